What follows belongs to an exercise in optimizing a design on an open flow for a short achievable clock period and few clock cycles; a production flow would make more cautious choices.
At most, simulation tests tie the RTL to the original design; equivalence was not proved.
Order is by start time. A run may have started before the one above it ended, and the first run may already hold edits.
Some runs may be left out. An edit can pass the tests and still lose a function that they never use.
Only the layout flow was run in runs 3, 7 and 9 to 15; the RTL was not checked for function there.
No driver is modelled on the clock port, so clocking that relies on it looks cheaper here than on a real chip.

[config.mk]
export PLATFORM = sky130hd
export DESIGN_NAME = vfifo_top
export DESIGN_NICKNAME = vfifo_top
export VERILOG_FILES = /design/flow/design.v
export SDC_FILE = /design/flow/constraint.sdc
export NUM_CORES = 4
export LEC_CHECK = 0
export CAP_MARGIN = 20
export CORE_MARGIN = 2
export CORE_UTILIZATION = 40
export PLACE_DENSITY = 0.6
export SLEW_MARGIN = 20
[constraint.sdc]
create_clock -name core_clock -period 5.0 [get_ports {clk_axi}]
set_input_delay 1.0000 -clock core_clock [delete_from_list [all_inputs] [get_ports {clk_axi}]]
set_output_delay 1.0000 -clock core_clock [all_outputs]
set_load 0.01 [all_outputs]
[design.v]
`default_nettype none
package vfifo_cfg_pkg;
	localparam int word_width = 32;
	localparam int addr_width = 12;
	localparam int burst_beats = 16;
	localparam int beat_width = $clog2(burst_beats);
	localparam int burst_bytes = burst_beats * word_width / 8;
	localparam int region_base = 0;
	localparam int region_words = 256;
	localparam int region_end = region_base + region_words * word_width / 8;
	localparam int max_occupancy = region_words;
	localparam int buf_depth = 2 * burst_beats;
	localparam int buf_ptr_width = $clog2(buf_depth);
	localparam int level_width = $clog2(buf_depth + 1);
	localparam int occ_width = $clog2(max_occupancy + 1);
	typedef logic [word_width-1:0] word_t;
	function automatic logic [addr_width-1:0] next_burst_addr(input logic [addr_width-1:0] ptr);
		if (ptr == addr_width'(region_end - burst_bytes)) begin
			next_burst_addr = addr_width'(region_base);
		end else begin
			next_burst_addr = ptr + addr_width'(burst_bytes);
		end
	endfunction
endpackage
`default_nettype wire
`timescale 1ns/1ps
`default_nettype none
module stream_buffer (
	input logic clk_axi,
	input logic rst_axi_n,
	input vfifo_cfg_pkg::word_t wr_data,
	input logic wr_valid,
	output logic wr_ready,
	output vfifo_cfg_pkg::word_t rd_data,
	output logic rd_valid,
	input logic rd_ready,
	output logic [vfifo_cfg_pkg::level_width-1:0] level
);
	localparam int buf_depth = vfifo_cfg_pkg::buf_depth;
	localparam int buf_ptr_width = vfifo_cfg_pkg::buf_ptr_width;
	localparam int level_width = vfifo_cfg_pkg::level_width;
	typedef vfifo_cfg_pkg::word_t word_t;
	word_t mem [buf_depth];
	logic [buf_ptr_width-1:0] wr_ptr;
	logic [buf_ptr_width-1:0] rd_ptr;
	logic [level_width-1:0] count;
	logic push;
	logic pop;
	assign wr_ready = count < level_width'(buf_depth);
	assign push = wr_valid && wr_ready;
	assign rd_valid = count != '0;
	assign rd_data = mem[rd_ptr];
	assign pop = rd_valid && rd_ready;
	assign level = count;
	always_ff @(posedge clk_axi) begin
		if (push) begin
			mem[wr_ptr] <= wr_data;
		end
	end
	always_ff @(posedge clk_axi) begin
		if (!rst_axi_n) begin
			wr_ptr <= '0;
			rd_ptr <= '0;
			count <= '0;
		end else begin
			if (push) begin
				wr_ptr <= wr_ptr + 1'b1;
			end
			if (pop) begin
				rd_ptr <= rd_ptr + 1'b1;
			end
			count <= count + level_width'(push) - level_width'(pop);
		end
	end
endmodule
`default_nettype wire
`timescale 1ns/1ps
`default_nettype none
module burst_writer (
	input logic clk_axi,
	input logic rst_axi_n,
	input logic start,
	output logic busy,
	input vfifo_cfg_pkg::word_t src_data,
	input logic src_valid,
	output logic src_ready,
	output logic [vfifo_cfg_pkg::addr_width-1:0] awaddr,
	output logic [7:0] awlen,
	output logic awvalid,
	input logic awready,
	output vfifo_cfg_pkg::word_t wdata,
	output logic wlast,
	output logic wvalid,
	input logic wready,
	input logic [1:0] bresp,
	input logic bvalid,
	output logic bready
);
	localparam int addr_width = vfifo_cfg_pkg::addr_width;
	localparam int burst_beats = vfifo_cfg_pkg::burst_beats;
	localparam int beat_width = vfifo_cfg_pkg::beat_width;
	localparam int region_base = vfifo_cfg_pkg::region_base;
	typedef enum logic [1:0] {
		idle,
		addr,
		data,
		resp
	} engine_state_e;
	engine_state_e state;
	logic [addr_width-1:0] wr_ptr;
	logic [beat_width-1:0] beat;
	assign busy = state != idle;
	assign awaddr = wr_ptr;
	assign awlen = 8'(burst_beats - 1);
	assign awvalid = state == addr;
	assign wdata = src_data;
	assign wvalid = (state == data) && src_valid;
	assign wlast = beat == beat_width'(burst_beats - 1);
	assign src_ready = (state == data) && wready;
	assign bready = state == resp;
	always_ff @(posedge clk_axi) begin
		if (!rst_axi_n) begin
			state <= idle;
			wr_ptr <= addr_width'(region_base);
			beat <= '0;
		end else begin
			case (state)
				idle: begin
					if (start) begin
						state <= addr;
					end
				end
				addr: begin
					if (awready) begin
						state <= data;
						beat <= '0;
					end
				end
				data: begin
					if (wvalid && wready) begin
						beat <= beat + 1'b1;
						if (wlast) begin
							state <= resp;
						end
					end
				end
				resp: begin
					if (bvalid) begin
						state <= idle;
						wr_ptr <= vfifo_cfg_pkg::next_burst_addr(wr_ptr);
					end
				end
				default: state <= idle;
			endcase
		end
	end
endmodule
`default_nettype wire
`timescale 1ns/1ps
`default_nettype none
module burst_reader (
	input logic clk_axi,
	input logic rst_axi_n,
	input logic start,
	output logic busy,
	output vfifo_cfg_pkg::word_t dst_data,
	output logic dst_valid,
	input logic dst_ready,
	output logic [vfifo_cfg_pkg::addr_width-1:0] araddr,
	output logic [7:0] arlen,
	output logic arvalid,
	input logic arready,
	input vfifo_cfg_pkg::word_t rdata,
	input logic [1:0] rresp,
	input logic rlast,
	input logic rvalid,
	output logic rready
);
	localparam int addr_width = vfifo_cfg_pkg::addr_width;
	localparam int burst_beats = vfifo_cfg_pkg::burst_beats;
	localparam int beat_width = vfifo_cfg_pkg::beat_width;
	localparam int region_base = vfifo_cfg_pkg::region_base;
	typedef enum logic [1:0] {
		idle,
		addr,
		data,
		resp
	} engine_state_e;
	engine_state_e state;
	logic [addr_width-1:0] rd_ptr;
	logic [beat_width-1:0] beat;
	logic last_beat;
	assign busy = state != idle;
	assign araddr = rd_ptr;
	assign arlen = 8'(burst_beats - 1);
	assign arvalid = state == addr;
	assign dst_data = rdata;
	assign dst_valid = (state == data) && rvalid;
	assign rready = (state == data) && dst_ready;
	assign last_beat = beat == beat_width'(burst_beats - 1);
	always_ff @(posedge clk_axi) begin
		if (!rst_axi_n) begin
			state <= idle;
			rd_ptr <= addr_width'(region_base);
			beat <= '0;
		end else begin
			case (state)
				idle: begin
					if (start) begin
						state <= addr;
					end
				end
				addr: begin
					if (arready) begin
						state <= data;
						beat <= '0;
					end
				end
				data: begin
					if (rvalid && rready) begin
						beat <= beat + 1'b1;
						if (last_beat) begin
							state <= idle;
							rd_ptr <= vfifo_cfg_pkg::next_burst_addr(rd_ptr);
						end
					end
				end
				default: state <= idle;
			endcase
		end
	end
endmodule
`default_nettype wire
`timescale 1ns/1ps
`default_nettype none
module vfifo_top (
	input logic clk_axi,
	input logic rst_axi_n,
	input vfifo_cfg_pkg::word_t in_data,
	input logic in_valid,
	output logic in_ready,
	output vfifo_cfg_pkg::word_t out_data,
	output logic out_valid,
	input logic out_ready,
	output logic [vfifo_cfg_pkg::occ_width-1:0] occupancy,
	output logic [vfifo_cfg_pkg::addr_width-1:0] awaddr,
	output logic [7:0] awlen,
	output logic awvalid,
	input logic awready,
	output vfifo_cfg_pkg::word_t wdata,
	output logic wlast,
	output logic wvalid,
	input logic wready,
	input logic [1:0] bresp,
	input logic bvalid,
	output logic bready,
	output logic [vfifo_cfg_pkg::addr_width-1:0] araddr,
	output logic [7:0] arlen,
	output logic arvalid,
	input logic arready,
	input vfifo_cfg_pkg::word_t rdata,
	input logic [1:0] rresp,
	input logic rlast,
	input logic rvalid,
	output logic rready
);
	localparam int burst_beats = vfifo_cfg_pkg::burst_beats;
	localparam int buf_depth = vfifo_cfg_pkg::buf_depth;
	localparam int level_width = vfifo_cfg_pkg::level_width;
	localparam int occ_width = vfifo_cfg_pkg::occ_width;
	localparam int max_occupancy = vfifo_cfg_pkg::max_occupancy;
	typedef vfifo_cfg_pkg::word_t word_t;
	typedef enum logic [1:0] {
		setup_write,
		write_mem,
		setup_read,
		read_mem
	} sched_state_e;
	sched_state_e state;
	logic write_start;
	logic write_busy;
	logic read_start;
	logic read_busy;
	logic [level_width-1:0] ingress_level;
	logic [level_width-1:0] egress_level;
	logic [occ_width-1:0] occ;
	word_t ingress_data;
	logic ingress_valid;
	logic ingress_ready;
	word_t egress_data;
	logic egress_valid;
	logic egress_ready;
	assign occupancy = occ;
	always_ff @(posedge clk_axi) begin
		if (!rst_axi_n) begin
			state <= setup_write;
			write_start <= 1'b0;
			read_start <= 1'b0;
			occ <= '0;
		end else begin
			case (state)
				setup_write: begin
					if (occ < occ_width'(max_occupancy) &&
							ingress_level >= level_width'(burst_beats)) begin
						state <= write_mem;
						write_start <= 1'b1;
					end else begin
						state <= setup_read;
					end
				end
				write_mem: begin
					if (!write_start && !write_busy) begin
						state <= setup_read;
						occ <= occ + occ_width'(burst_beats);
					end
					write_start <= 1'b0;
				end
				setup_read: begin
					if (occ != '0 && egress_level <= level_width'(buf_depth - burst_beats)) begin
						state <= read_mem;
						read_start <= 1'b1;
					end else begin
						state <= setup_write;
					end
				end
				read_mem: begin
					if (!read_start && !read_busy) begin
						state <= setup_write;
						occ <= occ - occ_width'(burst_beats);
					end
					read_start <= 1'b0;
				end
				default: state <= setup_write;
			endcase
		end
	end
	stream_buffer ingress_buffer (
		.clk_axi(clk_axi),
		.rst_axi_n(rst_axi_n),
		.wr_data(in_data),
		.wr_valid(in_valid),
		.wr_ready(in_ready),
		.rd_data(ingress_data),
		.rd_valid(ingress_valid),
		.rd_ready(ingress_ready),
		.level(ingress_level)
	);
	burst_writer burst_writer_inst (
		.clk_axi(clk_axi),
		.rst_axi_n(rst_axi_n),
		.start(write_start),
		.busy(write_busy),
		.src_data(ingress_data),
		.src_valid(ingress_valid),
		.src_ready(ingress_ready),
		.awaddr(awaddr),
		.awlen(awlen),
		.awvalid(awvalid),
		.awready(awready),
		.wdata(wdata),
		.wlast(wlast),
		.wvalid(wvalid),
		.wready(wready),
		.bresp(bresp),
		.bvalid(bvalid),
		.bready(bready)
	);
	burst_reader burst_reader_inst (
		.clk_axi(clk_axi),
		.rst_axi_n(rst_axi_n),
		.start(read_start),
		.busy(read_busy),
		.dst_data(egress_data),
		.dst_valid(egress_valid),
		.dst_ready(egress_ready),
		.araddr(araddr),
		.arlen(arlen),
		.arvalid(arvalid),
		.arready(arready),
		.rdata(rdata),
		.rresp(rresp),
		.rlast(rlast),
		.rvalid(rvalid),
		.rready(rready)
	);
	stream_buffer egress_buffer (
		.clk_axi(clk_axi),
		.rst_axi_n(rst_axi_n),
		.wr_data(egress_data),
		.wr_valid(egress_valid),
		.wr_ready(egress_ready),
		.rd_data(out_data),
		.rd_valid(out_valid),
		.rd_ready(out_ready),
		.level(egress_level)
	);
endmodule
`default_nettype wire
[run.sh]
#!/bin/bash
# synth_recipe.tcl (not shown) runs the flow's synth.tcl, then flattens the netlist and writes it again
# the make line also repeats each setting of config.mk as NAME=value (left out here)
make -C /OpenROAD-flow-scripts/flow DESIGN_CONFIG=/design/flow/config.mk WORK_HOME=/design/flow/orfs CLKGATE_MAP_FILE= SYNTH_SCRIPT=/design/flow/synth_recipe.tcl finish
==> results of run 1 <==
-- per-stage QoR --
stage          instances  cell area (µm²)  utilization (%)
4_1_cts             7639            96000             46.5
3_5_place_dp        7247            89200             43.1
6_report            7645            96000             46.4
5_1_grt             7643            95900             46.4
3_3_place_gp        7247            89200             43.1
2_1_floorplan       4481            83100                -
-- critical path, delay by kind of cell, from the launching register on --
kind                   cells  cell delay (ps)
AOI/OAI and AO/OA          2              270
DFF                        1              600
and+or+nand+nor            3             1320
buffers and inverters      1              620
-- worst max path at each step --
stage                     startpoint                                  end  slack (ps)  cells after the start
after global placement      register                            wdata[30]         870                      7
after detailed placement    register                            wdata[30]         890                      7
after CTS                   register                          out_data[1]           9                      6
final                       register                            wdata[27]         240                      6
after floorplan             in_valid  ingress_buffer.mem[31][0]$_DFFE_PP_        1530                      4
after global routing        register                             wdata[3]          10                      7
-- metal layers --
metal	share of wire, %	up-vias	global-route usage [%]	routed length (µm)
met5	0.063	-	0	128
met4	2.6	24	5.39	5200
met3	6.1	327	3.56	12400
met2	49	1233	31.5	99700
met1	42	22000	25.8	85500
li1	-	18400	-	-
-- layout make-up --
cell class / instances / area [µm²] / share of cell area [%]
antenna: 3 / 7.51 / 0.00782
clock buffer: 268 / 5570 / 5.80
clock inverter: 124 / 1270 / 1.33
inverter: 32 / 120 / 0.125
multi-input combinational: 2052 / 19000 / 19.8
sequential: 2123 / 63000 / 65.7
tap: 2704 / 3380 / 3.53
timing repair buffer: 339 / 3600 / 3.75
-- state kept, by name, summed over array words and instances, names as in the netlist, 2 cells and up, named ones only --
signal                    flops
ingress_buffer.rd_ptr         5
burst_writer_inst.wr_ptr      6
egress_buffer.wr_ptr          5
burst_reader_inst.state       2
burst_writer_inst.state       2
burst_reader_inst.beat        4
ingress_buffer.wr_ptr         5
egress_buffer.count           6
occ                           5
state                         2
egress_buffer.rd_ptr          5
ingress_buffer.mem         1024
burst_writer_inst.beat        4
ingress_buffer.count          6
burst_reader_inst.rd_ptr      6
egress_buffer.mem          1024
-- kinds of logic after synthesis --
group	Yosys count	synth area share, %
AOI/OAI and AO/OA	569	4.52
xor gates and xnor gates	33	0.348
adders and majority gates	46	0.721
buffers and inverters	306	2.02
DFF	2123	75.9
muxes	646	11.7
other	2	0.00905
and+or+nand+nor	726	4.82
-- cell usage in the layout, fill, tap and decap left out, drive strengths merged, types with 4 or more instances in the layout --
cell / instances
and2: 6
nor2: 136
ha: 43
nand2b: 10
edfxtp: 2048
a22oi: 128
nor4: 4
a211oi: 129
clkinv: 98
nand2: 44
or3b: 5
buf: 198
nor3: 5
clkbuf: 268
nand4: 78
clkdlybuf4s50: 141
clkinvlp: 4
dfxtp: 75
xnor2: 13
a21oi: 282
xor2: 20
or3: 4
inv: 36
conb: 32
nand3b: 11
nor2b: 268
mux4: 256
mux2i: 388
o21ai: 6
a21o: 4
bufinv: 18
nand3: 140
o31ai: 6
-- repair_timing --
action	4_1_cts	5_1_grt
setup endpoints to repair	2	5
gates resized for setup	1	0
setup buffers	0	1
==> results by group, run 1 <==
Worst setup path
  • Reg-to-Reg Start: burst_reader_inst.state[0]$_SDFFE_PN0P_
  • Crit-path max cell delay: approximately 750 ps
  • Crit Path Category: reg -> out
  • Worst r2r dst: egress_buffer.mem[6][27]$_DFFE_PP_
  • R2R Setup Slk: roughly 1700 ps
  • Worst-path fanout max: 46
  • Critical path startpoint category: register
  • Slowest cell on the critical path: nand2b_4
  • CP arrival: about 3800 ps
  • Required @ worst endpoint: 4000 ps
  • R2R depth: 7
  • Critical path, cell by cell: nand2b_4, a211oi_1, a21oi_1, nand3_1, nand4_1, clkdlybuf4s50_1
  • Endpoint type of the worst setup path: output pin

Detailed routing
  • Initial drt markers: 3,886
  • Routed Antenna Nets: 0
  • Drt wl/cell: ~27 µm
  • Routed vias: roughly 42,000
  • DRC: 0
  • Drt pass-1 iters: 6
  • Via density: between 5 and 6
  • Routed wire length: a little over 200,000 µm

Synth
  • YS warnings: 4
  • Synth Flop Type: edfxtp_1
  • Synth cell count leaders: edfxtp_1, mux2i_1, nor2b_1, mux4_2, a21oi_1
  • Yosys top cell by area: edfxtp_1
  • Async SR Flop Fraction: 0%
  • Sequential-to-total area share from yosys stat: 75.9%
  • Mapped Avg Cell Area: 18.6 µm²
  • Top cells by area, synth: edfxtp_1, mux4_2, mux2i_1
  • Most common cell in the netlist: edfxtp_1
  • Yosys reg bits: about 2,100
  • Unique masters post-synth: just over 60
  • Synth top area share: 74.1%
  • Post-synth EDFFs: 2,048
  • Post-synthesis cell area: about 0.083 mm²
  • Syn Inst Count: roughly 4,500

Placement
  • Gpl congestion: ~0.75
  • Pre-CTS setup slack: around 890 ps
  • Port Buffer Count: 161
  • HPWL after DPL: roughly 110,000 µm

CTS
  • Longest Clk Path Bufs: 3
  • H-tree depth: 4
  • Root Buffer: clkbuf_16
  • # hold bufs at CTS: 0
  • Cts bufs inserted: about 210
  • CTS tree: done
  • Clock slew at reported path FFs: about 60 ps
  • Clk latency of the worst-skew pair: 850 ps
  • Num Clock Sinks: between 2,000 and 2,500

Global routing
  • Vias in the first global route: approximately 42,000
  • Pin count of the biggest net entering global routing: between 80 and 90
  • GR Overflow Total: 0
  • Tot GR Track Use: about a fifth
  • Global-route wire length before repair: just under 300,000 µm
  • Initial antenna violation count: 22

Timing
  • PnR worst setup slack: between 200 and 250 ps
  • Slew margin rel.: between 20% and 30%
  • Final Max Tran Viols: 0
  • Hold slack final: ~480 ps
  • Fin crit period: ~4800 ps
  • Worst Max-Slew Pin Slew: around 1100 ps
  • Fin. Hold Viols: 0
  • Clock Skew: around 75 ps
  • RSZ-0062 raised after global routing: no
  • Fmax: around 210 MHz
  • Setup-failing EPs final: 0
  • Final period util: 95.3%
  • Fin Setup TNS: 0 ps

Floorplan
  • I/O pin count: about 200
  • Die width: between 400 and 500 µm
  • Row cnt: around 170
  • Die area: approximately 0.21 mm²
  • Die Ht: around 460 µm
  • Initial Utilization: about 40%
  • CORE AREA: roughly 0.21 mm²

Hold path
  • Worst hold path type: reg -> reg
  • Hold depth: 2
  • Hold Path Sink: burst_reader_inst.beat[3]$_SDFFE_PN0P_
  • Min-Delay Startpoint: burst_reader_inst.beat[3]$_SDFFE_PN0P_

Cells and area
  • Area grow syn2layout: 15.6%
  • Fillers: around 17,000
  • NumNets Final: approximately 5,000
  • Share of cells above drive strength 1: 18.0%

Job
  • Number of max-cap violations: 0

Run status
  • Status: finished clean
Testbench counts, summed over its fixed seeds: cycles 41,223.
Power of run 1 is not shown: the default activity estimate is doubtful for this run.
==> run 2, diff against run 1 <==
==> design.v (replaced) <==
`default_nettype none
package vfifo_cfg_pkg;
	localparam int word_width = 32;
	localparam int addr_width = 12;
	localparam int burst_beats = 16;
	localparam int beat_width = $clog2(burst_beats);
	localparam int burst_bytes = burst_beats * word_width / 8;
	localparam int region_base = 0;
	localparam int region_words = 256;
	localparam int region_end = region_base + region_words * word_width / 8;
	localparam int max_occupancy = region_words;
	localparam int ring_slots = region_words / burst_beats;
	localparam int slot_width = $clog2(ring_slots);
	localparam int buf_depth = 2 * burst_beats;
	localparam int buf_ptr_width = $clog2(buf_depth);
	localparam int level_width = $clog2(buf_depth + 1);
	localparam int occ_width = $clog2(max_occupancy + 1);
	typedef logic [word_width-1:0] word_t;
endpackage
`default_nettype wire
`timescale 1ns/1ps
`default_nettype none
module stream_buffer #(
	parameter int width = 32
) (
	input logic clk_axi,
	input logic rst_axi_n,
	input logic [width-1:0] wr_data,
	input logic wr_en,
	input logic rd_allow,
	output logic rd_take,
	output logic [width-1:0] rd_data,
	output logic rd_valid,
	input logic rd_ready
);
	localparam int depth = vfifo_cfg_pkg::buf_depth;
	localparam int cnt_width = vfifo_cfg_pkg::level_width;
	localparam int queue = 3;
	logic [width-1:0] mem [depth];
	logic [depth-1:0] wr_sel;
	logic [depth-1:0] rd_sel;
	logic [cnt_width-1:0] count;
	logic [width-1:0] mem_word;
	logic [width-1:0] stage;
	logic stage_valid;
	logic [width-1:0] q [queue];
	logic [1:0] q_count;
	logic pop;
	assign pop = rd_valid && rd_ready;
	assign rd_data = q[0];
	assign rd_take = rd_allow && count != '0 &&
		(q_count == 2'd0 || q_count == 2'd1 || (q_count == 2'd2 && !stage_valid));
	always_comb begin
		mem_word = '0;
		for (int i = 0; i < depth; i++) begin
			mem_word = mem_word | ({width{rd_sel[i]}} & mem[i]);
		end
	end
	always_ff @(posedge clk_axi) begin
		for (int i = 0; i < depth; i++) begin
			if (wr_en && wr_sel[i]) begin
				mem[i] <= wr_data;
			end
		end
		if (rd_take) begin
			stage <= mem_word;
		end
		for (int i = 0; i < queue; i++) begin
			if (pop) begin
				q[i] <= (i + 1 < queue && i + 1 < int'(q_count)) ? q[(i + 1) % queue] : stage;
			end else begin
				q[i] <= (i < int'(q_count)) ? q[i] : stage;
			end
		end
	end
	always_ff @(posedge clk_axi) begin
		if (!rst_axi_n) begin
			wr_sel <= depth'(1);
			rd_sel <= depth'(1);
			count <= '0;
			stage_valid <= 1'b0;
			q_count <= '0;
			rd_valid <= 1'b0;
		end else begin
			if (wr_en) begin
				wr_sel <= {wr_sel[depth-2:0], wr_sel[depth-1]};
			end
			if (rd_take) begin
				rd_sel <= {rd_sel[depth-2:0], rd_sel[depth-1]};
			end
			count <= count + cnt_width'(wr_en) - cnt_width'(rd_take);
			stage_valid <= rd_take;
			q_count <= q_count - 2'(pop) + 2'(stage_valid);
			rd_valid <= q_count >= 2'd2 || stage_valid || (q_count == 2'd1 && !pop);
		end
	end
endmodule
`default_nettype wire
`timescale 1ns/1ps
`default_nettype none
module burst_writer (
	input logic clk_axi,
	input logic rst_axi_n,
	input logic commit,
	input logic slot_freed,
	output logic src_allow,
	input logic src_take,
	output logic [vfifo_cfg_pkg::addr_width-1:0] awaddr,
	output logic [7:0] awlen,
	output logic awvalid,
	input logic awready
);
	localparam int addr_width = vfifo_cfg_pkg::addr_width;
	localparam int burst_beats = vfifo_cfg_pkg::burst_beats;
	localparam int ring_slots = vfifo_cfg_pkg::ring_slots;
	localparam int slot_width = vfifo_cfg_pkg::slot_width;
	localparam int level_width = vfifo_cfg_pkg::level_width;
	logic [slot_width-1:0] slot;
	logic [1:0] pending;
	logic [slot_width:0] used;
	logic [level_width-1:0] credit;
	logic raise;
	assign awaddr = addr_width'({slot, 6'b0});
	assign awlen = 8'(burst_beats - 1);
	assign raise = (pending != '0 || commit) && used != (slot_width + 1)'(ring_slots) &&
		(!awvalid || awready);
	assign src_allow = credit != '0;
	always_ff @(posedge clk_axi) begin
		if (!rst_axi_n) begin
			slot <= '0;
			pending <= '0;
			used <= '0;
			credit <= '0;
			awvalid <= 1'b0;
		end else begin
			awvalid <= (awvalid && !awready) || raise;
			if (awvalid && awready) begin
				slot <= slot + 1'b1;
			end
			pending <= pending + 2'(commit) - 2'(raise);
			used <= used + (slot_width + 1)'(raise) - (slot_width + 1)'(slot_freed);
			credit <= credit + (commit ? level_width'(burst_beats) : '0) - level_width'(src_take);
		end
	end
endmodule
`default_nettype wire
`timescale 1ns/1ps
`default_nettype none
module burst_reader (
	input logic clk_axi,
	input logic rst_axi_n,
	input logic dst_pop,
	output vfifo_cfg_pkg::word_t dst_data,
	output logic dst_valid,
	output logic slot_written,
	output logic slot_freed,
	input logic [1:0] bresp,
	input logic bvalid,
	output logic bready,
	output logic [vfifo_cfg_pkg::addr_width-1:0] araddr,
	output logic [7:0] arlen,
	output logic arvalid,
	input logic arready,
	input vfifo_cfg_pkg::word_t rdata,
	input logic [1:0] rresp,
	input logic rlast,
	input logic rvalid,
	output logic rready
);
	localparam int addr_width = vfifo_cfg_pkg::addr_width;
	localparam int burst_beats = vfifo_cfg_pkg::burst_beats;
	localparam int beat_width = vfifo_cfg_pkg::beat_width;
	localparam int slot_width = vfifo_cfg_pkg::slot_width;
	localparam int buf_depth = vfifo_cfg_pkg::buf_depth;
	localparam int level_width = vfifo_cfg_pkg::level_width;
	logic [slot_width-1:0] slot;
	logic [slot_width:0] pending;
	logic [level_width-1:0] credit;
	logic [beat_width-1:0] beat;
	logic raise;
	assign bready = 1'b1;
	assign rready = 1'b1;
	assign araddr = addr_width'({slot, 6'b0});
	assign arlen = 8'(burst_beats - 1);
	assign slot_freed = dst_valid && beat == beat_width'(burst_beats - 1);
	assign raise = (pending != '0 || slot_written) && credit >= level_width'(burst_beats) &&
		(!arvalid || arready);
	always_ff @(posedge clk_axi) begin
		dst_data <= rdata;
	end
	always_ff @(posedge clk_axi) begin
		if (!rst_axi_n) begin
			slot <= '0;
			pending <= '0;
			credit <= level_width'(buf_depth);
			beat <= '0;
			arvalid <= 1'b0;
			dst_valid <= 1'b0;
			slot_written <= 1'b0;
		end else begin
			dst_valid <= rvalid;
			slot_written <= bvalid;
			if (dst_valid) begin
				beat <= beat + 1'b1;
			end
			arvalid <= (arvalid && !arready) || raise;
			if (arvalid && arready) begin
				slot <= slot + 1'b1;
			end
			pending <= pending + (slot_width + 1)'(slot_written) - (slot_width + 1)'(raise);
			credit <= credit + level_width'(dst_pop) - (raise ? level_width'(burst_beats) : '0);
		end
	end
endmodule
`default_nettype wire
`timescale 1ns/1ps
`default_nettype none
module vfifo_top (
	input logic clk_axi,
	input logic rst_axi_n,
	input vfifo_cfg_pkg::word_t in_data,
	input logic in_valid,
	output logic in_ready,
	output vfifo_cfg_pkg::word_t out_data,
	output logic out_valid,
	input logic out_ready,
	output logic [vfifo_cfg_pkg::occ_width-1:0] occupancy,
	output logic [vfifo_cfg_pkg::addr_width-1:0] awaddr,
	output logic [7:0] awlen,
	output logic awvalid,
	input logic awready,
	output vfifo_cfg_pkg::word_t wdata,
	output logic wlast,
	output logic wvalid,
	input logic wready,
	input logic [1:0] bresp,
	input logic bvalid,
	output logic bready,
	output logic [vfifo_cfg_pkg::addr_width-1:0] araddr,
	output logic [7:0] arlen,
	output logic arvalid,
	input logic arready,
	input vfifo_cfg_pkg::word_t rdata,
	input logic [1:0] rresp,
	input logic rlast,
	input logic rvalid,
	output logic rready
);
	localparam int word_width = vfifo_cfg_pkg::word_width;
	localparam int burst_beats = vfifo_cfg_pkg::burst_beats;
	localparam int beat_width = vfifo_cfg_pkg::beat_width;
	localparam int buf_depth = vfifo_cfg_pkg::buf_depth;
	localparam int level_width = vfifo_cfg_pkg::level_width;
	localparam int slot_width = vfifo_cfg_pkg::slot_width;
	typedef vfifo_cfg_pkg::word_t word_t;
	word_t in_word;
	logic in_taken;
	logic [beat_width-1:0] in_beat;
	logic commit;
	logic [level_width-1:0] in_count;
	logic push;
	logic w_fired;
	logic [level_width-1:0] in_left;
	logic ingress_allow;
	logic ingress_take;
	word_t egress_data;
	logic egress_valid;
	logic egress_take;
	logic out_popped;
	logic slot_written;
	logic slot_freed;
	logic [slot_width:0] occ_bursts;
	assign push = in_valid && in_ready;
	assign commit = in_taken && in_beat == beat_width'(burst_beats - 1);
	assign in_left = in_count - level_width'(w_fired);
	always_ff @(posedge clk_axi) begin
		in_word <= in_data;
	end
	always_ff @(posedge clk_axi) begin
		if (!rst_axi_n) begin
			in_taken <= 1'b0;
			in_beat <= '0;
			in_count <= '0;
			in_ready <= 1'b1;
			w_fired <= 1'b0;
			out_popped <= 1'b0;
			occ_bursts <= '0;
		end else begin
			in_taken <= push;
			if (in_taken) begin
				in_beat <= in_beat + 1'b1;
			end
			in_count <= in_left + level_width'(push);
			in_ready <= push ? in_left < level_width'(buf_depth - 1) : in_left < level_width'(buf_depth);
			w_fired <= wvalid && wready;
			out_popped <= out_valid && out_ready;
			occ_bursts <= occ_bursts + (slot_width + 1)'(slot_written) - (slot_width + 1)'(slot_freed);
		end
	end
	assign occupancy = {occ_bursts, 4'b0};
	stream_buffer #(.width(word_width + 1)) ingress_buffer (
		.clk_axi(clk_axi),
		.rst_axi_n(rst_axi_n),
		.wr_data({in_beat == beat_width'(burst_beats - 1), in_word}),
		.wr_en(in_taken),
		.rd_allow(ingress_allow),
		.rd_take(ingress_take),
		.rd_data({wlast, wdata}),
		.rd_valid(wvalid),
		.rd_ready(wready)
	);
	burst_writer burst_writer_inst (
		.clk_axi(clk_axi),
		.rst_axi_n(rst_axi_n),
		.commit(commit),
		.slot_freed(slot_freed),
		.src_allow(ingress_allow),
		.src_take(ingress_take),
		.awaddr(awaddr),
		.awlen(awlen),
		.awvalid(awvalid),
		.awready(awready)
	);
	burst_reader burst_reader_inst (
		.clk_axi(clk_axi),
		.rst_axi_n(rst_axi_n),
		.dst_pop(out_popped),
		.dst_data(egress_data),
		.dst_valid(egress_valid),
		.slot_written(slot_written),
		.slot_freed(slot_freed),
		.bresp(bresp),
		.bvalid(bvalid),
		.bready(bready),
		.araddr(araddr),
		.arlen(arlen),
		.arvalid(arvalid),
		.arready(arready),
		.rdata(rdata),
		.rresp(rresp),
		.rlast(rlast),
		.rvalid(rvalid),
		.rready(rready)
	);
	stream_buffer #(.width(word_width)) egress_buffer (
		.clk_axi(clk_axi),
		.rst_axi_n(rst_axi_n),
		.wr_data(egress_data),
		.wr_en(egress_valid),
		.rd_allow(1'b1),
		.rd_take(egress_take),
		.rd_data(out_data),
		.rd_valid(out_valid),
		.rd_ready(out_ready)
	);
endmodule
`default_nettype wire
--- a/config.mk
+++ b/config.mk
@@ -5,8 +5,10 @@
 export SDC_FILE = /design/flow/constraint.sdc
 export NUM_CORES = 4
 export LEC_CHECK = 0
+export ABC_CLOCK_PERIOD_IN_PS = 1800
 export CAP_MARGIN = 20
 export CORE_MARGIN = 2
 export CORE_UTILIZATION = 40
 export PLACE_DENSITY = 0.6
+export SETUP_SLACK_MARGIN = 3.2
 export SLEW_MARGIN = 20
==> run 2 against run 1 <==
Cell count is 24% higher. Setup slack better by 2000 ps. Maximum frequency grew 75%. Critical path type is now reg -> reg. Via count grew 45%. Cell area up 24%. Synthesized cell count grew 22%. Critical endpoint is now burst_writer_inst.credit[5]$_SDFF_PN0_.
==> results by group, run 2 <==
Synth
  • Synth top area share: 71.3% (-2.8 points)
  • Yosys reg bits: 2,611 (+23%)
  • Most common cell in the netlist: edfxtp_1
  • Post-synth EDFFs: 2,210 (+7.9%)
  • Top cells by area, synth: edfxtp_1, dfxtp_1, a22oi_1
  • Simple-gate share of the synthesized area: 4.71% (-0.11 points)
  • Main combinational cell family by area after synthesis: compound AO/OA/AOI/OAI gates
  • Mapped Avg Cell Area: 17.2 µm² (-8.0%)
  • Unique masters post-synth: 53 (-13%)
  • Sequential-to-total area share from yosys stat: 79.9% (+4.0 points)
  • YS warnings: 9 (+5)
  • Post-synthesis cell area: 0.0931 mm² (+12%)
  • Async SR Flop Fraction: 0% (unchanged)
  • Yosys top cell by area: edfxtp_1
  • Adder-Cell Fraction of Synth Area: 0.962% (+0.24 points)
  • Synth Flop Type: edfxtp_1
  • Xor and xnor area share after synthesis: 0.348% (about the same)
  • Syn Inst Count: 5,427 (+22%)
  • Mux cell area share after synthesis: 1.97% (-9.7 points)
  • Compound-Gate Fraction of Synth Area: 9.76% (+5.2 points)
  • Synth cell count leaders: edfxtp_1, a22oi_1, dfxtp_1, clkbuf_1, nor2_1

Cells and area
  • Largest Register: ingress_buffer.mem
  • Fillers: 18,400 (+5.7%)
  • Most frequent cells in the layout: edfxtp_1, a22oi_1, buf_4, clkbuf_16, dfxtp_1
  • Area grow syn2layout: 27.3%
  • Biggest regs: ingress_buffer.mem (1056), egress_buffer.mem (1024), ingress_buffer.q (99)
  • Most common cell after layout, fill and taps aside: edfxtp_1
  • Max reg flops: between 1,000 and 1,500
  • NumNets Final: 6,400 (+31%)
  • Non-Filler Instances: 9,516 (+24%)
  • Share of cells above drive strength 1: 30.6% (+13 points)

CTS
  • Longest Clk Path Bufs: 4 (+1)
  • Cts bufs inserted: 287 (+35%)
  • Clock slew at reported path FFs: 60 ps (about the same)
  • H-tree depth: 5 (+1)
  • Root Buffer: clkbuf_16
  • # hold bufs at CTS: 0 (unchanged)
  • Clk latency of the worst-skew pair: 960 ps (+110 ps)
  • Num Clock Sinks: 2,611 (+23%)
  • CTS tree: done

Global routing
  • GR Overflow Total: 0 (unchanged)
  • Initial antenna violation count: 28 (+27%)
  • Global-route wire length before repair: 459,000 µm (+57%)
  • Pin count of the biggest net entering global routing: 87 (+1.2%)
  • Vias in the first global route: 56,500 (+34%)
  • Tot GR Track Use: 28.1% (+9.1 points)

Worst setup path
  • R2R depth: 15 (+8)
  • Crit Path Category: reg -> reg
  • Worst-path fanout max: 2 (-96%)
  • Slowest cell on the critical path: or3_1
  • R2R Setup Slk: 2280 ps (+580 ps)
  • Crit-path max cell delay: 370 ps (-380 ps)
  • Endpoint type of the worst setup path: register
  • Critical path, cell by cell: inv_2, ha_1, or4bb_4, o211ai_4, clkinvlp_4, buf_4, buf_6, ha_4, inv_2, ha_4, fa_2, nor2b_4, o21a_1, or3_1, a21oi_1
  • CP arrival: 3550 ps (-210 ps)
  • Critical path startpoint category: register
  • Delay-heaviest family, CP: adder cells
  • Required @ worst endpoint: 5830 ps (+1830 ps)
  • Reg-to-Reg Start: ingress_buffer.count[2]$_SDFF_PN0_
  • Worst r2r dst: burst_writer_inst.credit[5]$_SDFF_PN0_
  • Number of buffers and inverters on the critical path: 5 (+4)

Hold path
  • Min-Delay Startpoint: in_count[5]$_SDFF_PN0_
  • Worst hold path type: reg -> reg
  • Hold depth: 2 (unchanged)
  • Hold Path Sink: in_count[5]$_SDFF_PN0_

Timing
  • Setup-failing EPs final: 0 (unchanged)
  • Final Max Tran Viols: 0 (unchanged)
  • Clock Skew: 64.0 ps (-10.7 ps)
  • Fin crit period: 2720 ps (-2040 ps)
  • Fin. Hold Viols: 0 (unchanged)
  • Fin Setup TNS: 0 ps (unchanged)
  • RSZ-0062 raised after global routing: yes
  • Fmax: 367 MHz (+75%)
  • Slew margin rel.: 27.6% (+0.43 points)
  • Final period util: 54.5% (-41 points)
  • Worst Max-Slew Pin Slew: 1080 ps (-4.49 ps)

Floorplan
  • Die width: 486 µm (+5.9%)
  • Initial Utilization: 40.1% (about the same)
  • Row cnt: 177 (+6.0%)
  • I/O pin count: 199 (unchanged)
  • Die area: 0.237 mm² (+12%)
  • Die Ht: 486 µm (+5.9%)
  • CORE AREA: 0.232 mm² (+12%)

Detailed routing
  • Via density: 6.39 (+16%)
  • Drt wl/cell: 37.3 µm (+41%)
  • Routed vias: 60,800 (+45%)
  • DRC: 0 (unchanged)
  • Initial drt markers: 10,200 (+160%)
  • Drt pass-1 iters: 6 (unchanged)
  • Routed wire length: 355,000 µm (+75%)
  • Routed Antenna Nets: 0 (unchanged)

Job
  • Number of max-cap violations: 0 (unchanged)

Run status
  • Status: finished clean

Placement
  • Gpl congestion: 0.804 (+7.8%)
  • Port Buffer Count: 155 (-3.7%)
  • HPWL after DPL: 149,000 µm (+30%)
  • Placed cells: 8,400 (+16%)
-- run 2: changes by cell type in the layout (fill, tap and decap cells not counted), sizes merged, moves of 256 or more --
cell | previous run | this run
mux4 | 256 | 0
dfxtp | 75 | 401
buf | 198 | 755
mux2i | 388 | 36
a22oi | 128 | 1040
nor2b | 268 | 5
-- run 2: area by class of cell --
| class | instances | area, µm² | share of cell area, % |
|---|---|---|---|
| flip-flops and latches | 2611 | 74700 | 63.0 |
| well taps | 3043 | 3810 | 3.21 |
| inverters | 73 | 332 | 0.280 |
| repair inverters | 1 | 7.51 | 0.00633 |
| clock buffers | 391 | 8020 | 6.76 |
| repair buffers | 841 | 10500 | 8.89 |
| multi-input cells | 2439 | 20000 | 16.9 |
| clock inverters | 111 | 1110 | 0.934 |
| diodes | 6 | 15.0 | 0.0127 |
-- run 2: logic make-up (layout without fill, tap and decap cells) --
kind of cell / Yosys count / in the layout
buf+inv: 450 / 1417
compound gates: 1262 / 1262
xor+xnor: 37 / 37
mux: 167 / 167
fa+ha+maj: 68 / 68
flops: 2611 / 2611
other cells: 2 / 44
simple gates: 830 / 867
-- run 2: through the flow --
stage / area [µm²] / utilization, % / hold WS, ps / worst slack [ps]
2_1_floorplan: 94400 / - / 431 / 1580
3_3_place_gp: 98700 / 42.5 / 438 / 1510
3_5_place_dp: 98700 / 42.5 / 447 / 1480
4_1_cts: 116000 / 49.9 / 463 / 2290
5_1_grt: 119000 / 51.1 / 479 / 2160
6_report: 119000 / 51.1 / 475 / 2280
-- run 2: worst register-to-register path, cell delays in order (launching register included) --
cell	delay, ps
dfxtp_2	330
inv_2	40
ha_1	180
or4bb_4	230
o211ai_4	80
clkinvlp_4	110
buf_4	130
buf_6	90
ha_4	110
inv_2	40
ha_4	150
fa_2	360
nor2b_4	130
o21a_1	170
or3_1	370
a21oi_1	140
-- run 2: repair_timing --
| action | 4_1_cts | 5_1_grt |
|---|---|---|
| pin swaps | 225 | 192 |
| setup buffers | 381 | 124 |
| endpoints found under the setup margin | 2628 | 1499 |
| gates resized for setup | 1053 | 277 |
| cloned | 72 | 29 |
-- run 2: worst max path at each step --
stage	start	end	slack [ps]	depth (start not counted)
floorplan	burst_writer_inst.credit[2]$_SDFF_PN0_	ingress_buffer.count[4]$_SDFF_PN0_	1580	16
global placement	wready	ingress_buffer.q[1][14]$_DFF_P_	1510	6
detailed placement	wready	ingress_buffer.q[1][16]$_DFF_P_	1480	6
CTS	burst_writer_inst.credit[3]$_SDFF_PN0_	ingress_buffer.count[4]$_SDFF_PN0_	2290	14
global route	ingress_buffer.count[4]$_SDFF_PN0_	burst_writer_inst.credit[5]$_SDFF_PN0_	2160	15
finish	ingress_buffer.count[2]$_SDFF_PN0_	burst_writer_inst.credit[5]$_SDFF_PN0_	2280	15
-- run 2: routing by layer --
metal	wire length, µm	GRT usage [%]	part of all wire [%]
met1	120000	36.0	34
met2	154000	42.9	43
met3	51200	7.64	14
met4	29700	16.5	8.4
met5	174	0	0.049
Testbench counts for the RTL of run 2, summed over its fixed seeds: cycles 17,205.
Power of run 2 is not shown: the default activity estimate is doubtful for this run.
==> run 3, diff against run 2 <==
--- a/design.v
+++ b/design.v
@@ -34,12 +34,11 @@
 	input logic rd_ready
 );
 	localparam int depth = vfifo_cfg_pkg::buf_depth;
-	localparam int cnt_width = vfifo_cfg_pkg::level_width;
 	localparam int queue = 3;
 	logic [width-1:0] mem [depth];
 	logic [depth-1:0] wr_sel;
 	logic [depth-1:0] rd_sel;
-	logic [cnt_width-1:0] count;
+	logic [depth-1:0] fill;
 	logic [width-1:0] mem_word;
 	logic [width-1:0] stage;
 	logic stage_valid;
@@ -48,7 +47,7 @@
 	logic pop;
 	assign pop = rd_valid && rd_ready;
 	assign rd_data = q[0];
-	assign rd_take = rd_allow && count != '0 &&
+	assign rd_take = rd_allow && fill[0] &&
 		(q_count == 2'd0 || q_count == 2'd1 || (q_count == 2'd2 && !stage_valid));
 	always_comb begin
 		mem_word = '0;
@@ -77,7 +76,7 @@
 		if (!rst_axi_n) begin
 			wr_sel <= depth'(1);
 			rd_sel <= depth'(1);
-			count <= '0;
+			fill <= '0;
 			stage_valid <= 1'b0;
 			q_count <= '0;
 			rd_valid <= 1'b0;
@@ -88,7 +87,11 @@
 			if (rd_take) begin
 				rd_sel <= {rd_sel[depth-2:0], rd_sel[depth-1]};
 			end
-			count <= count + cnt_width'(wr_en) - cnt_width'(rd_take);
+			if (wr_en && !rd_take) begin
+				fill <= {fill[depth-2:0], 1'b1};
+			end else if (rd_take && !wr_en) begin
+				fill <= {1'b0, fill[depth-1:1]};
+			end
 			stage_valid <= rd_take;
 			q_count <= q_count - 2'(pop) + 2'(stage_valid);
 			rd_valid <= q_count >= 2'd2 || stage_valid || (q_count == 2'd1 && !pop);
@@ -114,17 +117,16 @@
 	localparam int burst_beats = vfifo_cfg_pkg::burst_beats;
 	localparam int ring_slots = vfifo_cfg_pkg::ring_slots;
 	localparam int slot_width = vfifo_cfg_pkg::slot_width;
-	localparam int level_width = vfifo_cfg_pkg::level_width;
 	logic [slot_width-1:0] slot;
 	logic [1:0] pending;
-	logic [slot_width:0] used;
-	logic [level_width-1:0] credit;
+	logic [ring_slots-1:0] used;
+	logic [2*burst_beats-1:0] credit;
 	logic raise;
 	assign awaddr = addr_width'({slot, 6'b0});
 	assign awlen = 8'(burst_beats - 1);
-	assign raise = (pending != '0 || commit) && used != (slot_width + 1)'(ring_slots) &&
+	assign raise = (pending != '0 || commit) && !used[ring_slots-1] &&
 		(!awvalid || awready);
-	assign src_allow = credit != '0;
+	assign src_allow = credit[0];
 	always_ff @(posedge clk_axi) begin
 		if (!rst_axi_n) begin
 			slot <= '0;
@@ -138,8 +140,17 @@
 				slot <= slot + 1'b1;
 			end
 			pending <= pending + 2'(commit) - 2'(raise);
-			used <= used + (slot_width + 1)'(raise) - (slot_width + 1)'(slot_freed);
-			credit <= credit + (commit ? level_width'(burst_beats) : '0) - level_width'(src_take);
+			if (raise && !slot_freed) begin
+				used <= {used[ring_slots-2:0], 1'b1};
+			end else if (slot_freed && !raise) begin
+				used <= {1'b0, used[ring_slots-1:1]};
+			end
+			case ({commit, src_take})
+				2'b01: credit <= {1'b0, credit[2*burst_beats-1:1]};
+				2'b10: credit <= {credit[burst_beats-1:0], {burst_beats{1'b1}}};
+				2'b11: credit <= {credit[burst_beats:0], {(burst_beats-1){1'b1}}};
+				default: ;
+			endcase
 		end
 	end
 endmodule
@@ -171,11 +182,11 @@
 	localparam int burst_beats = vfifo_cfg_pkg::burst_beats;
 	localparam int beat_width = vfifo_cfg_pkg::beat_width;
 	localparam int slot_width = vfifo_cfg_pkg::slot_width;
+	localparam int ring_slots = vfifo_cfg_pkg::ring_slots;
 	localparam int buf_depth = vfifo_cfg_pkg::buf_depth;
-	localparam int level_width = vfifo_cfg_pkg::level_width;
 	logic [slot_width-1:0] slot;
-	logic [slot_width:0] pending;
-	logic [level_width-1:0] credit;
+	logic [ring_slots-1:0] pending;
+	logic [buf_depth-1:0] credit;
 	logic [beat_width-1:0] beat;
 	logic raise;
 	assign bready = 1'b1;
@@ -183,7 +194,7 @@
 	assign araddr = addr_width'({slot, 6'b0});
 	assign arlen = 8'(burst_beats - 1);
 	assign slot_freed = dst_valid && beat == beat_width'(burst_beats - 1);
-	assign raise = (pending != '0 || slot_written) && credit >= level_width'(burst_beats) &&
+	assign raise = (pending[0] || slot_written) && credit[burst_beats-1] &&
 		(!arvalid || arready);
 	always_ff @(posedge clk_axi) begin
 		dst_data <= rdata;
@@ -192,7 +203,7 @@
 		if (!rst_axi_n) begin
 			slot <= '0;
 			pending <= '0;
-			credit <= level_width'(buf_depth);
+			credit <= '1;
 			beat <= '0;
 			arvalid <= 1'b0;
 			dst_valid <= 1'b0;
@@ -207,8 +218,17 @@
 			if (arvalid && arready) begin
 				slot <= slot + 1'b1;
 			end
-			pending <= pending + (slot_width + 1)'(slot_written) - (slot_width + 1)'(raise);
-			credit <= credit + level_width'(dst_pop) - (raise ? level_width'(burst_beats) : '0);
+			if (slot_written && !raise) begin
+				pending <= {pending[ring_slots-2:0], 1'b1};
+			end else if (raise && !slot_written) begin
+				pending <= {1'b0, pending[ring_slots-1:1]};
+			end
+			case ({raise, dst_pop})
+				2'b01: credit <= {credit[buf_depth-2:0], 1'b1};
+				2'b10: credit <= {{burst_beats{1'b0}}, credit[buf_depth-1:burst_beats]};
+				2'b11: credit <= {{(burst_beats-1){1'b0}}, credit[buf_depth-1:burst_beats-1]};
+				default: ;
+			endcase
 		end
 	end
 endmodule
@@ -257,10 +277,9 @@
 	logic in_taken;
 	logic [beat_width-1:0] in_beat;
 	logic commit;
-	logic [level_width-1:0] in_count;
+	logic [buf_depth-1:0] in_count;
 	logic push;
 	logic w_fired;
-	logic [level_width-1:0] in_left;
 	logic ingress_allow;
 	logic ingress_take;
 	word_t egress_data;
@@ -272,7 +291,6 @@
 	logic [slot_width:0] occ_bursts;
 	assign push = in_valid && in_ready;
 	assign commit = in_taken && in_beat == beat_width'(burst_beats - 1);
-	assign in_left = in_count - level_width'(w_fired);
 	always_ff @(posedge clk_axi) begin
 		in_word <= in_data;
 	end
@@ -290,8 +308,16 @@
 			if (in_taken) begin
 				in_beat <= in_beat + 1'b1;
 			end
-			in_count <= in_left + level_width'(push);
-			in_ready <= push ? in_left < level_width'(buf_depth - 1) : in_left < level_width'(buf_depth);
+			if (push && !w_fired) begin
+				in_count <= {in_count[buf_depth-2:0], 1'b1};
+			end else if (w_fired && !push) begin
+				in_count <= {1'b0, in_count[buf_depth-1:1]};
+			end
+			if (push) begin
+				in_ready <= w_fired ? !in_count[buf_depth-1] : !in_count[buf_depth-2];
+			end else begin
+				in_ready <= w_fired || !in_count[buf_depth-1];
+			end
 			w_fired <= wvalid && wready;
 			out_popped <= out_valid && out_ready;
 			occ_bursts <= occ_bursts + (slot_width + 1)'(slot_written) - (slot_width + 1)'(slot_freed);
==> config.mk (replaced) <==
export PLATFORM = sky130hd
export DESIGN_NAME = vfifo_top
export DESIGN_NICKNAME = vfifo_top
export VERILOG_FILES = /design/flow/design.v
export SDC_FILE = /design/flow/constraint.sdc
export NUM_CORES = 4
export LEC_CHECK = 0
export ABC_CLOCK_PERIOD_IN_PS = 2000
export CAP_MARGIN = 20
export CORE_MARGIN = 2
export CORE_UTILIZATION = 65
export PLACE_DENSITY = 0.75
export SETUP_SLACK_MARGIN = 3.0
export SLEW_MARGIN = 20
==> run 3 against run 2 <==
Still clean on timing, DRC and antenna. Synthesized cell count grew 13%. Cell count shrank 9.0%. Utilization grew 24 points. Sequential cell count grew 152. Die area shrank 35%. Sequential share of layout area grew 5.5 points. Critical path type is now reg -> out.
==> results by group, run 3 <==
Worst setup path
  • Slowest cell on the critical path: edfxtp_1
  • Delay-heaviest family, CP: flip-flops
  • CP arrival: 1710 ps (-1840 ps)
  • Crit Path Category: reg -> out
  • Required @ worst endpoint: 4000 ps (-1830 ps)
  • Critical path, cell by cell: buf_2
  • Number of buffers and inverters on the critical path: 1 (-4)
  • Worst r2r dst: occ_bursts[4]$_SDFF_PN0_
  • Worst-path fanout max: 1 (-1)
  • Reg-to-Reg Start: burst_reader_inst.beat[1]$_SDFFE_PN0P_
  • Crit-path max cell delay: 590 ps (+220 ps)
  • Critical path startpoint category: register
  • R2R Setup Slk: 2670 ps (+390 ps)
  • Endpoint type of the worst setup path: output pin
  • R2R depth: 12 (-3)

Placement
  • HPWL after DPL: 147,000 µm (-1.2%)
  • Port Buffer Count: 155 (unchanged)
  • Gpl congestion: 0.843 (+4.8%)

Synth
  • Syn Inst Count: 6,147 (+13%)
  • Mapped Avg Cell Area: 16.0 µm² (-6.7%)
  • Yosys top cell by area: edfxtp_1
  • Top cells by area, synth: edfxtp_1, dfxtp_1, a22oi_1
  • Synth top area share: 67.4% (-3.8 points)
  • Sequential-to-total area share from yosys stat: 78.7% (-1.2 points)
  • Unique masters post-synth: 49 (-7.5%)
  • Most common cell in the netlist: edfxtp_1
  • YS warnings: 9 (unchanged)
  • Post-synthesis cell area: 0.0984 mm² (+5.7%)
  • Synth cell count leaders: edfxtp_1, a22oi_1, dfxtp_1, nor2_1, clkbuf_1
  • Yosys reg bits: 2,763 (+5.8%)
  • Synth Flop Type: edfxtp_1
  • Post-synth EDFFs: 2,210 (unchanged)
  • Async SR Flop Fraction: 0% (unchanged)

CTS
  • Root Buffer: clkbuf_16
  • Clk latency of the worst-skew pair: 930 ps (-30 ps)
  • # hold bufs at CTS: 0 (unchanged)
  • Cts bufs inserted: 280 (-2.4%)
  • H-tree depth: 5 (unchanged)
  • Clock slew at reported path FFs: 60 ps (about the same)
  • CTS tree: done
  • Num Clock Sinks: 2,763 (+5.8%)
  • Longest Clk Path Bufs: 4 (unchanged)

Global routing
  • Tot GR Track Use: 37.2% (+9.1 points)
  • Global-route wire length before repair: 405,000 µm (-12%)
  • GR Overflow Total: 0 (unchanged)
  • Pin count of the biggest net entering global routing: 160 (+84%)
  • Vias in the first global route: 58,000 (+2.6%)
  • Initial antenna violation count: 12 (-57%)

Floorplan
  • Die width: 393 µm (-19%)
  • Row cnt: 142 (-20%)
  • Die area: 0.155 mm² (-35%)
  • CORE AREA: 0.150 mm² (-35%)
  • Die Ht: 393 µm (-19%)
  • I/O pin count: 199 (unchanged)
  • Initial Utilization: 65.5% (+25 points)

Job
  • Number of max-cap violations: 0 (unchanged)

Detailed routing
  • Wire length on met2: 133,000 µm (-14%)
  • DRC: 0 (unchanged)
  • Met1 wire length: 94,100 µm (-21%)
  • Initial drt markers: 9,847 (-3.3%)
  • Top Layer Used: met5
  • Drt pass-1 iters: 8 (+2)
  • Metal3 WL: 44,900 µm (-12%)
  • Via density: 7.06 (+10%)
  • Drt wl/cell: 33.7 µm (-9.8%)
  • Routed vias: 61,100 (+0.49%)
  • Routed Antenna Nets: 0 (unchanged)
  • Routed wire length: 291,000 µm (-18%)

Cells and area
  • Share of cells above drive strength 1: 16.8% (-14 points)
  • Largest Register: ingress_buffer.mem
  • Biggest regs: ingress_buffer.mem (1056), egress_buffer.mem (1024), ingress_buffer.q (99)
  • Most common cell after layout, fill and taps aside: edfxtp_1
  • NumNets Final: 6,535 (+2.1%)
  • Fillers: 8,286 (-55%)
  • Most frequent cells in the layout: edfxtp_1, a22oi_1, nor2_1, dfxtp_1, a21oi_1
  • Area grow syn2layout: 15.3%
  • Max reg flops: 1,056 (unchanged)

Hold path
  • Worst hold path type: reg -> reg
  • Min-Delay Startpoint: egress_buffer.q[2][0]$_DFF_P_
  • Hold depth: 2 (unchanged)
  • Hold Path Sink: egress_buffer.q[1][0]$_DFF_P_

Run status
  • Status: finished clean

Timing
  • Worst Max-Slew Pin Slew: 1090 ps (+8.10 ps)
  • Fin Setup TNS: 0 ps (unchanged)
  • Final Max Tran Viols: 0 (unchanged)
  • Clock Skew: 72.8 ps (+8.76 ps)
  • Fmax: 370 MHz (+0.66%)
  • Slew margin rel.: 27.0% (-0.54 points)
  • Fin. Hold Viols: 0 (unchanged)
  • RSZ-0062 raised after global routing: yes
  • Fin crit period: 2710 ps (-17.8 ps)
  • Setup-failing EPs final: 0 (unchanged)
  • Final period util: 54.1% (-0.36 points)
run 3: cell types whose count changed in the layout (fill, tap and decap cells not counted), moves of 116 or more:
cell	previous run	this run
a22oi_2	283	13
mux2i_1	29	149
a22oi_1	757	1028
buf_12	155	38
nor2_1	270	475
buf_4	320	127
dfxtp_1	297	459
nand2_1	76	192
a21oi_1	104	300
run 3: final cells by class:
type | instances | area, µm² | area share, %
Antenna cell | 6 | 15.0 | 0.0132
Inverter | 24 | 151 | 0.133
Tap cell | 2016 | 2520 | 2.22
Timing Repair Buffer | 423 | 4610 | 4.06
Clock inverter | 90 | 727 | 0.641
Multi-Input combinational cell | 2944 | 19800 | 17.5
Sequential cell | 2763 | 77700 | 68.5
Clock buffer | 391 | 7890 | 6.96
run 3: worst max path at each step:
stage / startpoint / endpoint / depth (start not counted)
after floorplan: arready / burst_reader_inst.pending[11]$_SDFFE_PN0P_ / 12
after global placement: rst_axi_n / burst_reader_inst.credit[2]$_SDFFE_PN1P_ / 4
after detailed placement: rst_axi_n / burst_reader_inst.credit[14]$_SDFFE_PN1P_ / 4
after CTS: egress_buffer.q[0][30]$_DFFE_PP_ / out_data[30] / 1
after global routing: egress_buffer.q[0][24]$_DFFE_PP_ / out_data[24] / 1
final: egress_buffer.q[0][1]$_DFFE_PP_ / out_data[1] / 1
run 3: per-layer routing:
metal / vias up / GRT usage, %
li1: 24800 / -
met1: 29900 / 48.2
met2: 5219 / 58.0
met3: 1213 / 10.6
met4: 10 / 19.1
met5: - / 0
run 3: logic make-up (layout without fill, tap and decap cells):
logic type,Yosys count,count (layout),synth area share (%)
adder cells (fa/ha/maj),21,21,0.275
AO/OA/AOI/OAI,1476,1476,10.4
buffers and inverters,480,928,2.05
multiplexers,279,279,3.00
flip-flops,2763,2763,78.7
AND/OR/NAND/NOR,1107,1111,5.40
other,2,44,0.00763
XOR/XNOR,19,19,0.169
run 3: metrics by stage:
step	instances	cell area (µm²)	hold slack, ps	setup WS [ps]	util [%]
after global placement	8032	102000	439	1610	67.9
final	8657	113000	457	2290	75.5
after global routing	8651	113000	483	2270	75.5
after floorplan	6183	98900	431	2510	-
after detailed placement	8032	102000	451	1530	67.9
after CTS	8606	112000	454	2330	74.9
run 3: repair_timing:
item                                    4_1_cts  5_1_grt
endpoints found under the setup margin     2002      342
cloned                                        8        5
resized for setup                           679      111
pin swaps                                    15       29
setup buffers                                85       37
Power of run 3 is not shown: the default activity estimate is doubtful for this run.
==> run 4, diff against run 3 <==
--- a/design.v
+++ b/design.v
@@ -45,7 +45,13 @@
 	logic [width-1:0] q [queue];
 	logic [1:0] q_count;
 	logic pop;
+	logic head_hold;
+	logic head_next;
+	logic head_stage;
 	assign pop = rd_valid && rd_ready;
+	assign head_hold = !pop && q_count != 2'd0;
+	assign head_next = pop && q_count >= 2'd2;
+	assign head_stage = !head_hold && !head_next;
 	assign rd_data = q[0];
 	assign rd_take = rd_allow && fill[0] &&
 		(q_count == 2'd0 || q_count == 2'd1 || (q_count == 2'd2 && !stage_valid));
@@ -64,13 +70,15 @@
 		if (rd_take) begin
 			stage <= mem_word;
 		end
-		for (int i = 0; i < queue; i++) begin
+		for (int i = 1; i < queue; i++) begin
 			if (pop) begin
 				q[i] <= (i + 1 < queue && i + 1 < int'(q_count)) ? q[(i + 1) % queue] : stage;
 			end else begin
 				q[i] <= (i < int'(q_count)) ? q[i] : stage;
 			end
 		end
+		q[0] <= ({width{head_hold}} & q[0]) | ({width{head_next}} & q[1]) |
+			({width{head_stage}} & stage);
 	end
 	always_ff @(posedge clk_axi) begin
 		if (!rst_axi_n) begin
--- a/config.mk
+++ b/config.mk
@@ -8,7 +8,7 @@
 export ABC_CLOCK_PERIOD_IN_PS = 2000
 export CAP_MARGIN = 20
 export CORE_MARGIN = 2
-export CORE_UTILIZATION = 65
-export PLACE_DENSITY = 0.75
+export CORE_UTILIZATION = 80
+export PLACE_DENSITY = 0.88
 export SETUP_SLACK_MARGIN = 3.0
 export SLEW_MARGIN = 20
==> run 4 against run 3 <==
The flow now stops in 5_1_grt. Area after synthesis rose by 0.94%. Synthesized cell count grew 1.2%.
==> results by group, run 4 <==
Synth
  • Synth cell count leaders: edfxtp_1, a22oi_1, dfxtp_1, clkbuf_1, nor2_1
  • Yosys top cell by area: edfxtp_1
  • Mapped Avg Cell Area: 16.0 µm² (-0.24%)
  • Sequential-to-total area share from yosys stat: 78.0% (-0.73 points)
  • Post-synthesis cell area: 0.0993 mm² (+0.94%)
  • Async SR Flop Fraction: 0% (unchanged)
  • Syn Inst Count: 6,220 (+1.2%)
  • Unique masters post-synth: 48 (-2.0%)
  • Top cells by area, synth: edfxtp_1, dfxtp_1, a22oi_1
  • Synth Flop Type: edfxtp_1
  • Synth top area share: 66.8% (-0.63 points)
  • Most common cell in the netlist: edfxtp_1
  • YS warnings: 9 (unchanged)
  • Yosys reg bits: 2,763 (unchanged)
  • Post-synth EDFFs: 2,210 (unchanged)

Timing
  • Critical endpoint after global-route timing repair: out_data[4]
  • Worst ep type: top-level output

Placement
  • Gpl congestion: 0.854 (+1.3%)
  • Port Buffer Count: 155 (unchanged)
  • HPWL after DPL: 153,000 µm (+4.3%)

Floorplan
  • Die width: 356 µm (-9.3%)
  • Row cnt: 129 (-9.2%)
  • Die Ht: 356 µm (-9.3%)
  • Initial Utilization: 80.4% (+15 points)
  • I/O pin count: 199 (unchanged)

Global routing
  • GR Overflow Total: 5,751
  • Pin count of the biggest net entering global routing: 128
  • Tot GR Track Use: 101%

CTS
  • Longest Clk Path Bufs: 3 (-1)
  • Cts bufs inserted: 240 (-14%)
  • Num Clock Sinks: 2,763 (unchanged)
  • H-tree depth: 4 (-1)
  • Root Buffer: clkbuf_16

Run status
  • Status: aborted with a tool error
  • First Err: [ERROR GRT-0232] Routing congestion too high. Check the congestion heatmap in the GUI.
  • Failing step: 5_1_grt
## run 4: cells by family after synthesis
logic type      Yosys count  share of synthesized area (%)
flops                  2763                           78.0
compound gates         1474                           10.4
simple gates           1103                           5.42
buf+inv                 494                           2.09
mux                     344                           3.71
fa+ha+maj                21                          0.272
xor+xnor                 19                          0.168
other cells               2                        0.00756
## run 4: routing by layer
metal | overflow | track usage [%]
met5 | 112 | 84.7
met4 | 1561 | 108
met3 | 565 | 94.3
met2 | 2852 | 110
met1 | 661 | 97.1
## run 4: worst min-delay path by stage
stage                                                      endpoint  slack (ps)  cells past startpoint
after CTS                     ingress_buffer.wr_sel[0]$_SDFFE_PN1P_         460                      1
after detailed placement  burst_reader_inst.credit[10]$_SDFFE_PN1P_         450                      2
after global placement         egress_buffer.wr_sel[0]$_SDFFE_PN1P_         440                      1
after floorplan               ingress_buffer.wr_sel[0]$_SDFFE_PN1P_         430                      1
## run 4: stage by stage
stage,util [%],cells,worst slack [ps],instance area (µm²)
CTS,93.2,8420,2610,115000
detailed placement,83.1,7715,1320,103000
global placement,83.1,7715,1370,103000
floorplan,-,6256,2510,100000
## run 4: what timing repair did
action                                 4_1_cts
gates cloned                                26
pin swaps                                   48
setup buffers                              221
setup endpoints to repair                 2338
endpoints found under the hold margin        0
hold buffers                                 0
resized for setup                          979
Testbench counts for the RTL of run 4, summed over its fixed seeds: cycles 17,205.
==> run 5, diff against run 4 <==
--- a/config.mk
+++ b/config.mk
@@ -8,7 +8,7 @@
 export ABC_CLOCK_PERIOD_IN_PS = 2000
 export CAP_MARGIN = 20
 export CORE_MARGIN = 2
-export CORE_UTILIZATION = 80
-export PLACE_DENSITY = 0.88
+export CORE_UTILIZATION = 65
+export PLACE_DENSITY = 0.75
 export SETUP_SLACK_MARGIN = 3.0
 export SLEW_MARGIN = 20
==> run 5 against run 4 <==
The run now finishes clean. Area after synthesis unchanged. Synthesized cell count unchanged.
==> results by group, run 5 <==
Detailed routing
  • Initial drt markers: around 11,000
  • DRC: 0
  • Routed wire length: 308,000 µm
  • Routed vias: about 63,000
  • Via density: 7.16
  • Drt wl/cell: around 35 µm
  • Routed Antenna Nets: 0
  • Drt pass-1 iters: 6

Hold path
  • Hold depth: 3
  • Hold Path Sink: burst_reader_inst.slot[1]$_SDFFE_PN0P_
  • Worst hold path type: in -> reg
  • Min-Delay Startpoint: arready

Worst setup path
  • Endpoint type of the worst setup path: output pin
  • Delay-heaviest family, CP: flip-flops
  • Slowest cell on the critical path: dfxtp_4
  • CP arrival: approximately 1400 ps
  • Critical path startpoint category: register
  • Worst r2r dst: occ_bursts[4]$_SDFF_PN0_
  • Reg-to-Reg Start: burst_reader_inst.beat[1]$_SDFFE_PN0P_
  • Number of buffers and inverters on the critical path: 1
  • R2R depth: 12
  • Critical path, cell by cell: buf_6
  • Crit Path Category: reg -> out
  • Required @ worst endpoint: 4000 ps
  • Worst-path fanout max: 3
  • R2R Setup Slk: between 2000 and 3000 ps
  • Crit-path max cell delay: ~390 ps

Synth
  • Post-synth EDFFs: 2,210 (unchanged)
  • Yosys reg bits: 2,763 (unchanged)
  • Unique masters post-synth: 48 (unchanged)
  • YS warnings: 9 (unchanged)
  • Yosys top cell by area: edfxtp_1
  • Top cells by area, synth: edfxtp_1, dfxtp_1, a22oi_1
  • Most common cell in the netlist: edfxtp_1
  • Async SR Flop Fraction: 0% (unchanged)
  • Sequential-to-total area share from yosys stat: 78.0% (unchanged)
  • Synth Flop Type: edfxtp_1
  • Mapped Avg Cell Area: 16.0 µm² (unchanged)
  • Post-synthesis cell area: 0.0993 mm² (unchanged)
  • Synth cell count leaders: edfxtp_1, a22oi_1, dfxtp_1, clkbuf_1, nor2_1
  • Synth top area share: 66.8% (unchanged)
  • Syn Inst Count: 6,220 (unchanged)

Timing
  • Final Max Tran Viols: 0
  • Slew margin rel.: between 20% and 30%
  • RSZ-0062 raised after global routing: yes
  • Fin Setup TNS: 0 ps
  • Worst Max-Slew Pin Slew: around 1100 ps
  • Fin. Hold Viols: 0
  • Fin crit period: about 2400 ps
  • Clock Skew: 61.1 ps
  • Fmax: roughly 410 MHz
  • Final period util: between 40 and 50%
  • Setup-failing EPs final: 0

Global routing
  • Global-route wire length before repair: 426,000 µm
  • GR Overflow Total: 0
  • Pin count of the biggest net entering global routing: around 180
  • Tot GR Track Use: 38.5%
  • Initial antenna violation count: 20
  • Vias in the first global route: about 60,000

Cells and area
  • Most frequent cells in the layout: edfxtp_1, a22oi_1, dfxtp_1, nor2_1, a21oi_1
  • Most common cell after layout, fill and taps aside: edfxtp_1
  • Area grow syn2layout: 17.1%
  • NumNets Final: 6,709
  • Share of cells above drive strength 1: roughly a fifth
  • Max reg flops: 1,056
  • Non-Filler Instances: between 8,000 and 9,000
  • Biggest regs: ingress_buffer.mem (1056), egress_buffer.mem (1024), ingress_buffer.q (99)
  • Fillers: 8,113
  • Largest Register: ingress_buffer.mem

Placement
  • Gpl congestion: 0.830 (-2.8%)
  • Port Buffer Count: 155 (unchanged)
  • Placed cells: 8,100 (+5.0%)
  • HPWL after DPL: 146,000 µm (-4.9%)

CTS
  • Longest Clk Path Bufs: 4 (+1)
  • H-tree depth: 5 (+1)
  • Clock slew at reported path FFs: roughly 60 ps
  • Cts bufs inserted: 279 (+16%)
  • Root Buffer: clkbuf_16
  • CTS tree: done
  • Num Clock Sinks: 2,763 (unchanged)
  • Clk latency of the worst-skew pair: 930 ps

Floorplan
  • Die width: 395 µm (+11%)
  • CORE AREA: roughly 0.15 mm²
  • Row cnt: 143 (+11%)
  • I/O pin count: 199 (unchanged)
  • Die area: between 0.15 and 0.2 mm²
  • Die Ht: 395 µm (+11%)
  • Initial Utilization: 65.4% (-15 points)

Job
  • Number of max-cap violations: 0

Run status
  • Status: finished clean
[run 5: cell counts after synthesis]
Identical to the previous run, type by type.
[run 5: area by class of cell]
| type | count | area [µm²] | area share [%] |
|---|---|---|---|
| Clock inverter | 81 | 703 | 0.605 |
| Tap cell | 2030 | 2540 | 2.18 |
| Antenna cell | 8 | 20.0 | 0.0172 |
| Timing Repair Buffer | 528 | 6100 | 5.25 |
| Clock buffer | 400 | 7850 | 6.75 |
| Sequential cell | 2763 | 77800 | 66.9 |
| Timing Repair inverter | 3 | 25.0 | 0.0215 |
| Inverter | 24 | 191 | 0.165 |
| Multi-Input combinational cell | 3011 | 21100 | 18.1 |
[run 5: kinds of logic (layout without fill, tap and decap cells)]
family,after synthesis,after routing,synth area share (%)
buf+inv,494,1036,2.09
other cells,2,46,0.00756
xor+xnor,19,19,0.168
simple gates,1103,1114,5.42
mux,344,344,3.71
fa+ha+maj,21,21,0.272
compound gates,1474,1475,10.4
flops,2763,2763,78.0
[run 5: how the worst max path moves through the flow]
stage / start / end / slack [ps] / depth (start not counted)
2_1_floorplan: arready / burst_reader_inst.pending[11]$_SDFFE_PN0P_ / 2510 / 12
3_3_place_gp: out_ready / egress_buffer.q[1][8]$_DFFE_PP_ / 1560 / 6
3_5_place_dp: out_ready / egress_buffer.q[1][0]$_DFFE_PP_ / 1560 / 6
4_1_cts: egress_buffer.q[0][5]$_DFF_P_ / out_data[5] / 2520 / 1
5_1_grt: egress_buffer.q[0][5]$_DFF_P_ / out_data[5] / 2540 / 1
6_report: egress_buffer.q[0][5]$_DFF_P_ / out_data[5] / 2570 / 1
[run 5: timing repair]
item,in CTS,in global routing
gates resized for setup,896,121
hold endpoints to repair,0,0
pin swaps,28,37
hold buffers,0,0
setup buffers,162,66
cloned,22,9
setup endpoints to repair,2351,437
[run 5: layer usage]
metal | global-route usage [%] | part of all wire [%]
met1 | 51.7 | 33
met2 | 56.3 | 44
met3 | 15.7 | 18
met4 | 16.0 | 5.1
met5 | 0 | 0.062
[run 5: stage by stage]
| step | setup slack [ps] | area [µm²] | util, % | hold WS [ps] |
|---|---|---|---|---|
| CTS | 2520 | 115000 | 75.7 | 451 |
| global route | 2540 | 116000 | 76.5 | 449 |
| finish | 2570 | 116000 | 76.6 | 446 |
| detailed placement | 1560 | 103000 | 67.8 | 453 |
| floorplan | 2510 | 100000 | - | 431 |
| global placement | 1560 | 103000 | 67.8 | 440 |
[run 5: worst reg2reg max path, cell delays in order, from the launching register on]
cell	delay, ps
dfxtp_2	350
ha_4	140
nand4_1	180
inv_2	140
ha_4	210
inv_4	60
ha_4	130
inv_2	40
fa_2	340
nor2b_2	130
o21a_1	130
o21ai_0	80
nor3b_1	150
Power of run 5 is not shown: the default activity estimate is doubtful for this run.
==> run 6, diff against run 5 <==
--- a/design.v
+++ b/design.v
@@ -26,6 +26,7 @@
 	input logic clk_axi,
 	input logic rst_axi_n,
 	input logic [width-1:0] wr_data,
+	input logic wr_next,
 	input logic wr_en,
 	input logic rd_allow,
 	output logic rd_take,
@@ -37,24 +38,26 @@
 	localparam int queue = 3;
 	logic [width-1:0] mem [depth];
 	logic [depth-1:0] wr_sel;
+	logic [depth-1:0] wr_slot;
 	logic [depth-1:0] rd_sel;
 	logic [depth-1:0] fill;
 	logic [width-1:0] mem_word;
 	logic [width-1:0] stage;
 	logic stage_valid;
+	logic room;
 	logic [width-1:0] q [queue];
-	logic [1:0] q_count;
+	logic [queue-1:0] used;
 	logic pop;
 	logic head_hold;
 	logic head_next;
 	logic head_stage;
-	assign pop = rd_valid && rd_ready;
-	assign head_hold = !pop && q_count != 2'd0;
-	assign head_next = pop && q_count >= 2'd2;
-	assign head_stage = !head_hold && !head_next;
+	assign pop = used[0] && rd_ready;
 	assign rd_data = q[0];
-	assign rd_take = rd_allow && fill[0] &&
-		(q_count == 2'd0 || q_count == 2'd1 || (q_count == 2'd2 && !stage_valid));
+	assign room = !used[2] && !(used[1] && stage_valid);
+	assign rd_take = rd_allow && fill[0] && room;
+	assign head_hold = !pop && used[0];
+	assign head_next = pop && used[1];
+	assign head_stage = !head_hold && !head_next;
 	always_comb begin
 		mem_word = '0;
 		for (int i = 0; i < depth; i++) begin
@@ -63,7 +66,7 @@
 	end
 	always_ff @(posedge clk_axi) begin
 		for (int i = 0; i < depth; i++) begin
-			if (wr_en && wr_sel[i]) begin
+			if (wr_slot[i]) begin
 				mem[i] <= wr_data;
 			end
 		end
@@ -72,9 +75,9 @@
 		end
 		for (int i = 1; i < queue; i++) begin
 			if (pop) begin
-				q[i] <= (i + 1 < queue && i + 1 < int'(q_count)) ? q[(i + 1) % queue] : stage;
+				q[i] <= (i + 1 < queue && used[(i + 1) % queue]) ? q[(i + 1) % queue] : stage;
 			end else begin
-				q[i] <= (i < int'(q_count)) ? q[i] : stage;
+				q[i] <= used[i] ? q[i] : stage;
 			end
 		end
 		q[0] <= ({width{head_hold}} & q[0]) | ({width{head_next}} & q[1]) |
@@ -83,14 +86,18 @@
 	always_ff @(posedge clk_axi) begin
 		if (!rst_axi_n) begin
 			wr_sel <= depth'(1);
+			wr_slot <= '0;
 			rd_sel <= depth'(1);
 			fill <= '0;
 			stage_valid <= 1'b0;
-			q_count <= '0;
+			used <= '0;
 			rd_valid <= 1'b0;
 		end else begin
 			if (wr_en) begin
 				wr_sel <= {wr_sel[depth-2:0], wr_sel[depth-1]};
+				wr_slot <= {depth{wr_next}} & {wr_sel[depth-2:0], wr_sel[depth-1]};
+			end else begin
+				wr_slot <= {depth{wr_next}} & wr_sel;
 			end
 			if (rd_take) begin
 				rd_sel <= {rd_sel[depth-2:0], rd_sel[depth-1]};
@@ -101,8 +108,12 @@
 				fill <= {1'b0, fill[depth-1:1]};
 			end
 			stage_valid <= rd_take;
-			q_count <= q_count - 2'(pop) + 2'(stage_valid);
-			rd_valid <= q_count >= 2'd2 || stage_valid || (q_count == 2'd1 && !pop);
+			if (pop && !stage_valid) begin
+				used <= {1'b0, used[queue-1:1]};
+			end else if (stage_valid && !pop) begin
+				used <= {used[queue-2:0], 1'b1};
+			end
+			rd_valid <= used[1] || stage_valid || (used[0] && !pop);
 		end
 	end
 endmodule
@@ -130,10 +141,11 @@
 	logic [ring_slots-1:0] used;
 	logic [2*burst_beats-1:0] credit;
 	logic raise;
+	logic aw_busy;
 	assign awaddr = addr_width'({slot, 6'b0});
 	assign awlen = 8'(burst_beats - 1);
 	assign raise = (pending != '0 || commit) && !used[ring_slots-1] &&
-		(!awvalid || awready);
+		(!aw_busy || awready);
 	assign src_allow = credit[0];
 	always_ff @(posedge clk_axi) begin
 		if (!rst_axi_n) begin
@@ -142,9 +154,11 @@
 			used <= '0;
 			credit <= '0;
 			awvalid <= 1'b0;
+			aw_busy <= 1'b0;
 		end else begin
 			awvalid <= (awvalid && !awready) || raise;
-			if (awvalid && awready) begin
+			aw_busy <= (aw_busy && !awready) || raise;
+			if (aw_busy && awready) begin
 				slot <= slot + 1'b1;
 			end
 			pending <= pending + 2'(commit) - 2'(raise);
@@ -197,13 +211,15 @@
 	logic [buf_depth-1:0] credit;
 	logic [beat_width-1:0] beat;
 	logic raise;
+	logic beat_last;
+	logic ar_busy;
 	assign bready = 1'b1;
 	assign rready = 1'b1;
 	assign araddr = addr_width'({slot, 6'b0});
 	assign arlen = 8'(burst_beats - 1);
-	assign slot_freed = dst_valid && beat == beat_width'(burst_beats - 1);
-	assign raise = (pending[0] || slot_written) && credit[burst_beats-1] &&
-		(!arvalid || arready);
+	assign slot_freed = dst_valid && beat_last;
+	assign raise = (pending[0] || bvalid) && credit[burst_beats-1] &&
+		(!ar_busy || arready);
 	always_ff @(posedge clk_axi) begin
 		dst_data <= rdata;
 	end
@@ -214,6 +230,8 @@
 			credit <= '1;
 			beat <= '0;
 			arvalid <= 1'b0;
+			ar_busy <= 1'b0;
+			beat_last <= 1'b0;
 			dst_valid <= 1'b0;
 			slot_written <= 1'b0;
 		end else begin
@@ -221,14 +239,16 @@
 			slot_written <= bvalid;
 			if (dst_valid) begin
 				beat <= beat + 1'b1;
+				beat_last <= beat == beat_width'(burst_beats - 2);
 			end
 			arvalid <= (arvalid && !arready) || raise;
-			if (arvalid && arready) begin
+			ar_busy <= (ar_busy && !arready) || raise;
+			if (ar_busy && arready) begin
 				slot <= slot + 1'b1;
 			end
-			if (slot_written && !raise) begin
+			if (bvalid && !raise) begin
 				pending <= {pending[ring_slots-2:0], 1'b1};
-			end else if (raise && !slot_written) begin
+			end else if (raise && !bvalid) begin
 				pending <= {1'b0, pending[ring_slots-1:1]};
 			end
 			case ({raise, dst_pop})
@@ -284,9 +304,11 @@
 	word_t in_word;
 	logic in_taken;
 	logic [beat_width-1:0] in_beat;
+	logic in_last;
 	logic commit;
 	logic [buf_depth-1:0] in_count;
 	logic push;
+	logic in_open;
 	logic w_fired;
 	logic ingress_allow;
 	logic ingress_take;
@@ -297,23 +319,26 @@
 	logic slot_written;
 	logic slot_freed;
 	logic [slot_width:0] occ_bursts;
-	assign push = in_valid && in_ready;
-	assign commit = in_taken && in_beat == beat_width'(burst_beats - 1);
+	assign push = in_valid && in_open;
 	always_ff @(posedge clk_axi) begin
 		in_word <= in_data;
+		in_last <= in_beat == beat_width'(burst_beats - 1);
 	end
 	always_ff @(posedge clk_axi) begin
 		if (!rst_axi_n) begin
 			in_taken <= 1'b0;
 			in_beat <= '0;
+			commit <= 1'b0;
 			in_count <= '0;
 			in_ready <= 1'b1;
+			in_open <= 1'b1;
 			w_fired <= 1'b0;
 			out_popped <= 1'b0;
 			occ_bursts <= '0;
 		end else begin
 			in_taken <= push;
-			if (in_taken) begin
+			commit <= push && in_beat == beat_width'(burst_beats - 1);
+			if (push) begin
 				in_beat <= in_beat + 1'b1;
 			end
 			if (push && !w_fired) begin
@@ -323,19 +348,26 @@
 			end
 			if (push) begin
 				in_ready <= w_fired ? !in_count[buf_depth-1] : !in_count[buf_depth-2];
+				in_open <= !(w_fired ? in_count[buf_depth-1] : in_count[buf_depth-2]);
 			end else begin
 				in_ready <= w_fired || !in_count[buf_depth-1];
+				in_open <= !(!w_fired && in_count[buf_depth-1]);
 			end
 			w_fired <= wvalid && wready;
 			out_popped <= out_valid && out_ready;
-			occ_bursts <= occ_bursts + (slot_width + 1)'(slot_written) - (slot_width + 1)'(slot_freed);
+			case ({slot_written, slot_freed})
+				2'b10: occ_bursts <= occ_bursts + 1'b1;
+				2'b01: occ_bursts <= occ_bursts - 1'b1;
+				default: ;
+			endcase
 		end
 	end
 	assign occupancy = {occ_bursts, 4'b0};
 	stream_buffer #(.width(word_width + 1)) ingress_buffer (
 		.clk_axi(clk_axi),
 		.rst_axi_n(rst_axi_n),
-		.wr_data({in_beat == beat_width'(burst_beats - 1), in_word}),
+		.wr_data({in_last, in_word}),
+		.wr_next(push),
 		.wr_en(in_taken),
 		.rd_allow(ingress_allow),
 		.rd_take(ingress_take),
@@ -380,6 +412,7 @@
 		.clk_axi(clk_axi),
 		.rst_axi_n(rst_axi_n),
 		.wr_data(egress_data),
+		.wr_next(rvalid),
 		.wr_en(egress_valid),
 		.rd_allow(1'b1),
 		.rd_take(egress_take),
==> flow/run.sh (new file) <==
#!/bin/bash
# Own layout flow: the standard flow (standard.sh) with two changes.
#  1. Port buffers are sky130_fd_sc_hd__buf_4 (BUFFER_PORTS_ARGS) instead of the resizer's
#     default pick, a delay cell.
#  2. After CTS, the clock root buffer is split into 4 buffers that the clock port drives
#     directly (flow/split_root.tcl), one per quarter of the old root's sinks; the rest of
#     the tree is kept. Then the standard flow continues from global routing.
# Each tool's full output goes to a log file of its own in this folder.
set -euo pipefail
export BUFFER_PORTS_ARGS="-buffer_cell sky130_fd_sc_hd__buf_4"
R=orfs/results/${FLOW_PLATFORM}/vfifo_top/base

bash standard.sh cts > std_to_cts.log 2>&1

cp "$R/4_cts.odb" "$R/4_cts_std.odb"
PLATFORM_DIR="$FLOW_HOME/platforms/$FLOW_PLATFORM" ODB_IN="$R/4_cts_std.odb" \
	SDC_IN="$R/4_cts.sdc" ODB_OUT="$R/4_cts.odb" NROOT=4 \
	openroad -no_init -exit flow/split_root.tcl > split_root.log 2>&1

bash standard.sh finish > std_finish.log 2>&1
test -s out/final.def
==> flow/split_root.tcl (new file) <==
# Split the clock tree's root buffer into NROOT copies: the clock port drives NROOT
# clkbuf_16 roots, each placed at the middle of, and driving, the root's old sinks in one
# part of the die (split by recursive bisection, equal counts). The tree below is kept,
# so every register's clock path keeps its depth and stays balanced.
# Reads $::env(ODB_IN) and $::env(SDC_IN), writes $::env(ODB_OUT).
set p $::env(PLATFORM_DIR)
read_liberty $p/lib/sky130_fd_sc_hd__tt_025C_1v80.lib
read_db $::env(ODB_IN)
read_sdc $::env(SDC_IN)
source $p/setRC.tcl
set nroot $::env(NROOT)
set block [ord::get_db_block]
set db [ord::get_db]
set master [$db findMaster sky130_fd_sc_hd__clkbuf_16]
set clknet [$block findNet clk_axi]
# the root buffer: the one cell the clock port drives
set roots {}
foreach it [$clknet getITerms] { lappend roots [$it getInst] }
if {[llength $roots] != 1} { error "expected one root, got [llength $roots]" }
set root [lindex $roots 0]
set rootout [[$root findITerm X] getNet]
set sinks {}
foreach it [$rootout getITerms] {
  if {[$it isInputSignal] || [[$it getMTerm] getSigType] eq "CLOCK" || [$it getIoType] eq "INPUT"} {
    if {[$it getInst] ne $root} { lappend sinks $it }
  }
}
puts "root [$root getName] drives [llength $sinks] sinks"
proc loc {it} { set b [[$it getInst] getBBox]; return [list [expr {([$b xMin]+[$b xMax])/2}] [expr {([$b yMin]+[$b yMax])/2}]] }
# recursive bisection into nroot groups
proc bisect {items n axis} {
  if {$n <= 1} { return [list $items] }
  set sorted [lsort -integer -index 1 [lmap it $items {list $it [lindex [loc $it] $axis]}]]
  set half [expr {[llength $sorted] / 2}]
  set a [lmap x [lrange $sorted 0 [expr {$half-1}]] {lindex $x 0}]
  set b [lmap x [lrange $sorted $half end] {lindex $x 0}]
  set na [expr {$n / 2}]
  return [concat [bisect $a $na [expr {1-$axis}]] [bisect $b [expr {$n-$na}] [expr {1-$axis}]]]
}
set core [$block getCoreArea]
set axis [expr {([$core dx] >= [$core dy]) ? 0 : 1}]
set groups [bisect $sinks $nroot $axis]
set k 0
foreach g $groups {
  set sx 0; set sy 0
  foreach it $g { lassign [loc $it] x y; incr sx $x; incr sy $y }
  set cx [expr {$sx / [llength $g]}]; set cy [expr {$sy / [llength $g]}]
  if {$k == 0} {
    set buf $root
    set net $rootout
  } else {
    set buf [odb::dbInst_create $block $master "clkbuf_root_${k}_clk_axi"]
    set net [odb::dbNet_create $block "clknet_root_${k}_clk_axi"]
    $net setSigType CLOCK
    [$buf findITerm A] connect $clknet
    [$buf findITerm X] connect $net
    foreach it $g { $it disconnect; $it connect $net }
  }
  $buf setLocation [expr {$cx - [$master getWidth]/2}] [expr {$cy - [$master getHeight]/2}]
  $buf setPlacementStatus PLACED
  puts "group $k: [llength $g] sinks at ($cx, $cy)"
  incr k
}
detailed_placement
check_placement
estimate_parasitics -placement
set_propagated_clock [all_clocks]
report_clock_latency
write_db $::env(ODB_OUT)
==> standard.sh (new file) <==
#!/bin/bash
# synth_recipe.tcl (not shown) runs the flow's synth.tcl, then flattens the netlist and writes it again
# the make line also repeats each setting of config.mk as NAME=value (left out here)
make -C /OpenROAD-flow-scripts/flow DESIGN_CONFIG=/design/flow/config.mk WORK_HOME=/design/flow/orfs CLKGATE_MAP_FILE= SYNTH_SCRIPT=/design/flow/synth_recipe.tcl "${@:-finish}"
--- a/config.mk
+++ b/config.mk
@@ -9,6 +9,8 @@
 export CAP_MARGIN = 20
 export CORE_MARGIN = 2
 export CORE_UTILIZATION = 65
+export CTS_CLUSTER_DIAMETER = 60
+export CTS_CLUSTER_SIZE = 30
 export PLACE_DENSITY = 0.75
 export SETUP_SLACK_MARGIN = 3.0
 export SLEW_MARGIN = 20
removed: run.sh
==> run 6 against run 5 <==
Area after synthesis is 1.2% higher. Critical path depth unchanged. Still clean. Die area increased by 1.2%. Via count decreased by 5.0%. Setup slack improved by 300 ps. Utilization is 4.0 points lower. Cell count decreased by 3.5%. Cell area decreased by 4.0%. Maximum frequency increased by 14%.
==> results by group, run 6 <==
Run status
  • Status: finished clean

Global routing
  • GR Overflow Total: 0 (unchanged)
  • Tot GR Track Use: 35.1% (-3.5 points)
  • Initial antenna violation count: 9 (-55%)
  • Pin count of the biggest net entering global routing: 180 (+2.3%)
  • Global-route wire length before repair: 394,000 µm (-7.4%)
  • Vias in the first global route: 56,000 (-7.0%)

Floorplan
  • I/O pin count: 199 (unchanged)
  • Die Ht: 397 µm (+0.59%)
  • Die area: 0.158 mm² (+1.2%)
  • Die width: 397 µm (+0.59%)
  • Row cnt: 144 (+0.70%)
  • Initial Utilization: 65.3% (about the same)
  • CORE AREA: 0.154 mm² (+1.3%)

Synth
  • Mapped Avg Cell Area: 16.1 µm² (+0.95%)
  • Most common cell in the netlist: edfxtp_1
  • Post-synth EDFFs: 2,210 (unchanged)
  • Synth Flop Type: edfxtp_1
  • Unique masters post-synth: 48 (unchanged)
  • Top cells by area, synth: edfxtp_1, dfxtp_1, a22oi_1
  • Yosys top cell by area: edfxtp_1
  • Post-synthesis cell area: 0.101 mm² (+1.2%)
  • Sequential-to-total area share from yosys stat: 78.5% (+0.49 points)
  • Async SR Flop Fraction: 0% (unchanged)
  • Synth cell count leaders: edfxtp_1, a22oi_1, dfxtp_1, clkbuf_1, nor2_1
  • Syn Inst Count: 6,235 (+0.24%)
  • Synth top area share: 66.0% (-0.79 points)
  • YS warnings: 9 (unchanged)
  • Yosys reg bits: 2,834 (+2.6%)

Worst setup path
  • Number of buffers and inverters on the critical path: 1 (unchanged)
  • Crit-path max cell delay: 440 ps (+50 ps)
  • Required @ worst endpoint: 4000 ps (about the same)
  • Critical path, cell by cell: buf_6
  • Crit Path Category: reg -> out
  • R2R Setup Slk: 2940 ps (+170 ps)
  • Reg-to-Reg Start: egress_buffer.rd_sel[5]$_SDFFE_PN0P_
  • Endpoint type of the worst setup path: output pin
  • Delay-heaviest family, CP: flip-flops
  • Worst-path fanout max: 2 (-1)
  • Worst r2r dst: egress_buffer.stage[1]$_DFFE_PP_
  • CP arrival: 1130 ps (-300 ps)
  • Slowest cell on the critical path: dfxtp_4
  • R2R depth: 4 (-8)
  • Critical path startpoint category: register

Detailed routing
  • Via density: 7.05 (-1.6%)
  • DRC: 0 (unchanged)
  • Top Layer Used: met5
  • Routed wire length: 283,000 µm (-7.9%)
  • Wire length on met2: 130,000 µm (-3.4%)
  • Drt pass-1 iters: 8 (+2)
  • Initial drt markers: 9,065 (-15%)
  • Drt wl/cell: 33.2 µm (-4.6%)
  • Met1 wire length: 94,700 µm (-6.2%)
  • Routed Antenna Nets: 0 (unchanged)
  • Metal3 WL: 41,200 µm (-27%)
  • Routed vias: 60,200 (-5.0%)

Timing
  • Slew margin rel.: 20.9% (-2.4 points)
  • Fin Setup TNS: 0 ps (unchanged)
  • Final Max Tran Viols: 0 (unchanged)
  • Worst Max-Slew Pin Slew: 1190 ps (+39.5 ps)
  • Clock Skew: 37.9 ps (-23.3 ps)
  • Final period util: 42.7% (-6.0 points)
  • Fin crit period: 2130 ps (-300 ps)
  • Fmax: 468 MHz (+14%)
  • Setup-failing EPs final: 0 (unchanged)
  • Fin. Hold Viols: 0 (unchanged)
  • RSZ-0062 raised after global routing: yes

CTS
  • Clk latency of the worst-skew pair: 580 ps (-350 ps)
  • Root Buffer: clkbuf_16
  • # hold bufs at CTS: 0 (unchanged)
  • Num Clock Sinks: 2,834 (+2.6%)
  • Clock slew at reported path FFs: 100 ps (+40 ps)
  • CTS tree: done
  • H-tree depth: 4 (-1)
  • Longest Clk Path Bufs: 3 (-1)
  • Cts bufs inserted: 145 (-48%)

Cells and area
  • Most frequent cells in the layout: edfxtp_1, a22oi_1, dfxtp_1, nor2_1, nand2_1
  • Largest Register: ingress_buffer.mem
  • Max reg flops: 1,056 (unchanged)
  • Most common cell after layout, fill and taps aside: edfxtp_1
  • Share of cells above drive strength 1: 17.3% (-3.1 points)
  • Biggest regs: ingress_buffer.mem (1056), egress_buffer.mem (1024), ingress_buffer.q (99)
  • NumNets Final: 6,477 (-3.5%)
  • Area grow syn2layout: 11.1%
  • Fillers: 9,117 (+12%)

Placement
  • Gpl congestion: 0.800 (-3.6%)
  • Port Buffer Count: 155 (unchanged)
  • HPWL after DPL: 139,000 µm (-4.3%)

Hold path
  • Min-Delay Startpoint: egress_buffer.q[1][16]$_DFFE_PP_
  • Hold depth: 2 (-1)
  • Worst hold path type: reg -> reg
  • Hold Path Sink: egress_buffer.q[0][16]$_DFF_P_

Job
  • Number of max-cap violations: 0 (unchanged)
==> run 6: changes by cell type after synthesis, sizes merged, moves of 56 or more <==
cell,before,now
nand3,81,10
nand2,259,315
mux2i,149,217
dfxtp,553,624
mux2,195,131
a21oi,307,205
==> run 6: worst max-delay path by stage <==
| stage | start | endpoint | slack (ps) | cells past startpoint |
|---|---|---|---|---|
| floorplan | bvalid | burst_reader_inst.pending[11]$_SDFFE_PN0P_ | 2690 | 11 |
| global placement | rst_axi_n | egress_buffer.wr_slot[3]$_SDFF_PN0_ | 1930 | 5 |
| detailed placement | rst_axi_n | egress_buffer.wr_slot[3]$_SDFF_PN0_ | 1860 | 5 |
| CTS | egress_buffer.q[0][9]$_DFF_P_ | out_data[9] | 2620 | 1 |
| global route | egress_buffer.q[0][9]$_DFF_P_ | out_data[9] | 2860 | 1 |
| finish | egress_buffer.q[0][9]$_DFF_P_ | out_data[9] | 2870 | 1 |
==> run 6: logic make-up after synthesis <==
family / share of synthesized area, %
muxes: 3.96
other: 0.00747
and+or+nand+nor: 5.38
xor gates and xnor gates: 0.131
AOI/OAI and AO/OA: 9.76
buffers and inverters: 2.03
adders and majority gates: 0.269
DFF: 78.5
==> run 6: metrics by stage <==
| step | cell area (µm²) | setup WS, ps | hold slack [ps] | utilization, % | std cells |
|---|---|---|---|---|---|
| after detailed placement | 104000 | 1860 | 444 | 67.5 | 8142 |
| after floorplan | 101000 | 2690 | 432 | - | 6271 |
| after global placement | 104000 | 1930 | 438 | 67.5 | 8142 |
| final | 112000 | 2870 | 457 | 72.6 | 8542 |
| after CTS | 111000 | 2620 | 255 | 71.8 | 8473 |
| after global routing | 112000 | 2860 | 484 | 72.6 | 8539 |
==> run 6: final cells by class <==
type | count | area, µm² | area share [%]
Tap cell | 2044 | 2560 | 2.29
Clock buffer | 162 | 3840 | 3.44
Timing Repair Buffer | 414 | 4320 | 3.87
Antenna cell | 3 | 7.51 | 0.00672
Buffer | 3 | 75.1 | 0.0672
Inverter | 25 | 161 | 0.145
Timing Repair inverter | 3 | 31.3 | 0.0280
Sequential cell | 2834 | 79300 | 71.0
Clock inverter | 102 | 1160 | 1.04
Multi-Input combinational cell | 2952 | 20200 | 18.1
==> run 6: repair_timing <==
item / 4_1_cts / 5_1_grt
gates cloned: 3 / 4
hold endpoints to repair: 0 / 0
setup buffers: 64 / 59
endpoints found under the setup margin: 474 / 471
pin swaps: 9 / 12
resized for setup: 354 / 78
==> run 6: layer usage <==
layer	vias to the layer above	track usage (%)
met5	-	0
met3	1039	8.22
met4	4	15.9
met2	4754	55.1
met1	29700	47.2
li1	24700	-
Testbench counts for the RTL of run 6, summed over its fixed seeds: cycles 17,189.
Power of run 6 is not shown: the default activity estimate is doubtful for this run.
==> run 7, diff against run 6 <==
--- a/design.v
+++ b/design.v
@@ -40,6 +40,7 @@
 	logic [depth-1:0] wr_sel;
 	logic [depth-1:0] wr_slot;
 	logic [depth-1:0] rd_sel;
+	logic [depth-1:0] rd_sel_hi;
 	logic [depth-1:0] fill;
 	logic [width-1:0] mem_word;
 	logic [width-1:0] stage;
@@ -61,7 +62,9 @@
 	always_comb begin
 		mem_word = '0;
 		for (int i = 0; i < depth; i++) begin
-			mem_word = mem_word | ({width{rd_sel[i]}} & mem[i]);
+			mem_word[width/2-1:0] = mem_word[width/2-1:0] | ({(width/2){rd_sel[i]}} & mem[i][width/2-1:0]);
+			mem_word[width-1:width/2] = mem_word[width-1:width/2] |
+				({(width-width/2){rd_sel_hi[i]}} & mem[i][width-1:width/2]);
 		end
 	end
 	always_ff @(posedge clk_axi) begin
@@ -70,9 +73,7 @@
 				mem[i] <= wr_data;
 			end
 		end
-		if (rd_take) begin
-			stage <= mem_word;
-		end
+		stage <= mem_word;
 		for (int i = 1; i < queue; i++) begin
 			if (pop) begin
 				q[i] <= (i + 1 < queue && used[(i + 1) % queue]) ? q[(i + 1) % queue] : stage;
@@ -88,6 +89,7 @@
 			wr_sel <= depth'(1);
 			wr_slot <= '0;
 			rd_sel <= depth'(1);
+			rd_sel_hi <= depth'(1);
 			fill <= '0;
 			stage_valid <= 1'b0;
 			used <= '0;
@@ -101,6 +103,7 @@
 			end
 			if (rd_take) begin
 				rd_sel <= {rd_sel[depth-2:0], rd_sel[depth-1]};
+				rd_sel_hi <= {rd_sel_hi[depth-2:0], rd_sel_hi[depth-1]};
 			end
 			if (wr_en && !rd_take) begin
 				fill <= {fill[depth-2:0], 1'b1};
@@ -144,8 +147,7 @@
 	logic aw_busy;
 	assign awaddr = addr_width'({slot, 6'b0});
 	assign awlen = 8'(burst_beats - 1);
-	assign raise = (pending != '0 || commit) && !used[ring_slots-1] &&
-		(!aw_busy || awready);
+	assign raise = (pending != '0 || commit) && !used[ring_slots-1] && !aw_busy;
 	assign src_allow = credit[0];
 	always_ff @(posedge clk_axi) begin
 		if (!rst_axi_n) begin
@@ -218,8 +220,7 @@
 	assign araddr = addr_width'({slot, 6'b0});
 	assign arlen = 8'(burst_beats - 1);
 	assign slot_freed = dst_valid && beat_last;
-	assign raise = (pending[0] || bvalid) && credit[burst_beats-1] &&
-		(!ar_busy || arready);
+	assign raise = (pending[0] || slot_written) && credit[burst_beats-1] && !ar_busy;
 	always_ff @(posedge clk_axi) begin
 		dst_data <= rdata;
 	end
@@ -246,9 +247,9 @@
 			if (ar_busy && arready) begin
 				slot <= slot + 1'b1;
 			end
-			if (bvalid && !raise) begin
+			if (slot_written && !raise) begin
 				pending <= {pending[ring_slots-2:0], 1'b1};
-			end else if (raise && !bvalid) begin
+			end else if (raise && !slot_written) begin
 				pending <= {1'b0, pending[ring_slots-1:1]};
 			end
 			case ({raise, dst_pop})
==> flow/run.sh (replaced) <==
#!/bin/bash
# Own layout flow: the standard flow (standard.sh) with three changes.
#  1. Port buffers are sky130_fd_sc_hd__buf_4 (BUFFER_PORTS_ARGS) instead of the resizer's
#     default pick, a delay cell.
#  2. After placement, each output port's buffer is moved next to the register that drives
#     it (flow/move_out_buf.tcl) and the placement is legalized again.
#  3. After CTS, the clock root buffer is split into 4 buffers that the clock port drives
#     directly (flow/split_root.tcl), one per quarter of the old root's sinks; the rest of
#     the tree is kept. Then the standard flow continues from global routing.
# Each tool's full output goes to a log file of its own in this folder.
set -euo pipefail
export BUFFER_PORTS_ARGS="-buffer_cell sky130_fd_sc_hd__buf_4"
R=orfs/results/${FLOW_PLATFORM}/vfifo_top/base
PD="$FLOW_HOME/platforms/$FLOW_PLATFORM"

bash standard.sh place > std_to_place.log 2>&1

cp "$R/3_place.odb" "$R/3_place_std.odb"
PLATFORM_DIR="$PD" ODB_IN="$R/3_place_std.odb" SDC_IN="$R/3_place.sdc" ODB_OUT="$R/3_place.odb" \
	openroad -no_init -exit flow/move_out_buf.tcl > move_out_buf.log 2>&1

bash standard.sh cts > std_cts.log 2>&1

cp "$R/4_cts.odb" "$R/4_cts_std.odb"
PLATFORM_DIR="$PD" ODB_IN="$R/4_cts_std.odb" SDC_IN="$R/4_cts.sdc" ODB_OUT="$R/4_cts.odb" NROOT=4 \
	openroad -no_init -exit flow/split_root.tcl > split_root.log 2>&1

bash standard.sh finish > std_finish.log 2>&1
test -s out/final.def
==> flow/move_out_buf.tcl (new file) <==
# Place each output port's buffer next to the register that drives it, so that the register
# drives a short wire and the (stronger) port buffer drives the wire to the pin. Then legalize.
# Reads $::env(ODB_IN) and $::env(SDC_IN), writes $::env(ODB_OUT).
set p $::env(PLATFORM_DIR)
read_liberty $p/lib/sky130_fd_sc_hd__tt_025C_1v80.lib
read_db $::env(ODB_IN)
read_sdc $::env(SDC_IN)
source $p/setRC.tcl
set block [ord::get_db_block]
proc driver {net} {
  foreach it [$net getITerms] { if {[$it isOutputSignal]} { return $it } }
  return ""
}
set moved 0
foreach bt [$block getBTerms] {
  if {[$bt getIoType] ne "OUTPUT"} continue
  set d [driver [$bt getNet]]
  if {$d eq ""} continue
  set buf [$d getInst]
  set a [$buf findITerm A]
  if {$a eq "NULL" || $a eq ""} continue
  set fd [driver [$a getNet]]
  if {$fd eq ""} continue
  set ff [$fd getInst]
  if {![string match "*__df*" [[$ff getMaster] getName]]} continue
  lassign [$ff getLocation] fx fy
  $buf setLocation $fx $fy
  incr moved
}
puts "moved $moved output buffers"
detailed_placement
check_placement
write_db $::env(ODB_OUT)
==> run 7 against run 6 <==
Still clean. Maximum frequency up 1.0%. Utilization down 0.49 points. Wire length up 1.6%. Critical endpoint is now out_data[15].
==> results by group, run 7 <==
Run status
  • Status: finished clean

Hold path
  • Min-Delay Startpoint: ingress_buffer.q[1][1]$_DFFE_PP_
  • Hold depth: 2 (unchanged)
  • Hold Path Sink: ingress_buffer.q[0][1]$_DFF_P_
  • Worst hold path type: reg -> reg

CTS
  • Cts bufs inserted: 146 (+0.69%)
  • H-tree depth: 4 (unchanged)
  • Root Buffer: clkbuf_16
  • Clock slew at reported path FFs: 100 ps (about the same)
  • Longest Clk Path Bufs: 3 (unchanged)
  • Num Clock Sinks: 2,898 (+2.3%)
  • Clk latency of the worst-skew pair: 610 ps (+30 ps)
  • CTS tree: done

Floorplan
  • Die width: 400 µm (+0.79%)
  • Row cnt: 145 (+0.69%)
  • CORE AREA: 0.156 mm² (+1.5%)
  • Die Ht: 400 µm (+0.79%)
  • I/O pin count: 199 (unchanged)
  • Initial Utilization: 65.4% (about the same)
  • Die area: 0.160 mm² (+1.6%)

Cells and area
  • Largest Register: ingress_buffer.mem
  • Fin area: 0.113 mm² (+0.83%)
  • NumNets Final: 6,702 (+3.5%)
  • Finished Core Util: 72.1% (-0.49 points)
  • Most common cell after layout, fill and taps aside: edfxtp_1
  • Area grow syn2layout: 10.3%
  • Most frequent cells in the layout: edfxtp_1, a22oi_1, dfxtp_1, nand2_1, nor2_1
  • Max reg flops: 1,056 (unchanged)
  • Biggest regs: ingress_buffer.mem (1056), egress_buffer.mem (1024), ingress_buffer.q (99)
  • Share of cells above drive strength 1: 15.9% (-1.4 points)

Detailed routing
  • Drt wl/cell: 32.8 µm (-1.2%)
  • Wire length on met2: 133,000 µm (+2.3%)
  • Metal3 WL: 43,600 µm (+5.8%)
  • Via density: 7.04 (-0.20%)
  • Top Layer Used: met5
  • Initial drt markers: 9,682 (+6.8%)
  • Met1 wire length: 95,100 µm (+0.34%)
  • Drt pass-1 iters: 7 (-1)
  • DRC: 0 (unchanged)
  • Routed vias: 61,800 (+2.6%)
  • Routed wire length: 288,000 µm (+1.6%)
  • Routed Antenna Nets: 0 (unchanged)

Synth
  • Yosys top cell by area: edfxtp_1
  • Sequential-to-total area share from yosys stat: 77.8% (-0.62 points)
  • Synth Flop Type: edfxtp_1
  • Post-synth EDFFs: 2,145 (-2.9%)
  • Synth cell count leaders: edfxtp_1, a22oi_1, dfxtp_1, nand2_1, nor2_1
  • YS warnings: 9 (unchanged)
  • Top cells by area, synth: edfxtp_1, dfxtp_1, a22oi_1
  • Syn Inst Count: 6,490 (+4.1%)
  • Unique masters post-synth: 48 (unchanged)
  • Yosys reg bits: 2,898 (+2.3%)
  • Most common cell in the netlist: edfxtp_1
  • Synth top area share: 63.1% (-3.0 points)
  • Async SR Flop Fraction: 0% (unchanged)
  • Mapped Avg Cell Area: 15.7 µm² (-2.4%)
  • Post-synthesis cell area: 0.102 mm² (+1.6%)

Worst setup path
  • Worst-path fanout max: 2 (unchanged)
  • Endpoint type of the worst setup path: output pin
  • Critical path, cell by cell: buf_8
  • Crit Path Category: reg -> out
  • Crit-path max cell delay: 360 ps (-80 ps)
  • Reg-to-Reg Start: ingress_buffer.rd_sel[17]$_SDFFE_PN0P_
  • CP arrival: 1110 ps (-20 ps)
  • R2R depth: 4 (unchanged)
  • Delay-heaviest family, CP: flip-flops
  • Crit path depth: 1 (unchanged)
  • Number of buffers and inverters on the critical path: 1 (unchanged)
  • Required @ worst endpoint: 4000 ps (about the same)
  • Critical path startpoint category: register
  • Worst r2r dst: ingress_buffer.stage[10]$_DFF_P_
  • R2R Setup Slk: 2940 ps (about the same)
  • Slowest cell on the critical path: dfxtp_2

Global routing
  • GR Overflow Total: 0 (unchanged)
  • Vias in the first global route: 58,900 (+5.3%)
  • Pin count of the biggest net entering global routing: 175 (-2.8%)
  • Tot GR Track Use: 35.2% (+0.095 points)
  • Initial antenna violation count: 7 (-2)
  • Global-route wire length before repair: 407,000 µm (+3.2%)

Placement
  • HPWL after DPL: 146,000 µm (+4.9%)
  • Cell Area, Placed: 0.106 mm² (+1.8%)
  • Gpl congestion: 0.817 (+2.1%)
  • Port Buffer Count: 155 (unchanged)

Timing
  • RSZ-0062 raised after global routing: yes
  • Fin crit period: 2110 ps (-21.6 ps)
  • Hold slack final: 443 ps (-13.5 ps)
  • Fin. Hold Viols: 0 (unchanged)
  • Slew margin rel.: 30.2% (+9.3 points)
  • Fmax: 473 MHz (+1.0%)
  • Fin Setup TNS: 0 ps (unchanged)
  • Worst Max-Slew Pin Slew: 1050 ps (-140 ps)
  • Setup-failing EPs final: 0 (unchanged)
  • Clock Skew: 62.9 ps (+25.0 ps)
  • Final period util: 42.3% (-0.43 points)
  • Final Max Tran Viols: 0 (unchanged)

Job
  • Number of max-cap violations: 0 (unchanged)
## run 7: changes by cell type after synthesis, sizes merged, moves of 58 or more
cell	change
clkbuf	-58
nand2	+127
a21oi	+62
dfxtp	+129
buf	+79
edfxtp	-65
## run 7: cell type report
class | count | area [µm²]
multi-input combinational | 3122 | 20900
clock inverter | 101 | 1340
buffer | 3 | 75.1
fill | 9441 | 43600
timing repair buffer | 407 | 3840
sequential | 2898 | 79800
clock buffer | 168 | 3970
antenna | 3 | 7.51
timing repair inverter | 1 | 11.3
tap | 2058 | 2570
inverter | 24 | 131
## run 7: through the flow
step           instances  setup WS [ps]
6_report            8785           2890
4_1_cts             8753           2600
5_1_grt             8783           2850
2_1_floorplan       6526           2940
3_5_place_dp        8446           1880
3_3_place_gp        8446           1930
## run 7: logic make-up after synthesis
group,after synthesis,synth area share [%]
AO/OA/AOI/OAI,1418,9.72
flip-flops,2898,77.8
buffers and inverters,507,2.11
AND/OR/NAND/NOR,1264,5.82
XOR/XNOR,15,0.129
adder cells (fa/ha/maj),21,0.265
multiplexers,365,4.10
other,2,0.00735
## run 7: worst max-delay path by stage
stage	from	endpoint
global placement	out_ready	egress_buffer.q[1][5]$_DFFE_PP_
finish	egress_buffer.q[0][15]$_DFF_P_	out_data[15]
global route	out_ready	egress_buffer.q[1][19]$_DFFE_PP_
floorplan	rst_axi_n	burst_reader_inst.ar_busy$_SDFF_PN0_
CTS	egress_buffer.q[0][15]$_DFF_P_	out_data[15]
detailed placement	out_ready	egress_buffer.q[1][6]$_DFFE_PP_
## run 7: what timing repair did
item	CTS	global route
gates cloned	4	3
hold buffers	0	0
setup buffers	34	23
hold endpoints to repair	0	0
resized for setup	222	51
setup endpoints to repair	489	512
pin swaps	6	7
## run 7: routing by layer
layer,vias up,GRT usage (%)
li1,25300,-
met1,30500,46.4
met2,4834,55.3
met3,1099,9.25
met4,4,16.2
met5,-,0
## run 7: worst reg2reg max path: stages (launching register included)
cell and delay (ps):
dfxtp_1 530, buf_4 340, a22oi_1 240, nand4_1 160, or4_1 600
Power of run 7 is not shown: the default activity estimate is doubtful for this run.
==> run 8, diff against run 7 <==
==> design.v: back to that of run 6 <==
==> run 8 against run 7 <==
Die area decreased by 1.6%. Via count decreased by 2.6%. Highest routed layer unchanged. Still clean on timing, DRC and antenna. Hold slack got worse by 5.8 ps.
==> results by group, run 8 <==
Global routing
  • Most used routing layer: met2
  • Vias in the first global route: 55,700 (-5.5%)
  • Global routing met2 resource utilization: 55.5% (+0.20 points)
  • GR Util met3: 7.17% (-2.1 points)
  • Global-route wire length before repair: 395,000 µm (-3.0%)
  • GR Overflow Total: 0 (unchanged)
  • Pin count of the biggest net entering global routing: 180 (+2.9%)
  • Tot GR Track Use: 35.0% (-0.12 points)
  • Initial antenna violation count: 10 (+3)
  • Global Route met1 Usage: 47.6% (+1.2 points)

Worst setup path
  • Delay-heaviest family, CP: flip-flops
  • R2R depth: 4 (unchanged)
  • R2R Setup Slk: 2970 ps (+30 ps)
  • Number of buffers and inverters on the critical path: 1 (unchanged)
  • Critical path startpoint category: register
  • Slowest cell on the critical path: dfxtp_2
  • Worst-path fanout max: 2 (unchanged)
  • Endpoint type of the worst setup path: output pin
  • Reg-to-Reg Start: egress_buffer.rd_sel[5]$_SDFFE_PN0P_
  • Crit path from: egress_buffer.q[0][10]$_DFF_P_
  • Critical path, cell by cell: buf_6
  • Worst r2r dst: egress_buffer.stage[3]$_DFFE_PP_
  • Crit-path max cell delay: 350 ps (about the same)
  • Crit Path Category: reg -> out
  • Required @ worst endpoint: 4000 ps (about the same)
  • CP arrival: 1080 ps (-30 ps)

CTS
  • Clock slew at reported path FFs: 100 ps (about the same)
  • Clk latency of the worst-skew pair: 600 ps (about the same)
  • Longest Clk Path Bufs: 3 (unchanged)
  • CTS tree: done
  • # hold bufs at CTS: 0 (unchanged)
  • H-tree depth: 4 (unchanged)
  • Cts bufs inserted: 142 (-2.7%)
  • Root Buffer: clkbuf_16
  • Num Clock Sinks: 2,834 (-2.2%)

Synth
  • Yosys top cell by area: edfxtp_1
  • YS warnings: 9 (unchanged)
  • Sequential-to-total area share from yosys stat: 78.5% (+0.62 points)
  • Syn Inst Count: 6,235 (-3.9%)
  • Synth Flop Type: edfxtp_1
  • Async SR Flop Fraction: 0% (unchanged)
  • Unique masters post-synth: 48 (unchanged)
  • Mapped Avg Cell Area: 16.1 µm² (+2.5%)
  • Post-synthesis cell area: 0.101 mm² (-1.6%)
  • Synth top area share: 66.0% (+3.0 points)
  • Post-synth EDFFs: 2,210 (+3.0%)
  • Top cells by area, synth: edfxtp_1, dfxtp_1, a22oi_1
  • Synth cell count leaders: edfxtp_1, a22oi_1, dfxtp_1, clkbuf_1, nor2_1
  • Yosys reg bits: 2,834 (-2.2%)
  • Most common cell in the netlist: edfxtp_1

Detailed routing
  • Drt wl/cell: 33.1 µm (+1.0%)
  • Initial drt markers: 9,511 (-1.8%)
  • Routed vias: 60,200 (-2.6%)
  • Via density: 7.07 (+0.42%)
  • DRC: 0 (unchanged)
  • Routed wire length: 282,000 µm (-2.1%)
  • Routed Antenna Nets: 0 (unchanged)
  • Drt pass-1 iters: 8 (+1)

Floorplan
  • Die area: 0.158 mm² (-1.6%)
  • I/O pin count: 199 (unchanged)
  • CORE AREA: 0.154 mm² (-1.5%)
  • Initial Utilization: 65.3% (about the same)
  • Die Ht: 397 µm (-0.78%)
  • Row cnt: 144 (-0.69%)
  • Die width: 397 µm (-0.78%)

Placement
  • Gpl congestion: 0.800 (-2.1%)
  • Port Buffer Count: 155 (unchanged)
  • HPWL after DPL: 139,000 µm (-4.6%)
  • Cell Area, Placed: 0.104 mm² (-1.7%)

Timing
  • Fin crit period: 2080 ps (-29.4 ps)
  • Fmax: 480 MHz (+1.4%)
  • RSZ-0062 raised after global routing: yes
  • Final Max Tran Viols: 0 (unchanged)
  • Worst Max-Slew Pin Slew: 1180 ps (+129 ps)
  • Fin. Hold Viols: 0 (unchanged)
  • Hold slack final: 437 ps (-5.83 ps)
  • Clock Skew: 52.4 ps (-10.5 ps)
  • Final period util: 41.7% (-0.59 points)
  • Fin Setup TNS: 0 ps (unchanged)
  • Setup-failing EPs final: 0 (unchanged)
  • Slew margin rel.: 21.7% (-8.5 points)

Cells and area
  • Most frequent cells in the layout: edfxtp_1, a22oi_1, dfxtp_1, nor2_1, nand2_1
  • Max reg flops: 1,056 (unchanged)
  • Largest Register: ingress_buffer.mem
  • Area grow syn2layout: 10.7%
  • Fin area: 0.111 mm² (-1.2%)
  • NumNets Final: 6,450 (-3.8%)
  • Fillers: 9,164 (-2.9%)
  • Most common cell after layout, fill and taps aside: edfxtp_1
  • Biggest regs: ingress_buffer.mem (1056), egress_buffer.mem (1024), ingress_buffer.q (99)
  • Share of cells above drive strength 1: 17.0% (+1.1 points)

Hold path
  • Worst hold path type: reg -> reg
  • Min-Delay Startpoint: egress_buffer.q[1][28]$_DFFE_PP_
  • Hold depth: 2 (unchanged)
  • Hold Path Sink: egress_buffer.q[0][28]$_DFF_P_

Job
  • Number of max-cap violations: 0 (unchanged)

Run status
  • Status: finished clean
==> run 8: metrics by stage <==
stage | util (%) | worst slack, ps | cells
2_1_floorplan | - | 2690 | 6271
3_3_place_gp | 67.5 | 1930 | 8142
3_5_place_dp | 67.5 | 1860 | 8142
4_1_cts | 71.7 | 2670 | 8455
5_1_grt | 72.3 | 2900 | 8514
6_report | 72.3 | 2920 | 8518
==> run 8: worst max-delay path by stage <==
stage	cells after the start	to	slack [ps]
after floorplan	11	burst_reader_inst.pending[11]$_SDFFE_PN0P_	2690
after global routing	4	ingress_buffer.used[0]$_SDFFE_PN0P_	2900
after detailed placement	5	egress_buffer.wr_slot[3]$_SDFF_PN0_	1860
after CTS	1	out_data[10]	2670
final	1	out_data[10]	2920
after global placement	5	egress_buffer.wr_slot[3]$_SDFF_PN0_	1930
==> run 8: kinds of logic (layout without fill, tap and decap cells) <==
group,count (synthesis),count (layout),share of synthesized area [%]
mux,363,363,3.96
xor+xnor,15,15,0.131
compound gates,1385,1385,9.76
buf+inv,487,684,2.03
simple gates,1128,1130,5.38
fa+ha+maj,21,21,0.269
flops,2834,2834,78.5
other cells,2,42,0.00747
==> run 8: routing by layer <==
layer	up-vias	routed length, µm	share of wire [%]
met5	-	80	0.028
met4	8	16800	6.0
met3	1021	40800	14
met2	4865	130000	46
met1	29700	94000	33
li1	24600	-	-
==> run 8: repair_timing <==
item / 4_1_cts / 5_1_grt
setup buffers: 48 / 54
setup endpoints to repair: 474 / 455
pin swaps: 8 / 11
resized for setup: 346 / 64
cloned: 2 / 2
==> run 8: cell type report <==
cell class                      count  area [µm²]  area share, %
Multi-Input combinational cell   2952       20200           18.1
Antenna cell                        4        10.0        0.00900
Tap cell                         2044        2560           2.30
Timing Repair inverter              1        11.3         0.0101
Clock inverter                    102        1140           1.02
Timing Repair Buffer              392        4050           3.64
Inverter                           25         159          0.143
Clock buffer                      161        3790           3.40
Sequential cell                  2834       79300           71.3
Buffer                              3        75.1         0.0675
Testbench counts for the RTL of run 8, summed over its fixed seeds: cycles 17,189.
Power of run 8 is not shown: the default activity estimate is doubtful for this run.
==> run 9, diff against run 8 <==
--- a/design.v
+++ b/design.v
@@ -35,7 +35,7 @@
 	input logic rd_ready
 );
 	localparam int depth = vfifo_cfg_pkg::buf_depth;
-	localparam int queue = 3;
+	localparam int side = 3;
 	logic [width-1:0] mem [depth];
 	logic [depth-1:0] wr_sel;
 	logic [depth-1:0] wr_slot;
@@ -45,19 +45,26 @@
 	logic [width-1:0] stage;
 	logic stage_valid;
 	logic room;
-	logic [width-1:0] q [queue];
-	logic [queue-1:0] used;
-	logic pop;
-	logic head_hold;
-	logic head_next;
-	logic head_stage;
-	assign pop = used[0] && rd_ready;
-	assign rd_data = q[0];
-	assign room = !used[2] && !(used[1] && stage_valid);
+	logic [width-1:0] sq [side];
+	logic [side-1:0] sq_wr;
+	logic [side-1:0] sq_rd;
+	logic [side-1:0] sq_used;
+	logic [width-1:0] sq_word;
+	logic [width-1:0] head;
+	logic head_valid;
+	logic head_free;
+	logic sq_out;
+	assign head_free = !head_valid || rd_ready;
+	assign sq_out = sq_used[0] && head_free;
+	assign rd_data = head;
+	assign room = !sq_used[2] && !(sq_used[1] && stage_valid);
 	assign rd_take = rd_allow && fill[0] && room;
-	assign head_hold = !pop && used[0];
-	assign head_next = pop && used[1];
-	assign head_stage = !head_hold && !head_next;
+	always_comb begin
+		sq_word = '0;
+		for (int i = 0; i < side; i++) begin
+			sq_word = sq_word | ({width{sq_rd[i]}} & sq[i]);
+		end
+	end
 	always_comb begin
 		mem_word = '0;
 		for (int i = 0; i < depth; i++) begin
@@ -73,15 +80,12 @@
 		if (rd_take) begin
 			stage <= mem_word;
 		end
-		for (int i = 1; i < queue; i++) begin
-			if (pop) begin
-				q[i] <= (i + 1 < queue && used[(i + 1) % queue]) ? q[(i + 1) % queue] : stage;
-			end else begin
-				q[i] <= used[i] ? q[i] : stage;
+		for (int i = 0; i < side; i++) begin
+			if (stage_valid && sq_wr[i]) begin
+				sq[i] <= stage;
 			end
 		end
-		q[0] <= ({width{head_hold}} & q[0]) | ({width{head_next}} & q[1]) |
-			({width{head_stage}} & stage);
+		head <= ({width{!head_free}} & head) | ({width{head_free}} & sq_word);
 	end
 	always_ff @(posedge clk_axi) begin
 		if (!rst_axi_n) begin
@@ -90,7 +94,10 @@
 			rd_sel <= depth'(1);
 			fill <= '0;
 			stage_valid <= 1'b0;
-			used <= '0;
+			sq_wr <= side'(1);
+			sq_rd <= side'(1);
+			sq_used <= '0;
+			head_valid <= 1'b0;
 			rd_valid <= 1'b0;
 		end else begin
 			if (wr_en) begin
@@ -108,12 +115,19 @@
 				fill <= {1'b0, fill[depth-1:1]};
 			end
 			stage_valid <= rd_take;
-			if (pop && !stage_valid) begin
-				used <= {1'b0, used[queue-1:1]};
-			end else if (stage_valid && !pop) begin
-				used <= {used[queue-2:0], 1'b1};
+			if (stage_valid) begin
+				sq_wr <= {sq_wr[side-2:0], sq_wr[side-1]};
+			end
+			if (sq_out) begin
+				sq_rd <= {sq_rd[side-2:0], sq_rd[side-1]};
+			end
+			if (stage_valid && !sq_out) begin
+				sq_used <= {sq_used[side-2:0], 1'b1};
+			end else if (sq_out && !stage_valid) begin
+				sq_used <= {1'b0, sq_used[side-1:1]};
 			end
-			rd_valid <= used[1] || stage_valid || (used[0] && !pop);
+			head_valid <= sq_used[0] || (head_valid && !rd_ready);
+			rd_valid <= sq_used[0] || (rd_valid && !rd_ready);
 		end
 	end
 endmodule
==> run 9 against run 8 <==
Still clean on timing, DRC and antenna. Setup slack worse by 230 ps. First-iteration DRC count grew 9.6%. Cell count down 0.68%. Clock skew down 16 ps. Global-route usage fell by 0.19 points. Critical path type unchanged.
==> results by group, run 9 <==
Detailed routing
  • Via density: 7.15 (+1.2%)
  • Met1 wire length: 94,000 µm (about the same)
  • Routed wire length: 287,000 µm (+1.7%)
  • Initial drt markers: 10,400 (+9.6%)
  • Metal3 WL: 46,200 µm (+13%)
  • Drt wl/cell: 33.9 µm (+2.4%)
  • DRC: 0 (unchanged)
  • Routed vias: 60,500 (+0.46%)
  • Routed Antenna Nets: 0 (unchanged)
  • Wire length on met2: 131,000 µm (about the same)
  • Top Layer Used: met5
  • Drt pass-1 iters: 9 (+1)

CTS
  • Root Buffer: clkbuf_16
  • H-tree depth: 4 (unchanged)
  • Clock slew at reported path FFs: 100 ps (about the same)
  • Clk latency of the worst-skew pair: 610 ps (about the same)
  • # hold bufs at CTS: 0 (unchanged)
  • CTS tree: done
  • Cts bufs inserted: 144 (+1.4%)
  • Longest Clk Path Bufs: 3 (unchanged)
  • Num Clock Sinks: 2,913 (+2.8%)

Worst setup path
  • Delay-heaviest family, CP: flip-flops
  • Worst r2r dst: egress_buffer.stage[2]$_DFFE_PP_
  • R2R Setup Slk: 2980 ps (about the same)
  • Required @ worst endpoint: 4000 ps (about the same)
  • Critical path startpoint category: register
  • Crit Path Category: reg -> out
  • Endpoint type of the worst setup path: output pin
  • Slowest cell on the critical path: edfxtp_1
  • Critical path, cell by cell: buf_6
  • CP arrival: 1310 ps (+230 ps)
  • Crit-path max cell delay: 530 ps (+180 ps)
  • Reg-to-Reg Start: egress_buffer.rd_sel[13]$_SDFFE_PN0P_
  • R2R depth: 4 (unchanged)
  • Worst-path fanout max: 1 (-1)
  • Number of buffers and inverters on the critical path: 1 (unchanged)

Timing
  • Final Max Tran Viols: 0 (unchanged)
  • Hold slack final: 460 ps (+22.1 ps)
  • Clock Skew: 36.6 ps (-15.8 ps)
  • Fin Setup TNS: 0 ps (unchanged)
  • RSZ-0062 raised after global routing: yes
  • Final period util: 46.3% (+4.6 points)
  • Fin. Hold Viols: 0 (unchanged)
  • Setup-failing EPs final: 0 (unchanged)
  • Fmax: 432 MHz (-10%)
  • Worst Max-Slew Pin Slew: 1090 ps (-86.8 ps)
  • Slew margin rel.: 27.3% (+5.7 points)
  • Fin crit period: 2310 ps (+230 ps)

Floorplan
  • I/O pin count: 199 (unchanged)
  • Die Ht: 401 µm (+1.0%)
  • Die width: 401 µm (+1.0%)
  • Initial Utilization: 65.6% (+0.27 points)
  • CORE AREA: 0.156 mm² (+1.6%)
  • Row cnt: 145 (+0.69%)
  • Die area: 0.161 mm² (+2.0%)

Synth
  • Yosys top cell by area: edfxtp_1
  • Synth Flop Type: edfxtp_1
  • Post-synth EDFFs: 2,405 (+8.8%)
  • Unique masters post-synth: 47 (-2.1%)
  • Synth top area share: 70.4% (+4.4 points)
  • Most common cell in the netlist: edfxtp_1
  • Mapped Avg Cell Area: 16.7 µm² (+3.7%)
  • Sequential-to-total area share from yosys stat: 80.3% (+1.9 points)
  • Async SR Flop Fraction: 0% (unchanged)
  • Synth cell count leaders: edfxtp_1, a22oi_1, dfxtp_1, nor2_1, clkbuf_1
  • YS warnings: 9 (unchanged)
  • Syn Inst Count: 6,135 (-1.6%)
  • Post-synthesis cell area: 0.103 mm² (+2.1%)
  • Top cells by area, synth: edfxtp_1, dfxtp_1, a22oi_1
  • Yosys reg bits: 2,913 (+2.8%)

Cells and area
  • Max reg flops: 1,056 (unchanged)
  • Most common cell after layout, fill and taps aside: edfxtp_1
  • NumNets Final: 6,372 (-1.2%)
  • Biggest regs: ingress_buffer.mem (1056), egress_buffer.mem (1024), ingress_buffer.sq (99)
  • Most frequent cells in the layout: edfxtp_1, a22oi_1, nor2_1, dfxtp_1, nand4_1
  • Largest Register: ingress_buffer.mem
  • Area grow syn2layout: 10.9%
  • Share of cells above drive strength 1: 14.4% (-2.6 points)

Placement
  • Port Buffer Count: 155 (unchanged)
  • HPWL after DPL: 137,000 µm (-1.9%)
  • Gpl congestion: 0.803 (+0.29%)

Global routing
  • GR Overflow Total: 0 (unchanged)
  • Initial antenna violation count: 14 (+4)
  • Tot GR Track Use: 34.8% (-0.19 points)
  • Vias in the first global route: 56,400 (+1.3%)
  • Pin count of the biggest net entering global routing: 178 (-1.1%)
  • Global-route wire length before repair: 401,000 µm (+1.7%)

Hold path
  • Worst hold path type: reg -> reg
  • Hold Path Sink: egress_buffer.sq_wr[0]$_SDFFE_PN1P_
  • Min-Delay Startpoint: egress_buffer.sq_wr[0]$_SDFFE_PN1P_
  • Hold depth: 1 (-1)

Run status
  • Status: finished clean

Job
  • Number of max-cap violations: 0 (unchanged)
==> run 9: cell count changes after synthesis, sizes merged, moves of 3 or more <==
cell,before,now
a222oi,0,65
nand2b,5,9
mux2,131,1
edfxtp,2210,2405
nand3,10,18
buf,93,96
nand2,315,189
dfxtp,624,508
a21oi,205,219
clkbuf,369,356
inv,24,87
and2,51,55
a22oi,1105,1040
==> run 9: area by class of cell <==
| type | instances | area [µm²] |
|---|---|---|
| antenna | 6 | 15.0 |
| fill | 9074 | 42600 |
| sequential | 2913 | 82700 |
| timing repair buffer | 402 | 4230 |
| buffer | 3 | 75.1 |
| tap | 2058 | 2570 |
| clock inverter | 105 | 1500 |
| multi-input combinational | 2720 | 18600 |
| inverter | 88 | 398 |
| clock buffer | 162 | 3680 |
| timing repair inverter | 3 | 31.3 |
==> run 9: per-layer routing <==
metal,track usage [%],up-vias
met5,0,-
met4,14.5,8
met3,9.18,1023
met2,54.0,5085
met1,47.5,29800
li1,-,24500
==> run 9: stage by stage <==
step,std cells,setup WS (ps),util (%),cell area (µm²)
after floorplan,6171,2680,-,103000
after detailed placement,8067,1870,67.8,106000
after global routing,8454,2680,72.8,114000
after CTS,8392,2440,72.1,113000
final,8460,2690,72.8,114000
after global placement,8067,1900,67.8,106000
==> run 9: worst reg2reg max path, delay by kind of cell, from the launching register on <==
| family | cells | cell delay, ps |
|---|---|---|
| AOI/OAI and AO/OA | 1 | 280 |
| buffers and inverters | 1 | 260 |
| DFF | 1 | 370 |
| and+or+nand+nor | 2 | 810 |
==> run 9: worst max-delay path by stage <==
stage | from | end | slack [ps] | cells after the start
floorplan | bvalid | burst_reader_inst.pending[11]$_SDFFE_PN0P_ | 2680 | 11
global placement | ingress_buffer.stage_valid$_SDFF_PN0_ | burst_writer_inst.credit[23]$_SDFFE_PN0P_ | 1900 | 5
detailed placement | ingress_buffer.stage_valid$_SDFF_PN0_ | burst_writer_inst.credit[29]$_SDFFE_PN0P_ | 1870 | 5
CTS | register | out_data[11] | 2440 | 1
global route | register | out_data[11] | 2680 | 1
finish | register | out_data[11] | 2690 | 1
==> run 9: cells by family after synthesis <==
kind of cell	synth area share, %
xor+xnor	0.128
mux	2.44
flops	80.3
other cells	0.00732
simple gates	4.88
buf+inv	2.19
fa+ha+maj	0.239
compound gates	9.81
==> run 9: what timing repair did <==
item,in CTS,in global routing
gates cloned,6,1
setup buffers,52,58
setup endpoints to repair,422,454
pin swaps,8,15
resized for setup,278,80
Power of run 9 is not shown: the default activity estimate is doubtful for this run.
==> run 10, diff against run 9 <==
--- a/design.v
+++ b/design.v
@@ -41,7 +41,10 @@
 	logic [depth-1:0] wr_slot;
 	logic [depth-1:0] rd_sel;
 	logic [depth-1:0] fill;
-	logic [width-1:0] mem_word;
+	logic [width-1:0] mem_word_lo;
+	logic [width-1:0] mem_word_hi;
+	logic [width-1:0] stage_lo;
+	logic [width-1:0] stage_hi;
 	logic [width-1:0] stage;
 	logic stage_valid;
 	logic room;
@@ -66,20 +69,22 @@
 		end
 	end
 	always_comb begin
-		mem_word = '0;
-		for (int i = 0; i < depth; i++) begin
-			mem_word = mem_word | ({width{rd_sel[i]}} & mem[i]);
+		mem_word_lo = '0;
+		mem_word_hi = '0;
+		for (int i = 0; i < depth / 2; i++) begin
+			mem_word_lo = mem_word_lo | ({width{rd_sel[i]}} & mem[i]);
+			mem_word_hi = mem_word_hi | ({width{rd_sel[depth/2+i]}} & mem[depth/2+i]);
 		end
 	end
+	assign stage = stage_lo | stage_hi;
 	always_ff @(posedge clk_axi) begin
 		for (int i = 0; i < depth; i++) begin
 			if (wr_slot[i]) begin
 				mem[i] <= wr_data;
 			end
 		end
-		if (rd_take) begin
-			stage <= mem_word;
-		end
+		stage_lo <= mem_word_lo;
+		stage_hi <= mem_word_hi;
 		for (int i = 0; i < side; i++) begin
 			if (stage_valid && sq_wr[i]) begin
 				sq[i] <= stage;
==> run 10 against run 9 <==
Count of clock-buffer cells in the layout up 1. Utilization down 0.88 points. Via count down 4.6%. First-iteration DRC count down 17%. Wire length down 12%. Clock skew up 7.6 ps. Register-to-register slack about the same. Die area up 1.0%. Non-clock buffer count down 38.
==> results by group, run 10 <==
Detailed routing
  • Routed wire length: 252,000 µm (-12%)
  • Drt pass-1 iters: 7 (-2)
  • DRC: 0 (unchanged)
  • Routed vias: 57,700 (-4.6%)
  • Via density: 6.89 (-3.6%)
  • Routed Antenna Nets: 0 (unchanged)
  • Drt wl/cell: 30.1 µm (-11%)
  • Initial drt markers: 8,622 (-17%)

Cells and area
  • Area grow syn2layout: 9.86%
  • Fillers: 9,349 (+3.0%)
  • Register area: 0.0833 mm² (+0.68%)
  • NumNets Final: 6,268 (-1.6%)
  • Most common cell after layout, fill and taps aside: edfxtp_1
  • Most frequent cells in the layout: edfxtp_1, a221oi_1, a22o_1, dfxtp_1, nor2_1
  • Non-Filler Instances: 8,373 (-1.0%)
  • Biggest regs: ingress_buffer.mem (1056), egress_buffer.mem (1024), ingress_buffer.sq (99)
  • Largest Register: ingress_buffer.mem
  • Multi-input gate area: 0.0187 mm² (+0.78%)
  • Max reg flops: 1,056 (unchanged)
  • Share of cells above drive strength 1: 14.2% (-0.18 points)

Timing
  • Slew margin rel.: 21.8% (-5.5 points)
  • PnR worst setup slack: 2750 ps (+60.0 ps)
  • Fin crit period: 2250 ps (-60.0 ps)
  • Final period util: 45.1% (-1.2 points)
  • Clock Skew: 44.2 ps (+7.56 ps)
  • Fin Setup TNS: 0 ps (unchanged)
  • Fmax: 444 MHz (+2.7%)
  • Final Max Tran Viols: 0 (unchanged)
  • Fin. Hold Viols: 0 (unchanged)
  • RSZ-0062 raised after global routing: yes
  • Worst Max-Slew Pin Slew: 1170 ps (+84.7 ps)
  • Setup-failing EPs final: 0 (unchanged)
  • Hold slack final: 464 ps (+4.72 ps)

Placement
  • Pre-CTS setup slack: 1630 ps (-241 ps)
  • Port Buffer Count: 155 (unchanged)
  • HPWL after DPL: 128,000 µm (-6.3%)
  • Placed cells: 8,019 (-0.60%)
  • Gpl congestion: 0.780 (-2.8%)

Floorplan
  • Row cnt: 146 (+0.69%)
  • CORE AREA: 0.158 mm² (+1.3%)
  • Die area: 0.163 mm² (+1.0%)
  • Die Ht: 403 µm (+0.50%)
  • I/O pin count: 199 (unchanged)
  • Die width: 403 µm (+0.50%)
  • Initial Utilization: 65.4% (-0.16 points)

Synth
  • Synth top area share: 67.8% (-2.6 points)
  • Post-synthesis cell area: 0.104 mm² (+1.0%)
  • Unique masters post-synth: 49 (+4.3%)
  • Post-synth EDFFs: 2,340 (-2.7%)
  • Yosys reg bits: 2,978 (+2.2%)
  • Most common cell in the netlist: edfxtp_1
  • Mux cell area share after synthesis: 2.44% (-0.0029 points)
  • Top cells by area, synth: edfxtp_1, dfxtp_1, a221oi_1
  • Yosys top cell by area: edfxtp_1
  • Synth Flop Type: edfxtp_1
  • Xor and xnor area share after synthesis: 0.127% (-0.0013 points)
  • Syn Inst Count: 6,070 (-1.1%)
  • Synth cell count leaders: edfxtp_1, dfxtp_1, a221oi_1, a22o_1, clkbuf_1
  • Main combinational cell family by area after synthesis: compound AO/OA/AOI/OAI gates
  • Mapped Avg Cell Area: 17.1 µm² (+2.1%)
  • Compound-Gate Fraction of Synth Area: 11.0% (+1.2 points)
  • Simple-gate share of the synthesized area: 3.95% (-0.93 points)
  • Sequential-to-total area share from yosys stat: 80.1% (-0.18 points)
  • YS warnings: 9 (unchanged)
  • Async SR Flop Fraction: 0% (unchanged)
  • Adder-Cell Fraction of Synth Area: 0.237% (-0.0024 points)

Global routing
  • Global-route wire length before repair: 362,000 µm (-9.7%)
  • GR Overflow Total: 0 (unchanged)
  • Tot GR Track Use: 30.4% (-4.4 points)
  • Initial antenna violation count: 17 (+3)
  • Vias in the first global route: 54,300 (-3.8%)
  • Pin count of the biggest net entering global routing: 143 (-20%)

Worst setup path
  • Slowest cell on the critical path: edfxtp_1
  • Crit-path max cell delay: 500 ps (-30 ps)
  • Number of buffers and inverters on the critical path: 1 (unchanged)
  • Required @ worst endpoint: 4000 ps (about the same)
  • Crit Path Category: reg -> out
  • CP arrival: 1250 ps (-60 ps)
  • Worst-path fanout max: 1 (unchanged)
  • Critical path startpoint category: register
  • Delay-heaviest family, CP: flip-flops
  • Endpoint type of the worst setup path: output pin
  • Critical path, cell by cell: buf_6

CTS
  • H-tree depth: 4 (unchanged)
  • Longest Clk Path Bufs: 3 (unchanged)
  • Num Clock Sinks: 2,978 (+2.2%)
  • Cts bufs inserted: 146 (+1.4%)
  • Root Buffer: clkbuf_16
  • Clk latency of the worst-skew pair: 610 ps (about the same)
  • CTS tree: done
  • Clock slew at reported path FFs: 90 ps (about the same)
  • # hold bufs at CTS: 0 (unchanged)

Job
  • Number of max-cap violations: 0 (unchanged)

Run status
  • Status: finished clean

Hold path
  • Worst hold path type: reg -> reg
-- run 10: changes by cell type after synthesis, sizes merged, moves of 12 or more --
cell | before | now
a221oi | 14 | 534
nand4 | 263 | 133
a22o | 0 | 520
edfxtp | 2405 | 2340
a22oi | 1040 | 0
or4 | 66 | 1
or2 | 0 | 65
clkbuf | 356 | 368
dfxtp | 508 | 638
buf | 96 | 84
-- run 10: final timing paths --
| path | from | endpoint | slack [ps] | depth (start not counted) |
|---|---|---|---|---|
| worst max-delay path | register | out_data[19] | 2750 | 1 |
| worst min-delay path | egress_buffer.sq_wr[0]$_SDFFE_PN1P_ | egress_buffer.sq_wr[0]$_SDFFE_PN1P_ | 460 | 1 |
| worst max register to register | egress_buffer.sq_rd[0]$_SDFFE_PN1P_ | register | 2980 | 3 |
| worst min register to register | egress_buffer.sq_wr[0]$_SDFFE_PN1P_ | egress_buffer.sq_wr[0]$_SDFFE_PN1P_ | 460 | 1 |
-- run 10: what timing repair did --
item                       CTS  global route
pin swaps                    9             9
setup buffers               32            34
cloned                       3             3
hold endpoints to repair     0             0
gates resized for setup    121            47
setup endpoints to repair  336           423
-- run 10: final cells by class --
type	instances	area share, %
sequential	2978	73.1
multi-input combinational	2588	16.4
clock buffer	163	3.30
timing repair buffer	364	3.03
tap	2072	2.28
clock inverter	108	1.34
inverter	88	0.357
buffer	3	0.0659
timing repair inverter	2	0.0198
antenna	7	0.0154
-- run 10: cells by family (layout without fill, tap and decap cells) --
group	Yosys count	after routing
flops	2978	2978
compound gates	1401	1401
simple gates	884	884
buf+inv	540	728
mux	231	231
fa+ha+maj	19	19
xor+xnor	15	15
other cells	2	45
-- run 10: through the flow --
stage               area [µm²]  util (%)
floorplan               104000         -
global route            114000      71.9
detailed placement      107000      67.6
CTS                     113000      71.4
global placement        107000      67.6
finish                  114000      71.9
-- run 10: per-layer routing --
metal / vias to the layer above / GRT usage (%) / routed length, µm
met5: - / 0 / 47
met4: 6 / 6.45 / 5290
met3: 381 / 5.90 / 32200
met2: 3790 / 47.1 / 117000
met1: 29200 / 45.8 / 97300
li1: 24300 / - / -
Power of run 10 is not shown: the default activity estimate is doubtful for this run.
==> run 11, diff against run 10 <==
--- a/design.v
+++ b/design.v
@@ -83,6 +83,7 @@
 				mem[i] <= wr_data;
 			end
 		end
+		wr_slot <= {depth{wr_next}} & (wr_en ? {wr_sel[depth-2:0], wr_sel[depth-1]} : wr_sel);
 		stage_lo <= mem_word_lo;
 		stage_hi <= mem_word_hi;
 		for (int i = 0; i < side; i++) begin
@@ -90,12 +91,13 @@
 				sq[i] <= stage;
 			end
 		end
-		head <= ({width{!head_free}} & head) | ({width{head_free}} & sq_word);
+		if (head_free) begin
+			head <= sq_word;
+		end
 	end
 	always_ff @(posedge clk_axi) begin
 		if (!rst_axi_n) begin
 			wr_sel <= depth'(1);
-			wr_slot <= '0;
 			rd_sel <= depth'(1);
 			fill <= '0;
 			stage_valid <= 1'b0;
@@ -107,9 +109,6 @@
 		end else begin
 			if (wr_en) begin
 				wr_sel <= {wr_sel[depth-2:0], wr_sel[depth-1]};
-				wr_slot <= {depth{wr_next}} & {wr_sel[depth-2:0], wr_sel[depth-1]};
-			end else begin
-				wr_slot <= {depth{wr_next}} & wr_sel;
 			end
 			if (rd_take) begin
 				rd_sel <= {rd_sel[depth-2:0], rd_sel[depth-1]};
--- a/flow/move_out_buf.tcl
+++ b/flow/move_out_buf.tcl
@@ -22,7 +22,7 @@
   set fd [driver [$a getNet]]
   if {$fd eq ""} continue
   set ff [$fd getInst]
-  if {![string match "*__df*" [[$ff getMaster] getName]]} continue
+  if {![string match "*dfxtp*" [[$ff getMaster] getName]]} continue
   lassign [$ff getLocation] fx fy
   $buf setLocation $fx $fy
   incr moved
==> run 11 against run 10 <==
Now fails the layout checks on antenna violations. Global-route usage shrank 0.13 points. Area after synthesis is essentially flat. Critical path depth is the same. Critical endpoint is now out_data[17]. Largest cell class unchanged.
==> results by group, run 11 <==
Worst setup path
  • Slowest cell on the critical path: edfxtp_1
  • Crit Path Category: reg -> out
  • Delay-heaviest family, CP: flip-flops
  • Required @ worst endpoint: 4000 ps (about the same)
  • Crit-path max cell delay: 420 ps (-80 ps)
  • Endpoint type of the worst setup path: output pin
  • Critical path startpoint category: register
  • Critical path, cell by cell: buf_6
  • Number of buffers and inverters on the critical path: 1 (unchanged)
  • CP arrival: 1160 ps (-90 ps)
  • Worst-path fanout max: 1 (unchanged)

Placement
  • Placed cells: 8,014 (-0.062%)
  • Pre-CTS setup slack: 1660 ps (+28.5 ps)
  • Cell Area, Placed: 0.107 mm² (about the same)
  • Gpl congestion: 0.780 (about the same)
  • HPWL after DPL: 127,000 µm (-0.66%)
  • Port Buffer Count: 155 (unchanged)

Detailed routing
  • DRC: 0 (unchanged)
  • Drt wl/cell: 30.0 µm (-0.14%)
  • Drt pass-1 iters: 6 (-1)
  • Initial drt markers: 8,459 (-1.9%)
  • Routed wire length: 252,000 µm (-0.14%)
  • Via density: 6.85 (-0.56%)
  • Routed vias: 57,400 (-0.56%)
  • Routed Antenna Nets: 1 (+1)

Synth
  • Most common cell in the netlist: edfxtp_1
  • Sequential-to-total area share from yosys stat: 80.2% (about the same)
  • Synth Flop Type: edfxtp_1
  • Synth cell count leaders: edfxtp_1, dfxtp_1, a221oi_1, a22o_1, nor2_1
  • Yosys top cell by area: edfxtp_1
  • Synth top area share: 67.8% (about the same)
  • Unique masters post-synth: 50 (+2.0%)
  • Mapped Avg Cell Area: 17.1 µm² (about the same)
  • Yosys reg bits: 2,978 (unchanged)
  • Async SR Flop Fraction: 0% (unchanged)
  • Post-synth EDFFs: 2,340 (unchanged)
  • Top cells by area, synth: edfxtp_1, dfxtp_1, a221oi_1
  • Post-synthesis cell area: 0.104 mm² (about the same)
  • Syn Inst Count: 6,067 (-0.049%)
  • YS warnings: 9 (unchanged)

Floorplan
  • Die area: 0.163 mm² (about the same)
  • Row cnt: 146 (unchanged)
  • Die Ht: 403 µm (about the same)
  • I/O pin count: 199 (unchanged)
  • Initial Utilization: 65.4% (about the same)
  • Die width: 403 µm (about the same)
  • CORE AREA: 0.158 mm² (unchanged)

Cells and area
  • NumNets Final: 6,252 (-0.26%)
  • Biggest regs: ingress_buffer.mem (1056), egress_buffer.mem (1024), ingress_buffer.sq (99)
  • Area grow syn2layout: 9.94% (about the same)
  • Fin area: 0.114 mm² (about the same)
  • Max reg flops: 1,056 (unchanged)
  • Fillers: 9,424 (+0.80%)
  • Most common cell after layout, fill and taps aside: edfxtp_1
  • Non-Filler Instances: 8,373 (unchanged)
  • Share of cells above drive strength 1: 14.3% (+0.052 points)
  • Most frequent cells in the layout: edfxtp_1, a221oi_1, a22o_1, dfxtp_1, nor2_1
  • Largest Register: ingress_buffer.mem

CTS
  • Num Clock Sinks: 2,978 (unchanged)
  • Clk latency of the worst-skew pair: 600 ps (about the same)
  • # hold bufs at CTS: 0 (unchanged)
  • Clock slew at reported path FFs: 100 ps (about the same)
  • Longest Clk Path Bufs: 3 (unchanged)
  • Cts bufs inserted: 150 (+2.7%)
  • H-tree depth: 4 (unchanged)
  • CTS tree: done
  • Root Buffer: clkbuf_16

Timing
  • Final period util: 43.2% (-1.9 points)
  • Fin. Hold Viols: 0 (unchanged)
  • Fmax: 463 MHz (+4.4%)
  • Clock Skew: 39.0 ps (-5.22 ps)
  • Fin Setup TNS: 0 ps (unchanged)
  • Slew margin rel.: 19.1% (-2.7 points)
  • Setup-failing EPs final: 0 (unchanged)
  • Fin crit period: 2160 ps (-94.2 ps)
  • Worst Max-Slew Pin Slew: 1210 ps (+40.2 ps)
  • Final Max Tran Viols: 0 (unchanged)
  • RSZ-0062 raised after global routing: yes
  • PnR worst setup slack: 2840 ps (+94.2 ps)

Global routing
  • Initial antenna violation count: 9 (-8)
  • Vias in the first global route: 54,100 (-0.35%)
  • Global-route wire length before repair: 361,000 µm (-0.45%)
  • Pin count of the biggest net entering global routing: 174 (+22%)
  • Tot GR Track Use: 30.3% (-0.13 points)
  • GR Overflow Total: 0 (unchanged)

Job
  • Number of max-cap violations: 0 (unchanged)

Run status
  • Failing Checks: antenna violations
  • Status: finished with violations

Hold path
  • Worst hold path type: reg -> reg
[run 11: timing repair]
action	in CTS	in global routing
pin swaps	8	9
setup endpoints to repair	408	343
resized for setup	137	41
gates cloned	3	3
setup buffers	30	21
[run 11: layout make-up]
cell class | instances | area, µm² | area share, %
timing repair buffer | 344 | 3330 | 2.93
timing repair inverter | 1 | 11.3 | 0.00989
sequential | 2978 | 83300 | 73.1
multi-input combinational | 2589 | 18700 | 16.4
tap | 2072 | 2590 | 2.28
antenna | 16 | 40.0 | 0.0352
buffer | 3 | 75.1 | 0.0659
inverter | 88 | 390 | 0.343
clock inverter | 101 | 1330 | 1.17
clock buffer | 181 | 4090 | 3.59
[run 11: metal layers]
layer	global-route usage (%)	share of wire, %
met5	0	0.017
met2	46.0	45
met4	6.95	2.2
met3	6.60	13
met1	45.6	39
[run 11: final timing paths]
kind                                             start                                 end  slack, ps  depth (start not counted)
hold reg to reg    ingress_buffer.mem[24][2]$_DFFE_PP_  ingress_buffer.stage_hi[2]$_DFF_P_        470                          2
hold / removal     ingress_buffer.mem[24][2]$_DFFE_PP_  ingress_buffer.stage_hi[2]$_DFF_P_        470                          2
setup / recovery      egress_buffer.head[17]$_DFFE_PN_                        out_data[17]       2840                          1
setup reg to reg  egress_buffer.rd_sel[2]$_SDFFE_PN0P_   egress_buffer.stage_lo[1]$_DFF_P_       3000                          3
[run 11: kinds of logic after synthesis]
logic type      Yosys count  synth area share (%)
compound gates         1402                  11.0
simple gates            883                  3.90
other cells               2               0.00725
mux                     231                  2.44
buf+inv                 537                  2.14
xor+xnor                 15                 0.127
flops                  2978                  80.2
fa+ha+maj                19                 0.237
[run 11: through the flow]
stage	hold slack, ps	util (%)
finish	474	71.9
global route	478	71.9
CTS	201	71.5
detailed placement	451	67.5
global placement	441	67.5
floorplan	432	-
Power of run 11 is not shown: the default activity estimate is doubtful for this run.
==> run 12, diff against run 11 <==
--- a/design.v
+++ b/design.v
@@ -35,7 +35,7 @@
 	input logic rd_ready
 );
 	localparam int depth = vfifo_cfg_pkg::buf_depth;
-	localparam int side = 3;
+	localparam int queue = 3;
 	logic [width-1:0] mem [depth];
 	logic [depth-1:0] wr_sel;
 	logic [depth-1:0] wr_slot;
@@ -48,26 +48,19 @@
 	logic [width-1:0] stage;
 	logic stage_valid;
 	logic room;
-	logic [width-1:0] sq [side];
-	logic [side-1:0] sq_wr;
-	logic [side-1:0] sq_rd;
-	logic [side-1:0] sq_used;
-	logic [width-1:0] sq_word;
-	logic [width-1:0] head;
-	logic head_valid;
-	logic head_free;
-	logic sq_out;
-	assign head_free = !head_valid || rd_ready;
-	assign sq_out = sq_used[0] && head_free;
-	assign rd_data = head;
-	assign room = !sq_used[2] && !(sq_used[1] && stage_valid);
+	logic [width-1:0] q [queue];
+	logic [queue-1:0] used;
+	logic pop;
+	logic head_hold;
+	logic head_next;
+	logic head_stage;
+	assign pop = used[0] && rd_ready;
+	assign rd_data = q[0];
+	assign room = !used[2] && !(used[1] && stage_valid);
 	assign rd_take = rd_allow && fill[0] && room;
-	always_comb begin
-		sq_word = '0;
-		for (int i = 0; i < side; i++) begin
-			sq_word = sq_word | ({width{sq_rd[i]}} & sq[i]);
-		end
-	end
+	assign head_hold = !pop && used[0];
+	assign head_next = pop && used[1];
+	assign head_stage = !head_hold && !head_next;
 	always_comb begin
 		mem_word_lo = '0;
 		mem_word_hi = '0;
@@ -86,14 +79,15 @@
 		wr_slot <= {depth{wr_next}} & (wr_en ? {wr_sel[depth-2:0], wr_sel[depth-1]} : wr_sel);
 		stage_lo <= mem_word_lo;
 		stage_hi <= mem_word_hi;
-		for (int i = 0; i < side; i++) begin
-			if (stage_valid && sq_wr[i]) begin
-				sq[i] <= stage;
+		for (int i = 1; i < queue; i++) begin
+			if (pop) begin
+				q[i] <= (i + 1 < queue && used[(i + 1) % queue]) ? q[(i + 1) % queue] : stage;
+			end else begin
+				q[i] <= used[i] ? q[i] : stage;
 			end
 		end
-		if (head_free) begin
-			head <= sq_word;
-		end
+		q[0] <= ({width{head_hold}} & q[0]) | ({width{head_next}} & q[1]) |
+			({width{head_stage}} & stage);
 	end
 	always_ff @(posedge clk_axi) begin
 		if (!rst_axi_n) begin
@@ -101,10 +95,7 @@
 			rd_sel <= depth'(1);
 			fill <= '0;
 			stage_valid <= 1'b0;
-			sq_wr <= side'(1);
-			sq_rd <= side'(1);
-			sq_used <= '0;
-			head_valid <= 1'b0;
+			used <= '0;
 			rd_valid <= 1'b0;
 		end else begin
 			if (wr_en) begin
@@ -119,19 +110,12 @@
 				fill <= {1'b0, fill[depth-1:1]};
 			end
 			stage_valid <= rd_take;
-			if (stage_valid) begin
-				sq_wr <= {sq_wr[side-2:0], sq_wr[side-1]};
-			end
-			if (sq_out) begin
-				sq_rd <= {sq_rd[side-2:0], sq_rd[side-1]};
-			end
-			if (stage_valid && !sq_out) begin
-				sq_used <= {sq_used[side-2:0], 1'b1};
-			end else if (sq_out && !stage_valid) begin
-				sq_used <= {1'b0, sq_used[side-1:1]};
+			if (pop && !stage_valid) begin
+				used <= {1'b0, used[queue-1:1]};
+			end else if (stage_valid && !pop) begin
+				used <= {used[queue-2:0], 1'b1};
 			end
-			head_valid <= sq_used[0] || (head_valid && !rd_ready);
-			rd_valid <= sq_used[0] || (rd_valid && !rd_ready);
+			rd_valid <= used[1] || stage_valid || (used[0] && !pop);
 		end
 	end
 endmodule
--- a/flow/move_out_buf.tcl
+++ b/flow/move_out_buf.tcl
@@ -22,7 +22,7 @@
   set fd [driver [$a getNet]]
   if {$fd eq ""} continue
   set ff [$fd getInst]
-  if {![string match "*dfxtp*" [[$ff getMaster] getName]]} continue
+  if {![string match "*__df*" [[$ff getMaster] getName]]} continue
   lassign [$ff getLocation] fx fy
   $buf setLocation $fx $fy
   incr moved
==> run 12 against run 11 <==
The run now finishes clean. Area after synthesis decreased by 2.6%. Critical path depth stayed put. First-iteration DRC count fell by 11%. Count of clock-buffer cells in the layout is 9 lower. Register-to-register slack hardly changed. Global-route usage rose by 1.4 points. Die area decreased by 2.6%. Via count is 1.3% higher.
==> results by group, run 12 <==
CTS
  • CTS tree: done
  • Clock slew at reported path FFs: 100 ps (about the same)
  • Root Buffer: clkbuf_16
  • H-tree depth: 4 (unchanged)
  • Cts bufs inserted: 143 (-4.7%)
  • Longest Clk Path Bufs: 3 (unchanged)
  • Clk latency of the worst-skew pair: 610 ps (about the same)
  • Num Clock Sinks: 2,899 (-2.7%)

Hold path
  • Hold Path Sink: egress_buffer.q[0][0]$_DFF_P_
  • Worst hold path type: reg -> reg
  • Hold depth: 2 (unchanged)
  • Min-Delay Startpoint: egress_buffer.q[1][0]$_DFFE_PP_

Timing
  • Fin. Hold Viols: 0 (unchanged)
  • RSZ-0062 raised after global routing: yes
  • Fin crit period: 2100 ps (-62.5 ps)
  • Final Max Tran Viols: 0 (unchanged)
  • Worst Max-Slew Pin Slew: 1260 ps (+42.5 ps)
  • Fmax: 477 MHz (+3.0%)
  • Fin Setup TNS: 0 ps (unchanged)
  • Setup-failing EPs final: 0 (unchanged)
  • Slew margin rel.: 16.3% (-2.8 points)
  • Final period util: 41.9% (-1.3 points)
  • Clock Skew: 58.5 ps (+19.6 ps)

Worst setup path
  • R2R Setup Slk: 2990 ps (about the same)
  • Critical path, cell by cell: buf_8
  • Worst r2r dst: egress_buffer.stage_hi[14]$_DFF_P_
  • CP arrival: 1100 ps (-60 ps)
  • Crit Path Category: reg -> out
  • Slowest cell on the critical path: dfxtp_2
  • R2R depth: 4 (+1)
  • Worst-path fanout max: 2 (+1)
  • Required @ worst endpoint: 4000 ps (about the same)
  • Crit-path max cell delay: 360 ps (-60 ps)
  • Critical path startpoint category: register
  • Endpoint type of the worst setup path: output pin
  • Number of buffers and inverters on the critical path: 1 (unchanged)
  • Reg-to-Reg Start: egress_buffer.rd_sel[30]$_SDFFE_PN0P_
  • Delay-heaviest family, CP: flip-flops

Synth
  • Syn Inst Count: 6,243 (+2.9%)
  • Top cells by area, synth: edfxtp_1, dfxtp_1, a221oi_1
  • Most common cell in the netlist: edfxtp_1
  • YS warnings: 9 (unchanged)
  • Mapped Avg Cell Area: 16.2 µm² (-5.3%)
  • Sequential-to-total area share from yosys stat: 78.8% (-1.4 points)
  • Post-synthesis cell area: 0.101 mm² (-2.6%)
  • Synth cell count leaders: edfxtp_1, dfxtp_1, nor2_1, a221oi_1, a22o_1
  • Synth top area share: 63.8% (-4.0 points)
  • Synth Flop Type: edfxtp_1
  • Yosys top cell by area: edfxtp_1
  • Async SR Flop Fraction: 0% (unchanged)
  • Post-synth EDFFs: 2,145 (-8.3%)
  • Yosys reg bits: 2,899 (-2.7%)
  • Unique masters post-synth: 50 (unchanged)

Cells and area
  • Biggest regs: ingress_buffer.mem (1056), egress_buffer.mem (1024), ingress_buffer.q (99)
  • Multi-input gate area: 0.0197 mm² (+5.4%)
  • Most frequent cells in the layout: edfxtp_1, nor2_1, a221oi_1, a22o_1, dfxtp_1
  • Max reg flops: 1,056 (unchanged)
  • Largest Register: ingress_buffer.mem
  • Area grow syn2layout: 9.98% (about the same)
  • NumNets Final: 6,423 (+2.7%)
  • Share of cells above drive strength 1: 14.6% (+0.37 points)
  • Most common cell after layout, fill and taps aside: edfxtp_1
  • Fillers: 9,266 (-1.7%)
  • Register area: 0.0799 mm² (-4.1%)

Detailed routing
  • Drt wl/cell: 30.2 µm (+0.52%)
  • Routed wire length: 257,000 µm (+2.0%)
  • Via density: 6.83 (-0.26%)
  • Routed vias: 58,100 (+1.3%)
  • Initial drt markers: 7,492 (-11%)
  • Routed Antenna Nets: 0 (-1)
  • DRC: 0 (unchanged)
  • Drt pass-1 iters: 6 (unchanged)

Placement
  • Port Buffer Count: 155 (unchanged)
  • HPWL after DPL: 131,000 µm (+2.7%)
  • Gpl congestion: 0.799 (+2.4%)

Run status
  • Status: finished clean

Floorplan
  • Die width: 398 µm (-1.3%)
  • Die Ht: 398 µm (-1.3%)
  • I/O pin count: 199 (unchanged)
  • Die area: 0.158 mm² (-2.6%)
  • Initial Utilization: 65.5% (+0.091 points)
  • CORE AREA: 0.154 mm² (-2.7%)
  • Row cnt: 144 (-1.4%)

Global routing
  • Vias in the first global route: 54,900 (+1.6%)
  • Tot GR Track Use: 31.7% (+1.4 points)
  • Pin count of the biggest net entering global routing: 163 (-6.3%)
  • Initial antenna violation count: 8 (-1)
  • GR Overflow Total: 0 (unchanged)
  • Global-route wire length before repair: 364,000 µm (+1.1%)

Job
  • Number of max-cap violations: 0 (unchanged)
run 12: layer usage:
layer / routed length (µm) / GRT usage [%] / up-vias
met2: 120000 / 49.9 / 3698
met4: 6940 / 8.53 / 6
met5: 42 / 0 / -
met1: 95500 / 44.1 / 29200
li1: - / - / 24700
met3: 34600 / 8.67 / 452
run 12: area by class of cell:
class / instances / share of cell area (%)
inverters: 25 / 0.143
repair buffers: 363 / 3.23
plain buffers: 3 / 0.0677
clock buffers: 172 / 3.47
clock inverters: 96 / 0.965
repair inverters: 1 / 0.0101
multi-input cells: 2888 / 17.8
well taps: 2044 / 2.30
diodes: 9 / 0.0203
flip-flops and latches: 2899 / 72.0
run 12: what timing repair did:
action | in CTS | in global routing
pin swaps | 11 | 17
setup buffers | 40 | 32
hold buffers | 0 | 0
endpoints found under the setup margin | 307 | 398
cloned | 3 | 7
resized for setup | 218 | 63
run 12: through the flow:
step           hold WS, ps  area [µm²]  setup WS, ps  std cells  util, %
2_1_floorplan          441      101000          2680       6279        -
3_3_place_gp           446      104000          1640       8137     67.6
3_5_place_dp           457      104000          1570       8137     67.6
4_1_cts                205      110000          2600       8448     71.5
5_1_grt                480      111000          2880       8493     72.0
6_report               472      111000          2900       8500     72.0
run 12: worst max-delay path by stage:
| stage | from | to | slack [ps] | cells past startpoint |
|---|---|---|---|---|
| after floorplan | bvalid | burst_reader_inst.pending[11]$_SDFFE_PN0P_ | 2680 | 11 |
| after global placement | egress_buffer.used[2]$_SDFFE_PP0P_ | egress_buffer.fill[4]$_SDFFE_PN0P_ | 1640 | 7 |
| after detailed placement | egress_buffer.used[1]$_SDFFE_PN0P_ | egress_buffer.fill[13]$_SDFFE_PN0P_ | 1570 | 7 |
| after CTS | egress_buffer.rd_valid$_SDFF_PN0_ | out_valid | 2600 | 1 |
| after global routing | egress_buffer.rd_valid$_SDFF_PN0_ | out_valid | 2880 | 1 |
| final | egress_buffer.rd_valid$_SDFF_PN0_ | out_valid | 2900 | 1 |
run 12: cell families (layout without fill, tap and decap cells):
| kind of cell | count (synthesis) | in the layout | share of synthesized area (%) |
|---|---|---|---|
| flops | 2899 | 2899 | 78.8 |
| compound gates | 1583 | 1583 | 12.0 |
| simple gates | 996 | 998 | 4.25 |
| buf+inv | 494 | 660 | 2.03 |
| mux | 233 | 233 | 2.51 |
| fa+ha+maj | 21 | 21 | 0.268 |
| xor+xnor | 15 | 15 | 0.130 |
| other cells | 2 | 47 | 0.00744 |
Power of run 12 is not shown: the default activity estimate is doubtful for this run.
==> run 13, diff against run 12 <==
--- a/config.mk
+++ b/config.mk
@@ -12,5 +12,5 @@
 export CTS_CLUSTER_DIAMETER = 60
 export CTS_CLUSTER_SIZE = 30
 export PLACE_DENSITY = 0.75
-export SETUP_SLACK_MARGIN = 3.0
+export SETUP_SLACK_MARGIN = 3.3
 export SLEW_MARGIN = 20
==> run 13 against run 12 <==
Still clean. Synthesized cell count unchanged. Utilization grew 2.2 points. Cell area grew 3.0%. Setup slack better by 3.9 ps. Register-to-register slack improved by 50 ps. Count of clock-buffer cells in the layout up 2. Clock skew fell by 10 ps. Critical path type unchanged. Critical endpoint is now out_data[9]. Largest cell class unchanged. Highest routed layer unchanged.
==> results by group, run 13 <==
Run status
  • Status: finished clean

Hold path
  • Worst hold path type: reg -> reg
  • Hold Path Sink: ingress_buffer.rd_sel[19]$_SDFFE_PN0P_
  • Hold depth: 2 (unchanged)
  • Min-Delay Startpoint: ingress_buffer.rd_sel[18]$_SDFFE_PN0P_

Cells and area
  • Finished Core Util: 74.2% (+2.2 points)
  • Biggest regs: ingress_buffer.mem (1056), egress_buffer.mem (1024), ingress_buffer.q (99)
  • Share of cells above drive strength 1: 18.1% (+3.4 points)
  • Max reg flops: 1,056 (unchanged)
  • Area grow syn2layout: 13.3%
  • Most frequent cells in the layout: edfxtp_1, nor2_1, a22o_1, a221oi_1, dfxtp_1
  • NumNets Final: 6,561 (+2.1%)
  • Largest Register: ingress_buffer.mem
  • Most common cell after layout, fill and taps aside: edfxtp_1

Global routing
  • Global Route met1 Usage: 49.2% (+5.0 points)
  • Pin count of the biggest net entering global routing: 160 (-1.8%)
  • Vias in the first global route: 56,500 (+2.8%)
  • Initial antenna violation count: 12 (+4)
  • GR Overflow Total: 0 (unchanged)
  • Global routing met2 resource utilization: 51.9% (+2.0 points)
  • GR Util met3: 8.01% (-0.66 points)
  • Tot GR Track Use: 33.8% (+2.1 points)
  • Global-route wire length before repair: 387,000 µm (+6.2%)
  • Most used routing layer: met2

CTS
  • CTS tree: done
  • Longest Clk Path Bufs: 3 (unchanged)
  • Clk latency of the worst-skew pair: 600 ps (about the same)
  • Clock slew at reported path FFs: 110 ps (about the same)
  • # hold bufs at CTS: 0 (unchanged)
  • H-tree depth: 4 (unchanged)
  • Root Buffer: clkbuf_16
  • Cts bufs inserted: 145 (+1.4%)
  • Num Clock Sinks: 2,899 (unchanged)

Floorplan
  • CORE AREA: 0.154 mm² (unchanged)
  • Initial Utilization: 65.5% (unchanged)
  • Die Ht: 398 µm (unchanged)
  • Die area: 0.158 mm² (unchanged)
  • Row cnt: 144 (unchanged)
  • I/O pin count: 199 (unchanged)
  • Die width: 398 µm (unchanged)

Worst setup path
  • Critical path startpoint category: register
  • Worst-path fanout max: 2 (unchanged)
  • Worst r2r dst: occ_bursts[4]$_SDFFE_PN0P_
  • Delay-heaviest family, CP: flip-flops
  • Reg-to-Reg Start: burst_reader_inst.beat_last$_SDFFE_PN0P_
  • Endpoint type of the worst setup path: output pin
  • R2R Setup Slk: 3040 ps (+50 ps)
  • Slowest cell on the critical path: dfxtp_2
  • Number of buffers and inverters on the critical path: 1 (unchanged)
  • CP arrival: 1090 ps (about the same)
  • Required @ worst endpoint: 4000 ps (about the same)
  • R2R depth: 9 (+5)
  • Critical path, cell by cell: buf_6
  • Crit Path Category: reg -> out
  • Crit-path max cell delay: 360 ps (about the same)

Timing
  • Fmax: 478 MHz (+0.19%)
  • Final Max Tran Viols: 0 (unchanged)
  • Fin. Hold Viols: 0 (unchanged)
  • Final period util: 41.9% (-0.078 points)
  • Worst Max-Slew Pin Slew: 1200 ps (-56.6 ps)
  • PnR worst setup slack: 2910 ps (+3.89 ps)
  • Slew margin rel.: 20.1% (+3.8 points)
  • Setup-failing EPs final: 0 (unchanged)
  • Fin crit period: 2090 ps (-3.89 ps)
  • Clock Skew: 48.5 ps (-10.0 ps)
  • RSZ-0062 raised after global routing: yes
  • Fin Setup TNS: 0 ps (unchanged)

Synth
  • Unique masters post-synth: 50 (unchanged)
  • Yosys reg bits: 2,899 (unchanged)
  • Sequential-to-total area share from yosys stat: 78.8% (unchanged)
  • Synth Flop Type: edfxtp_1
  • Mapped Avg Cell Area: 16.2 µm² (unchanged)
  • Async SR Flop Fraction: 0% (unchanged)
  • Post-synthesis cell area: 0.101 mm² (unchanged)
  • Synth top area share: 63.8% (unchanged)
  • Most common cell in the netlist: edfxtp_1
  • Post-synth EDFFs: 2,145 (unchanged)
  • Top cells by area, synth: edfxtp_1, dfxtp_1, a221oi_1
  • Synth cell count leaders: edfxtp_1, dfxtp_1, nor2_1, a221oi_1, a22o_1
  • YS warnings: 9 (unchanged)
  • Yosys top cell by area: edfxtp_1
  • Syn Inst Count: 6,243 (unchanged)

Placement
  • Gpl congestion: 0.783 (-2.1%)
  • Port Buffer Count: 155 (unchanged)
  • Pre-CTS setup slack: 1880 ps (+315 ps)
  • HPWL after DPL: 132,000 µm (+1.0%)

Detailed routing
  • Routed wire length: 277,000 µm (+8.1%)
  • DRC: 0 (unchanged)
  • Routed vias: 60,200 (+3.7%)
  • Routed Antenna Nets: 0 (unchanged)
  • Via density: 6.97 (+2.0%)
  • Drt wl/cell: 32.1 µm (+6.3%)
  • Initial drt markers: 9,188 (+23%)
  • Drt pass-1 iters: 5 (-1)

Job
  • Number of max-cap violations: 0 (unchanged)
-- run 13: cell types whose count changed in the layout (fill, tap and decap cells not counted), sizes merged --
cell           delta
inv               -5
clkinv            +5
bufbuf            +4
nor2              +1
clkinvlp          +2
nand3             +6
nand2             +1
and3              +2
clkbuf            +9
clkdlybuf4s15     +1
bufinv            +4
buf             +109
-- run 13: cell families (layout without fill, tap and decap cells) --
logic type / after synthesis / after routing / synth area share (%)
fa+ha+maj: 21 / 21 / 0.268
buf+inv: 494 / 789 / 2.03
simple gates: 996 / 1008 / 4.25
xor+xnor: 15 / 15 / 0.130
compound gates: 1583 / 1583 / 12.0
flops: 2899 / 2899 / 78.8
other cells: 2 / 47 / 0.00744
mux: 233 / 233 / 2.51
-- run 13: how the worst max path moves through the flow --
stage                                         from                                         end  slack, ps  cells after the start
6_report             egress_buffer.q[0][9]$_DFF_P_                                 out_data[9]       2910                      1
5_1_grt             egress_buffer.q[0][20]$_DFF_P_                                out_data[20]       2900                      1
4_1_cts              egress_buffer.q[0][5]$_DFF_P_                                 out_data[5]       2630                      1
3_5_place_dp    egress_buffer.used[2]$_SDFFE_PP0P_         egress_buffer.fill[27]$_SDFFE_PN0P_       1880                      7
3_3_place_gp   ingress_buffer.used[1]$_SDFFE_PN0P_        ingress_buffer.fill[31]$_SDFFE_PN0P_       1960                      8
2_1_floorplan                               bvalid  burst_reader_inst.pending[10]$_SDFFE_PN0P_       2690                     11
-- run 13: final cells by class --
type | instances | area, µm²
antenna | 9 | 22.5
buffer | 3 | 75.1
clock buffer | 174 | 3980
clock inverter | 97 | 1250
fill | 8604 | 39700
inverter | 25 | 209
multi-input combinational | 2898 | 20500
sequential | 2899 | 80000
tap | 2044 | 2560
timing repair buffer | 484 | 5620
timing repair inverter | 6 | 78.8
-- run 13: layer usage --
metal	share of wire [%]	vias to the layer above	wire, µm
met4	3.4	4	9550
met1	37	30200	102000
met3	14	636	39500
li1	-	25000	-
met2	46	4315	127000
met5	0.0076	-	21
-- run 13: stage by stage --
stage	hold slack [ps]	instance area (µm²)	std cells
after floorplan	443	102000	6279
after global placement	446	104000	8131
after detailed placement	442	104000	8133
after CTS	204	112000	8543
after global routing	476	114000	8631
final	461	114000	8639
-- run 13: timing repair --
item,4_1_cts,5_1_grt
resized for setup,358,194
cloned,29,16
hold endpoints to repair,0,0
setup buffers,110,68
pin swaps,38,66
setup endpoints to repair,556,585
-- run 13: worst min-delay path: cells and delay by family, from the launching register on --
kind	cells	cell delay (ps)
flops	1	330
simple gates	1	50
compound gates	1	50
Power of run 13 is not shown: the default activity estimate is doubtful for this run.
==> run 14, diff against run 13 <==
--- a/flow/run.sh
+++ b/flow/run.sh
@@ -3,7 +3,8 @@
 #  1. Port buffers are sky130_fd_sc_hd__buf_4 (BUFFER_PORTS_ARGS) instead of the resizer's
 #     default pick, a delay cell.
 #  2. After placement, each output port's buffer is moved next to the register that drives
-#     it (flow/move_out_buf.tcl) and the placement is legalized again.
+#     it and sized up to buf_12, the register is sized up to drive strength 4
+#     (flow/move_out_buf.tcl), and the placement is legalized again.
 #  3. After CTS, the clock root buffer is split into 4 buffers that the clock port drives
 #     directly (flow/split_root.tcl), one per quarter of the old root's sinks; the rest of
 #     the tree is kept. Then the standard flow continues from global routing.
@@ -17,7 +18,7 @@
 
 cp "$R/3_place.odb" "$R/3_place_std.odb"
 PLATFORM_DIR="$PD" ODB_IN="$R/3_place_std.odb" SDC_IN="$R/3_place.sdc" ODB_OUT="$R/3_place.odb" \
-	openroad -no_init -exit flow/move_out_buf.tcl > move_out_buf.log 2>&1
+	BUF_MASTER=sky130_fd_sc_hd__buf_12 openroad -no_init -exit flow/move_out_buf.tcl > move_out_buf.log 2>&1
 
 bash standard.sh cts > std_cts.log 2>&1
 
--- a/flow/move_out_buf.tcl
+++ b/flow/move_out_buf.tcl
@@ -1,5 +1,6 @@
 # Place each output port's buffer next to the register that drives it, so that the register
-# drives a short wire and the (stronger) port buffer drives the wire to the pin. Then legalize.
+# drives a short wire and the port buffer, sized up to BUF_MASTER, drives the wire to the pin;
+# the register is sized up to its strongest drive (same function). Then legalize.
 # Reads $::env(ODB_IN) and $::env(SDC_IN), writes $::env(ODB_OUT).
 set p $::env(PLATFORM_DIR)
 read_liberty $p/lib/sky130_fd_sc_hd__tt_025C_1v80.lib
@@ -11,6 +12,8 @@
   foreach it [$net getITerms] { if {[$it isOutputSignal]} { return $it } }
   return ""
 }
+set db [ord::get_db]
+set bufm [$db findMaster $::env(BUF_MASTER)]
 set moved 0
 foreach bt [$block getBTerms] {
   if {[$bt getIoType] ne "OUTPUT"} continue
@@ -24,6 +27,11 @@
   set ff [$fd getInst]
   if {![string match "*__df*" [[$ff getMaster] getName]]} continue
   lassign [$ff getLocation] fx fy
+  $buf swapMaster $bufm
+  set fm [[$ff getMaster] getName]
+  if {[regsub {_[0-9]+$} $fm {_4} strong] && [$db findMaster $strong] ne "NULL"} {
+    $ff swapMaster [$db findMaster $strong]
+  }
   $buf setLocation $fx $fy
   incr moved
 }
--- a/config.mk
+++ b/config.mk
@@ -12,5 +12,5 @@
 export CTS_CLUSTER_DIAMETER = 60
 export CTS_CLUSTER_SIZE = 30
 export PLACE_DENSITY = 0.75
-export SETUP_SLACK_MARGIN = 3.3
+export SETUP_SLACK_MARGIN = 3.0
 export SLEW_MARGIN = 20
==> run 14 against run 13 <==
Wire length is 6.9% lower. Setup slack worse by 20 ps. Critical endpoint is now out_data[18]. Area after synthesis stayed put. Count of clock-buffer cells in the layout is 3 lower. Sequential cell count stayed put. Critical path type unchanged. Via count is 3.0% lower. Clock skew hardly changed. Critical path depth stayed put. Sequential share of layout area is 1.7 points higher. Highest routed layer unchanged. Register-to-register slack worse by 70 ps.
==> results by group, run 14 <==
Cells and area
  • Max reg flops: 1,056 (unchanged)
  • Largest Register: ingress_buffer.mem
  • Fillers: 9,079 (+5.5%)
  • Non-Filler Instances: 8,493 (-1.7%)
  • Most frequent cells in the layout: edfxtp_1, nor2_1, a221oi_1, a22o_1, dfxtp_1
  • Area grow syn2layout: 10.8%
  • Share of cells above drive strength 1: 14.4% (-3.6 points)
  • Finished Core Util: 72.6% (-1.6 points)
  • Most common cell after layout, fill and taps aside: edfxtp_1
  • Biggest regs: ingress_buffer.mem (1056), egress_buffer.mem (1024), ingress_buffer.q (99)
  • NumNets Final: 6,412 (-2.3%)

Timing
  • Clock Skew: 48.8 ps (+0.282 ps)
  • Final Max Tran Viols: 0 (unchanged)
  • Slew margin rel.: 17.2% (-2.8 points)
  • Fin crit period: 2110 ps (+19.9 ps)
  • RSZ-0062 raised after global routing: yes
  • Setup-failing EPs final: 0 (unchanged)
  • Fin. Hold Viols: 0 (unchanged)
  • Final period util: 42.3% (+0.40 points)
  • Fin Setup TNS: 0 ps (unchanged)
  • Fmax: 473 MHz (-0.94%)
  • Worst Max-Slew Pin Slew: 1240 ps (+42.6 ps)

Synth
  • Syn Inst Count: 6,243 (unchanged)
  • Synth cell count leaders: edfxtp_1, dfxtp_1, nor2_1, a221oi_1, a22o_1
  • Yosys reg bits: 2,899 (unchanged)
  • Sequential-to-total area share from yosys stat: 78.8% (unchanged)
  • Synth Flop Type: edfxtp_1
  • YS warnings: 9 (unchanged)
  • Most common cell in the netlist: edfxtp_1
  • Post-synthesis cell area: 0.101 mm² (unchanged)
  • Post-synth EDFFs: 2,145 (unchanged)
  • Mapped Avg Cell Area: 16.2 µm² (unchanged)
  • Yosys top cell by area: edfxtp_1
  • Synth top area share: 63.8% (unchanged)
  • Top cells by area, synth: edfxtp_1, dfxtp_1, a221oi_1
  • Unique masters post-synth: 50 (unchanged)
  • Async SR Flop Fraction: 0% (unchanged)

Hold path
  • Worst hold path type: reg -> reg
  • Hold Path Sink: egress_buffer.q[0][0]$_DFF_P_
  • Hold depth: 2 (unchanged)
  • Min-Delay Startpoint: egress_buffer.q[1][0]$_DFFE_PP_

Floorplan
  • CORE AREA: 0.154 mm² (unchanged)
  • I/O pin count: 199 (unchanged)
  • Die Ht: 398 µm (unchanged)
  • Die width: 398 µm (unchanged)
  • Row cnt: 144 (unchanged)
  • Die area: 0.158 mm² (unchanged)
  • Initial Utilization: 65.5% (unchanged)

Global routing
  • Pin count of the biggest net entering global routing: 163 (+1.9%)
  • Tot GR Track Use: 32.0% (-1.9 points)
  • Global-route wire length before repair: 368,000 µm (-4.8%)
  • Initial antenna violation count: 5 (-7)
  • Vias in the first global route: 55,200 (-2.2%)
  • GR Overflow Total: 0 (unchanged)

Job
  • Number of max-cap violations: 0 (unchanged)

Worst setup path
  • Required @ worst endpoint: 4000 ps (about the same)
  • Crit Path Category: reg -> out
  • Endpoint type of the worst setup path: output pin
  • Critical path startpoint category: register
  • Critical path, cell by cell: buf_12
  • Number of buffers and inverters on the critical path: 1 (unchanged)
  • Delay-heaviest family, CP: flip-flops
  • Crit-path max cell delay: 370 ps (about the same)
  • R2R Setup Slk: 2970 ps (-70 ps)
  • Reg-to-Reg Start: burst_reader_inst.dst_valid$_SDFF_PN0_
  • R2R depth: 9 (unchanged)
  • Crit path depth: 1 (unchanged)
  • CP arrival: 1110 ps (+20 ps)
  • Worst-path fanout max: 2 (unchanged)
  • Slowest cell on the critical path: dfxtp_4
  • Worst r2r dst: occ_bursts[4]$_SDFFE_PN0P_

Placement
  • Port Buffer Count: 155 (unchanged)
  • Placed cells: 8,137 (+0.049%)
  • Gpl congestion: 0.799 (+2.1%)
  • HPWL after DPL: 131,000 µm (-1.0%)

Detailed routing
  • Drt wl/cell: 30.4 µm (-5.3%)
  • Routed vias: 58,400 (-3.0%)
  • Via density: 6.87 (-1.4%)
  • Drt pass-1 iters: 6 (+1)
  • DRC: 0 (unchanged)
  • Initial drt markers: 7,717 (-16%)
  • Routed Antenna Nets: 0 (unchanged)
  • Routed wire length: 258,000 µm (-6.9%)

CTS
  • Clk latency of the worst-skew pair: 600 ps (about the same)
  • Root Buffer: clkbuf_16
  • Longest Clk Path Bufs: 3 (unchanged)
  • Clock slew at reported path FFs: 110 ps (about the same)
  • # hold bufs at CTS: 0 (unchanged)
  • H-tree depth: 4 (unchanged)
  • CTS tree: done
  • Cts bufs inserted: 143 (-1.4%)
  • Num Clock Sinks: 2,899 (unchanged)

Run status
  • Status: finished clean
run 14: cell counts after synthesis:
Identical to the previous run, type by type.
run 14: layout make-up:
class | instances | area (µm²) | share of cell area, %
tap | 2044 | 2560 | 2.29
sequential | 2899 | 80100 | 71.6
inverter | 25 | 156 | 0.140
timing repair buffer | 352 | 4180 | 3.74
multi-input combinational | 2888 | 19700 | 17.6
clock inverter | 97 | 1120 | 1.00
buffer | 3 | 75.1 | 0.0671
antenna | 13 | 32.5 | 0.0291
clock buffer | 171 | 3860 | 3.45
timing repair inverter | 1 | 11.3 | 0.0101
run 14: cells by family (layout without fill, tap and decap cells):
| family | count (synthesis) | after routing | synth area share, % |
|---|---|---|---|
| flip-flops | 2899 | 2899 | 78.8 |
| AO/OA/AOI/OAI | 1583 | 1583 | 12.0 |
| AND/OR/NAND/NOR | 996 | 998 | 4.25 |
| buffers and inverters | 494 | 649 | 2.03 |
| multiplexers | 233 | 233 | 2.51 |
| adder cells (fa/ha/maj) | 21 | 21 | 0.268 |
| XOR/XNOR | 15 | 15 | 0.130 |
| other | 2 | 51 | 0.00744 |
run 14: worst max-delay path by stage:
| stage | endpoint | startpoint | slack [ps] |
|---|---|---|---|
| after floorplan | burst_reader_inst.pending[11]$_SDFFE_PN0P_ | bvalid | 2680 |
| after global placement | egress_buffer.fill[4]$_SDFFE_PN0P_ | egress_buffer.used[2]$_SDFFE_PP0P_ | 1640 |
| after detailed placement | egress_buffer.fill[13]$_SDFFE_PN0P_ | egress_buffer.used[1]$_SDFFE_PN0P_ | 1570 |
| after CTS | out_valid | egress_buffer.rd_valid$_SDFF_PN0_ | 2600 |
| after global routing | out_data[1] | egress_buffer.q[0][1]$_DFF_P_ | 2880 |
| final | out_data[18] | egress_buffer.q[0][18]$_DFF_P_ | 2890 |
run 14: repair_timing:
action,CTS,global route
pin swaps,12,15
resized for setup,49,55
endpoints found under the setup margin,305,367
gates cloned,4,5
setup buffers,36,27
run 14: metal layers:
layer / vias up / global-route usage [%] / part of all wire, %
li1: 24700 / - / -
met3: 423 / 7.31 / 13
met2: 3803 / 50.9 / 47
met1: 29500 / 45.3 / 37
met4: 2 / 7.92 / 2.6
met5: - / 0 / 0.0054
run 14: per-stage QoR:
stage,hold slack [ps],cell area [µm²],setup WS [ps]
after CTS,205,111000,2600
final,472,112000,2890
after global placement,446,104000,1640
after floorplan,441,101000,2680
after global routing,479,112000,2880
after detailed placement,457,104000,1570
Power of run 14 is not shown: the default activity estimate is doubtful for this run.
==> run 15, diff against run 14 <==
--- a/flow/run.sh
+++ b/flow/run.sh
@@ -3,7 +3,7 @@
 #  1. Port buffers are sky130_fd_sc_hd__buf_4 (BUFFER_PORTS_ARGS) instead of the resizer's
 #     default pick, a delay cell.
 #  2. After placement, each output port's buffer is moved next to the register that drives
-#     it and sized up to buf_12, the register is sized up to drive strength 4
+#     it and sized up to buf_16, the register is sized up to drive strength 4
 #     (flow/move_out_buf.tcl), and the placement is legalized again.
 #  3. After CTS, the clock root buffer is split into 4 buffers that the clock port drives
 #     directly (flow/split_root.tcl), one per quarter of the old root's sinks; the rest of
@@ -18,7 +18,7 @@
 
 cp "$R/3_place.odb" "$R/3_place_std.odb"
 PLATFORM_DIR="$PD" ODB_IN="$R/3_place_std.odb" SDC_IN="$R/3_place.sdc" ODB_OUT="$R/3_place.odb" \
-	BUF_MASTER=sky130_fd_sc_hd__buf_12 openroad -no_init -exit flow/move_out_buf.tcl > move_out_buf.log 2>&1
+	BUF_MASTER=sky130_fd_sc_hd__buf_16 openroad -no_init -exit flow/move_out_buf.tcl > move_out_buf.log 2>&1
 
 bash standard.sh cts > std_cts.log 2>&1
 
==> run 15 against run 14 <==
Critical path type unchanged. First-iteration DRC count up 0.66%. Hold slack better by 5.7 ps. Still clean. Wire length is 0.18% higher. Synthesized cell count unchanged. Critical endpoint unchanged. Die area unchanged. Cell area grew 0.47%. Setup slack got worse by 1.3 ps. Largest cell class unchanged. Maximum frequency barely moved.
==> results by group, run 15 <==
Detailed routing
  • Routed Antenna Nets: 0 (unchanged)
  • Drt wl/cell: 30.5 µm (+0.30%)
  • Via density: 6.87 (about the same)
  • Routed vias: 58,300 (-0.16%)
  • Drt pass-1 iters: 5 (-1)
  • Routed wire length: 259,000 µm (+0.18%)
  • DRC: 0 (unchanged)
  • Initial drt markers: 7,768 (+0.66%)

Timing
  • Final period util: 42.3% (about the same)
  • Final Max Tran Viols: 0 (unchanged)
  • Setup-failing EPs final: 0 (unchanged)
  • Clock Skew: 49.7 ps (+0.938 ps)
  • Fin. Hold Viols: 0 (unchanged)
  • Fin Setup TNS: 0 ps (unchanged)
  • Fmax: 473 MHz (about the same)
  • Fin crit period: 2110 ps (+1.29 ps)
  • Slew margin rel.: 17.4% (+0.16 points)
  • PnR worst setup slack: 2890 ps (-1.29 ps)
  • Worst Max-Slew Pin Slew: 1240 ps (-2.40 ps)
  • RSZ-0062 raised after global routing: yes

Cells and area
  • Share of cells above drive strength 1: 14.3% (-0.12 points)
  • Most common cell after layout, fill and taps aside: edfxtp_1
  • Area grow syn2layout: 11.3%
  • Max reg flops: 1,056 (unchanged)
  • Largest Register: ingress_buffer.mem
  • NumNets Final: 6,402 (-0.16%)
  • Fin area: 0.112 mm² (+0.47%)
  • Most frequent cells in the layout: edfxtp_1, nor2_1, a221oi_1, a22o_1, dfxtp_1
  • Biggest regs: ingress_buffer.mem (1056), egress_buffer.mem (1024), ingress_buffer.q (99)

CTS
  • # hold bufs at CTS: 0 (unchanged)
  • Clk latency of the worst-skew pair: 600 ps (about the same)
  • Num Clock Sinks: 2,899 (unchanged)
  • CTS tree: done
  • H-tree depth: 4 (unchanged)
  • Longest Clk Path Bufs: 3 (unchanged)
  • Clock slew at reported path FFs: 110 ps (about the same)
  • Root Buffer: clkbuf_16
  • Cts bufs inserted: 143 (unchanged)

Floorplan
  • I/O pin count: 199 (unchanged)
  • Die width: 398 µm (unchanged)
  • Die Ht: 398 µm (unchanged)
  • CORE AREA: 0.154 mm² (unchanged)
  • Die area: 0.158 mm² (unchanged)
  • Initial Utilization: 65.5% (unchanged)
  • Row cnt: 144 (unchanged)

Synth
  • Async SR Flop Fraction: 0% (unchanged)
  • Syn Inst Count: 6,243 (unchanged)
  • Yosys top cell by area: edfxtp_1
  • Mapped Avg Cell Area: 16.2 µm² (unchanged)
  • Synth Flop Type: edfxtp_1
  • Synth top area share: 63.8% (unchanged)
  • Post-synthesis cell area: 0.101 mm² (unchanged)
  • Unique masters post-synth: 50 (unchanged)
  • Top cells by area, synth: edfxtp_1, dfxtp_1, a221oi_1
  • Sequential-to-total area share from yosys stat: 78.8% (unchanged)
  • Post-synth EDFFs: 2,145 (unchanged)
  • Yosys reg bits: 2,899 (unchanged)
  • Synth cell count leaders: edfxtp_1, dfxtp_1, nor2_1, a221oi_1, a22o_1
  • YS warnings: 9 (unchanged)
  • Most common cell in the netlist: edfxtp_1

Run status
  • Status: finished clean

Worst setup path
  • Worst-path fanout max: 2 (unchanged)
  • Crit-path max cell delay: 380 ps (about the same)
  • Critical path startpoint category: register
  • Number of buffers and inverters on the critical path: 1 (unchanged)
  • Endpoint type of the worst setup path: output pin
  • CP arrival: 1110 ps (about the same)
  • Slowest cell on the critical path: dfxtp_4
  • Critical path, cell by cell: buf_16
  • Required @ worst endpoint: 4000 ps (about the same)
  • Crit Path Category: reg -> out
  • Delay-heaviest family, CP: flip-flops

Global routing
  • Vias in the first global route: 55,400 (+0.32%)
  • Pin count of the biggest net entering global routing: 163 (unchanged)
  • GR Overflow Total: 0 (unchanged)
  • Initial antenna violation count: 6 (+1)
  • Global-route wire length before repair: 369,000 µm (+0.19%)
  • Tot GR Track Use: 32.0% (+0.075 points)

Placement
  • HPWL after DPL: 131,000 µm (unchanged)
  • Cell Area, Placed: 0.104 mm² (unchanged)
  • Port Buffer Count: 155 (unchanged)
  • Pre-CTS setup slack: 1570 ps (unchanged)
  • Gpl congestion: 0.799 (unchanged)

Job
  • Number of max-cap violations: 0 (unchanged)

Hold path
  • Worst hold path type: reg -> reg
run 15: cell counts after synthesis:
No cell type changed its count.
run 15: cells by family after synthesis:
kind of cell	share of synthesized area, %
simple gates	4.25
xor+xnor	0.130
buf+inv	2.03
mux	2.51
compound gates	12.0
flops	78.8
fa+ha+maj	0.268
other cells	0.00744
run 15: layout make-up:
| cell class | instances | area (µm²) |
|---|---|---|
| diodes | 13 | 32.5 |
| plain buffers | 3 | 75.1 |
| clock buffers | 169 | 3860 |
| clock inverters | 99 | 1110 |
| fillers | 8982 | 41700 |
| inverters | 25 | 156 |
| multi-input cells | 2888 | 19700 |
| flip-flops and latches | 2899 | 80100 |
| well taps | 2044 | 2560 |
| repair buffers | 342 | 4720 |
| repair inverters | 1 | 11.3 |
run 15: timing repair:
item | CTS | global route
resized for setup | 48 | 56
setup buffers | 30 | 23
pin swaps | 12 | 16
cloned | 4 | 5
setup endpoints to repair | 310 | 387
run 15: path summary, 6_finish.rpt:
path / startpoint / endpoint / slack (ps) / depth (start not counted)
setup / recovery: egress_buffer.q[0][18]$_DFF_P_ / out_data[18] / 2890 / 1
hold / removal: ingress_buffer.mem[27][13]$_DFFE_PP_ / ingress_buffer.stage_hi[13]$_DFF_P_ / 480 / 2
setup reg to reg: egress_buffer.rd_sel[30]$_SDFFE_PN0P_ / egress_buffer.stage_hi[14]$_DFF_P_ / 2980 / 4
hold reg to reg: ingress_buffer.mem[27][13]$_DFFE_PP_ / ingress_buffer.stage_hi[13]$_DFF_P_ / 480 / 2
run 15: per-stage QoR:
step                util (%)  hold WS [ps]  std cells
CTS                     72.5           207       8439
global placement        67.6           446       8137
detailed placement      67.6           457       8137
global route            72.9           481       8471
finish                  72.9           478       8483
floorplan                  -           441       6279
run 15: per-layer routing:
layer  track usage (%)  routed length [µm]  vias to the layer above
met1              45.4               97200                    29400
li1                  -                   -                    24700
met5                 0                  34                        -
met2              51.3              121000                     3804
met4              7.66                6690                        4
met3              7.09               33400                      440
Power of run 15 is not shown: the default activity estimate is doubtful for this run.
==> run 16, diff against run 15 <==
--- a/design.v
+++ b/design.v
@@ -41,10 +41,7 @@
 	logic [depth-1:0] wr_slot;
 	logic [depth-1:0] rd_sel;
 	logic [depth-1:0] fill;
-	logic [width-1:0] mem_word_lo;
-	logic [width-1:0] mem_word_hi;
-	logic [width-1:0] stage_lo;
-	logic [width-1:0] stage_hi;
+	logic [width-1:0] mem_word;
 	logic [width-1:0] stage;
 	logic stage_valid;
 	logic room;
@@ -62,23 +59,20 @@
 	assign head_next = pop && used[1];
 	assign head_stage = !head_hold && !head_next;
 	always_comb begin
-		mem_word_lo = '0;
-		mem_word_hi = '0;
-		for (int i = 0; i < depth / 2; i++) begin
-			mem_word_lo = mem_word_lo | ({width{rd_sel[i]}} & mem[i]);
-			mem_word_hi = mem_word_hi | ({width{rd_sel[depth/2+i]}} & mem[depth/2+i]);
+		mem_word = '0;
+		for (int i = 0; i < depth; i++) begin
+			mem_word = mem_word | ({width{rd_sel[i]}} & mem[i]);
 		end
 	end
-	assign stage = stage_lo | stage_hi;
 	always_ff @(posedge clk_axi) begin
 		for (int i = 0; i < depth; i++) begin
 			if (wr_slot[i]) begin
 				mem[i] <= wr_data;
 			end
 		end
-		wr_slot <= {depth{wr_next}} & (wr_en ? {wr_sel[depth-2:0], wr_sel[depth-1]} : wr_sel);
-		stage_lo <= mem_word_lo;
-		stage_hi <= mem_word_hi;
+		if (rd_take) begin
+			stage <= mem_word;
+		end
 		for (int i = 1; i < queue; i++) begin
 			if (pop) begin
 				q[i] <= (i + 1 < queue && used[(i + 1) % queue]) ? q[(i + 1) % queue] : stage;
@@ -92,6 +86,7 @@
 	always_ff @(posedge clk_axi) begin
 		if (!rst_axi_n) begin
 			wr_sel <= depth'(1);
+			wr_slot <= '0;
 			rd_sel <= depth'(1);
 			fill <= '0;
 			stage_valid <= 1'b0;
@@ -100,6 +95,9 @@
 		end else begin
 			if (wr_en) begin
 				wr_sel <= {wr_sel[depth-2:0], wr_sel[depth-1]};
+				wr_slot <= {depth{wr_next}} & {wr_sel[depth-2:0], wr_sel[depth-1]};
+			end else begin
+				wr_slot <= {depth{wr_next}} & wr_sel;
 			end
 			if (rd_take) begin
 				rd_sel <= {rd_sel[depth-2:0], rd_sel[depth-1]};
==> flow/run.sh (replaced) <==
#!/bin/bash
# Own layout flow: the standard flow (standard.sh) with four changes.
#  1. Port buffers are sky130_fd_sc_hd__buf_4 (BUFFER_PORTS_ARGS) instead of the resizer's
#     default pick, a delay cell.
#  2. After placement, each output port's buffer is moved next to the register that drives
#     it (flow/move_out_buf.tcl) and the placement is legalized again.
#  3. CTS routes the clock nets with a non-default rule (double spacing, -apply_ndr full).
#  4. After CTS, the clock root buffer is split into 4 buffers that the clock port drives
#     directly (flow/split_root.tcl), one per quarter of the old root's sinks; the rest of
#     the tree is kept. Then the standard flow continues from global routing.
# Each tool's full output goes to a log file of its own in this folder.
set -euo pipefail
export BUFFER_PORTS_ARGS="-buffer_cell sky130_fd_sc_hd__buf_4"
export CTS_ARGS="-sink_clustering_enable -repair_clock_nets -sink_clustering_size 30 -sink_clustering_max_diameter 60 -apply_ndr full"
R=orfs/results/${FLOW_PLATFORM}/vfifo_top/base
PD="$FLOW_HOME/platforms/$FLOW_PLATFORM"

bash standard.sh place > std_to_place.log 2>&1

cp "$R/3_place.odb" "$R/3_place_std.odb"
PLATFORM_DIR="$PD" ODB_IN="$R/3_place_std.odb" SDC_IN="$R/3_place.sdc" ODB_OUT="$R/3_place.odb" \
	openroad -no_init -exit flow/move_out_buf.tcl > move_out_buf.log 2>&1

bash standard.sh cts > std_cts.log 2>&1

cp "$R/4_cts.odb" "$R/4_cts_std.odb"
PLATFORM_DIR="$PD" ODB_IN="$R/4_cts_std.odb" SDC_IN="$R/4_cts.sdc" ODB_OUT="$R/4_cts.odb" NROOT=4 \
	openroad -no_init -exit flow/split_root.tcl > split_root.log 2>&1

bash standard.sh finish > std_finish.log 2>&1
test -s out/final.def
==> flow/move_out_buf.tcl (replaced) <==
# Place each output port's buffer next to the register that drives it, so that the register
# drives a short wire and the (stronger) port buffer drives the wire to the pin. Then legalize.
# Reads $::env(ODB_IN) and $::env(SDC_IN), writes $::env(ODB_OUT).
set p $::env(PLATFORM_DIR)
read_liberty $p/lib/sky130_fd_sc_hd__tt_025C_1v80.lib
read_db $::env(ODB_IN)
read_sdc $::env(SDC_IN)
source $p/setRC.tcl
set block [ord::get_db_block]
proc driver {net} {
  foreach it [$net getITerms] { if {[$it isOutputSignal]} { return $it } }
  return ""
}
set moved 0
foreach bt [$block getBTerms] {
  if {[$bt getIoType] ne "OUTPUT"} continue
  set d [driver [$bt getNet]]
  if {$d eq ""} continue
  set buf [$d getInst]
  set a [$buf findITerm A]
  if {$a eq "NULL" || $a eq ""} continue
  set fd [driver [$a getNet]]
  if {$fd eq ""} continue
  set ff [$fd getInst]
  if {![string match "*__df*" [[$ff getMaster] getName]]} continue
  lassign [$ff getLocation] fx fy
  $buf setLocation $fx $fy
  incr moved
}
puts "moved $moved output buffers"
detailed_placement
check_placement
write_db $::env(ODB_OUT)
==> run 16 against run 15 <==
Global-route usage rose by 3.0 points. Critical path depth unchanged. Via count up 3.3%. Setup slack improved by 31 ps. Largest cell class unchanged.
==> results by group, run 16 <==
Timing
  • PnR worst setup slack: 2920 ps (+30.9 ps)
  • Worst Max-Slew Pin Slew: 1180 ps (-64.2 ps)
  • Setup-failing EPs final: 0 (unchanged)
  • Clock Skew: 52.4 ps (+2.74 ps)
  • Fin. Hold Viols: 0 (unchanged)
  • Fmax: 480 MHz (+1.5%)
  • Final Max Tran Viols: 0 (unchanged)
  • Hold slack final: 437 ps (-40.3 ps)
  • RSZ-0062 raised after global routing: yes
  • Slew margin rel.: 21.7% (+4.3 points)
  • Fin crit period: 2080 ps (-30.9 ps)
  • Fin Setup TNS: 0 ps (unchanged)
  • Final period util: 41.7% (-0.62 points)

Synth
  • Unique masters post-synth: 48 (-4.0%)
  • Post-synth EDFFs: 2,210 (+3.0%)
  • Yosys top cell by area: edfxtp_1
  • Sequential-to-total area share from yosys stat: 78.5% (-0.35 points)
  • Top cells by area, synth: edfxtp_1, dfxtp_1, a22oi_1
  • Syn Inst Count: 6,235 (-0.13%)
  • Async SR Flop Fraction: 0% (unchanged)
  • Most common cell in the netlist: edfxtp_1
  • Yosys reg bits: 2,834 (-2.2%)
  • Synth Flop Type: edfxtp_1
  • Mapped Avg Cell Area: 16.1 µm² (-0.25%)
  • Post-synthesis cell area: 0.101 mm² (-0.38%)
  • YS warnings: 9 (unchanged)
  • Synth top area share: 66.0% (+2.2 points)
  • Synth cell count leaders: edfxtp_1, a22oi_1, dfxtp_1, clkbuf_1, nor2_1

Worst setup path
  • Endpoint type of the worst setup path: output pin
  • Required @ worst endpoint: 4000 ps (about the same)
  • Critical path startpoint category: register
  • Reg-to-Reg Start: egress_buffer.rd_sel[5]$_SDFFE_PN0P_
  • Critical path, cell by cell: buf_6
  • Worst r2r dst: egress_buffer.stage[3]$_DFFE_PP_
  • Slowest cell on the critical path: dfxtp_2
  • Crit-path max cell delay: 350 ps (-30 ps)
  • Worst-path fanout max: 2 (unchanged)
  • Delay-heaviest family, CP: flip-flops
  • R2R Setup Slk: 2970 ps (about the same)
  • R2R depth: 4 (unchanged)
  • CP arrival: 1080 ps (-30 ps)
  • Crit Path Category: reg -> out
  • Number of buffers and inverters on the critical path: 1 (unchanged)

Detailed routing
  • Routed vias: 60,200 (+3.3%)
  • Routed wire length: 282,000 µm (+9.1%)
  • DRC: 0 (unchanged)
  • Routed Antenna Nets: 0 (unchanged)
  • Initial drt markers: 9,511 (+22%)
  • Drt pass-1 iters: 8 (+3)
  • Via density: 7.07 (+2.9%)
  • Drt wl/cell: 33.1 µm (+8.6%)

Hold path
  • Worst hold path type: reg -> reg
  • Min-Delay Startpoint: egress_buffer.q[1][28]$_DFFE_PP_
  • Hold depth: 2 (unchanged)
  • Hold Path Sink: egress_buffer.q[0][28]$_DFF_P_

CTS
  • Cts bufs inserted: 142 (-0.70%)
  • Clk latency of the worst-skew pair: 600 ps (about the same)
  • CTS tree: done
  • Clock slew at reported path FFs: 100 ps (about the same)
  • H-tree depth: 4 (unchanged)
  • Root Buffer: clkbuf_16
  • Num Clock Sinks: 2,834 (-2.2%)
  • Longest Clk Path Bufs: 3 (unchanged)
  • # hold bufs at CTS: 0 (unchanged)

Floorplan
  • Die width: 397 µm (-0.19%)
  • I/O pin count: 199 (unchanged)
  • CORE AREA: 0.154 mm² (-0.12%)
  • Die Ht: 397 µm (-0.19%)
  • Row cnt: 144 (unchanged)
  • Die area: 0.158 mm² (-0.37%)
  • Initial Utilization: 65.3% (-0.17 points)

Global routing
  • Tot GR Track Use: 35.0% (+3.0 points)
  • GR Overflow Total: 0 (unchanged)
  • Vias in the first global route: 55,700 (+0.48%)
  • Global-route wire length before repair: 395,000 µm (+6.9%)
  • Pin count of the biggest net entering global routing: 180 (+10%)
  • Initial antenna violation count: 10 (+4)

Cells and area
  • Most frequent cells in the layout: edfxtp_1, a22oi_1, dfxtp_1, nor2_1, nand2_1
  • Fin area: 0.111 mm² (-0.96%)
  • Largest Register: ingress_buffer.mem
  • NumNets Final: 6,450 (+0.75%)
  • Share of cells above drive strength 1: 17.0% (+2.7 points)
  • Fillers: 9,164 (+2.0%)
  • Most common cell after layout, fill and taps aside: edfxtp_1
  • Area grow syn2layout: 10.7%
  • Max reg flops: 1,056 (unchanged)
  • Biggest regs: ingress_buffer.mem (1056), egress_buffer.mem (1024), ingress_buffer.q (99)

Placement
  • HPWL after DPL: 139,000 µm (+6.7%)
  • Gpl congestion: 0.800 (+0.16%)
  • Cell Area, Placed: 0.104 mm² (-0.25%)
  • Pre-CTS setup slack: 1860 ps (+288 ps)
  • Port Buffer Count: 155 (unchanged)

Run status
  • Status: finished clean

Job
  • Number of max-cap violations: 0 (unchanged)
run 16: logic make-up (layout without fill, tap and decap cells):
group,Yosys count,after routing,synth area share [%]
buffers and inverters,487,684,2.03
adder cells (fa/ha/maj),21,21,0.269
other,2,42,0.00747
AND/OR/NAND/NOR,1128,1130,5.38
XOR/XNOR,15,15,0.131
multiplexers,363,363,3.96
flip-flops,2834,2834,78.5
AO/OA/AOI/OAI,1385,1385,9.76
run 16: how the worst max path moves through the flow:
stage	from	end	slack (ps)	cells past startpoint
finish	egress_buffer.q[0][10]$_DFF_P_	out_data[10]	2920	1
global route	rst_axi_n	ingress_buffer.used[0]$_SDFFE_PN0P_	2900	4
CTS	egress_buffer.q[0][10]$_DFF_P_	out_data[10]	2670	1
detailed placement	rst_axi_n	egress_buffer.wr_slot[3]$_SDFF_PN0_	1860	5
global placement	rst_axi_n	egress_buffer.wr_slot[3]$_SDFF_PN0_	1930	5
floorplan	bvalid	burst_reader_inst.pending[11]$_SDFFE_PN0P_	2690	11
run 16: area by class of cell:
type | count | area (µm²) | area share (%)
Timing Repair inverter | 1 | 11.3 | 0.0101
Sequential cell | 2834 | 79300 | 71.3
Tap cell | 2044 | 2560 | 2.30
Buffer | 3 | 75.1 | 0.0675
Antenna cell | 4 | 10.0 | 0.00900
Clock buffer | 161 | 3790 | 3.40
Timing Repair Buffer | 392 | 4050 | 3.64
Clock inverter | 102 | 1140 | 1.02
Multi-Input combinational cell | 2952 | 20200 | 18.1
Inverter | 25 | 159 | 0.143
run 16: worst min-delay path, delay by kind of cell, from the launching register on:
kind	cells	cell delay (ps)
flip-flops	1	330
AO/OA/AOI/OAI	1	60
AND/OR/NAND/NOR	1	50
run 16: through the flow:
stage,std cells,utilization [%]
2_1_floorplan,6271,-
3_3_place_gp,8142,67.5
3_5_place_dp,8142,67.5
4_1_cts,8455,71.7
5_1_grt,8514,72.3
6_report,8518,72.3
run 16: layer usage:
metal | vias to the layer above | share of wire [%] | track usage [%]
li1 | 24600 | - | -
met1 | 29700 | 33 | 47.6
met2 | 4865 | 46 | 55.5
met3 | 1021 | 14 | 7.17
met4 | 8 | 6.0 | 15.7
met5 | - | 0.028 | 0
run 16: repair_timing:
item | CTS | global route
gates cloned | 2 | 2
pin swaps | 8 | 11
setup buffers | 48 | 54
endpoints found under the hold margin | 0 | 0
gates resized for setup | 346 | 64
endpoints found under the setup margin | 474 | 455
Testbench counts for the RTL of run 16, summed over its fixed seeds: cycles 17,189.
Power of run 16 is not shown: the default activity estimate is doubtful for this run.
==> run 17, diff against run 16 <==
--- a/design.v
+++ b/design.v
@@ -40,8 +40,12 @@
 	logic [depth-1:0] wr_sel;
 	logic [depth-1:0] wr_slot;
 	logic [depth-1:0] rd_sel;
+	logic [depth-1:0] rd_sel_hi;
 	logic [depth-1:0] fill;
-	logic [width-1:0] mem_word;
+	logic [width-1:0] mem_word_lo;
+	logic [width-1:0] mem_word_hi;
+	logic [width-1:0] stage_lo;
+	logic [width-1:0] stage_hi;
 	logic [width-1:0] stage;
 	logic stage_valid;
 	logic room;
@@ -59,20 +63,26 @@
 	assign head_next = pop && used[1];
 	assign head_stage = !head_hold && !head_next;
 	always_comb begin
-		mem_word = '0;
-		for (int i = 0; i < depth; i++) begin
-			mem_word = mem_word | ({width{rd_sel[i]}} & mem[i]);
+		mem_word_lo = '0;
+		mem_word_hi = '0;
+		for (int i = 0; i < depth / 2; i++) begin
+			for (int b = 0; b < width; b++) begin
+				mem_word_lo[b] = mem_word_lo[b] | ((b < width / 2 ? rd_sel[i] : rd_sel_hi[i]) & mem[i][b]);
+				mem_word_hi[b] = mem_word_hi[b] |
+					((b < width / 2 ? rd_sel[depth/2+i] : rd_sel_hi[depth/2+i]) & mem[depth/2+i][b]);
+			end
 		end
 	end
+	assign stage = stage_lo | stage_hi;
 	always_ff @(posedge clk_axi) begin
 		for (int i = 0; i < depth; i++) begin
 			if (wr_slot[i]) begin
 				mem[i] <= wr_data;
 			end
 		end
-		if (rd_take) begin
-			stage <= mem_word;
-		end
+		wr_slot <= {depth{wr_next}} & (wr_en ? {wr_sel[depth-2:0], wr_sel[depth-1]} : wr_sel);
+		stage_lo <= mem_word_lo;
+		stage_hi <= mem_word_hi;
 		for (int i = 1; i < queue; i++) begin
 			if (pop) begin
 				q[i] <= (i + 1 < queue && used[(i + 1) % queue]) ? q[(i + 1) % queue] : stage;
@@ -86,8 +96,8 @@
 	always_ff @(posedge clk_axi) begin
 		if (!rst_axi_n) begin
 			wr_sel <= depth'(1);
-			wr_slot <= '0;
 			rd_sel <= depth'(1);
+			rd_sel_hi <= depth'(1);
 			fill <= '0;
 			stage_valid <= 1'b0;
 			used <= '0;
@@ -95,12 +105,10 @@
 		end else begin
 			if (wr_en) begin
 				wr_sel <= {wr_sel[depth-2:0], wr_sel[depth-1]};
-				wr_slot <= {depth{wr_next}} & {wr_sel[depth-2:0], wr_sel[depth-1]};
-			end else begin
-				wr_slot <= {depth{wr_next}} & wr_sel;
 			end
 			if (rd_take) begin
 				rd_sel <= {rd_sel[depth-2:0], rd_sel[depth-1]};
+				rd_sel_hi <= {rd_sel_hi[depth-2:0], rd_sel_hi[depth-1]};
 			end
 			if (wr_en && !rd_take) begin
 				fill <= {fill[depth-2:0], 1'b1};
@@ -144,8 +152,7 @@
 	logic aw_busy;
 	assign awaddr = addr_width'({slot, 6'b0});
 	assign awlen = 8'(burst_beats - 1);
-	assign raise = (pending != '0 || commit) && !used[ring_slots-1] &&
-		(!aw_busy || awready);
+	assign raise = (pending != '0 || commit) && !used[ring_slots-1] && !aw_busy;
 	assign src_allow = credit[0];
 	always_ff @(posedge clk_axi) begin
 		if (!rst_axi_n) begin
@@ -218,8 +225,7 @@
 	assign araddr = addr_width'({slot, 6'b0});
 	assign arlen = 8'(burst_beats - 1);
 	assign slot_freed = dst_valid && beat_last;
-	assign raise = (pending[0] || bvalid) && credit[burst_beats-1] &&
-		(!ar_busy || arready);
+	assign raise = (pending[0] || slot_written) && credit[burst_beats-1] && !ar_busy;
 	always_ff @(posedge clk_axi) begin
 		dst_data <= rdata;
 	end
@@ -246,9 +252,9 @@
 			if (ar_busy && arready) begin
 				slot <= slot + 1'b1;
 			end
-			if (bvalid && !raise) begin
+			if (slot_written && !raise) begin
 				pending <= {pending[ring_slots-2:0], 1'b1};
-			end else if (raise && !bvalid) begin
+			end else if (raise && !slot_written) begin
 				pending <= {1'b0, pending[ring_slots-1:1]};
 			end
 			case ({raise, dst_pop})
==> flow/run.sh (replaced) <==
#!/bin/bash
# Own layout flow: the standard flow (standard.sh) with three changes.
#  1. Port buffers are sky130_fd_sc_hd__buf_4 (BUFFER_PORTS_ARGS) instead of the resizer's
#     default pick, a delay cell.
#  2. After placement, each output port's buffer is moved next to the register that drives
#     it and sized up to buf_12, the register is sized up to drive strength 4
#     (flow/move_out_buf.tcl), and the placement is legalized again.
#  3. After CTS, the clock root buffer is split into 4 buffers that the clock port drives
#     directly (flow/split_root.tcl), one per quarter of the old root's sinks; the rest of
#     the tree is kept. Then the standard flow continues from global routing.
# Each tool's full output goes to a log file of its own in this folder.
set -euo pipefail
export BUFFER_PORTS_ARGS="-buffer_cell sky130_fd_sc_hd__buf_4"
R=orfs/results/${FLOW_PLATFORM}/vfifo_top/base
PD="$FLOW_HOME/platforms/$FLOW_PLATFORM"

bash standard.sh place > std_to_place.log 2>&1

cp "$R/3_place.odb" "$R/3_place_std.odb"
PLATFORM_DIR="$PD" ODB_IN="$R/3_place_std.odb" SDC_IN="$R/3_place.sdc" ODB_OUT="$R/3_place.odb" \
	BUF_MASTER=sky130_fd_sc_hd__buf_12 openroad -no_init -exit flow/move_out_buf.tcl > move_out_buf.log 2>&1

bash standard.sh cts > std_cts.log 2>&1

cp "$R/4_cts.odb" "$R/4_cts_std.odb"
PLATFORM_DIR="$PD" ODB_IN="$R/4_cts_std.odb" SDC_IN="$R/4_cts.sdc" ODB_OUT="$R/4_cts.odb" NROOT=4 \
	openroad -no_init -exit flow/split_root.tcl > split_root.log 2>&1

bash standard.sh finish > std_finish.log 2>&1
test -s out/final.def
--- a/flow/move_out_buf.tcl
+++ b/flow/move_out_buf.tcl
@@ -1,5 +1,6 @@
 # Place each output port's buffer next to the register that drives it, so that the register
-# drives a short wire and the (stronger) port buffer drives the wire to the pin. Then legalize.
+# drives a short wire and the port buffer, sized up to BUF_MASTER, drives the wire to the pin;
+# the register is sized up to its strongest drive (same function). Then legalize.
 # Reads $::env(ODB_IN) and $::env(SDC_IN), writes $::env(ODB_OUT).
 set p $::env(PLATFORM_DIR)
 read_liberty $p/lib/sky130_fd_sc_hd__tt_025C_1v80.lib
@@ -11,6 +12,8 @@
   foreach it [$net getITerms] { if {[$it isOutputSignal]} { return $it } }
   return ""
 }
+set db [ord::get_db]
+set bufm [$db findMaster $::env(BUF_MASTER)]
 set moved 0
 foreach bt [$block getBTerms] {
   if {[$bt getIoType] ne "OUTPUT"} continue
@@ -24,6 +27,11 @@
   set ff [$fd getInst]
   if {![string match "*__df*" [[$ff getMaster] getName]]} continue
   lassign [$ff getLocation] fx fy
+  $buf swapMaster $bufm
+  set fm [[$ff getMaster] getName]
+  if {[regsub {_[0-9]+$} $fm {_4} strong] && [$db findMaster $strong] ne "NULL"} {
+    $ff swapMaster [$db findMaster $strong]
+  }
   $buf setLocation $fx $fy
   incr moved
 }
==> run 17 against run 16 <==
Non-clock buffer count is 40 lower. Synthesized cell count is 4.2% higher. Hold slack better by 22 ps. Wire length is 8.9% lower. Via count is 1.3% lower. First-iteration DRC count is 19% lower. Still clean. Sequential cell count is 129 higher. Critical path depth stayed put. Cell count is 2.6% higher. Maximum frequency is 0.40% lower. Global-route usage is 3.9 points lower. Count of clock-buffer cells in the layout is 14 higher.
==> results by group, run 17 <==
Run status
  • Status: finished clean

Timing
  • Fin. Hold Viols: 0 (unchanged)
  • RSZ-0062 raised after global routing: yes
  • Fin Setup TNS: 0 ps (unchanged)
  • Worst Max-Slew Pin Slew: 1260 ps (+84.6 ps)
  • Final period util: 41.8% (+0.17 points)
  • Final Max Tran Viols: 0 (unchanged)
  • Setup-failing EPs final: 0 (unchanged)
  • Fmax: 478 MHz (-0.40%)
  • Hold slack final: 459 ps (+21.8 ps)
  • Slew margin rel.: 15.9% (-5.8 points)
  • Clock Skew: 44.9 ps (-7.54 ps)
  • Fin crit period: 2090 ps (+8.30 ps)

Detailed routing
  • Drt wl/cell: 29.4 µm (-11%)
  • Routed vias: 59,400 (-1.3%)
  • Drt pass-1 iters: 5 (-3)
  • Routed wire length: 257,000 µm (-8.9%)
  • DRC: 0 (unchanged)
  • Initial drt markers: 7,720 (-19%)
  • Routed Antenna Nets: 0 (unchanged)
  • Via density: 6.80 (-3.8%)

Floorplan
  • Row cnt: 146 (+1.4%)
  • Die area: 0.162 mm² (+2.6%)
  • Die Ht: 402 µm (+1.3%)
  • I/O pin count: 199 (unchanged)
  • CORE AREA: 0.158 mm² (+2.7%)
  • Initial Utilization: 65.3% (about the same)
  • Die width: 402 µm (+1.3%)

Synth
  • Sequential-to-total area share from yosys stat: 78.3% (-0.13 points)
  • Post-synthesis cell area: 0.103 mm² (+2.6%)
  • Yosys reg bits: 2,963 (+4.6%)
  • Synth cell count leaders: edfxtp_1, dfxtp_1, nor2_1, a221oi_1, a22o_1
  • Syn Inst Count: 6,497 (+4.2%)
  • Mapped Avg Cell Area: 15.9 µm² (-1.5%)
  • Synth Flop Type: edfxtp_1
  • Unique masters post-synth: 48 (unchanged)
  • Yosys top cell by area: edfxtp_1
  • Top cells by area, synth: edfxtp_1, dfxtp_1, a221oi_1
  • Post-synth EDFFs: 2,145 (-2.9%)
  • Most common cell in the netlist: edfxtp_1
  • Synth top area share: 62.4% (-3.6 points)
  • YS warnings: 9 (unchanged)
  • Async SR Flop Fraction: 0% (unchanged)

Worst setup path
  • R2R depth: 5 (+1)
  • Slowest cell on the critical path: dfxtp_4
  • CP arrival: 1090 ps (about the same)
  • Critical path, cell by cell: buf_12
  • Delay-heaviest family, CP: flip-flops
  • Number of buffers and inverters on the critical path: 1 (unchanged)
  • Crit-path max cell delay: 380 ps (+30 ps)
  • Worst-path fanout max: 2 (unchanged)
  • Crit Path Category: reg -> out
  • Required @ worst endpoint: 4000 ps (about the same)
  • Crit path depth: 1 (unchanged)
  • Critical path startpoint category: register
  • Endpoint type of the worst setup path: output pin

CTS
  • Num Clock Sinks: 2,963 (+4.6%)
  • # hold bufs at CTS: 0 (unchanged)
  • CTS tree: done
  • Cts bufs inserted: 145 (+2.1%)
  • H-tree depth: 4 (unchanged)
  • Clock slew at reported path FFs: 100 ps (about the same)
  • Longest Clk Path Bufs: 3 (unchanged)
  • Clk latency of the worst-skew pair: 600 ps (about the same)
  • Root Buffer: clkbuf_16

Hold path
  • Hold depth: 2 (unchanged)
  • Worst hold path type: reg -> reg

Cells and area
  • Most common cell after layout, fill and taps aside: edfxtp_1
  • Max reg flops: 1,056 (unchanged)
  • Share of cells above drive strength 1: 12.7% (-4.2 points)
  • Biggest regs: ingress_buffer.mem (1056), egress_buffer.mem (1024), ingress_buffer.q (99)
  • Largest Register: ingress_buffer.mem
  • Most frequent cells in the layout: edfxtp_1, dfxtp_1, nor2_1, a221oi_1, a22o_1
  • Finished Core Util: 72.2% (-0.13 points)
  • NumNets Final: 6,646 (+3.0%)
  • Fillers: 9,268 (+1.1%)
  • Area grow syn2layout: 10.6%

Global routing
  • Tot GR Track Use: 31.1% (-3.9 points)
  • Vias in the first global route: 56,400 (+1.3%)
  • GR Overflow Total: 0 (unchanged)
  • Pin count of the biggest net entering global routing: 133 (-26%)
  • Global-route wire length before repair: 370,000 µm (-6.3%)
  • Initial antenna violation count: 4 (-6)

Placement
  • HPWL after DPL: 132,000 µm (-5.1%)
  • Port Buffer Count: 155 (unchanged)
  • Gpl congestion: 0.790 (-1.3%)

Job
  • Number of max-cap violations: 0 (unchanged)
==> run 17: final timing paths <==
check	startpoint	endpoint	slack, ps
worst max-delay path	ingress_buffer.q[0][22]$_DFF_P_	wdata[22]	2910
worst min-delay path	egress_buffer.q[1][11]$_DFFE_PP_	egress_buffer.q[0][11]$_DFF_P_	460
worst max register to register	ingress_buffer.used[2]$_SDFFE_PP0P_	burst_writer_inst.credit[17]$_SDFFE_PN0P_	3050
worst min register to register	egress_buffer.q[1][11]$_DFFE_PP_	egress_buffer.q[0][11]$_DFF_P_	460
==> run 17: worst min-delay path, stage by stage (launching register included) <==
cell and delay [ps]:
edfxtp_1 330, a22oi_1 60, o21ai_0 60
==> run 17: logic make-up (layout without fill, tap and decap cells) <==
family / after synthesis / in the layout / synth area share [%]
buffers and inverters: 513 / 646 / 2.10
flip-flops: 2963 / 2963 / 78.3
adder cells (fa/ha/maj): 21 / 21 / 0.262
AND/OR/NAND/NOR: 1135 / 1136 / 4.71
other: 2 / 40 / 0.00728
AO/OA/AOI/OAI: 1613 / 1613 / 11.8
XOR/XNOR: 15 / 15 / 0.127
multiplexers: 235 / 235 / 2.64
==> run 17: metrics by stage <==
stage / std cells / instance area (µm²) / setup WS (ps)
2_1_floorplan: 6533 / 104000 / 2970
3_3_place_gp: 8393 / 106000 / 2090
3_5_place_dp: 8394 / 106000 / 2040
4_1_cts: 8707 / 114000 / 2620
5_1_grt: 8740 / 114000 / 2890
6_report: 8741 / 114000 / 2910
==> run 17: what timing repair did <==
item / CTS / global route
endpoints found under the setup margin: 423 / 471
pin swaps: 6 / 7
resized for setup: 33 / 28
setup buffers: 38 / 27
cloned: 8 / 1
hold endpoints to repair: 0 / 0
==> run 17: final cells by class <==
cell class | count | area (µm²) | share of cell area (%)
sequential | 2963 | 81200 | 71.2
multi-input combinational | 3058 | 20600 | 18.0
timing repair buffer | 352 | 4220 | 3.70
clock buffer | 175 | 3950 | 3.47
tap | 2072 | 2590 | 2.27
clock inverter | 92 | 1260 | 1.11
inverter | 24 | 124 | 0.109
buffer | 3 | 75.1 | 0.0658
antenna | 2 | 5.00 | 0.00439
==> run 17: metal layers <==
layer / GRT usage, % / up-vias / wire [µm] / part of all wire (%)
li1: - / 25400 / - / -
met3: 7.20 / 472 / 34900 / 14
met4: 8.21 / 0 / 7360 / 2.9
met5: 0 / - / 0 / 0
met2: 47.9 / 3803 / 118000 / 46
met1: 45.4 / 29800 / 96500 / 38
Testbench counts for the RTL of run 17, summed over its fixed seeds: cycles 17,205.
Power of run 17 is not shown: the default activity estimate is doubtful for this run.

==> re-timing with driven ports <==
In the flow no input, the clock included, has a driving cell. The finished layouts below were timed again as built, in two steps. Step 1 (the two cells are an assumption about what drives the block):
set clk [get_ports {clk_axi}]
set_driving_cell -lib_cell sky130_fd_sc_hd__clkbuf_16 $clk
set_driving_cell -lib_cell sky130_fd_sc_hd__buf_2 [delete_from_list [all_inputs] $clk]
Step 2 also shifts input and output timing later by t, the mid clock arrival at the registers, as if the neighbouring blocks saw the same clock. Three values: ideal ports, drivers, drivers and shift; two values: the first two.
run | shift t [ns] | slack for setup (ns) | hold slack, ns | slew at the worst register clock pin (ns) | cell pins on the clock port's net
run 1 | 0.907 | 0.237 / 0.144 / 1.049 | 0.477 / 0.477 / 0.477 | 0.07 / 0.07 | 1
run 2 | 1.022 | 2.277 / 2.250 / 1.870 | 0.475 / 0.419 / 0.475 | 0.08 / 0.08 | 1
run 3 | 0.978 | 2.294 / 2.211 / 2.089 | 0.457 / 0.418 / 0.457 | 0.07 / 0.07 | 1
run 5 | 0.990 | 2.566 / 2.477 / 1.834 | 0.446 / 0.381 / 0.459 | 0.07 / 0.07 | 1
run 6 | 0.728 | 2.865 / 2.693 / 2.391 | 0.457 / 0.369 / 0.457 | 0.11 / 0.11 | 4
run 7 | 0.754 | 2.887 / 2.714 / 2.305 | 0.443 / 0.357 / 0.443 | 0.12 / 0.12 | 4
run 8 | 0.743 | 2.916 / 2.742 / 2.384 | 0.437 / 0.353 / 0.438 | 0.11 / 0.11 | 4
run 9 | 0.758 | 2.686 / 2.512 / 2.443 | 0.460 / 0.347 / 0.460 | 0.11 / 0.11 | 4
run 10 | 0.756 | 2.746 / 2.576 / 2.397 | 0.464 / 0.345 / 0.464 | 0.11 / 0.11 | 4
run 11 | 0.764 | 2.840 / 2.662 / 2.451 | 0.474 / 0.341 / 0.474 | 0.11 / 0.11 | 4
run 12 | 0.762 | 2.903 / 2.720 / 2.425 | 0.472 / 0.335 / 0.472 | 0.11 / 0.11 | 4
run 13 | 0.752 | 2.907 / 2.730 / 2.524 | 0.461 / 0.335 / 0.461 | 0.11 / 0.11 | 4
run 14 | 0.760 | 2.887 / 2.707 / 2.434 | 0.472 / 0.340 / 0.472 | 0.11 / 0.11 | 4
run 15 | 0.758 | 2.885 / 2.705 / 2.446 | 0.478 / 0.342 / 0.478 | 0.11 / 0.11 | 4
run 16 | 0.743 | 2.916 / 2.742 / 2.384 | 0.437 / 0.353 / 0.438 | 0.11 / 0.11 | 4
run 17 | 0.740 | 2.908 / 2.735 / 2.383 | 0.459 / 0.359 / 0.459 | 0.11 / 0.11 | 4
The setup slack of run 5, which loses most, moves by -0.089 ns with the drivers and by -0.732 ns with both steps.
